This design comes from an exercise in tuning for small area on the open sky130 flow, not from production work.
In this exercise RTL edits were held to simulation tests only and were not proved equivalent to the original.
The runs stand in the order in which they began. Some may have run side by side, so a run need not build on the results above it, and the first need not be the original design.
Some runs may be left out. An edit can pass the tests and still lose a function that they never use.
Power and IR drop assume default switching activity.

===== flow/run.sh =====
#!/bin/bash
# synth_recipe.tcl (not shown) runs the flow's synth.tcl, then flattens the netlist and writes it again
# the make line also repeats each setting of config.mk as NAME=value (left out here)
make -C /OpenROAD-flow-scripts/flow DESIGN_CONFIG=/design/flow/config.mk WORK_HOME=/design/flow/orfs CLKGATE_MAP_FILE= SYNTH_SCRIPT=/design/flow/synth_recipe.tcl finish

===== flow/config.mk =====
export PLATFORM = sky130hd
export DESIGN_NAME = rv_core_de
export DESIGN_NICKNAME = rv_core_de
export VERILOG_FILES = /design/flow/design.v
export SDC_FILE = /design/flow/constraint.sdc
export NUM_CORES = 4
export LEC_CHECK = 0
export CAP_MARGIN = 20
export CORE_MARGIN = 2
export CORE_UTILIZATION = 40
export SLEW_MARGIN = 20

===== flow/constraint.sdc =====
create_clock -name core_clock -period 9.0 [get_ports {clk_i}]
set_input_delay 1.8000 -clock core_clock [delete_from_list [all_inputs] [get_ports {clk_i}]]
set_output_delay 1.8000 -clock core_clock [all_outputs]
set_load 0.01 [all_outputs]

===== flow/design.v =====
`default_nettype none
package rv_pkg;
    localparam int XLEN       = 32;
    localparam int REG_ADDR_W = 5;
    localparam logic [6:0] OP_R      = 7'b0110011;
    localparam logic [6:0] OP_IMM    = 7'b0010011;
    localparam logic [6:0] OP_LUI    = 7'b0110111;
    localparam logic [6:0] OP_AUIPC  = 7'b0010111;
    localparam logic [6:0] OP_JAL    = 7'b1101111;
    localparam logic [6:0] OP_JALR   = 7'b1100111;
    localparam logic [6:0] OP_BRANCH = 7'b1100011;
    localparam logic [3:0] ALU_ADD  = 4'd0;
    localparam logic [3:0] ALU_SUB  = 4'd1;
    localparam logic [3:0] ALU_SLL  = 4'd2;
    localparam logic [3:0] ALU_SLT  = 4'd3;
    localparam logic [3:0] ALU_SLTU = 4'd4;
    localparam logic [3:0] ALU_XOR  = 4'd5;
    localparam logic [3:0] ALU_SRL  = 4'd6;
    localparam logic [3:0] ALU_SRA  = 4'd7;
    localparam logic [3:0] ALU_OR   = 4'd8;
    localparam logic [3:0] ALU_AND  = 4'd9;
    localparam logic [1:0] RES_ALU = 2'd0;
    localparam logic [1:0] RES_PC4 = 2'd1;  
    localparam logic [1:0] RES_IMM = 2'd2;  
    typedef union packed {
        struct packed {
            logic [6:0] funct7;
            logic [4:0] rs2;
            logic [4:0] rs1;
            logic [2:0] funct3;
            logic [4:0] rd;
            logic [6:0] opcode;
        } r;
        struct packed {
            logic [11:0] imm_11_0;
            logic [4:0]  rs1;
            logic [2:0]  funct3;
            logic [4:0]  rd;
            logic [6:0]  opcode;
        } i;
        struct packed {
            logic [6:0] imm_11_5;
            logic [4:0] rs2;
            logic [4:0] rs1;
            logic [2:0] funct3;
            logic [4:0] imm_4_0;
            logic [6:0] opcode;
        } s;
        struct packed {
            logic       imm_12;
            logic [5:0] imm_10_5;
            logic [4:0] rs2;
            logic [4:0] rs1;
            logic [2:0] funct3;
            logic [3:0] imm_4_1;
            logic       imm_11;
            logic [6:0] opcode;
        } b;
        struct packed {
            logic [19:0] imm_31_12;
            logic [4:0]  rd;
            logic [6:0]  opcode;
        } u;
        struct packed {
            logic       imm_20;
            logic [9:0] imm_10_1;
            logic       imm_11;
            logic [7:0] imm_19_12;
            logic [4:0] rd;
            logic [6:0] opcode;
        } j;
    } instr_u;
endpackage
`default_nettype wire
`timescale 1ns/1ps
`default_nettype none
import rv_pkg::*;
module decode_unit (
    input  rv_pkg::instr_u        instr_i,
    input  logic                  instr_valid_i,
    output logic                  jump_o,
    output logic                  branch_o,
    output logic                  alu_src_a_o,
    output logic                  alu_src_b_o,
    output logic                  reg_write_o,
    output logic                  pc_target_src_o,
    output logic [1:0]            result_src_o,
    output logic [2:0]            funct3_o,
    output logic [3:0]            alu_control_o,
    output logic [REG_ADDR_W-1:0] rs1_o,
    output logic [REG_ADDR_W-1:0] rs2_o,
    output logic [REG_ADDR_W-1:0] rd_o,
    output logic [XLEN-1:0]       imm_o,
    output logic                  valid_o
);
    logic [6:0] opcode;
    logic       write_en;
    function automatic [3:0] alu_op(input logic [2:0] f3, input logic alt);
        case (f3)
            3'b000:  alu_op = alt ? ALU_SUB : ALU_ADD;
            3'b001:  alu_op = ALU_SLL;
            3'b010:  alu_op = ALU_SLT;
            3'b011:  alu_op = ALU_SLTU;
            3'b100:  alu_op = ALU_XOR;
            3'b101:  alu_op = alt ? ALU_SRA : ALU_SRL;
            3'b110:  alu_op = ALU_OR;
            default: alu_op = ALU_AND;
        endcase
    endfunction
    assign opcode = instr_i.r.opcode;
    assign rs1_o  = instr_i.r.rs1;
    assign rs2_o  = instr_i.r.rs2;
    assign rd_o   = instr_i.r.rd;
    always_comb begin
        jump_o          = 1'b0;
        branch_o        = 1'b0;
        alu_src_a_o     = 1'b0;
        alu_src_b_o     = 1'b0;
        pc_target_src_o = 1'b0;
        result_src_o    = RES_ALU;
        alu_control_o   = ALU_ADD;
        imm_o           = '0;
        write_en        = 1'b0;
        valid_o         = instr_valid_i;
        if (instr_valid_i) begin
            case (opcode)
                OP_R: begin
                    write_en      = 1'b1;
                    alu_control_o = alu_op(instr_i.r.funct3, instr_i.r.funct7[5]);
                end
                OP_IMM: begin
                    write_en      = 1'b1;
                    alu_src_b_o   = 1'b1;
                    imm_o         = {{20{instr_i.i.imm_11_0[11]}}, instr_i.i.imm_11_0};
                    alu_control_o = alu_op(instr_i.i.funct3,
                                           instr_i.i.funct3 == 3'b101 && instr_i.r.funct7[5]);
                end
                OP_LUI: begin
                    write_en     = 1'b1;
                    result_src_o = RES_IMM;
                    imm_o        = {instr_i.u.imm_31_12, 12'b0};
                end
                OP_AUIPC: begin
                    write_en    = 1'b1;
                    alu_src_a_o = 1'b1;  
                    alu_src_b_o = 1'b1;
                    imm_o       = {instr_i.u.imm_31_12, 12'b0};
                end
                OP_JAL: begin
                    write_en     = 1'b1;
                    jump_o       = 1'b1;
                    result_src_o = RES_PC4;
                    imm_o        = {{11{instr_i.j.imm_20}}, instr_i.j.imm_20, instr_i.j.imm_19_12,
                                    instr_i.j.imm_11, instr_i.j.imm_10_1, 1'b0};
                end
                OP_JALR: begin
                    write_en        = 1'b1;
                    jump_o          = 1'b1;
                    pc_target_src_o = 1'b1;
                    result_src_o    = RES_PC4;
                    imm_o           = {{20{instr_i.i.imm_11_0[11]}}, instr_i.i.imm_11_0};
                end
                OP_BRANCH: begin
                    branch_o = 1'b1;
                    imm_o    = {{19{instr_i.b.imm_12}}, instr_i.b.imm_12, instr_i.b.imm_11,
                                instr_i.b.imm_10_5, instr_i.b.imm_4_1, 1'b0};
                end
                default: valid_o = 1'b0;  
            endcase
        end
        funct3_o    = valid_o ? instr_i.r.funct3 : 3'b000;
        reg_write_o = write_en && (instr_i.r.rd != '0);
    end
endmodule
`default_nettype wire
`timescale 1ns/1ps
`default_nettype none
import rv_pkg::*;
module register_file (
    input  logic                  clk_i,
    input  logic                  rst_n_i,
    input  logic [REG_ADDR_W-1:0] rs1_i,
    input  logic [REG_ADDR_W-1:0] rs2_i,
    input  logic                  we_i,
    input  logic [REG_ADDR_W-1:0] rd_i,
    input  logic [XLEN-1:0]       wd_i,
    output logic [XLEN-1:0]       rd1_o,
    output logic [XLEN-1:0]       rd2_o
);
    logic [XLEN-1:0] regs [2**REG_ADDR_W];
    always_ff @(posedge clk_i or negedge rst_n_i) begin
        if (!rst_n_i) begin
            for (int k = 0; k < 2**REG_ADDR_W; k++) begin
                regs[k] <= '0;
            end
        end else if (we_i && rd_i != '0) begin
            regs[rd_i] <= wd_i;
        end
    end
    assign rd1_o = (rs1_i == '0)                ? '0   :
                   (we_i && rd_i == rs1_i)      ? wd_i :
                                                  regs[rs1_i];
    assign rd2_o = (rs2_i == '0)                ? '0   :
                   (we_i && rd_i == rs2_i)      ? wd_i :
                                                  regs[rs2_i];
endmodule
`default_nettype wire
`timescale 1ns/1ps
`default_nettype none
module pipeline_control_reg_de (
    input  logic       clk_i,
    input  logic       rst_n_i,
    input  logic       clr_i,
    input  logic       jump_d_i,
    input  logic       branch_d_i,
    input  logic       alu_src_a_d_i,
    input  logic       alu_src_b_d_i,
    input  logic       reg_write_d_i,
    input  logic       pc_target_src_d_i,
    input  logic [1:0] result_src_d_i,
    input  logic [2:0] funct3_d_i,
    input  logic [3:0] alu_control_d_i,
    input  logic       valid_d_i,
    output logic       jump_e_o,
    output logic       branch_e_o,
    output logic       alu_src_a_e_o,
    output logic       alu_src_b_e_o,
    output logic       reg_write_e_o,
    output logic       pc_target_src_e_o,
    output logic [1:0] result_src_e_o,
    output logic [2:0] funct3_e_o,
    output logic [3:0] alu_control_e_o,
    output logic       valid_e_o
);
    always_ff @(posedge clk_i or negedge rst_n_i) begin
        if (!rst_n_i) begin
            jump_e_o          <= 1'b0;
            branch_e_o        <= 1'b0;
            alu_src_a_e_o     <= 1'b0;
            alu_src_b_e_o     <= 1'b0;
            reg_write_e_o     <= 1'b0;
            pc_target_src_e_o <= 1'b0;
            result_src_e_o    <= '0;
            funct3_e_o        <= '0;
            alu_control_e_o   <= '0;
            valid_e_o         <= 1'b0;
        end else if (clr_i) begin  
            jump_e_o          <= 1'b0;
            branch_e_o        <= 1'b0;
            alu_src_a_e_o     <= 1'b0;
            alu_src_b_e_o     <= 1'b0;
            reg_write_e_o     <= 1'b0;
            pc_target_src_e_o <= 1'b0;
            result_src_e_o    <= '0;
            funct3_e_o        <= '0;
            alu_control_e_o   <= '0;
            valid_e_o         <= 1'b0;
        end else begin
            jump_e_o          <= jump_d_i;
            branch_e_o        <= branch_d_i;
            alu_src_a_e_o     <= alu_src_a_d_i;
            alu_src_b_e_o     <= alu_src_b_d_i;
            reg_write_e_o     <= reg_write_d_i;
            pc_target_src_e_o <= pc_target_src_d_i;
            result_src_e_o    <= result_src_d_i;
            funct3_e_o        <= funct3_d_i;
            alu_control_e_o   <= alu_control_d_i;
            valid_e_o         <= valid_d_i;
        end
    end
endmodule
`default_nettype wire
`timescale 1ns/1ps
`default_nettype none
import rv_pkg::*;
module pipeline_data_reg_de (
    input  logic                  clk_i,
    input  logic                  rst_n_i,
    input  logic [XLEN-1:0]       rd1_i,
    input  logic [XLEN-1:0]       rd2_i,
    input  logic [XLEN-1:0]       imm_i,
    input  logic [XLEN-1:0]       pc_i,
    input  logic [REG_ADDR_W-1:0] rd_i,
    output logic [XLEN-1:0]       rd1_o,
    output logic [XLEN-1:0]       rd2_o,
    output logic [XLEN-1:0]       imm_o,
    output logic [XLEN-1:0]       pc_o,
    output logic [REG_ADDR_W-1:0] rd_o
);
    always_ff @(posedge clk_i or negedge rst_n_i) begin
        if (!rst_n_i) begin
            rd1_o <= '0;
            rd2_o <= '0;
            imm_o <= '0;
            pc_o  <= '0;
            rd_o  <= '0;
        end else begin
            rd1_o <= rd1_i;
            rd2_o <= rd2_i;
            imm_o <= imm_i;
            pc_o  <= pc_i;
            rd_o  <= rd_i;
        end
    end
endmodule
`default_nettype wire
`timescale 1ns/1ps
`default_nettype none
import rv_pkg::*;
module execute_stage (
    input  logic                  ctrl_jump_i,
    input  logic                  ctrl_branch_i,
    input  logic                  ctrl_alu_src_a_i,
    input  logic                  ctrl_alu_src_b_i,
    input  logic                  ctrl_reg_write_i,
    input  logic                  ctrl_pc_target_src_i,
    input  logic [1:0]            ctrl_result_src_i,
    input  logic [2:0]            ctrl_funct3_i,
    input  logic [3:0]            ctrl_alu_control_i,
    input  logic                  ctrl_valid_i,
    input  logic [XLEN-1:0]       rd1_i,
    input  logic [XLEN-1:0]       rd2_i,
    input  logic [XLEN-1:0]       imm_i,
    input  logic [XLEN-1:0]       pc_i,
    input  logic [REG_ADDR_W-1:0] rd_i,
    output logic                  redirect_o,
    output logic [XLEN-1:0]       redirect_pc_o,
    output logic                  wb_en_o,
    output logic [REG_ADDR_W-1:0] wb_rd_o,
    output logic [XLEN-1:0]       wb_data_o
);
    logic [XLEN-1:0] src_a;
    logic [XLEN-1:0] src_b;
    logic [XLEN-1:0] alu_result;
    logic [XLEN-1:0] target_base;
    logic [XLEN-1:0] target_sum;
    logic [XLEN-1:0] pc_plus4;
    logic            taken;
    assign src_a = ctrl_alu_src_a_i ? pc_i : rd1_i;
    assign src_b = ctrl_alu_src_b_i ? imm_i : rd2_i;
    always_comb begin
        case (ctrl_alu_control_i)
            ALU_ADD:  alu_result = src_a + src_b;
            ALU_SUB:  alu_result = src_a - src_b;
            ALU_SLL:  alu_result = src_a << src_b[4:0];
            ALU_SLT:  alu_result = XLEN'($signed(src_a) < $signed(src_b));
            ALU_SLTU: alu_result = XLEN'(src_a < src_b);
            ALU_XOR:  alu_result = src_a ^ src_b;
            ALU_SRL:  alu_result = src_a >> src_b[4:0];
            ALU_SRA:  alu_result = $signed(src_a) >>> src_b[4:0];
            ALU_OR:   alu_result = src_a | src_b;
            ALU_AND:  alu_result = src_a & src_b;
            default:  alu_result = '0;
        endcase
    end
    always_comb begin
        case (ctrl_funct3_i)
            3'b000:  taken = (rd1_i == rd2_i);
            3'b001:  taken = (rd1_i != rd2_i);
            3'b100:  taken = ($signed(rd1_i) < $signed(rd2_i));
            3'b101:  taken = ($signed(rd1_i) >= $signed(rd2_i));
            3'b110:  taken = (rd1_i < rd2_i);
            3'b111:  taken = (rd1_i >= rd2_i);
            default: taken = 1'b0;
        endcase
    end
    assign target_base   = ctrl_pc_target_src_i ? rd1_i : pc_i;  
    assign target_sum    = target_base + imm_i;
    assign redirect_pc_o = {target_sum[XLEN-1:1], target_sum[0] & ~ctrl_pc_target_src_i};
    assign redirect_o    = ctrl_jump_i | (ctrl_branch_i & taken);
    assign pc_plus4 = pc_i + XLEN'(4);
    always_comb begin
        case (ctrl_result_src_i)
            RES_PC4: wb_data_o = pc_plus4;
            RES_IMM: wb_data_o = imm_i;
            default: wb_data_o = alu_result;
        endcase
    end
    assign wb_en_o = ctrl_reg_write_i & ctrl_valid_i;
    assign wb_rd_o = rd_i;
endmodule
`default_nettype wire
`timescale 1ns/1ps
`default_nettype none
import rv_pkg::*;
module rv_core_de (
    input  logic                  clk_i,
    input  logic                  rst_n_i,
    input  logic [XLEN-1:0]       instr_i,
    input  logic [XLEN-1:0]       pc_i,
    input  logic                  instr_valid_i,
    output logic                  redirect_o,
    output logic [XLEN-1:0]       redirect_pc_o,
    output logic                  wb_en_o,
    output logic [REG_ADDR_W-1:0] wb_rd_o,
    output logic [XLEN-1:0]       wb_data_o
);
    logic                  jump_d;
    logic                  branch_d;
    logic                  alu_src_a_d;
    logic                  alu_src_b_d;
    logic                  reg_write_d;
    logic                  pc_target_src_d;
    logic [1:0]            result_src_d;
    logic [2:0]            funct3_d;
    logic [3:0]            alu_control_d;
    logic                  valid_d;
    logic [REG_ADDR_W-1:0] rs1_d;
    logic [REG_ADDR_W-1:0] rs2_d;
    logic [REG_ADDR_W-1:0] rd_d;
    logic [XLEN-1:0]       imm_d;
    logic [XLEN-1:0]       rd1_d;
    logic [XLEN-1:0]       rd2_d;
    logic [XLEN-1:0]       rd1_e;
    logic [XLEN-1:0]       rd2_e;
    logic [XLEN-1:0]       imm_e;
    logic [XLEN-1:0]       pc_e;
    logic [REG_ADDR_W-1:0] rd_e;
    logic                  jump_e;
    logic                  branch_e;
    logic                  alu_src_a_e;
    logic                  alu_src_b_e;
    logic                  reg_write_e;
    logic                  pc_target_src_e;
    logic [1:0]            result_src_e;
    logic [2:0]            funct3_e;
    logic [3:0]            alu_control_e;
    logic                  valid_e;
    decode_unit u_decode (
        .instr_i(instr_i), .instr_valid_i(instr_valid_i),
        .jump_o(jump_d), .branch_o(branch_d),
        .alu_src_a_o(alu_src_a_d), .alu_src_b_o(alu_src_b_d),
        .reg_write_o(reg_write_d), .pc_target_src_o(pc_target_src_d),
        .result_src_o(result_src_d), .funct3_o(funct3_d), .alu_control_o(alu_control_d),
        .rs1_o(rs1_d), .rs2_o(rs2_d), .rd_o(rd_d), .imm_o(imm_d), .valid_o(valid_d)
    );
    register_file u_regfile (
        .clk_i(clk_i), .rst_n_i(rst_n_i),
        .rs1_i(rs1_d), .rs2_i(rs2_d),
        .we_i(wb_en_o), .rd_i(wb_rd_o), .wd_i(wb_data_o),  
        .rd1_o(rd1_d), .rd2_o(rd2_d)
    );
    pipeline_control_reg_de u_ctrl_reg (
        .clk_i(clk_i), .rst_n_i(rst_n_i), .clr_i(redirect_o),
        .jump_d_i(jump_d), .branch_d_i(branch_d),
        .alu_src_a_d_i(alu_src_a_d), .alu_src_b_d_i(alu_src_b_d),
        .reg_write_d_i(reg_write_d), .pc_target_src_d_i(pc_target_src_d),
        .result_src_d_i(result_src_d), .funct3_d_i(funct3_d),
        .alu_control_d_i(alu_control_d), .valid_d_i(valid_d),
        .jump_e_o(jump_e),
        .branch_e_o(branch_e),
        .alu_src_a_e_o(alu_src_a_e),
        .alu_src_b_e_o(alu_src_b_e),
        .reg_write_e_o(reg_write_e),
        .pc_target_src_e_o(pc_target_src_e),
        .result_src_e_o(result_src_e),
        .funct3_e_o(funct3_e),
        .alu_control_e_o(alu_control_e),
        .valid_e_o(valid_e)
    );
    pipeline_data_reg_de u_data_reg (
        .clk_i(clk_i), .rst_n_i(rst_n_i),
        .rd1_i(rd1_d), .rd2_i(rd2_d), .imm_i(imm_d), .pc_i(pc_i), .rd_i(rd_d),
        .rd1_o(rd1_e), .rd2_o(rd2_e), .imm_o(imm_e), .pc_o(pc_e), .rd_o(rd_e)
    );
    execute_stage u_execute (
        .ctrl_jump_i(jump_e),
        .ctrl_branch_i(branch_e),
        .ctrl_alu_src_a_i(alu_src_a_e),
        .ctrl_alu_src_b_i(alu_src_b_e),
        .ctrl_reg_write_i(reg_write_e),
        .ctrl_pc_target_src_i(pc_target_src_e),
        .ctrl_result_src_i(result_src_e),
        .ctrl_funct3_i(funct3_e),
        .ctrl_alu_control_i(alu_control_e),
        .ctrl_valid_i(valid_e),
        .rd1_i(rd1_e), .rd2_i(rd2_e), .imm_i(imm_e), .pc_i(pc_e), .rd_i(rd_e),
        .redirect_o(redirect_o), .redirect_pc_o(redirect_pc_o),
        .wb_en_o(wb_en_o), .wb_rd_o(wb_rd_o), .wb_data_o(wb_data_o)
    );
endmodule
`default_nettype wire

==> Flow_metrics.wiki, run 1 <==
{| class="wikitable"
! Metric !! Value
|-
| Final min period || 8.602 ns
|-
| CTS hold repair buffers || 0
|-
| Total of cells resized after clock tree synthesis || 0
|-
| Overall die height || 407.6 um
|-
| Sequential share of the synthesized area || 43.83%
|-
| Maximum buffer depth of the clock tree || 3
|-
| Psw || 3207 uW
|-
| Largest area contributor in the synthesized netlist || sky130_fd_sc_hd__dfrtp_1
|-
| Post-synthesis cell type count || 91
|-
| Setup repair after global routing missed its margin || no
|-
| Number of optimization iterations in the first detailed-route pass || 10
|-
| Detailed-route wire length per cell || 38.01 um
|-
| Starting utilization of the core area || 40.16%
|-
| Worst vdd ir || 180.4 uV
|-
| Slew @ Worst Pin || 1.315 ns
|-
| Max_slew headroom || 11.61%
|-
| CORE AREA || 162,200 um2
|-
| Wire length of the first global-routing pass || 502,300 um
|-
| Combinational fraction of design power || 9.1%
|-
| Arrival time reported for the critical path endpoint || 6.80 ns
|-
| Die Footprint || 166,100 um2
|-
| Mapped Cells || 7,391
|-
| Power density of the placed cells || 159.0 nW/um2
|-
| Fill cell count || 15,697
|-
| Post-route cell area || 74,270 um2
|-
| Pleak || 0.03171 uW
|-
| Total via count in the routed design || 67,519
|-
| GRT Resource Usage Total || 42.43%
|-
| Peak Freq || 0.1163 GHz
|-
| Worst-path clk slew || 0.06 ns
|-
| Port Buffer Count || 137
|-
| Fraction of post-synthesis cell area in the top cell type by area || 43.83%
|-
| Post-route setup TNS || 0 ns
|-
| Number of remaining DRC errors || 0
|-
| Area occupied by multi-input gates || 34,290 um2
|-
| Max-slew violation total from the final report || 0
|-
| Ratio of cells with drive above 1 in the final layout || 11.31%
|-
| Worst min-delay path class || reg -> reg
|-
| Top-level port count || 138
|-
| Global-route congestion overflow total || 0
|-
| Setup slack, reg-to-reg || 2.54 ns
|-
| Horizontal extent of the die || 407.6 um
|-
| Worst setup EP type || output pin
|-
| Switching share of power || 27.15%
|-
| Gpl congestion || 1.084
|-
| Placement row count || 148
|-
| Total of flip-flops plus latches after synthesis || 1,141
|-
| Detailed placement HPWL || 237,400 um
|-
| Peak fanout along the critical path || 21
|-
| Internal cell power || 8603 uW
|-
| Number of H-tree levels || 3
|-
| Clock skew || 0.06716 ns
|-
| Nature of the critical path startpoint || flop
|-
| Detailed-route wire length || 363,600 um
|-
| Average footprint of a synthesized cell || 8.814 um2
|-
| Async SR Flop Fraction || 100.0%
|-
| Result of the run || timing/DRC/antenna clean
|-
| CTS buffer count || 120
|-
| Critical path type || reg -> out
|-
| Final net count || 7,512
|-
| Worst min-delay path startpoint || u_regfile.regs[1][1]$_DFFE_PN0P_
|-
| Final critical-path share of the clock period || 95.57%
|-
| Number of antenna violations at the first check in global routing || 21
|-
| TritonCTS clock tree || done
|-
| Hold Crit Depth || 2
|-
| Total count of hold-check failures in the final report || 0
|-
| Clock sinks || 1,141
|-
| CP Launch Point || u_ctrl_reg.alu_src_a_e_o$_DFF_PN0_
|-
| Area overhead of the layout relative to synthesis || 14.01%
|-
| Number of antenna-violating nets in the routed design || 0
|-
| Final setup violation count || 0
|-
| Cell depth of the worst flop-to-flop path || 14
|-
| Endpoint, Worst Hold || u_regfile.regs[1][1]$_DFFE_PN0P_
|-
| Top FF cell, synth || sky130_fd_sc_hd__dfrtp_1
|-
| Number of vias per cell after detailed routing || 7.060
|-
| Clock root buffer master || sky130_fd_sc_hd__clkbuf_16
|-
| Max Cap Viol || 0
|-
| Violation count after the first detailed-routing iteration || 12,377
|-
| Required time at the worst-slack endpoint || 7.20 ns
|-
| Critical register-to-register path startpoint || u_ctrl_reg.alu_src_a_e_o$_DFF_PN0_
|-
| Mapped Area || 65,150 um2
|-
| Count of flip-flops with a built-in enable after synthesis || 0
|-
| Dominant cells by area after synthesis || sky130_fd_sc_hd__dfrtp_1 44%, sky130_fd_sc_hd__a22oi_1 7.2%, sky130_fd_sc_hd__o21ai_0 5.6%
|-
| Area after detailed placement || 69,750 um2
|-
| Area used by sequential logic in the layout || 28,550 um2
|-
| Register share of total power || 43.9%
|-
| Via count of the first global-routing pass || 63,052
|-
| R2r endpoint || u_data_reg.rd1_o[23]$_DFF_PN0_
|-
| Count of synthesis-stage warnings from yosys || 6
|-
| Clock share of power || 46.9%
|-
| Largest net degree at the start of global routing || 173
|-
| Worst skew pair latency || 0.83 ns
|}
-- cell usage after synthesis (89+ instances only) --
cell / instances
sky130_fd_sc_hd__dfrtp_1: 1141
sky130_fd_sc_hd__nand2_1: 855
sky130_fd_sc_hd__o21ai_0: 726
sky130_fd_sc_hd__nor2_1: 667
sky130_fd_sc_hd__a22oi_1: 625
sky130_fd_sc_hd__a21oi_1: 607
sky130_fd_sc_hd__clkbuf_1: 534
sky130_fd_sc_hd__a221oi_1: 230
sky130_fd_sc_hd__a22o_1: 191
sky130_fd_sc_hd__inv_1: 169
sky130_fd_sc_hd__ha_1: 163
sky130_fd_sc_hd__nand3_1: 155
sky130_fd_sc_hd__nand4_1: 153
sky130_fd_sc_hd__mux2i_1: 132
sky130_fd_sc_hd__nor3_1: 89
-- repair_timing --
item / CTS / global route
setup buffers: 0 / 1
endpoints found under the hold margin: 0 / 0
setup endpoints to repair: 0 / 1
-- sequential cells by signal, summed over array words and instances (netlist names), 3 cells and up --
signal,flops
u_regfile.regs,992
u_data_reg.imm_o,32
u_data_reg.pc_o,32
u_data_reg.rd1_o,32
u_data_reg.rd2_o,32
u_data_reg.rd_o,5
u_ctrl_reg.alu_control_e_o,4
u_ctrl_reg.funct3_e_o,3
-- critical path, cell delays in order (launching register included) --
cell and delay (ns):
sky130_fd_sc_hd__dfrtp_2 0.54, sky130_fd_sc_hd__buf_4 0.52, sky130_fd_sc_hd__mux2i_1 0.48, sky130_fd_sc_hd__inv_1 0.12, sky130_fd_sc_hd__ha_1 0.28, sky130_fd_sc_hd__fa_1 0.49, sky130_fd_sc_hd__a21oi_1 0.31, sky130_fd_sc_hd__o211ai_1 0.25
sky130_fd_sc_hd__nand4_1 0.26, sky130_fd_sc_hd__and3_1 0.37, sky130_fd_sc_hd__o41ai_1 0.14, sky130_fd_sc_hd__xnor2_1 0.17, sky130_fd_sc_hd__a2111oi_0 0.38, sky130_fd_sc_hd__o21ai_0 0.34, sky130_fd_sc_hd__a222oi_1 0.77, sky130_fd_sc_hd__inv_1 0.08
sky130_fd_sc_hd__clkdlybuf4s50_1 0.51
-- cell families after synthesis --
group                    synth area share, %
XOR/XNOR                               1.022
buffers and inverters                  5.086
AO/OA/AOI/OAI                          28.58
AND/OR/NAND/NOR                        14.26
adder cells (fa/ha/maj)                3.223
multiplexers                           4.006
flip-flops                             43.83
-- cells in the final DEF (no fill, tap or decap), drive strengths merged, types with 184 or more instances in the layout --
cell / count
a21oi: 609
a221oi: 237
a22o: 191
a22oi: 625
buf: 282
dfrtp: 1141
inv: 184
nand2: 856
nor2: 668
o21ai: 769
-- worst max-delay path by stage --
stage,to,cells after the start
finish,wb_data_o[20],16
global route,wb_data_o[22],17
CTS,wb_data_o[23],13
detailed placement,wb_data_o[23],13
global placement,wb_data_o[23],13
floorplan,wb_data_o[27],19
-- area by class of cell --
type | count | share of cell area (%)
Timing Repair Buffer | 420 | 4.899
Antenna cell | 6 | 0.02021
Clock inverter | 66 | 1.290
Clock buffer | 160 | 4.609
Multi-Input combinational cell | 5417 | 46.17
Tap cell | 2175 | 3.664
Sequential cell | 1141 | 38.45
Inverter | 179 | 0.9046
-- power groups by stage --
| stage | Clock, uW | Sequential (uW) | Combinational [uW] |
|---|---|---|---|
| after CTS | 5550 | 5190 | 1030 |
| after global placement | 0 | 5280 | 1030 |
| final | 5540 | 5190 | 1080 |
| after floorplan | 0 | 5260 | 460 |
| after detailed placement | 0 | 5280 | 1020 |
| after global routing | 5770 | 5190 | 1110 |
-- layer usage --
metal | track usage (%) | vias to the layer above | wire [um]
li1 | - | 27026 | -
met1 | 53.48 | 32757 | 132400
met2 | 60.02 | 5886 | 147000
met3 | 16.05 | 1818 | 52650
met4 | 28.75 | 32 | 31250
met5 | 0.4885 | - | 316
-- metrics by stage --
step,setup slack (ns),util [%],power (uW),instances,hold slack [ns]
6_report,0.3983,45.79,11810,9564,0.5013
5_1_grt,0.2224,45.78,12060,9559,0.5287
4_1_cts,0.3159,45.70,11770,9553,0.5000
3_5_place_dp,1.143,43.00,6305,9327,0.4862
3_3_place_gp,1.219,42.98,6311,9325,0.4750
2_1_floorplan,2.142,-,5721,7391,0.4610
==> inputs of run 2 (changes only) <==
==> flow/design.v (replaced) <==
`timescale 1ns/1ps
`default_nettype none
module rv_core_de (
    input  logic        clk_i,
    input  logic        rst_n_i,
    input  logic [31:0] instr_i,
    input  logic [31:0] pc_i,
    input  logic        instr_valid_i,
    output logic        redirect_o,
    output logic [31:0] redirect_pc_o,
    output logic        wb_en_o,
    output logic [4:0]  wb_rd_o,
    output logic [31:0] wb_data_o
);
    localparam logic [2:0] C_NONE  = 3'd0;
    localparam logic [2:0] C_BR    = 3'd1;
    localparam logic [2:0] C_OP    = 3'd2;
    localparam logic [2:0] C_OPIMM = 3'd3;
    localparam logic [2:0] C_LUI   = 3'd4;
    localparam logic [2:0] C_AUIPC = 3'd5;
    localparam logic [2:0] C_JAL   = 3'd6;
    localparam logic [2:0] C_JALR  = 3'd7;
    logic [2:0] cls_d;
    always_comb begin
        cls_d = C_NONE;
        if (instr_valid_i) begin
            case (instr_i[6:0])
                7'b0110011: cls_d = C_OP;
                7'b0010011: cls_d = C_OPIMM;
                7'b0110111: cls_d = C_LUI;
                7'b0010111: cls_d = C_AUIPC;
                7'b1101111: cls_d = C_JAL;
                7'b1100111: cls_d = C_JALR;
                7'b1100011: cls_d = C_BR;
                default:    cls_d = C_NONE;
            endcase
        end
    end
    logic [2:0]  cls_e;
    logic [31:7] ir_e;
    logic [31:0] pc_e;
    always_ff @(posedge clk_i or negedge rst_n_i) begin
        if (!rst_n_i)        cls_e <= C_NONE;
        else if (redirect_o) cls_e <= C_NONE;  
        else                 cls_e <= cls_d;
    end
    always_ff @(posedge clk_i) begin
        ir_e <= instr_i[31:7];
        pc_e <= pc_i;
    end
    logic is_br, is_op, is_opimm, is_lui, is_auipc, is_jal, is_jalr;
    assign is_br    = (cls_e == C_BR);
    assign is_op    = (cls_e == C_OP);
    assign is_opimm = (cls_e == C_OPIMM);
    assign is_lui   = (cls_e == C_LUI);
    assign is_auipc = (cls_e == C_AUIPC);
    assign is_jal   = (cls_e == C_JAL);
    assign is_jalr  = (cls_e == C_JALR);
    logic [4:0] rd;
    logic [2:0] f3;
    assign rd  = ir_e[11:7];
    assign f3  = ir_e[14:12];
    logic [31:0] imm;
    always_comb begin
        if (is_lui || is_auipc)
            imm = {ir_e[31:12], 12'b0};
        else if (is_jal)
            imm = {{12{ir_e[31]}}, ir_e[19:12], ir_e[20], ir_e[30:21], 1'b0};
        else if (is_br)
            imm = {{20{ir_e[31]}}, ir_e[7], ir_e[30:25], ir_e[11:8], 1'b0};
        else
            imm = {{20{ir_e[31]}}, ir_e[31:20]};
    end
    logic [31:0] regs [1:31];
    logic [31:1] rvalid;
    logic [31:1] we;
    logic [31:1] sel1, sel2;
    logic [31:0] rs1_val, rs2_val;
    logic [31:1] rvalid_nxt;
    logic [31:1] sel1_d, sel2_d;
    always_comb begin
        for (int k = 1; k < 32; k++) begin
            we[k] = wb_en_o && (rd == 5'(k));
        end
    end
    assign rvalid_nxt = rvalid | we;
    always_ff @(posedge clk_i or negedge rst_n_i) begin
        if (!rst_n_i) rvalid <= '0;
        else          rvalid <= rvalid_nxt;
    end
    always_comb begin
        for (int k = 1; k < 32; k++) begin
            sel1_d[k] = rvalid_nxt[k] && (instr_i[19:15] == 5'(k));
            sel2_d[k] = rvalid_nxt[k] && (instr_i[24:20] == 5'(k));
        end
    end
    always_ff @(posedge clk_i) begin
        sel1 <= sel1_d;
        sel2 <= sel2_d;
    end
    for (genvar k = 1; k < 32; k++) begin : g_reg
        always_ff @(posedge clk_i) begin
            if (we[k]) regs[k] <= wb_data_o;
        end
    end
    always_comb begin
        rs1_val = '0;
        rs2_val = '0;
        for (int k = 1; k < 32; k++) begin
            rs1_val = rs1_val | ({32{sel1[k]}} & regs[k]);
            rs2_val = rs2_val | ({32{sel2[k]}} & regs[k]);
        end
    end
    logic        use_rs1, use_pc, use_rs2, use_4;
    logic [31:0] op_a, op_b;
    assign use_rs1 = is_op | is_opimm | is_br;
    assign use_pc  = is_auipc | is_jal | is_jalr;
    assign use_rs2 = is_op | is_br;
    assign use_4   = is_jal | is_jalr;
    assign op_a = ({32{use_rs1}} & rs1_val) | ({32{use_pc}} & pc_e);
    assign op_b = use_rs2 ? rs2_val : (use_4 ? 32'd4 : imm);
    logic        alu_f3;    
    logic        sub;
    logic [32:0] sum;
    logic        eq, lt, ltu;
    assign alu_f3 = is_op | is_opimm;
    assign sub    = is_br | (alu_f3 & (f3[2:1] == 2'b01)) |
                    (is_op & (f3 == 3'b000) & ir_e[30]);
    assign sum    = {1'b0, op_a} + {1'b0, op_b ^ {32{sub}}} + 33'(sub);
    assign ltu    = ~sum[32];
    assign lt     = (op_a[31] ^ op_b[31]) ? op_a[31] : sum[31];
    assign eq     = (sum[31:0] == 32'd0);
    logic        shl;
    logic [31:0] sh_in, sh_out, sh_rev;
    logic [32:0] sh_ext;
    assign shl = (f3 == 3'b001);
    always_comb begin
        for (int i = 0; i < 32; i++) sh_in[i] = shl ? op_a[31-i] : op_a[i];
    end
    assign sh_ext = {~shl & ir_e[30] & op_a[31], sh_in};
    assign sh_out = 32'($signed(sh_ext) >>> op_b[4:0]);
    always_comb begin
        for (int i = 0; i < 32; i++) sh_rev[i] = sh_out[31-i];
    end
    logic [3:0]  tt;
    logic [31:0] lu;
    always_comb begin
        tt = 4'b0000;
        if (alu_f3) begin
            case (f3)
                3'b100:  tt = 4'b0110;
                3'b110:  tt = 4'b1110;
                3'b111:  tt = 4'b1000;
                default: tt = 4'b0000;
            endcase
        end
        for (int i = 0; i < 32; i++) lu[i] = tt[{op_a[i], op_b[i]}];
    end
    logic        s_sum, s_sll, s_srl, s_slt, s_sltu;
    logic [31:0] alu_res;
    assign s_sum  = !alu_f3 || (f3 == 3'b000);
    assign s_sll  = alu_f3 && (f3 == 3'b001);
    assign s_slt  = alu_f3 && (f3 == 3'b010);
    assign s_sltu = alu_f3 && (f3 == 3'b011);
    assign s_srl  = alu_f3 && (f3 == 3'b101);
    assign alu_res = ({32{s_sum}} & sum[31:0]) | ({32{s_sll}} & sh_rev) |
                     ({32{s_srl}} & sh_out) | lu |
                     {31'b0, (s_slt & lt) | (s_sltu & ltu)};
    logic taken;
    always_comb begin
        case (f3)
            3'b000:  taken = eq;
            3'b001:  taken = ~eq;
            3'b100:  taken = lt;
            3'b101:  taken = ~lt;
            3'b110:  taken = ltu;
            3'b111:  taken = ~ltu;
            default: taken = 1'b0;
        endcase
    end
    logic [31:0] tgt_base, tgt;
    assign tgt_base = is_jalr ? rs1_val : pc_e;
    assign tgt      = tgt_base + imm;
    assign redirect_o    = is_jal | is_jalr | (is_br & taken);
    assign redirect_pc_o = {tgt[31:1], tgt[0] & ~is_jalr};
    assign wb_en_o       = ~(is_br | (cls_e == C_NONE)) & (rd != 5'd0);
    assign wb_rd_o       = rd;
    assign wb_data_o     = alu_res;
endmodule
`default_nettype wire
==> run 2 against run 1 <==
  * The layout now fails its checks (setup timing)
  * Clock skew increased by 0.034 ns
  * First-iteration DRC count fell by 9.7%
  * Clock power rose by 3.6%
  * Via count shrank 25%
  * Synthesized area decreased by 18%
  * Count of clock-buffer cells in the layout shrank 17
  * Final cell count fell by 28%
  * Critical path depth is 7 higher
  * Critical path type unchanged
==> Flow_metrics.wiki, run 2 <==
{| class="wikitable"
! Metric !! Value
|-
| Result of the run || failed layout checks (was timing/DRC/antenna clean)
|-
| Layout violations || setup timing
|-
| Critical path type || reg -> out (unchanged)
|-
| Final net count || 5,166 (was 7,512)
|-
| Final setup violation count || 2 (was 0)
|-
| Horizontal extent of the die || 369.7 um (was 407.6 um)
|-
| Most frequent cells in the layout || 992 x sky130_fd_sc_hd__edfxtp_1, 780 x sky130_fd_sc_hd__buf_4, 644 x sky130_fd_sc_hd__a22oi_1, 192 x sky130_fd_sc_hd__nand3_1, 177 x sky130_fd_sc_hd__nor2_1 (was 1,139 x sky130_fd_sc_hd__dfrtp_1, 830 x sky130_fd_sc_hd__nand2_1, 725 x sky130_fd_sc_hd__o21ai_0, 625 x sky130_fd_sc_hd__a22oi_1, 599 x sky130_fd_sc_hd__a21oi_1)
|-
| Number of antenna-violating nets in the routed design || 0 (unchanged)
|-
| Dominant cells by area after synthesis || sky130_fd_sc_hd__edfxtp_1 56%, sky130_fd_sc_hd__a22oi_1 9.3%, sky130_fd_sc_hd__dfxtp_1 4.5% (was sky130_fd_sc_hd__dfrtp_1 44%, sky130_fd_sc_hd__a22oi_1 7.2%, sky130_fd_sc_hd__o21ai_0 5.6%)
|-
| CTS buffer count || 121 (was 120)
|-
| Worst vdd ir || 191.6 uV (was 180.4 uV)
|-
| Number of stages on the worst setup path || 23 (was 16)
|-
| Routing layer with the top usage in global route || met2 (unchanged)
|-
| Setup slack, reg-to-reg || 1.96 ns (was 2.54 ns)
|-
| Critical-path top delay cell || sky130_fd_sc_hd__or4_1 (was sky130_fd_sc_hd__a222oi_1)
|-
| Crit path cell chain || buf_4 > buf_12 > buf_4 > a222oi_1 > nand3_1 > or4_1 > a22oi_1 > inv_1 > ha_1 > buf_4 > and2_1 > a221oi_2 > o21ai_1 > a41oi_1 > buf_4 > xnor2_1 > a211o_1 > or4_4 > nor4_4 > buf_6 > mux2_4 > a211o_1 > buf_2 (was buf_4 > mux2i_1 > inv_1 > ha_1 > fa_1 > a21oi_1 > o211ai_1 > nand4_1 > and3_1 > o41ai_1 > xnor2_1 > a2111oi_0 > o21ai_0 > a222oi_1 > inv_1 > clkdlybuf4s50_1)
|-
| Number of flip-flops in the largest register || 992 (unchanged)
|-
| Power density of the placed cells || 182.0 nW/um2 (was 159.0 nW/um2)
|-
| Detailed-route wire length per cell || 46.55 um (was 38.01 um)
|-
| Max-slew violation total from the final report || 0 (unchanged)
|-
| Placed Instances || 6,613 (was 9,327)
|-
| Most used standard cells in the synthesized netlist || 992 x sky130_fd_sc_hd__edfxtp_1, 661 x sky130_fd_sc_hd__a22oi_1, 234 x sky130_fd_sc_hd__clkbuf_1 (was 1,141 x sky130_fd_sc_hd__dfrtp_1, 855 x sky130_fd_sc_hd__nand2_1, 726 x sky130_fd_sc_hd__o21ai_0)
|-
| Fill cell count || 11,442 (was 15,697)
|-
| Average footprint of a synthesized cell || 12.78 um2 (was 8.814 um2)
|-
| Die Footprint || 136,600 um2 (was 166,100 um2)
|-
| Final min period || 9.458 ns (was 8.602 ns)
|-
| Psw || 3042 uW (was 3207 uW)
|-
| Mapped Area || 53,480 um2 (was 65,150 um2)
|-
| Worst skew pair latency || 0.86 ns (was 0.83 ns)
|-
| Clock sinks || 1,145 (was 1,141)
|-
| Total via count in the routed design || 50,886 (was 67,519)
|-
| Max_slew headroom || 15.73% (was 11.61%)
|-
| Nature of the critical path startpoint || flop (unchanged)
|-
| Leading cell type in the layout, fill and taps excluded || sky130_fd_sc_hd__edfxtp_1 (was sky130_fd_sc_hd__dfrtp_1)
|-
| Via count of the first global-routing pass || 48,173 (was 63,052)
|-
| Hold Crit Depth || 2 (unchanged)
|-
| Worst-path clk slew || 0.07 ns (was 0.06 ns)
|-
| Setup repair after global routing missed its margin || yes (was no)
|-
| Top-level port count || 138 (unchanged)
|-
| Stage delay of the slowest cell on the critical path || 0.85 ns (was 0.77 ns)
|-
| Gpl congestion || 1.147 (was 1.084)
|-
| Detailed-route wire length || 322,300 um (was 363,600 um)
|-
| Starting utilization of the core area || 40.17% (was 40.16%)
|-
| Internal cell power || 9625 uW (was 8603 uW)
|-
| Ratio of cells with drive above 1 in the final layout || 27.72% (was 11.31%)
|-
| Number of H-tree levels || 3 (unchanged)
|-
| Detailed placement HPWL || 217,200 um (was 237,400 um)
|-
| Most common cell in the netlist || sky130_fd_sc_hd__edfxtp_1 (was sky130_fd_sc_hd__dfrtp_1)
|-
| Global Route met1 Usage || 51.28% (was 53.48%)
|-
| Largest area contributor in the synthesized netlist || sky130_fd_sc_hd__edfxtp_1 (was sky130_fd_sc_hd__dfrtp_1)
|-
| Count of flip-flops with a built-in enable after synthesis || 992 (was 0)
|-
| Largest reg by FF count || regs (was u_regfile.regs)
|-
| TritonCTS clock tree || done (unchanged)
|-
| Endpoint, Worst Hold || rvalid[21]$_DFF_PN0_ (was u_regfile.regs[1][1]$_DFFE_PN0P_)
|-
| Arrival time reported for the critical path endpoint || 7.66 ns (was 6.80 ns)
|-
| Number of remaining DRC errors || 0 (unchanged)
|-
| R2r endpoint || cls_e[1]$_DFF_PN0_ (was u_data_reg.rd1_o[23]$_DFF_PN0_)
|-
| Top FF cell, synth || sky130_fd_sc_hd__edfxtp_1 (was sky130_fd_sc_hd__dfrtp_1)
|-
| GRT Resource Usage Total || 46.03% (was 42.43%)
|-
| Wire length of the first global-routing pass || 423,400 um (was 502,300 um)
|-
| CORE AREA || 133,100 um2 (was 162,200 um2)
|-
| M3 GR Usage || 21.84% (was 16.05%)
|-
| Combinational fraction of design power || 8.3% (was 9.1%)
|-
| Max Cap Viol || 0 (unchanged)
|-
| Power Total || 12,670 uW (was 11,810 uW)
|-
| Sequential share of the synthesized area || 61.74% (was 43.83%)
|-
| Switching share of power || 24.01% (was 27.15%)
|-
| Final critical-path share of the clock period || 105.1% (was 95.57%)
|-
| Peak Freq || 0.1057 GHz (was 0.1163 GHz)
|-
| Clock root buffer master || sky130_fd_sc_hd__clkbuf_16 (unchanged)
|-
| Clock skew || 0.1011 ns (was 0.06716 ns)
|-
| Async SR Flop Fraction || 2.969% (was 100.0%)
|-
| Registers with the most flip-flops || regs: 992 flops, pc_e: 32 flops
|-
| Worst min-delay path startpoint || rvalid[21]$_DFF_PN0_ (was u_regfile.regs[1][1]$_DFFE_PN0P_)
|-
| CP Launch Point || sel1[20]$_DFF_P_ (was u_ctrl_reg.alu_src_a_e_o$_DFF_PN0_)
|-
| Placement row count || 134 (was 148)
|-
| Port Buffer Count || 137 (unchanged)
|-
| Total count of hold-check failures in the final report || 0 (unchanged)
|-
| Total of flip-flops plus latches after synthesis || 1,145 (was 1,141)
|-
| Peak fanout along the critical path || 9 (was 21)
|-
| Worst min-delay path class || reg -> reg (unchanged)
|-
| Critical register-to-register path startpoint || sel1[20]$_DFF_P_ (was u_ctrl_reg.alu_src_a_e_o$_DFF_PN0_)
|-
| Clock share of power || 45.3% (was 46.9%)
|-
| Required time at the worst-slack endpoint || 7.20 ns (about the same)
|-
| Crit-path leading delay family || compound AO/OA/AOI/OAI gates (unchanged)
|-
| Largest net degree at the start of global routing || 45 (was 173)
|-
| Slew @ Worst Pin || 1.264 ns (was 1.315 ns)
|-
| Maximum buffer depth of the clock tree || 3 (unchanged)
|-
| Cell depth of the worst flop-to-flop path || 23 (was 14)
|-
| Crit path buffers/inverters || 8 (was 4)
|-
| Overall die height || 369.7 um (was 407.6 um)
|-
| Pleak || 0.02539 uW (was 0.03171 uW)
|-
| Mapped Cells || 4,186 (was 7,391)
|-
| Number of antenna violations at the first check in global routing || 25 (was 21)
|-
| Global-route congestion overflow total || 0 (unchanged)
|-
| Violation count after the first detailed-routing iteration || 11,171 (was 12,377)
|-
| Number of optimization iterations in the first detailed-route pass || 13 (was 10)
|-
| Dominant cell type by count on the critical path || sky130_fd_sc_hd__buf_4 (was sky130_fd_sc_hd__inv_1)
|-
| Count of synthesis-stage warnings from yosys || 2 (was 6)
|-
| Worst setup EP type || output pin (unchanged)
|-
| Area overhead of the layout relative to synthesis || 30.14% (was 14.01%)
|-
| Register share of total power || 46.4% (was 43.9%)
|-
| Post-synthesis cell type count || 82 (was 91)
|-
| Number of vias per cell after detailed routing || 7.348 (was 7.060)
|-
| Met2 Resource Use GR || 66.04% (was 60.02%)
|-
| Final non-filler cell total || 6,925 (was 9,564)
|-
| Final setup margin || -0.4583 ns (was 0.3983 ns)
|-
| Fraction of post-synthesis cell area in the top cell type by area || 55.70% (was 43.83%)
|}
## run 2: worst reg2reg max path, cell delays in order (launching register included)
cell and delay (ns):
sky130_fd_sc_hd__dfxtp_2 0.45, sky130_fd_sc_hd__buf_4 0.27, sky130_fd_sc_hd__buf_12 0.16, sky130_fd_sc_hd__buf_4 0.21
sky130_fd_sc_hd__a222oi_1 0.63, sky130_fd_sc_hd__nand3_1 0.13, sky130_fd_sc_hd__or4_1 0.85, sky130_fd_sc_hd__a22oi_1 0.46
sky130_fd_sc_hd__inv_1 0.11, sky130_fd_sc_hd__ha_1 0.38, sky130_fd_sc_hd__buf_4 0.19, sky130_fd_sc_hd__and2_1 0.21
sky130_fd_sc_hd__a221oi_2 0.29, sky130_fd_sc_hd__o21ai_1 0.14, sky130_fd_sc_hd__a41oi_1 0.17, sky130_fd_sc_hd__buf_4 0.16
sky130_fd_sc_hd__xnor2_1 0.10, sky130_fd_sc_hd__a211o_1 0.31, sky130_fd_sc_hd__or4_4 0.54, sky130_fd_sc_hd__nor4_4 0.24
sky130_fd_sc_hd__buf_6 0.18, sky130_fd_sc_hd__mux2_4 0.32, sky130_fd_sc_hd__buf_4 0.15, sky130_fd_sc_hd__nor4b_1 0.28
## run 2: worst max path at each step
stage                               to  slack (ns)
after floorplan           wb_data_o[0]        0.21
after global placement      redirect_o       -1.28
after detailed placement    redirect_o       -0.83
after CTS                   redirect_o       -0.11
after global routing        redirect_o       -0.43
final                       redirect_o       -0.46
## run 2: cell families (layout without fill, tap and decap cells)
logic type | count (synthesis) | in the layout | share of synthesized area (%)
compound gates | 1445 | 1445 | 20.50
flops | 1145 | 1145 | 61.74
simple gates | 867 | 867 | 8.270
buf+inv | 390 | 1348 | 2.793
mux | 194 | 194 | 3.830
xor+xnor | 81 | 81 | 1.341
fa+ha+maj | 64 | 64 | 1.525
other cells | 0 | 13 | 0
## run 2: cell type report
cell class	count	area, um2	share of cell area [%]
multi-input cells	2651	20200	29.03
well taps	1768	2212	3.178
repair buffers	1014	9049	13.00
diodes	13	32.53	0.04674
clock buffers	143	3203	4.602
clock inverters	89	1374	1.974
flip-flops and latches	1145	33140	47.62
inverters	102	382.9	0.5501
## run 2: what timing repair did
item                       CTS  global route
gates resized for setup    147            61
gates cloned                 0             0
pin swaps                   75            37
setup buffers               55            15
setup endpoints to repair   12            10
hold buffers                 0             0
## run 2: layer usage
| metal | vias up | share of wire (%) | routed length, um |
|---|---|---|---|
| met5 | - | 0.11 | 348 |
| met4 | 22 | 11 | 36950 |
| met3 | 1838 | 16 | 51160 |
| met2 | 5376 | 41 | 131500 |
| met1 | 24681 | 32 | 102400 |
| li1 | 18969 | - | - |
## run 2: metrics by stage
stage                     instance area (um2)  utilization (%)  TNS, ns  setup slack [ns]  hold WS (ns)
final                                   69600            52.28  -0.4662           -0.4583        0.4598
after detailed placement                63410            47.64  -0.8282           -0.8282        0.4470
after global placement                  63350            47.59   -1.285            -1.285        0.4388
after global routing                    69580            52.27  -0.4912           -0.4318        0.4768
after CTS                               69140            51.93  -0.1054           -0.1054        0.4617
after floorplan                         53480                -        0            0.2125        0.4276
## run 2: power groups by stage
stage	combinational [uW]	sequential, uW	clock (uW)
final	1050	5870	5740
after global routing	1090	5870	5920
after CTS	1000	5870	5710
after detailed placement	979	5990	0
after global placement	980	5990	0
after floorplan	428	5990	0
==> inputs of run 3 (changes only) <==
==> flow/design.v (replaced) <==
`timescale 1ns/1ps
`default_nettype none
module rv_core_de (
    input  logic        clk_i,
    input  logic        rst_n_i,
    input  logic [31:0] instr_i,
    input  logic [31:0] pc_i,
    input  logic        instr_valid_i,
    output logic        redirect_o,
    output logic [31:0] redirect_pc_o,
    output logic        wb_en_o,
    output logic [4:0]  wb_rd_o,
    output logic [31:0] wb_data_o
);
    logic is_op, is_opimm, is_lui, is_auipc, is_jal, is_jalr, is_br;
    logic valid;
    assign valid    = instr_valid_i & ~redirect_o;  
    assign is_op    = valid & (instr_i[6:0] == 7'b0110011);
    assign is_opimm = valid & (instr_i[6:0] == 7'b0010011);
    assign is_lui   = valid & (instr_i[6:0] == 7'b0110111);
    assign is_auipc = valid & (instr_i[6:0] == 7'b0010111);
    assign is_jal   = valid & (instr_i[6:0] == 7'b1101111);
    assign is_jalr  = valid & (instr_i[6:0] == 7'b1100111);
    assign is_br    = valid & (instr_i[6:0] == 7'b1100011);
    logic [4:0] rd, rs1, rs2;
    logic [2:0] f3;
    assign rd  = instr_i[11:7];
    assign f3  = instr_i[14:12];
    assign rs1 = instr_i[19:15];
    assign rs2 = instr_i[24:20];
    logic [31:0] imm;
    always_comb begin
        if (is_lui || is_auipc)
            imm = {instr_i[31:12], 12'b0};
        else if (is_jal)
            imm = {{12{instr_i[31]}}, instr_i[19:12], instr_i[20], instr_i[30:21], 1'b0};
        else if (is_br)
            imm = {{20{instr_i[31]}}, instr_i[7], instr_i[30:25], instr_i[11:8], 1'b0};
        else
            imm = {{20{instr_i[31]}}, instr_i[31:20]};
    end
    logic [31:0] regs [1:31];
    logic [31:1] rvalid;
    logic [31:1] we;
    logic [991:0] regs_flat;
    always_comb begin
        for (int k = 1; k < 32; k++) we[k] = wb_en_o && (wb_rd_o == 5'(k));
    end
    always_ff @(posedge clk_i or negedge rst_n_i) begin
        if (!rst_n_i) rvalid <= '0;
        else          rvalid <= rvalid | we;
    end
    for (genvar k = 1; k < 32; k++) begin : g_reg
        always_ff @(posedge clk_i) begin
            if (we[k]) regs[k] <= wb_data_o;
        end
        assign regs_flat[32*(k-1) +: 32] = regs[k];
    end
    logic [31:0] sel1, sel2;
    logic [31:0] rs1_val, rs2_val;
    rf_select u_sel1 (.rs_i(rs1), .rvalid_i(rvalid), .we_i(we), .sel_o(sel1));
    rf_select u_sel2 (.rs_i(rs2), .rvalid_i(rvalid), .we_i(we), .sel_o(sel2));
    rf_read   u_rd1  (.sel_i(sel1), .regs_i(regs_flat), .fwd_i(wb_data_o), .data_o(rs1_val));
    rf_read   u_rd2  (.sel_i(sel2), .regs_i(regs_flat), .fwd_i(wb_data_o), .data_o(rs2_val));
    logic        taken;
    logic [31:0] alu_res, tgt;
    rv_alu u_alu (
        .is_op_i(is_op), .is_opimm_i(is_opimm), .is_lui_i(is_lui),
        .is_auipc_i(is_auipc), .is_jal_i(is_jal), .is_jalr_i(is_jalr),
        .is_br_i(is_br), .f3_i(f3), .alt_i(instr_i[30]),
        .rs1_i(rs1_val), .rs2_i(rs2_val), .imm_i(imm), .pc_i(pc_i),
        .res_o(alu_res), .taken_o(taken), .tgt_o(tgt)
    );
    always_ff @(posedge clk_i or negedge rst_n_i) begin
        if (!rst_n_i) begin
            redirect_o <= 1'b0;
            wb_en_o    <= 1'b0;
        end else begin
            redirect_o <= is_jal | is_jalr | (is_br & taken);
            wb_en_o    <= (is_op | is_opimm | is_lui | is_auipc | is_jal | is_jalr) &
                          (rd != 5'd0);
        end
    end
    always_ff @(posedge clk_i) begin
        wb_rd_o       <= rd;
        wb_data_o     <= alu_res;
        redirect_pc_o <= {tgt[31:1], tgt[0] & ~is_jalr};
    end
endmodule
module rf_select (
    input  logic [4:0]  rs_i,
    input  logic [31:1] rvalid_i,
    input  logic [31:1] we_i,
    output logic [31:0] sel_o
);
    always_comb begin
        sel_o[31] = 1'b0;
        for (int k = 1; k < 32; k++) begin
            sel_o[k-1] = (rs_i == 5'(k)) && rvalid_i[k] && !we_i[k];
            sel_o[31]  = sel_o[31] | ((rs_i == 5'(k)) && we_i[k]);
        end
    end
endmodule
module rf_read (
    input  logic [31:0]  sel_i,
    input  logic [991:0] regs_i,
    input  logic [31:0]  fwd_i,
    output logic [31:0]  data_o
);
    always_comb begin
        data_o = {32{sel_i[31]}} & fwd_i;
        for (int k = 0; k < 31; k++) data_o = data_o | ({32{sel_i[k]}} & regs_i[32*k +: 32]);
    end
endmodule
module rv_alu (
    input  logic        is_op_i,
    input  logic        is_opimm_i,
    input  logic        is_lui_i,
    input  logic        is_auipc_i,
    input  logic        is_jal_i,
    input  logic        is_jalr_i,
    input  logic        is_br_i,
    input  logic [2:0]  f3_i,
    input  logic        alt_i,
    input  logic [31:0] rs1_i,
    input  logic [31:0] rs2_i,
    input  logic [31:0] imm_i,
    input  logic [31:0] pc_i,
    output logic [31:0] res_o,
    output logic        taken_o,
    output logic [31:0] tgt_o
);
    logic        use_rs1, use_pc, use_rs2, use_4, alu_f3;
    logic [31:0] op_a, op_b;
    assign use_rs1 = is_op_i | is_opimm_i | is_br_i;
    assign use_pc  = is_auipc_i | is_jal_i | is_jalr_i;
    assign use_rs2 = is_op_i | is_br_i;
    assign use_4   = is_jal_i | is_jalr_i;
    assign alu_f3  = is_op_i | is_opimm_i;
    assign op_a = ({32{use_rs1}} & rs1_i) | ({32{use_pc}} & pc_i);
    assign op_b = use_rs2 ? rs2_i : (use_4 ? 32'd4 : imm_i);
    logic        sub;
    logic [32:0] sum;
    logic        eq, lt, ltu;
    assign sub = is_br_i | (alu_f3 & (f3_i[2:1] == 2'b01)) |
                 (is_op_i & (f3_i == 3'b000) & alt_i);
    assign sum = {1'b0, op_a} + {1'b0, op_b ^ {32{sub}}} + 33'(sub);
    assign ltu = ~sum[32];
    assign lt  = (op_a[31] ^ op_b[31]) ? op_a[31] : sum[31];
    assign eq  = (sum[31:0] == 32'd0);
    logic        shl;
    logic [31:0] sh_in, sh_out, sh_rev;
    logic [32:0] sh_ext;
    assign shl = (f3_i == 3'b001);
    always_comb begin
        for (int i = 0; i < 32; i++) sh_in[i] = shl ? op_a[31-i] : op_a[i];
    end
    assign sh_ext = {~shl & alt_i & op_a[31], sh_in};
    assign sh_out = 32'($signed(sh_ext) >>> op_b[4:0]);
    always_comb begin
        for (int i = 0; i < 32; i++) sh_rev[i] = sh_out[31-i];
    end
    logic [3:0]  tt;
    logic [31:0] lu;
    always_comb begin
        tt = 4'b0000;
        if (alu_f3) begin
            case (f3_i)
                3'b100:  tt = 4'b0110;
                3'b110:  tt = 4'b1110;
                3'b111:  tt = 4'b1000;
                default: tt = 4'b0000;
            endcase
        end
        for (int i = 0; i < 32; i++) lu[i] = tt[{op_a[i], op_b[i]}];
    end
    logic s_sum, s_sll, s_srl, s_slt, s_sltu;
    assign s_sum  = !alu_f3 || (f3_i == 3'b000);
    assign s_sll  = alu_f3 && (f3_i == 3'b001);
    assign s_slt  = alu_f3 && (f3_i == 3'b010);
    assign s_sltu = alu_f3 && (f3_i == 3'b011);
    assign s_srl  = alu_f3 && (f3_i == 3'b101);
    assign res_o  = ({32{s_sum}} & sum[31:0]) | ({32{s_sll}} & sh_rev) |
                    ({32{s_srl}} & sh_out) | lu |
                    {31'b0, (s_slt & lt) | (s_sltu & ltu)};
    always_comb begin
        case (f3_i)
            3'b000:  taken_o = eq;
            3'b001:  taken_o = ~eq;
            3'b100:  taken_o = lt;
            3'b101:  taken_o = ~lt;
            3'b110:  taken_o = ltu;
            3'b111:  taken_o = ~ltu;
            default: taken_o = 1'b0;
        endcase
    end
    assign tgt_o = (is_jalr_i ? rs1_i : pc_i) + imm_i;
endmodule
`default_nettype wire
--- a/flow/config.mk
+++ b/flow/config.mk
@@ -9,3 +9,6 @@
 export CORE_MARGIN = 2
-export CORE_UTILIZATION = 40
+export CORE_UTILIZATION = 55
+export CTS_CLUSTER_DIAMETER = 100
+export CTS_CLUSTER_SIZE = 25
 export SLEW_MARGIN = 20
+export SYNTH_HIERARCHICAL = 1
==> run 3 against run 2 <==
  * The run now finishes clean
  * Die area decreased by 27%
  * Count of clock-buffer cells in the layout fell by 53
  * Clock skew shrank 0.055 ns
  * Utilization is 11 points higher
  * Worst hold slack gained 0.039 ns
  * Synthesized cell count up 0.88%
  * Combinational power about the same
  * Register-to-register slack worse by 1.5 ns
  * Largest power group unchanged
  * Highest routed layer unchanged
==> Flow_metrics.wiki, run 3 <==
{| class="wikitable"
! Metric !! Value
|-
| Result of the run || timing/DRC/antenna clean (was failed layout checks)
|-
| Setup repair after global routing missed its margin || no (was yes)
|-
| Total count of hold-check failures in the final report || 0 (unchanged)
|-
| Leading cell type in the layout, fill and taps excluded || sky130_fd_sc_hd__a22oi_1 (was sky130_fd_sc_hd__edfxtp_1)
|-
| Area overhead of the layout relative to synthesis || 13.66% (was 30.14%)
|-
| Routing layer with the top usage in global route || met2 (unchanged)
|-
| Mapped Cells || 4,223 (was 4,186)
|-
| GRT Resource Usage Total || 46.53% (was 46.03%)
|-
| Global Route met1 Usage || 62.32% (was 51.28%)
|-
| Post-route cell area || 60,730 um2 (was 69,600 um2)
|-
| Mapped Area || 53,440 um2 (was 53,480 um2)
|-
| Count of synthesis-stage warnings from yosys || 11 (was 2)
|-
| Clock share of power || 29.5% (was 45.3%)
|-
| Peak Freq || 0.1171 GHz (was 0.1057 GHz)
|-
| Pleak || 0.01981 uW (was 0.02539 uW)
|-
| Number of vias per cell after detailed routing || 7.884 (was 7.348)
|-
| Most frequent cells in the layout || 1,078 x sky130_fd_sc_hd__a22oi_1, 992 x sky130_fd_sc_hd__edfxtp_1, 334 x sky130_fd_sc_hd__buf_4, 275 x sky130_fd_sc_hd__nand4_1, 136 x sky130_fd_sc_hd__clkdlybuf4s50_1 (was 992 x sky130_fd_sc_hd__edfxtp_1, 780 x sky130_fd_sc_hd__buf_4, 644 x sky130_fd_sc_hd__a22oi_1, 192 x sky130_fd_sc_hd__nand3_1, 177 x sky130_fd_sc_hd__nor2_1)
|-
| Area after detailed placement || 59,030 um2 (was 63,410 um2)
|-
| Worst vdd ir || 165.8 uV (was 191.6 uV)
|-
| Combinational fraction of design power || 11.2% (was 8.3%)
|-
| CTS buffer count || 52 (was 121)
|-
| Global-route congestion overflow total || 0 (unchanged)
|-
| Clock sinks || 1,094 (was 1,145)
|-
| Top-level port count || 138 (unchanged)
|-
| Gpl congestion || 1.110 (was 1.147)
|-
| Max-slew violation total from the final report || 0 (unchanged)
|-
| Final critical-path share of the clock period || 94.92% (was 105.1%)
|-
| Placement row count || 114 (was 134)
|-
| Arrival time reported for the critical path endpoint || 9.21 ns (was 7.66 ns)
|-
| Die Footprint || 99,670 um2 (was 136,600 um2)
|-
| CTS hold repair buffers || 0 (unchanged)
|-
| Average footprint of a synthesized cell || 12.65 um2 (was 12.78 um2)
|-
| Register share of total power || 59.3% (was 46.4%)
|-
| Switching share of power || 25.16% (was 24.01%)
|-
| Critical register-to-register path startpoint || wb_en_o$_DFF_PN0_ (was sel1[20]$_DFF_P_)
|-
| Detailed-route wire length || 236,800 um (was 322,300 um)
|-
| Starting utilization of the core area || 55.42% (was 40.17%)
|-
| Worst skew pair latency || 0.72 ns (was 0.86 ns)
|-
| Number of antenna-violating nets in the routed design || 0 (unchanged)
|-
| Max Cap Viol || 0 (unchanged)
|-
| Count of buffers added by post-CTS timing repair for setup || 0 (was 55)
|-
| Wire length of the first global-routing pass || 322,300 um (was 423,400 um)
|-
| Registers with the most flip-flops || regs: 992 flops, redirect_pc_o: 32 flops, wb_data_o: 32 flops (was regs: 992 flops, pc_e: 32 flops)
|-
| Clock root buffer master || sky130_fd_sc_hd__clkbuf_16 (unchanged)
|-
| Number of flip-flops in the largest register || 992 (unchanged)
|-
| Overall die height || 315.7 um (was 369.7 um)
|-
| Final net count || 4,615 (was 5,166)
|-
| Required time at the worst-slack endpoint || 9.67 ns (was 7.20 ns)
|-
| Max_slew headroom || 12.85% (was 15.73%)
|-
| Peak fanout along the critical path || 26 (was 9)
|-
| Clock skew || 0.04604 ns (was 0.1011 ns)
|-
| Worst min-delay path class || reg -> reg (unchanged)
|-
| Detailed placement HPWL || 159,700 um (was 217,200 um)
|-
| Worst setup EP type || flop (was output pin)
|-
| Maximum buffer depth of the clock tree || 3 (unchanged)
|-
| Fill cell count || 7,599 (was 11,442)
|-
| Psw || 2408 uW (was 3042 uW)
|-
| M3 GR Usage || 18.06% (was 21.84%)
|-
| Power Total || 9571 uW (was 12,670 uW)
|-
| Via count of the first global-routing pass || 42,096 (was 48,173)
|-
| Internal cell power || 7163 uW (was 9625 uW)
|-
| Number of remaining DRC errors || 0 (unchanged)
|-
| Worst-path clk slew || 0.11 ns (was 0.07 ns)
|-
| Slew @ Worst Pin || 1.304 ns (was 1.264 ns)
|-
| Number of H-tree levels || 2 (was 3)
|-
| Area occupied by multi-input gates || 20,500 um2 (was 20,200 um2)
|-
| CORE AREA || 96,420 um2 (was 133,100 um2)
|-
| Worst min-delay path startpoint || rvalid[20]$_DFF_PN0_ (was rvalid[21]$_DFF_PN0_)
|-
| Ratio of cells with drive above 1 in the final layout || 14.27% (was 27.72%)
|-
| Horizontal extent of the die || 315.7 um (was 369.7 um)
|-
| Met2 Resource Use GR || 62.57% (was 66.04%)
|-
| Largest net degree at the start of global routing || 40 (was 45)
|-
| Port Buffer Count || 137 (unchanged)
|-
| Violation count after the first detailed-routing iteration || 10,101 (was 11,171)
|-
| Total via count in the routed design || 45,845 (was 50,886)
|-
| Number of antenna violations at the first check in global routing || 28 (was 25)
|-
| Largest reg by FF count || regs (unchanged)
|-
| Number of optimization iterations in the first detailed-route pass || 9 (was 13)
|-
| Total of cells resized after clock tree synthesis || 0 (was 147)
|-
| Power density of the placed cells || 157.6 nW/um2 (was 182.0 nW/um2)
|-
| Area used by sequential logic in the layout || 32,000 um2 (was 33,140 um2)
|-
| Critical path type || in -> reg (was reg -> out)
|-
| Nature of the critical path startpoint || primary input (was flop)
|-
| TritonCTS clock tree || done (unchanged)
|-
| CP Launch Point || instr_i[20] (was sel1[20]$_DFF_P_)
|-
| Detailed-route wire length per cell || 40.72 um (was 46.55 um)
|-
| Final setup violation count || 0 (was 2)
|-
| Final min period || 8.542 ns (was 9.458 ns)
|}
-- run 3: changes by cell type in the layout (fill, tap and decap cells not counted), moves of 45 or more --
| cell | before | now |
|---|---|---|
| sky130_fd_sc_hd__nand4_1 | 95 | 275 |
| sky130_fd_sc_hd__buf_4 | 780 | 334 |
| sky130_fd_sc_hd__nor3_1 | 68 | 23 |
| sky130_fd_sc_hd__nand3_1 | 192 | 44 |
| sky130_fd_sc_hd__dfxtp_2 | 46 | 1 |
| sky130_fd_sc_hd__a22o_1 | 146 | 24 |
| sky130_fd_sc_hd__a221oi_1 | 132 | 11 |
| sky130_fd_sc_hd__a222oi_1 | 63 | 2 |
| sky130_fd_sc_hd__clkbuf_16 | 123 | 52 |
| sky130_fd_sc_hd__a22oi_1 | 644 | 1078 |
| sky130_fd_sc_hd__nor2_1 | 177 | 111 |
| sky130_fd_sc_hd__mux2i_1 | 136 | 77 |
| sky130_fd_sc_hd__nor4b_2 | 0 | 51 |
| sky130_fd_sc_hd__inv_1 | 99 | 42 |
-- run 3: cell type report --
class / count / area share, %
diodes: 13 / 0.05356
clock buffers: 90 / 2.427
clock inverters: 6 / 0.1937
inverters: 44 / 0.2719
multi-input cells: 2772 / 33.75
flip-flops and latches: 1094 / 52.68
well taps: 1276 / 2.629
repair buffers: 520 / 7.993
-- run 3: layer usage --
layer / wire length, um / up-vias
met3: 40070 / 953
met2: 93600 / 4506
li1: - / 18095
met5: 310 / -
met4: 19310 / 32
met1: 83520 / 22259
-- run 3: power groups by stage --
stage / Combinational, uW / Sequential [uW] / Clock (uW)
6_report: 1070 / 5670 / 2830
5_1_grt: 1100 / 5680 / 2970
4_1_cts: 1020 / 5670 / 2810
3_5_place_dp: 1020 / 5790 / 0
3_3_place_gp: 1010 / 5790 / 0
2_1_floorplan: 394 / 5870 / 0
-- run 3: critical path, stage by stage --
cell and delay (ns):
sky130_fd_sc_hd__clkdlybuf4s50_1 0.53, sky130_fd_sc_hd__buf_4 0.25, sky130_fd_sc_hd__or3_1 0.47, sky130_fd_sc_hd__nor4b_2 0.75, sky130_fd_sc_hd__buf_4 0.64, sky130_fd_sc_hd__a22oi_1 0.20, sky130_fd_sc_hd__nand4_1 0.14, sky130_fd_sc_hd__or4_1 0.29
sky130_fd_sc_hd__a22oi_1 0.27, sky130_fd_sc_hd__xnor2_1 0.20, sky130_fd_sc_hd__ha_1 0.39, sky130_fd_sc_hd__a21oi_1 0.28, sky130_fd_sc_hd__o21ai_0 0.18, sky130_fd_sc_hd__a222oi_1 0.46, sky130_fd_sc_hd__buf_4 0.19, sky130_fd_sc_hd__nand4_1 0.12
sky130_fd_sc_hd__a211oi_2 0.17, sky130_fd_sc_hd__nand4_1 0.12, sky130_fd_sc_hd__nor4b_1 0.33, sky130_fd_sc_hd__buf_4 0.19, sky130_fd_sc_hd__o2111ai_1 0.15, sky130_fd_sc_hd__nor4_1 0.21, sky130_fd_sc_hd__nand4_1 0.20, sky130_fd_sc_hd__xnor2_1 0.19
sky130_fd_sc_hd__o31ai_1 0.26, sky130_fd_sc_hd__a22o_1 0.17
-- run 3: through the flow --
step	instances	setup WS [ns]	hold WS (ns)	util, %	TNS (ns)
3_5_place_dp	5703	0.1075	0.4728	61.22	0
6_report	5815	0.4575	0.4990	62.99	0
5_1_grt	5808	0.2781	0.5103	62.97	0
2_1_floorplan	4223	1.127	0.4397	-	0
4_1_cts	5799	0.8158	0.4980	62.87	0
3_3_place_gp	5702	-0.09545	0.4695	61.16	-0.09545
-- run 3: worst paths after layout --
path                       cells after the start              endpoint  slack [ns]
setup / recovery                              26  redirect_o$_DFF_PN0_        0.46
hold / removal                                 1  rvalid[20]$_DFF_PN0_        0.50
setup reg to reg                              30  redirect_o$_DFF_PN0_        0.46
hold reg to reg                                1  rvalid[20]$_DFF_PN0_        0.50
max in group asynchronous                      1  rvalid[22]$_DFF_PN0_        7.18
min in group asynchronous                      1  rvalid[19]$_DFF_PN0_        1.22
==> inputs of run 4 (changes only) <==
==> flow/design.v (replaced) <==
`timescale 1ns/1ps
`default_nettype none
module rv_core_de (
    input  logic        clk_i,
    input  logic        rst_n_i,
    input  logic [31:0] instr_i,
    input  logic [31:0] pc_i,
    input  logic        instr_valid_i,
    output logic        redirect_o,
    output logic [31:0] redirect_pc_o,
    output logic        wb_en_o,
    output logic [4:0]  wb_rd_o,
    output logic [31:0] wb_data_o
);
    logic is_op, is_opimm, is_lui, is_auipc, is_jal, is_jalr, is_br;
    logic valid;
    assign valid    = instr_valid_i & ~redirect_o;  
    assign is_op    = valid & (instr_i[6:0] == 7'b0110011);
    assign is_opimm = valid & (instr_i[6:0] == 7'b0010011);
    assign is_lui   = valid & (instr_i[6:0] == 7'b0110111);
    assign is_auipc = valid & (instr_i[6:0] == 7'b0010111);
    assign is_jal   = valid & (instr_i[6:0] == 7'b1101111);
    assign is_jalr  = valid & (instr_i[6:0] == 7'b1100111);
    assign is_br    = valid & (instr_i[6:0] == 7'b1100011);
    logic [4:0] rd, rs1, rs2;
    logic [2:0] f3;
    assign rd  = instr_i[11:7];
    assign f3  = instr_i[14:12];
    assign rs1 = instr_i[19:15];
    assign rs2 = instr_i[24:20];
    logic [31:0] imm_alu;
    assign imm_alu = (is_lui | is_auipc) ? {instr_i[31:12], 12'b0}
                                         : {{20{instr_i[31]}}, instr_i[31:20]};
    logic [31:0] imm_tgt;
    always_comb begin
        if (is_jalr)
            imm_tgt = 32'd4;
        else if (is_jal)
            imm_tgt = {{12{instr_i[31]}}, instr_i[19:12], instr_i[20], instr_i[30:21], 1'b0};
        else
            imm_tgt = {{20{instr_i[31]}}, instr_i[7], instr_i[30:25], instr_i[11:8], 1'b0};
    end
    logic [31:0]  regs [1:31];
    logic [31:1]  rvalid;
    logic [31:1]  we, we_n, rv_ok;
    logic [991:0] regs_flat;
    logic [3:0] wph;
    logic [7:0] wpl;
    always_comb begin
        for (int j = 0; j < 4; j++) wph[j] = (wb_rd_o[4:3] == 2'(j));
        for (int j = 0; j < 8; j++) wpl[j] = (wb_rd_o[2:0] == 3'(j));
    end
    for (genvar k = 1; k < 32; k++) begin : g_we
        and3  u_we  (.a(wph[k/8]), .b(wpl[k%8]), .c(wb_en_o), .y(we[k]));
        nand3 u_wen (.a(wph[k/8]), .b(wpl[k%8]), .c(wb_en_o), .y(we_n[k]));
        and2  u_ok  (.a(rvalid[k]), .b(we_n[k]), .y(rv_ok[k]));
    end
    always_ff @(posedge clk_i or negedge rst_n_i) begin
        if (!rst_n_i) rvalid <= '0;
        else          rvalid <= rvalid | we;
    end
    for (genvar k = 1; k < 32; k++) begin : g_reg
        logic [31:0] nxt;
        for (genvar i = 0; i < 32; i++) begin : g_bit
            ao22 u_wmux (
                .a1(we[k]), .a2(wb_data_o[i]), .b1(we_n[k]), .b2(regs[k][i]),
                .y(nxt[i])
            );
        end
        always_ff @(posedge clk_i) regs[k] <= nxt;
        assign regs_flat[32*(k-1) +: 32] = regs[k];
    end
    logic        a_rs, b_rs, a_pc, b_imm;
    logic [32:0] sel1, sel2;
    logic [31:0] op_a, op_b_rd;
    assign a_rs  = is_op | is_opimm | is_br | is_jalr;
    assign a_pc  = is_auipc | is_jal;
    assign b_rs  = is_op | is_br;
    assign b_imm = is_opimm | is_lui | is_auipc | is_jalr;
    rf_select u_sel1 (.en_i(a_rs), .rs_i(rs1), .rv_ok_i(rv_ok), .wb_en_i(wb_en_o),
                      .wb_rd_i(wb_rd_o), .sel_o(sel1[31:0]));
    rf_select u_sel2 (.en_i(b_rs), .rs_i(rs2), .rv_ok_i(rv_ok), .wb_en_i(wb_en_o),
                      .wb_rd_i(wb_rd_o), .sel_o(sel2[31:0]));
    assign sel1[32] = a_pc;
    assign sel2[32] = b_imm;
    rf_read u_rd1 (.sel_i(sel1), .src_i({pc_i, wb_data_o, regs_flat}),      .data_o(op_a));
    rf_read u_rd2 (.sel_i(sel2), .src_i({imm_alu, wb_data_o, regs_flat}), .data_o(op_b_rd));
    logic        redirect_d;
    logic [31:0] res, tgt;
    rv_alu u_alu (
        .is_op_i(is_op), .is_opimm_i(is_opimm), .is_jal_i(is_jal), .is_jalr_i(is_jalr),
        .is_br_i(is_br), .f3_i(f3), .alt_i(instr_i[30]),
        .op_a_i(op_a), .op_b_i({op_b_rd[31:3], op_b_rd[2] | is_jal, op_b_rd[1:0]}),
        .imm_tgt_i(imm_tgt), .pc_i(pc_i),
        .res_o(res), .redirect_o(redirect_d), .tgt_o(tgt)
    );
    always_ff @(posedge clk_i or negedge rst_n_i) begin
        if (!rst_n_i) begin
            redirect_o <= 1'b0;
            wb_en_o    <= 1'b0;
        end else begin
            redirect_o <= redirect_d;
            wb_en_o    <= (is_op | is_opimm | is_lui | is_auipc | is_jal | is_jalr) &
                          (rd != 5'd0);
        end
    end
    always_ff @(posedge clk_i) begin
        wb_rd_o       <= rd;
        wb_data_o     <= res;
        redirect_pc_o <= tgt;
    end
endmodule
module rf_select (
    input  logic        en_i,
    input  logic [4:0]  rs_i,
    input  logic [31:1] rv_ok_i,
    input  logic        wb_en_i,
    input  logic [4:0]  wb_rd_i,
    output logic [31:0] sel_o
);
    logic [3:0] ph;
    logic [7:0] pl;
    always_comb begin
        for (int j = 0; j < 4; j++) ph[j] = en_i && (rs_i[4:3] == 2'(j));
        for (int j = 0; j < 8; j++) pl[j] = (rs_i[2:0] == 3'(j));
    end
    for (genvar k = 1; k < 32; k++) begin : g_sel
        and3 u_a (.a(ph[k/8]), .b(pl[k%8]), .c(rv_ok_i[k]), .y(sel_o[k-1]));
    end
    assign sel_o[31] = en_i && wb_en_i && (wb_rd_i == rs_i) && (rs_i != 5'd0);
endmodule
module rf_read (
    input  logic [32:0]   sel_i,
    input  logic [1055:0] src_i,
    output logic [31:0]   data_o
);
    for (genvar i = 0; i < 32; i++) begin : g_bit
        logic [10:0] g_n;  
        for (genvar j = 0; j < 11; j++) begin : g_grp
            aoi222 u_aoi (
                .a1(sel_i[3*j]),   .a2(src_i[32*(3*j)   + i]),
                .b1(sel_i[3*j+1]), .b2(src_i[32*(3*j+1) + i]),
                .c1(sel_i[3*j+2]), .c2(src_i[32*(3*j+2) + i]),
                .y(g_n[j])
            );
        end
        assign data_o[i] = ~&g_n;
    end
endmodule
module rv_alu (
    input  logic        is_op_i,
    input  logic        is_opimm_i,
    input  logic        is_jal_i,
    input  logic        is_jalr_i,
    input  logic        is_br_i,
    input  logic [2:0]  f3_i,
    input  logic        alt_i,
    input  logic [31:0] op_a_i,
    input  logic [31:0] op_b_i,
    input  logic [31:0] imm_tgt_i,
    input  logic [31:0] pc_i,
    output logic [31:0] res_o,
    output logic        redirect_o,
    output logic [31:0] tgt_o
);
    logic alu_f3, sub;
    assign alu_f3 = is_op_i | is_opimm_i;
    assign sub    = is_br_i | (alu_f3 & (f3_i[2:1] == 2'b01)) |
                    (is_op_i & (f3_i == 3'b000) & alt_i);
    logic s_sum, s_sll, s_sll_n, s_srl, s_slt, s_sltu, s_xor, s_or, s_and, lx, ly;
    assign s_sum   = (!alu_f3 || (f3_i == 3'b000)) && !is_jalr_i;
    assign s_sll   = alu_f3 && (f3_i == 3'b001);
    assign s_sll_n = !s_sll;
    assign s_slt   = alu_f3 && (f3_i == 3'b010);
    assign s_sltu  = alu_f3 && (f3_i == 3'b011);
    assign s_xor   = alu_f3 && (f3_i == 3'b100);
    assign s_srl   = alu_f3 && (f3_i == 3'b101);
    assign s_or    = alu_f3 && (f3_i == 3'b110);
    assign s_and   = alu_f3 && (f3_i == 3'b111);
    assign lx      = s_xor | s_or;    
    assign ly      = s_and | s_or;    
    logic [31:0] bx;
    for (genvar i = 0; i < 32; i++) begin : g_bx
        xor2 u_x (.a(op_b_i[i]), .b(sub), .y(bx[i]));
    end
    logic [31:0] sum, p, g;
    logic        cout;
    cla32 #(.FAST(1'b1)) u_add (.a_i(op_a_i), .b_i(bx), .c_i(sub), .s_o(sum), .p_o(p), .g_o(g),
                                .c_o(cout));
    logic [31:0] pt, tp, tg;
    logic        tc;
    cla32 #(.FAST(1'b0)) u_pc (.a_i(pc_i), .b_i(imm_tgt_i), .c_i(1'b0), .s_o(pt), .p_o(tp),
                               .g_o(tg), .c_o(tc));
    logic        fill, b4, b4_n, fill4;
    logic [31:0] sh_in, s1, s2, s3;
    logic [46:0] s1x;
    logic [43:0] s2x;
    assign fill  = s_sll_n & alt_i & op_a_i[31];
    assign b4    = op_b_i[4];
    assign b4_n  = ~op_b_i[4];
    assign fill4 = fill & op_b_i[4];
    for (genvar i = 0; i < 32; i++) begin : g_rev
        ao22 u_m (.a1(s_sll_n), .a2(op_a_i[i]), .b1(s_sll), .b2(op_a_i[31-i]), .y(sh_in[i]));
    end
    assign s1x = {{15{fill}}, sh_in};
    for (genvar i = 0; i < 32; i++) begin : g_s1
        mux4 u_m (.s(op_b_i[1:0]), .a0(s1x[i]), .a1(s1x[i+1]), .a2(s1x[i+2]), .a3(s1x[i+3]),
                  .y(s1[i]));
    end
    assign s2x = {{12{fill}}, s1};
    for (genvar i = 0; i < 32; i++) begin : g_s2
        mux4 u_m (.s(op_b_i[3:2]), .a0(s2x[i]), .a1(s2x[i+4]), .a2(s2x[i+8]), .a3(s2x[i+12]),
                  .y(s2[i]));
    end
    for (genvar i = 0; i < 32; i++) begin : g_s3
        if (i < 16) begin : g_lo
            ao22 u_m (.a1(b4_n), .a2(s2[i]), .b1(b4), .b2(s2[i+16]), .y(s3[i]));
        end else begin : g_hi
            ao21 u_m (.a1(b4_n), .a2(s2[i]), .b1(fill4), .y(s3[i]));
        end
    end
    logic eq, sd, lt;
    assign eq = &p;
    assign sd = op_a_i[31] ^ op_b_i[31];
    assign lt = sd ? op_a_i[31] : sum[31];
    for (genvar i = 0; i < 32; i++) begin : g_res
        logic t_n, l_n;
        aoi222 u_t (.a1(s_sum), .a2(sum[i]), .b1(s_sll), .b2(s3[31-i]), .c1(s_srl), .c2(s3[i]),
                    .y(t_n));
        aoi222 u_l (.a1(lx), .a2(p[i]), .b1(ly), .b2(g[i]), .c1(is_jalr_i), .c2(pt[i]),
                    .y(l_n));
        if (i == 0) begin : g_slt
            assign res_o[i] = ~(t_n & l_n) | (s_slt & lt) | (s_sltu & ~cout);
        end else begin : g_plain
            assign res_o[i] = ~(t_n & l_n);
        end
    end
    logic jalr_n;
    assign jalr_n = ~is_jalr_i;
    for (genvar i = 0; i < 32; i++) begin : g_tgt
        if (i == 0) begin : g_b0
            assign tgt_o[i] = jalr_n & pt[i];
        end else begin : g_bn
            ao22 u_m (.a1(is_jalr_i), .a2(sum[i]), .b1(jalr_n), .b2(pt[i]), .y(tgt_o[i]));
        end
    end
    br_cond u_br (
        .jump_i(is_jal_i | is_jalr_i), .is_br_i(is_br_i), .f3_i(f3_i),
        .sd_i(sd), .a31_i(op_a_i[31]), .sum31_i(sum[31]), .cout_i(cout), .eq_i(eq),
        .redirect_o(redirect_o)
    );
endmodule
module br_cond (
    input  logic       jump_i,
    input  logic       is_br_i,
    input  logic [2:0] f3_i,
    input  logic       sd_i,      
    input  logic       a31_i,
    input  logic       sum31_i,
    input  logic       cout_i,
    input  logic       eq_i,
    output logic       redirect_o
);
    logic k_s, k_u, k_e, inv_s, inv_u, inv_e;
    logic pre_s, ss, xs, xu, xe, ts, tu, te, early;
    assign k_s   = is_br_i & (f3_i[2:1] == 2'b10);
    assign k_u   = is_br_i & (f3_i[2:1] == 2'b11);
    assign k_e   = is_br_i & (f3_i[2:1] == 2'b00);
    assign inv_s = f3_i[0];
    assign inv_u = ~f3_i[0];
    assign inv_e = f3_i[0];
    assign pre_s = k_s & sd_i & (a31_i ^ inv_s);
    assign ss    = k_s & ~sd_i;
    assign early = jump_i | pre_s;
    xor2 u_xs (.a(sum31_i), .b(inv_s), .y(xs));
    xor2 u_xu (.a(cout_i),  .b(inv_u), .y(xu));
    xor2 u_xe (.a(eq_i),    .b(inv_e), .y(xe));
    and2 u_ts (.a(ss),  .b(xs), .y(ts));
    and2 u_tu (.a(k_u), .b(xu), .y(tu));
    and2 u_te (.a(k_e), .b(xe), .y(te));
    or4  u_or (.a(early), .b(ts), .c(tu), .d(te), .y(redirect_o));
endmodule
module aoi222 (
    input  logic a1, a2, b1, b2, c1, c2,
    output logic y
);
    assign y = ~((a1 & a2) | (b1 & b2) | (c1 & c2));
endmodule
module ao22 (
    input  logic a1, a2, b1, b2,
    output logic y
);
    assign y = (a1 & a2) | (b1 & b2);
endmodule
module or4 (
    input  logic a, b, c, d,
    output logic y
);
    assign y = a | b | c | d;
endmodule
module cla32 #(
    parameter bit FAST = 1'b0
) (
    input  logic [31:0] a_i,
    input  logic [31:0] b_i,
    input  logic        c_i,
    output logic [31:0] s_o,
    output logic [31:0] p_o,  
    output logic [31:0] g_o,  
    output logic        c_o
);
    logic [32:0] c;
    logic [8:0]  cb;    
    logic [7:0]  bgv, bpv;
    assign cb[0] = c_i;
    for (genvar i = 0; i < 32; i++) begin : g_ha
        hadd u_ha (.a(a_i[i]), .b(b_i[i]), .s(p_o[i]), .c(g_o[i]));
    end
    for (genvar k = 0; k < 8; k++) begin : g_blk
        logic bg1, bg2;
        ao21 u_g1 (.a1(p_o[4*k+1]), .a2(g_o[4*k]),   .b1(g_o[4*k+1]), .y(bg1));
        ao21 u_g2 (.a1(p_o[4*k+2]), .a2(bg1),        .b1(g_o[4*k+2]), .y(bg2));
        ao21 u_g3 (.a1(p_o[4*k+3]), .a2(bg2),        .b1(g_o[4*k+3]), .y(bgv[k]));
        and4 u_p  (.a(p_o[4*k]), .b(p_o[4*k+1]), .c(p_o[4*k+2]), .d(p_o[4*k+3]), .y(bpv[k]));
        assign c[4*k] = cb[k];
        if (FAST) begin : g_fast
            logic p01, p012;
            and2 u_p01  (.a(p_o[4*k]), .b(p_o[4*k+1]), .y(p01));
            and3 u_p012 (.a(p_o[4*k]), .b(p_o[4*k+1]), .c(p_o[4*k+2]), .y(p012));
            ao21 u_c1 (.a1(p_o[4*k]), .a2(cb[k]), .b1(g_o[4*k]), .y(c[4*k+1]));
            ao21 u_c2 (.a1(p01),      .a2(cb[k]), .b1(bg1),      .y(c[4*k+2]));
            ao21 u_c3 (.a1(p012),     .a2(cb[k]), .b1(bg2),      .y(c[4*k+3]));
        end else begin : g_slow
            ao21 u_cb (.a1(bpv[k]), .a2(cb[k]), .b1(bgv[k]), .y(cb[k+1]));
            ao21 u_c1 (.a1(p_o[4*k]),   .a2(c[4*k]),   .b1(g_o[4*k]),   .y(c[4*k+1]));
            ao21 u_c2 (.a1(p_o[4*k+1]), .a2(c[4*k+1]), .b1(g_o[4*k+1]), .y(c[4*k+2]));
            ao21 u_c3 (.a1(p_o[4*k+2]), .a2(c[4*k+2]), .b1(g_o[4*k+2]), .y(c[4*k+3]));
        end
    end
    if (FAST) begin : g_prefix
        logic g0, g10, g32, p32, g54, p54, g76, p76, g20, g30, g64, p64, g74, p74;
        ao21 u_0   (.a1(bpv[0]), .a2(c_i), .b1(bgv[0]), .y(g0));
        ao21 u_10  (.a1(bpv[1]), .a2(g0),     .b1(bgv[1]), .y(g10));
        ao21 u_32  (.a1(bpv[3]), .a2(bgv[2]), .b1(bgv[3]), .y(g32));
        and2 u_p32 (.a(bpv[3]), .b(bpv[2]), .y(p32));
        ao21 u_54  (.a1(bpv[5]), .a2(bgv[4]), .b1(bgv[5]), .y(g54));
        and2 u_p54 (.a(bpv[5]), .b(bpv[4]), .y(p54));
        ao21 u_76  (.a1(bpv[7]), .a2(bgv[6]), .b1(bgv[7]), .y(g76));
        and2 u_p76 (.a(bpv[7]), .b(bpv[6]), .y(p76));
        ao21 u_20  (.a1(bpv[2]), .a2(g10), .b1(bgv[2]), .y(g20));
        ao21 u_30  (.a1(p32),    .a2(g10), .b1(g32),    .y(g30));
        ao21 u_64  (.a1(bpv[6]), .a2(g54), .b1(bgv[6]), .y(g64));
        and2 u_p64 (.a(bpv[6]), .b(p54), .y(p64));
        ao21 u_74  (.a1(p76),    .a2(g54), .b1(g76),    .y(g74));
        and2 u_p74 (.a(p76), .b(p54), .y(p74));
        ao21 u_40  (.a1(bpv[4]), .a2(g30), .b1(bgv[4]), .y(cb[5]));
        ao21 u_50  (.a1(p54),    .a2(g30), .b1(g54),    .y(cb[6]));
        ao21 u_60  (.a1(p64),    .a2(g30), .b1(g64),    .y(cb[7]));
        ao21 u_70  (.a1(p74),    .a2(g30), .b1(g74),    .y(cb[8]));
        assign cb[1] = g0;
        assign cb[2] = g10;
        assign cb[3] = g20;
        assign cb[4] = g30;
    end
    assign c[32] = cb[8];
    for (genvar i = 0; i < 32; i++) begin : g_sum
        xor2 u_x (.a(p_o[i]), .b(c[i]), .y(s_o[i]));
    end
    assign c_o = c[32];
endmodule
module hadd (
    input  logic a, b,
    output logic s, c
);
    assign s = a ^ b;
    assign c = a & b;
endmodule
module ao21 (
    input  logic a1, a2, b1,
    output logic y
);
    assign y = (a1 & a2) | b1;
endmodule
module ao222 (
    input  logic a1, a2, b1, b2, c1, c2,
    output logic y
);
    assign y = (a1 & a2) | (b1 & b2) | (c1 & c2);
endmodule
module ao221 (
    input  logic a1, a2, b1, b2, c1,
    output logic y
);
    assign y = (a1 & a2) | (b1 & b2) | c1;
endmodule
module and2 (
    input  logic a, b,
    output logic y
);
    assign y = a & b;
endmodule
module and3 (
    input  logic a, b, c,
    output logic y
);
    assign y = a & b & c;
endmodule
module nand3 (
    input  logic a, b, c,
    output logic y
);
    assign y = ~(a & b & c);
endmodule
module and4 (
    input  logic a, b, c, d,
    output logic y
);
    assign y = a & b & c & d;
endmodule
module xor2 (
    input  logic a, b,
    output logic y
);
    assign y = a ^ b;
endmodule
module mux4 (
    input  logic [1:0] s,
    input  logic       a0, a1, a2, a3,
    output logic       y
);
    always_comb begin
        case (s)
            2'd0:    y = a0;
            2'd1:    y = a1;
            2'd2:    y = a2;
            default: y = a3;
        endcase
    end
endmodule
`default_nettype wire
==> run 4 against run 3 <==
  * Via count up 7.2%
  * Final cell count fell by 3.5%
  * Combinational power decreased by 51%
  * Sequential share of layout area is 12 points lower
  * Critical endpoint unchanged
  * Synthesized cell count down 4.8%
  * Largest cell class is now multi-input gates
  * Clock skew decreased by 0.0038 ns
  * Count of clock-buffer cells in the layout fell by 28
  * Maximum frequency is 3.6% higher
  * Setup slack improved by 0.29 ns
  * Critical path depth is 4 lower
==> Flow_metrics.wiki, run 4 <==
{| class="wikitable"
! Metric !! Value
|-
| CTS hold repair buffers || 0 (unchanged)
|-
| Tightest hold margin || 0.4661 ns (was 0.4990 ns)
|-
| Worst min-delay path class || reg -> reg (unchanged)
|-
| Mapped Area || 47,770 um2 (was 53,440 um2)
|-
| Leading cell type in the layout, fill and taps excluded || sky130_fd_sc_hd__a22o_1 (was sky130_fd_sc_hd__a22oi_1)
|-
| Nature of the critical path startpoint || primary input (unchanged)
|-
| Placement row count || 108 (was 114)
|-
| Total count of hold-check failures in the final report || 0 (unchanged)
|-
| Violation count after the first detailed-routing iteration || 13,274 (was 10,101)
|-
| Post-route cell area || 54,020 um2 (was 60,730 um2)
|-
| Clock root buffer master || sky130_fd_sc_hd__clkbuf_16 (unchanged)
|-
| Number of remaining DRC errors || 0 (unchanged)
|-
| Setup repair after global routing missed its margin || no (unchanged)
|-
| Count of synthesis-stage warnings from yosys || 11 (unchanged)
|-
| Area overhead of the layout relative to synthesis || 13.09% (was 13.66%)
|-
| Average footprint of a synthesized cell || 11.89 um2 (was 12.65 um2)
|-
| Peak fanout along the critical path || 19 (was 26)
|-
| Final setup violation count || 0 (unchanged)
|-
| Top-level port count || 138 (unchanged)
|-
| Clock sinks || 1,094 (unchanged)
|-
| Clock skew || 0.04221 ns (was 0.04604 ns)
|-
| Stage delay of the slowest cell on the critical path || 0.98 ns (was 0.75 ns)
|-
| Area after detailed placement || 52,590 um2 (was 59,030 um2)
|-
| Detailed-route wire length per cell || 41.23 um (was 40.72 um)
|-
| Crit-path leading delay family || simple AND/OR/NAND/NOR gates (unchanged)
|-
| Via count of the first global-routing pass || 43,802 (was 42,096)
|-
| Peak Freq || 0.1212 GHz (was 0.1171 GHz)
|-
| CTS buffer count || 50 (was 52)
|-
| Largest reg by FF count || regs (unchanged)
|-
| Fill cell count || 7,082 (was 7,599)
|-
| Final min period || 8.250 ns (was 8.542 ns)
|-
| Pleak || 0.02183 uW (was 0.01981 uW)
|-
| Max Cap Viol || 0 (unchanged)
|-
| Dominant cell type by count on the critical path || sky130_fd_sc_hd__a21o_1
|-
| Worst vdd ir || 154.8 uV (was 165.8 uV)
|-
| Worst-path clk slew || 0.10 ns (was 0.11 ns)
|-
| TritonCTS clock tree || done (unchanged)
|-
| Cell depth of the worst flop-to-flop path || 24 (was 30)
|-
| Worst min-delay path startpoint || rvalid[28]$_DFF_PN0_ (was rvalid[20]$_DFF_PN0_)
|-
| Endpoint, Worst Hold || rvalid[28]$_DFF_PN0_ (was rvalid[20]$_DFF_PN0_)
|-
| Critical path type || in -> reg (unchanged)
|-
| Detailed-route wire length || 231,400 um (was 236,800 um)
|-
| Crit path cell chain || clkdlybuf4s50_1 > and4b_1 > nand2_1 > nor2b_1 > and3b_1 > and3_1 > buf_4 > a222oi_1 > nand4_1 > or3_1 > ha_1 > a21o_1 > a21o_1 > a21o_1 > a21o_1 > a21o_1 > a21o_1 > a21o_1 > xor2_1 > xor2_1 > and2_1 > or4_1
|-
| Most frequent cells in the layout || 1,071 x sky130_fd_sc_hd__a22o_1, 1,054 x sky130_fd_sc_hd__dfxtp_1, 768 x sky130_fd_sc_hd__a222oi_1, 234 x sky130_fd_sc_hd__buf_4, 156 x sky130_fd_sc_hd__a21o_1 (was 1,078 x sky130_fd_sc_hd__a22oi_1, 992 x sky130_fd_sc_hd__edfxtp_1, 334 x sky130_fd_sc_hd__buf_4, 275 x sky130_fd_sc_hd__nand4_1, 136 x sky130_fd_sc_hd__clkdlybuf4s50_1)
|-
| Required time at the worst-slack endpoint || 9.56 ns (was 9.67 ns)
|-
| Number of antenna violations at the first check in global routing || 17 (was 28)
|-
| Maximum buffer depth of the clock tree || 3 (unchanged)
|-
| Final critical-path share of the clock period || 91.66% (was 94.92%)
|-
| Global-route congestion overflow total || 0 (unchanged)
|-
| Horizontal extent of the die || 298.7 um (was 315.7 um)
|-
| Number of H-tree levels || 2 (unchanged)
|-
| Number of flip-flops in the largest register || 992 (unchanged)
|-
| Wire length of the first global-routing pass || 325,300 um (was 322,300 um)
|-
| Final setup margin || 0.7504 ns (was 0.4575 ns)
|-
| Worst skew pair latency || 0.71 ns (was 0.72 ns)
|-
| Die Footprint || 89,220 um2 (was 99,670 um2)
|-
| Post-route setup TNS || 0 ns (unchanged)
|-
| Setup slack, reg-to-reg || 1.09 ns (was 0.46 ns)
|-
| Mapped Cells || 4,019 (was 4,223)
|-
| Critical register-to-register path startpoint || wb_rd_o[2]$_DFF_P_ (was wb_en_o$_DFF_PN0_)
|-
| Critical-path top delay cell || sky130_fd_sc_hd__and3_1 (was sky130_fd_sc_hd__nor4b_2)
|-
| Total via count in the routed design || 49,156 (was 45,845)
|-
| Number of stages on the worst setup path || 22 (was 26)
|-
| Max_slew headroom || 19.82% (was 12.85%)
|-
| Pre-CTS worst setup slack || 0.4036 ns (was 0.1075 ns)
|-
| Result of the run || timing/DRC/antenna clean (unchanged)
|-
| Starting utilization of the core area || 55.23% (was 55.42%)
|-
| Port Buffer Count || 137 (unchanged)
|-
| Max-slew violation total from the final report || 0 (unchanged)
|-
| CP Launch Point || instr_i[0] (was instr_i[20])
|-
| Detailed placement HPWL || 152,500 um (was 159,700 um)
|-
| Hold Crit Depth || 1 (unchanged)
|-
| Slew @ Worst Pin || 1.203 ns (was 1.304 ns)
|-
| Number of vias per cell after detailed routing || 8.758 (was 7.884)
|-
| Gpl congestion || 1.127 (was 1.110)
|-
| Final net count || 4,564 (was 4,615)
|-
| Final cell utilization of the core || 62.46% (was 62.99%)
|-
| Ratio of cells with drive above 1 in the final layout || 11.37% (was 14.27%)
|-
| Power density of the placed cells || 150.9 nW/um2 (was 157.6 nW/um2)
|-
| Count of buffers added by post-CTS timing repair for setup || 0 (unchanged)
|-
| Overall die height || 298.7 um (was 315.7 um)
|-
| GRT Resource Usage Total || 49.23% (was 46.53%)
|-
| Arrival time reported for the critical path endpoint || 8.81 ns (was 9.21 ns)
|-
| Number of optimization iterations in the first detailed-route pass || 13 (was 9)
|-
| R2r endpoint || redirect_o$_DFF_PN0_ (unchanged)
|-
| CORE AREA || 86,480 um2 (was 96,420 um2)
|-
| Worst setup EP type || flop (unchanged)
|-
| Largest net degree at the start of global routing || 61 (was 40)
|-
| Crit path buffers/inverters || 2 (was 5)
|-
| Number of antenna-violating nets in the routed design || 0 (unchanged)
|-
| Registers with the most flip-flops || regs: 992 flops, redirect_pc_o: 32 flops, wb_data_o: 32 flops (unchanged)
|-
| Total of cells resized after clock tree synthesis || 0 (unchanged)
|}
==> run 4: layout make-up <==
type	count	area [um2]	area share, %
Clock inverter	7	93.84	0.1737
Multi-Input combinational cell	2900	25820	47.80
Tap cell	1155	1445	2.675
Inverter	12	45.04	0.08338
Antenna cell	8	20.02	0.03706
Timing Repair Buffer	375	3203	5.929
Sequential cell	1094	22080	40.87
Clock buffer	62	1318	2.439
==> run 4: how the worst max path moves through the flow <==
stage               slack (ns)                   end
floorplan                 0.16  redirect_o$_DFF_PN0_
global placement          0.45  redirect_o$_DFF_PN0_
detailed placement        0.40  redirect_o$_DFF_PN0_
CTS                       1.13  redirect_o$_DFF_PN0_
global route              0.71  redirect_o$_DFF_PN0_
finish                    0.75  redirect_o$_DFF_PN0_
==> run 4: worst register-to-register path, cell delays in order (launching register included) <==
cell	delay (ns)
sky130_fd_sc_hd__dfxtp_1	0.55
sky130_fd_sc_hd__nor3_1	0.80
sky130_fd_sc_hd__buf_4	0.27
sky130_fd_sc_hd__nand3_2	0.06
sky130_fd_sc_hd__buf_4	0.34
sky130_fd_sc_hd__and2_1	0.27
sky130_fd_sc_hd__and3_1	0.38
sky130_fd_sc_hd__buf_4	0.31
sky130_fd_sc_hd__a222oi_1	0.48
sky130_fd_sc_hd__nand4_1	0.33
sky130_fd_sc_hd__or3_1	0.43
sky130_fd_sc_hd__or2_2	0.32
sky130_fd_sc_hd__xor2_1	0.15
sky130_fd_sc_hd__ha_1	0.38
sky130_fd_sc_hd__a21o_1	0.22
sky130_fd_sc_hd__a21o_1	0.16
sky130_fd_sc_hd__a21o_1	0.23
sky130_fd_sc_hd__a21o_1	0.28
sky130_fd_sc_hd__a21o_1	0.25
sky130_fd_sc_hd__a21o_1	0.25
sky130_fd_sc_hd__a21o_1	0.19
sky130_fd_sc_hd__xor2_1	0.33
sky130_fd_sc_hd__xor2_1	0.11
sky130_fd_sc_hd__and2_1	0.16
sky130_fd_sc_hd__or4_1	0.52
==> run 4: layer usage <==
metal	vias up	GRT usage (%)	part of all wire, %
li1	19317	-	-
met1	23582	66.49	35
met2	5132	66.46	38
met3	1107	16.87	17
met4	18	32.06	9.1
met5	-	0.3704	0.065
==> run 4: power breakdown <==
part	total (uW)	switching [uW]	internal, uW	leakage [uW]
clock network	2710	1630	1080	0.000686
logic	525	326	199	0.0121
registers	4920	28.7	4890	0.00902
==> run 4: stage by stage <==
step	total power [uW]	cells
after floorplan	5231	4021
after global placement	5521	5536
after detailed placement	5521	5536
after CTS	8108	5605
after global routing	8302	5607
final	8152	5613
==> inputs of run 5 (changes only) <==
--- a/flow/design.v
+++ b/flow/design.v
@@ -189,3 +189,4 @@
                                 .c_o(cout));
-    logic [31:0] pt, tp, tg;
+    logic [31:0] pt;
+    logic [31:0] tp, tg;
     logic        tc;
@@ -205,5 +206,11 @@
     assign s1x = {{15{fill}}, sh_in};
+    logic [3:0] o1, o2;
+    always_comb begin
+        for (int j = 0; j < 4; j++) begin
+            o1[j] = (op_b_i[1:0] == 2'(j));
+            o2[j] = (op_b_i[3:2] == 2'(j));
+        end
+    end
     for (genvar i = 0; i < 32; i++) begin : g_s1
-        mux4 u_m (.s(op_b_i[1:0]), .a0(s1x[i]), .a1(s1x[i+1]), .a2(s1x[i+2]), .a3(s1x[i+3]),
-                  .y(s1[i]));
+        mux4oh u_m (.s(o1), .d({s1x[i+3], s1x[i+2], s1x[i+1], s1x[i]}), .y(s1[i]));
     end
@@ -211,4 +218,3 @@
     for (genvar i = 0; i < 32; i++) begin : g_s2
-        mux4 u_m (.s(op_b_i[3:2]), .a0(s2x[i]), .a1(s2x[i+4]), .a2(s2x[i+8]), .a3(s2x[i+12]),
-                  .y(s2[i]));
+        mux4oh u_m (.s(o2), .d({s2x[i+12], s2x[i+8], s2x[i+4], s2x[i]}), .y(s2[i]));
     end
@@ -370,2 +376,40 @@
 endmodule
+module rca32 (
+    input  logic [31:0] a_i,
+    input  logic [31:0] b_i,
+    output logic [31:0] s_o
+);
+    logic [31:0] p, g;
+    logic [32:0] c;
+    assign c[0] = 1'b0;
+    for (genvar i = 0; i < 32; i++) begin : g_bit
+        hadd u_ha (.a(a_i[i]), .b(b_i[i]), .s(p[i]), .c(g[i]));
+        if (i == 0) begin : g_c0
+            assign c[1] = g[0];
+        end else if (i < 31) begin : g_ci
+            ao21 u_c (.a1(p[i]), .a2(c[i]), .b1(g[i]), .y(c[i+1]));
+        end
+        if (i == 0) begin : g_s0
+            assign s_o[0] = p[0];
+        end else begin : g_si
+            xor2 u_x (.a(p[i]), .b(c[i]), .y(s_o[i]));
+        end
+    end
+endmodule
+module mux4oh (
+    input  logic [3:0] s,
+    input  logic [3:0] d,
+    output logic       y
+);
+    logic t_n, u_n;
+    aoi222 u_a (.a1(s[0]), .a2(d[0]), .b1(s[1]), .b2(d[1]), .c1(s[2]), .c2(d[2]), .y(t_n));
+    nand2  u_b (.a(s[3]), .b(d[3]), .y(u_n));
+    nand2  u_c (.a(t_n), .b(u_n), .y(y));
+endmodule
+module nand2 (
+    input  logic a, b,
+    output logic y
+);
+    assign y = ~(a & b);
+endmodule
 module hadd (
==> run 5 against run 4 <==
  * Power barely moved
  * Setup slack got worse by 0.34 ns
  * Clock power barely moved
  * Critical path depth rose by 3
  * Synthesized cell count rose by 3.4%
  * Die area fell by 0.57%
  * Synthesized area fell by 0.58%
  * Critical endpoint unchanged
==> Flow_metrics.wiki, run 5 <==
{| class="wikitable"
! Metric !! Value
|-
| Total count of hold-check failures in the final report || 0 (unchanged)
|-
| Clock root buffer master || sky130_fd_sc_hd__clkbuf_16 (unchanged)
|-
| Port Buffer Count || 137 (unchanged)
|-
| Internal cell power || 6164 uW (was 6166 uW)
|-
| Global-route congestion overflow total || 0 (unchanged)
|-
| Number of optimization iterations in the first detailed-route pass || 22 (was 13)
|-
| Detailed-route wire length per cell || 41.44 um (was 41.23 um)
|-
| Max_slew headroom || 13.26% (was 19.82%)
|-
| Final setup violation count || 0 (unchanged)
|-
| TritonCTS clock tree || done (unchanged)
|-
| Horizontal extent of the die || 297.9 um (was 298.7 um)
|-
| Setup slack, reg-to-reg || 0.43 ns (was 1.09 ns)
|-
| Worst-path clk slew || 0.12 ns (was 0.10 ns)
|-
| Combinational fraction of design power || 6.1% (was 6.4%)
|-
| Die Footprint || 88,710 um2 (was 89,220 um2)
|-
| Max-slew violation total from the final report || 0 (unchanged)
|-
| Worst min-delay path startpoint || rvalid[3]$_DFF_PN0_ (was rvalid[28]$_DFF_PN0_)
|-
| Result of the run || timing/DRC/antenna clean (unchanged)
|-
| Number of H-tree levels || 2 (unchanged)
|-
| Critical path type || in -> reg (unchanged)
|-
| Peak Freq || 0.1164 GHz (was 0.1212 GHz)
|-
| Final critical-path share of the clock period || 95.48% (was 91.66%)
|-
| Most frequent cells in the layout || 1,071 x sky130_fd_sc_hd__a22o_1, 1,042 x sky130_fd_sc_hd__dfxtp_1, 832 x sky130_fd_sc_hd__a222oi_1, 278 x sky130_fd_sc_hd__buf_4, 174 x sky130_fd_sc_hd__nand2_1 (was 1,071 x sky130_fd_sc_hd__a22o_1, 1,054 x sky130_fd_sc_hd__dfxtp_1, 768 x sky130_fd_sc_hd__a222oi_1, 234 x sky130_fd_sc_hd__buf_4, 156 x sky130_fd_sc_hd__a21o_1)
|-
| Final cell utilization of the core || 63.40% (was 62.46%)
|-
| Violation count after the first detailed-routing iteration || 12,872 (was 13,274)
|-
| Detailed placement HPWL || 160,100 um (was 152,500 um)
|-
| Starting utilization of the core area || 55.60% (was 55.23%)
|-
| Number of vias per cell after detailed routing || 8.714 (was 8.758)
|-
| Gpl congestion || 1.087 (was 1.127)
|-
| Number of remaining DRC errors || 0 (unchanged)
|-
| Top-level port count || 138 (unchanged)
|-
| Pre-CTS worst setup slack || 0.08464 ns (was 0.4036 ns)
|-
| Placed Instances || 5,707 (was 5,536)
|-
| Final setup margin || 0.4066 ns (was 0.7504 ns)
|-
| Max Cap Viol || 0 (unchanged)
|-
| CTS hold repair buffers || 0 (unchanged)
|-
| Average footprint of a synthesized cell || 11.43 um2 (was 11.89 um2)
|-
| Final non-filler cell total || 5,798 (was 5,613)
|-
| Endpoint, Worst Hold || rvalid[3]$_DFF_PN0_ (was rvalid[28]$_DFF_PN0_)
|-
| Stage delay of the slowest cell on the critical path || 1.03 ns (was 0.98 ns)
|-
| Arrival time reported for the critical path endpoint || 9.18 ns (was 8.81 ns)
|-
| Register share of total power || 60.4% (was 60.3%)
|-
| Worst setup EP type || flop (unchanged)
|-
| Cell depth of the worst flop-to-flop path || 17 (was 24)
|-
| Required time at the worst-slack endpoint || 9.59 ns (was 9.56 ns)
|-
| Leading cell type in the layout, fill and taps excluded || sky130_fd_sc_hd__a22o_1 (unchanged)
|-
| Worst skew pair latency || 0.74 ns (was 0.71 ns)
|-
| Number of antenna violations at the first check in global routing || 65 (was 17)
|-
| Number of antenna-violating nets in the routed design || 0 (unchanged)
|-
| Mapped Cells || 4,155 (was 4,019)
|-
| Peak fanout along the critical path || 16 (was 19)
|-
| CTS buffer count || 50 (unchanged)
|-
| Count of buffers added by post-CTS timing repair for setup || 0 (unchanged)
|-
| CORE AREA || 85,410 um2 (was 86,480 um2)
|-
| Dominant cell type by count on the critical path || sky130_fd_sc_hd__a21o_1 (unchanged)
|-
| Hold Crit Depth || 1 (unchanged)
|-
| Clock share of power || 33.6% (was 33.2%)
|-
| Nature of the critical path startpoint || primary input (unchanged)
|-
| Clock skew || 0.06691 ns (was 0.04221 ns)
|-
| Slew @ Worst Pin || 1.301 ns (was 1.203 ns)
|-
| GRT Resource Usage Total || 51.16% (was 49.23%)
|-
| Power density of the placed cells || 150.4 nW/um2 (was 150.9 nW/um2)
|-
| Placement row count || 107 (was 108)
|-
| Wire length of the first global-routing pass || 335,300 um (was 325,300 um)
|-
| R2r endpoint || wb_data_o[5]$_DFF_P_ (was redirect_o$_DFF_PN0_)
|-
| Largest net degree at the start of global routing || 51 (was 61)
|-
| Psw || 1983 uW (was 1987 uW)
|-
| Via count of the first global-routing pass || 44,505 (was 43,802)
|-
| Largest reg by FF count || regs (unchanged)
|-
| Total via count in the routed design || 50,525 (was 49,156)
|-
| Maximum buffer depth of the clock tree || 3 (unchanged)
|-
| Crit path buffers/inverters || 3 (was 2)
|-
| Worst vdd ir || 211.3 uV (was 154.8 uV)
|-
| Detailed-route wire length || 240,200 um (was 231,400 um)
|-
| Critical-path top delay cell || sky130_fd_sc_hd__and3_1 (unchanged)
|-
| Ratio of cells with drive above 1 in the final layout || 10.50% (was 11.37%)
|-
| Critical register-to-register path startpoint || wb_rd_o[0]$_DFF_P_ (was wb_rd_o[2]$_DFF_P_)
|-
| Final net count || 4,746 (was 4,564)
|-
| Crit-path leading delay family || simple AND/OR/NAND/NOR gates (unchanged)
|-
| Total of cells resized after clock tree synthesis || 0 (unchanged)
|-
| Number of flip-flops in the largest register || 992 (unchanged)
|-
| Pleak || 0.02237 uW (was 0.02183 uW)
|-
| Setup repair after global routing missed its margin || no (unchanged)
|-
| Mapped Area || 47,490 um2 (was 47,770 um2)
|-
| Registers with the most flip-flops || regs: 992 flops, redirect_pc_o: 32 flops, wb_data_o: 32 flops (unchanged)
|-
| Count of synthesis-stage warnings from yosys || 11 (unchanged)
|-
| Clock sinks || 1,094 (unchanged)
|-
| Post-route setup TNS || 0 ns (unchanged)
|-
| Area overhead of the layout relative to synthesis || 14.03% (was 13.09%)
|-
| Final min period || 8.593 ns (was 8.250 ns)
|-
| Overall die height || 297.9 um (was 298.7 um)
|-
| Switching share of power || 24.34% (was 24.37%)
|-
| Worst min-delay path class || reg -> reg (unchanged)
|}
[run 5: changes by cell type in the layout (fill, tap and decap cells not counted), moves of 3 or more]
cell	change
sky130_fd_sc_hd__a222oi_1	+64
sky130_fd_sc_hd__and3_1	+16
sky130_fd_sc_hd__and3_2	-16
sky130_fd_sc_hd__buf_4	+44
sky130_fd_sc_hd__dfxtp_1	-12
sky130_fd_sc_hd__dfxtp_2	+12
sky130_fd_sc_hd__diode_2	+16
sky130_fd_sc_hd__mux4_2	-64
sky130_fd_sc_hd__nand2_1	+128
sky130_fd_sc_hd__nor2b_2	+3
[run 5: metal layers]
metal / vias up / track usage (%) / part of all wire [%]
met1: 24345 / 64.47 / 34
met4: 80 / 34.02 / 8.7
met2: 5033 / 69.22 / 38
met3: 1181 / 23.79 / 18
li1: 19886 / - / -
met5: - / 0.5952 / 0.23
[run 5: how the worst max path moves through the flow]
stage,startpoint,end,slack [ns],cells after the start
after floorplan,instr_i[3],redirect_o$_DFF_PN0_,1.24,21
after global placement,instr_i[5],redirect_o$_DFF_PN0_,0.16,25
after detailed placement,instr_i[5],redirect_o$_DFF_PN0_,0.08,25
after CTS,instr_i[5],redirect_o$_DFF_PN0_,0.79,25
after global routing,instr_i[5],wb_data_o[0]$_DFF_P_,0.28,26
final,instr_i[5],redirect_o$_DFF_PN0_,0.41,25
[run 5: power by group through the flow]
stage	combinational [uW]	sequential (uW)	clock, uW
final	495	4920	2730
after global routing	501	4920	2860
after CTS	471	4920	2700
after detailed placement	469	5030	0
after global placement	469	5030	0
after floorplan	177	5050	0
[run 5: layout make-up]
cell class                 count  area [um2]
antenna                       24       60.06
clock buffer                  63        1363
clock inverter                 4       60.06
fill                        7062       31260
inverter                      12       45.04
multi-input combinational   3036       25540
sequential                  1094       22090
tap                         1144        1431
timing repair buffer         421        3565
[run 5: stage by stage]
| step | hold slack, ns | total power [uW] | area (um2) |
|---|---|---|---|
| final | 0.4695 | 8147 | 54160 |
| after global placement | 0.4391 | 5495 | 52650 |
| after global routing | 0.4728 | 8287 | 54120 |
| after detailed placement | 0.4412 | 5496 | 52670 |
| after CTS | 0.4664 | 8089 | 54090 |
| after floorplan | 0.4280 | 5230 | 47500 |
==> inputs of run 6 (changes only) <==
==> flow/flow/run.sh (new file) <==
#!/bin/bash
# Own flow: the standard layout (standard.sh: the standard synthesis and
# ORFS steps, unchanged), except that buffer_ports builds the port buffers
# from the library's smallest buffer, sky130_fd_sc_hd__buf_1, instead of the
# cell it picks by default. Every input and output port still gets a buffer.
# The whole output of standard.sh goes to standard.log here; ORFS keeps each
# step's log under orfs/logs/.
set -euo pipefail
export BUFFER_PORTS_ARGS="-buffer_cell sky130_fd_sc_hd__buf_1"
bash standard.sh > standard.log 2>&1
==> flow/standard.sh (new file) <==
#!/bin/bash
# synth_recipe.tcl (not shown) runs the flow's synth.tcl, then flattens the netlist and writes it again
# the make line also repeats each setting of config.mk as NAME=value (left out here)
make -C /OpenROAD-flow-scripts/flow DESIGN_CONFIG=/design/flow/config.mk WORK_HOME=/design/flow/orfs CLKGATE_MAP_FILE= SYNTH_SCRIPT=/design/flow/synth_recipe.tcl "${@:-finish}"
removed: flow/run.sh
==> run 6 against run 5 <==
  * Still clean
  * Combinational power is 11% lower
  * Die area unchanged
  * Power fell by 0.12%
  * Count of clock-buffer cells in the layout fell by 4
  * Global-route usage grew 0.67 points
  * Clock skew rose by 0.012 ns
  * Utilization down 1.1 points
  * Wire length increased by 1.3%
  * Critical endpoint unchanged
  * Largest cell class unchanged
==> Flow_metrics.wiki, run 6 <==
{| class="wikitable"
! Metric !! Value
|-
| Arrival time reported for the critical path endpoint || 9.03 ns (was 9.18 ns)
|-
| Peak Freq || 0.1181 GHz (was 0.1164 GHz)
|-
| Post-route cell area || 53,250 um2 (was 54,160 um2)
|-
| Mapped Area || 47,490 um2 (unchanged)
|-
| Final setup margin || 0.5310 ns (was 0.4066 ns)
|-
| Nature of the critical path startpoint || flop (was primary input)
|-
| GRT Resource Usage Total || 51.83% (was 51.16%)
|-
| Required time at the worst-slack endpoint || 9.56 ns (was 9.59 ns)
|-
| Pleak || 0.02192 uW (was 0.02237 uW)
|-
| Ratio of cells with drive above 1 in the final layout || 10.33% (was 10.50%)
|-
| Worst setup EP type || flop (unchanged)
|-
| Peak fanout along the critical path || 33 (was 16)
|-
| Global-route congestion overflow total || 0 (unchanged)
|-
| Number of vias per cell after detailed routing || 8.735 (was 8.714)
|-
| Worst min-delay path class || reg -> reg (unchanged)
|-
| CORE AREA || 85,410 um2 (unchanged)
|-
| Most frequent cells in the layout || 1,071 x sky130_fd_sc_hd__a22o_1, 1,040 x sky130_fd_sc_hd__dfxtp_1, 832 x sky130_fd_sc_hd__a222oi_1, 251 x sky130_fd_sc_hd__buf_4, 174 x sky130_fd_sc_hd__nand2_1 (was 1,071 x sky130_fd_sc_hd__a22o_1, 1,042 x sky130_fd_sc_hd__dfxtp_1, 832 x sky130_fd_sc_hd__a222oi_1, 278 x sky130_fd_sc_hd__buf_4, 174 x sky130_fd_sc_hd__nand2_1)
|-
| Result of the run || timing/DRC/antenna clean (unchanged)
|-
| Crit path buffers/inverters || 3 (unchanged)
|-
| Detailed-route wire length per cell || 42.09 um (was 41.44 um)
|-
| Number of flip-flops in the largest register || 992 (unchanged)
|-
| Largest net degree at the start of global routing || 67 (was 51)
|-
| Final min period || 8.469 ns (was 8.593 ns)
|-
| Gpl congestion || 1.089 (was 1.087)
|-
| Setup repair after global routing missed its margin || no (unchanged)
|-
| Hold Crit Depth || 1 (unchanged)
|-
| Via count of the first global-routing pass || 44,013 (was 44,505)
|-
| TritonCTS clock tree || done (unchanged)
|-
| Detailed-route wire length || 243,300 um (was 240,200 um)
|-
| Number of stages on the worst setup path || 22 (was 25)
|-
| Total of cells resized after clock tree synthesis || 0 (unchanged)
|-
| Power density of the placed cells || 152.8 nW/um2 (was 150.4 nW/um2)
|-
| Dominant cell type by count on the critical path || sky130_fd_sc_hd__a21o_1 (unchanged)
|-
| Cell depth of the worst flop-to-flop path || 22 (was 17)
|-
| Slew @ Worst Pin || 1.232 ns (was 1.301 ns)
|-
| Wire length of the first global-routing pass || 338,600 um (was 335,300 um)
|-
| Number of optimization iterations in the first detailed-route pass || 22 (unchanged)
|-
| Pre-CTS worst setup slack || 0.6079 ns (was 0.08464 ns)
|-
| Setup slack, reg-to-reg || 0.53 ns (was 0.43 ns)
|-
| Worst-path clk slew || 0.12 ns (about the same)
|-
| Clock skew || 0.07854 ns (was 0.06691 ns)
|-
| CTS hold repair buffers || 0 (unchanged)
|-
| Critical path type || reg -> reg (was in -> reg)
|-
| Area after detailed placement || 51,700 um2 (was 52,670 um2)
|-
| Worst vdd ir || 158.4 uV (was 211.3 uV)
|-
| Number of antenna violations at the first check in global routing || 45 (was 65)
|-
| Port Buffer Count || 137 (unchanged)
|-
| Max-slew violation total from the final report || 0 (unchanged)
|-
| Final non-filler cell total || 5,779 (was 5,798)
|-
| Largest reg by FF count || regs (unchanged)
|-
| Total count of hold-check failures in the final report || 0 (unchanged)
|-
| Violation count after the first detailed-routing iteration || 14,791 (was 12,872)
|-
| Max_slew headroom || 17.58% (was 13.26%)
|-
| Clock root buffer master || sky130_fd_sc_hd__clkbuf_16 (unchanged)
|-
| Critical-path top delay cell || sky130_fd_sc_hd__dfxtp_1 (was sky130_fd_sc_hd__and3_1)
|-
| Horizontal extent of the die || 297.9 um (unchanged)
|-
| Overall die height || 297.9 um (unchanged)
|-
| Die Footprint || 88,710 um2 (unchanged)
|-
| Crit-path leading delay family || simple AND/OR/NAND/NOR gates (unchanged)
|-
| Number of H-tree levels || 2 (unchanged)
|-
| Placed Instances || 5,683 (was 5,707)
|-
| Leading cell type in the layout, fill and taps excluded || sky130_fd_sc_hd__a22o_1 (unchanged)
|-
| Post-route setup TNS || 0 ns (unchanged)
|-
| CTS buffer count || 51 (was 50)
|-
| Final critical-path share of the clock period || 94.10% (was 95.48%)
|-
| Count of buffers added by post-CTS timing repair for setup || 0 (unchanged)
|-
| Mapped Cells || 4,155 (unchanged)
|-
| Number of remaining DRC errors || 0 (unchanged)
|-
| Area overhead of the layout relative to synthesis || 12.12% (was 14.03%)
|-
| Worst skew pair latency || 0.72 ns (was 0.74 ns)
|-
| Clock sinks || 1,094 (unchanged)
|-
| Average footprint of a synthesized cell || 11.43 um2 (unchanged)
|-
| Total via count in the routed design || 50,479 (was 50,525)
|-
| Number of antenna-violating nets in the routed design || 0 (unchanged)
|-
| Tightest hold margin || 0.4685 ns (was 0.4695 ns)
|-
| Max Cap Viol || 0 (unchanged)
|-
| Final net count || 4,724 (was 4,746)
|-
| Detailed placement HPWL || 161,500 um (was 160,100 um)
|-
| Placement row count || 107 (unchanged)
|-
| Stage delay of the slowest cell on the critical path || 0.99 ns (was 1.03 ns)
|-
| Final setup violation count || 0 (unchanged)
|-
| Fill cell count || 7,200 (was 7,062)
|-
| Crit path cell chain || nor3b_1 > buf_4 > nand3_2 > buf_4 > and2_1 > and3_1 > buf_4 > a222oi_1 > nand4_1 > or3_1 > ha_1 > a21o_1 > a21o_1 > a21o_1 > a21o_1 > a21o_1 > a21o_1 > a21o_1 > xor2_1 > xor2_1 > and2_1 > or4_1
|-
| Registers with the most flip-flops || regs: 992 flops, redirect_pc_o: 32 flops, wb_data_o: 32 flops (unchanged)
|-
| Starting utilization of the core area || 55.60% (unchanged)
|-
| Maximum buffer depth of the clock tree || 3 (unchanged)
|-
| Count of synthesis-stage warnings from yosys || 11 (unchanged)
|-
| Top-level port count || 138 (unchanged)
|}
[run 6: path summary, 6_finish.rpt]
path,startpoint,to
worst max-delay path,wb_rd_o[0]$_DFF_P_,redirect_o$_DFF_PN0_
worst min register to register,rvalid[30]$_DFF_PN0_,rvalid[30]$_DFF_PN0_
min in group asynchronous,rst_n_i,rvalid[31]$_DFF_PN0_
worst min-delay path,rvalid[30]$_DFF_PN0_,rvalid[30]$_DFF_PN0_
worst max register to register,wb_rd_o[0]$_DFF_P_,redirect_o$_DFF_PN0_
max in group asynchronous,rst_n_i,wb_en_o$_DFF_PN0_
[run 6: metrics by stage]
step | util [%] | total power (uW)
floorplan | - | 5230
global placement | 60.53 | 5436
detailed placement | 60.53 | 5437
CTS | 62.24 | 8072
global route | 62.30 | 8269
finish | 62.34 | 8138
[run 6: area by class of cell]
cell class                      count  area (um2)  area share, %
Tap cell                         1144        1431          2.688
Inverter                           12       45.04        0.08459
Clock inverter                      9       133.9         0.2514
Timing Repair Buffer              398        2595          4.873
Clock buffer                       59        1328          2.493
Multi-Input combinational cell   3036       25550          47.99
Sequential cell                  1094       22090          41.49
Antenna cell                       27       67.56         0.1269
[run 6: power breakdown]
| part | internal [uW] | switching (uW) | total [uW] |
|---|---|---|---|
| sequential | 4890 | 29.7 | 4920 |
| combinational | 132 | 307 | 439 |
| clock | 1100 | 1680 | 2780 |
[run 6: routing by layer]
layer  track usage (%)  routed length [um]  vias to the layer above
met3             22.43               43620                     1067
met1             66.14               83660                    24379
met4             34.55               21680                       46
met2             70.02               93680                     5102
met5             3.950                 600                        -
li1                  -                   -                    19885
==> inputs of run 7 (changes only) <==
==> flow/flow/run.sh (replaced) <==
#!/bin/bash
set -euo pipefail
export BUFFER_PORTS_ARGS="-buffer_cell sky130_fd_sc_hd__buf_1"
export RECOVER_POWER=100
bash standard.sh > standard.log 2>&1
==> run 7 against run 6 <==
  * Now fails the layout checks on capacitance limit, slew limit
  * Setup slack got worse by 0.081 ns
  * Wire length rose by 0.16%
  * Sequential power barely moved
  * First-iteration DRC count fell by 1.6%
  * Global-route usage did not move
  * Clock skew fell by 0.0048 ns
==> Flow_metrics.wiki, run 7 <==
{| class="wikitable"
! Metric !! Value
|-
| Number of vias per cell after detailed routing || 8.722 (was 8.735)
|-
| Area occupied by multi-input gates || 25,520 um2 (was 25,550 um2)
|-
| Maximum buffer depth of the clock tree || 3 (unchanged)
|-
| Count of buffers added by post-CTS timing repair for setup || 0 (unchanged)
|-
| CP Launch Point || wb_en_o$_DFF_PN0_ (was wb_rd_o[0]$_DFF_P_)
|-
| R2r endpoint || redirect_o$_DFF_PN0_ (unchanged)
|-
| Clock root buffer master || sky130_fd_sc_hd__clkbuf_16 (unchanged)
|-
| Mapped Cells || 4,155 (unchanged)
|-
| Crit-path leading delay family || simple AND/OR/NAND/NOR gates (unchanged)
|-
| Number of optimization iterations in the first detailed-route pass || 17 (was 22)
|-
| Worst min-delay path class || reg -> reg (unchanged)
|-
| Clock skew || 0.07379 ns (was 0.07854 ns)
|-
| Number of stages on the worst setup path || 22 (unchanged)
|-
| Nature of the critical path startpoint || flop (unchanged)
|-
| Detailed-route wire length || 243,600 um (was 243,300 um)
|-
| Average footprint of a synthesized cell || 11.43 um2 (unchanged)
|-
| Arrival time reported for the critical path endpoint || 9.10 ns (was 9.03 ns)
|-
| Placed Instances || 5,683 (unchanged)
|-
| Total count of hold-check failures in the final report || 0 (unchanged)
|-
| Fill cell count || 7,259 (was 7,200)
|-
| Number of H-tree levels || 2 (unchanged)
|-
| Most frequent cells in the layout || 1,071 x sky130_fd_sc_hd__a22o_1, 1,041 x sky130_fd_sc_hd__dfxtp_1, 832 x sky130_fd_sc_hd__a222oi_1, 203 x sky130_fd_sc_hd__buf_4, 174 x sky130_fd_sc_hd__nand2_1 (was 1,071 x sky130_fd_sc_hd__a22o_1, 1,040 x sky130_fd_sc_hd__dfxtp_1, 832 x sky130_fd_sc_hd__a222oi_1, 251 x sky130_fd_sc_hd__buf_4, 174 x sky130_fd_sc_hd__nand2_1)
|-
| Pleak || 0.02170 uW (was 0.02192 uW)
|-
| Register share of total power || 60.5% (was 60.4%)
|-
| Count of synthesis-stage warnings from yosys || 11 (unchanged)
|-
| Area overhead of the layout relative to synthesis || 11.67% (was 12.12%)
|-
| Clock sinks || 1,094 (unchanged)
|-
| Result of the run || failed layout checks (was timing/DRC/antenna clean)
|-
| Critical-path top delay cell || sky130_fd_sc_hd__dfrtp_1 (was sky130_fd_sc_hd__dfxtp_1)
|-
| Total via count in the routed design || 50,466 (was 50,479)
|-
| Via count of the first global-routing pass || 44,013 (unchanged)
|-
| Mapped Area || 47,490 um2 (unchanged)
|-
| Peak fanout along the critical path || 34 (was 33)
|-
| Die Footprint || 88,710 um2 (unchanged)
|-
| Placement row count || 107 (unchanged)
|-
| Number of antenna violations at the first check in global routing || 46 (was 45)
|-
| Final min period || 8.550 ns (was 8.469 ns)
|-
| Area used by sequential logic in the layout || 22,090 um2 (about the same)
|-
| Registers with the most flip-flops || regs: 992 flops, redirect_pc_o: 32 flops, wb_data_o: 32 flops (unchanged)
|-
| Gpl congestion || 1.089 (unchanged)
|-
| Setup slack, reg-to-reg || 0.45 ns (was 0.53 ns)
|-
| Total of cells resized after clock tree synthesis || 0 (unchanged)
|-
| Leading cell type in the layout, fill and taps excluded || sky130_fd_sc_hd__a22o_1 (unchanged)
|-
| Largest reg by FF count || regs (unchanged)
|-
| Detailed-route wire length per cell || 42.11 um (was 42.09 um)
|-
| Critical path type || reg -> reg (unchanged)
|-
| Ratio of cells with drive above 1 in the final layout || 8.832% (was 10.33%)
|-
| Peak Freq || 0.1170 GHz (was 0.1181 GHz)
|-
| Setup repair after global routing missed its margin || no (unchanged)
|-
| Worst vdd ir || 161.0 uV (was 158.4 uV)
|-
| Final critical-path share of the clock period || 95.00% (was 94.10%)
|-
| Combinational fraction of design power || 5.4% (about the same)
|-
| Horizontal extent of the die || 297.9 um (unchanged)
|-
| Post-route setup TNS || 0 ns (unchanged)
|-
| Clock share of power || 34.1% (was 34.2%)
|-
| Power Total || 8128 uW (was 8138 uW)
|-
| Port Buffer Count || 137 (unchanged)
|-
| Starting utilization of the core area || 55.60% (unchanged)
|-
| Worst min-delay path startpoint || rvalid[11]$_DFF_PN0_ (was rvalid[30]$_DFF_PN0_)
|-
| Hold Crit Depth || 1 (unchanged)
|-
| Slew @ Worst Pin || 3.169 ns (was 1.232 ns)
|-
| Final non-filler cell total || 5,786 (was 5,779)
|-
| Dominant cell type by count on the critical path || sky130_fd_sc_hd__a21o_1 (unchanged)
|-
| Worst-path clk slew || 0.11 ns (was 0.12 ns)
|-
| Number of antenna-violating nets in the routed design || 0 (unchanged)
|-
| Post-route cell area || 53,030 um2 (was 53,250 um2)
|-
| Crit path buffers/inverters || 2 (was 3)
|-
| Overall die height || 297.9 um (unchanged)
|-
| Violation count after the first detailed-routing iteration || 14,561 (was 14,791)
|-
| Wire length of the first global-routing pass || 338,600 um (unchanged)
|-
| Tightest hold margin || 0.4679 ns (was 0.4685 ns)
|-
| Switching share of power || 24.72% (was 24.79%)
|-
| CTS hold repair buffers || 0 (unchanged)
|-
| Endpoint, Worst Hold || rvalid[11]$_DFF_PN0_ (was rvalid[30]$_DFF_PN0_)
|-
| Required time at the worst-slack endpoint || 9.55 ns (was 9.56 ns)
|-
| Top-level port count || 138 (unchanged)
|-
| GRT Resource Usage Total || 51.83% (unchanged)
|-
| Worst skew pair latency || 0.71 ns (was 0.72 ns)
|-
| Global-route congestion overflow total || 0 (unchanged)
|-
| Max Cap Viol || 64 (was 0)
|-
| Area after detailed placement || 51,700 um2 (unchanged)
|-
| Power density of the placed cells || 153.3 nW/um2 (was 152.8 nW/um2)
|-
| Layout violations || capacitance limit, slew limit
|-
| Crit path cell chain || buf_4 > nand3_2 > and2_0 > and3_1 > buf_12 > a222oi_1 > nand3_1 > or3_1 > or2_0 > xor2_1 > ha_1 > a21o_1 > a21o_1 > a21o_1 > a21o_1 > a21o_1 > a21o_1 > a21o_1 > xor2_1 > xor2_1 > and2_1 > or4_1 (was nor3b_1 > buf_4 > nand3_2 > buf_4 > and2_1 > and3_1 > buf_4 > a222oi_1 > nand4_1 > or3_1 > ha_1 > a21o_1 > a21o_1 > a21o_1 > a21o_1 > a21o_1 > a21o_1 > a21o_1 > xor2_1 > xor2_1 > and2_1 > or4_1)
|-
| Number of flip-flops in the largest register || 992 (unchanged)
|-
| Worst setup EP type || flop (unchanged)
|-
| Largest net degree at the start of global routing || 67 (unchanged)
|-
| Internal cell power || 6119 uW (was 6120 uW)
|-
| TritonCTS clock tree || done (unchanged)
|-
| Final net count || 4,724 (unchanged)
|-
| CORE AREA || 85,410 um2 (unchanged)
|-
| Number of remaining DRC errors || 0 (unchanged)
|-
| CTS buffer count || 51 (unchanged)
|-
| Critical register-to-register path startpoint || wb_en_o$_DFF_PN0_ (was wb_rd_o[0]$_DFF_P_)
|-
| Max_slew headroom || -111.3% (was 17.58%)
|-
| Stage delay of the slowest cell on the critical path || 1.39 ns (was 0.99 ns)
|-
| Psw || 2009 uW (was 2017 uW)
|-
| Cell depth of the worst flop-to-flop path || 22 (unchanged)
|-
| Detailed placement HPWL || 161,500 um (unchanged)
|-
| Final setup violation count || 0 (unchanged)
|-
| Max-slew violation total from the final report || 2,174 (was 0)
|}
-- run 7: cell types whose count changed in the layout (fill, tap and decap cells not counted), moves of 7 or more --
cell and delta:
sky130_fd_sc_hd__and3_1 +16, sky130_fd_sc_hd__and3_2 -16, sky130_fd_sc_hd__buf_4 -48, sky130_fd_sc_hd__clkbuf_1 +50, sky130_fd_sc_hd__diode_2 +7
-- run 7: worst reg2reg max path, delay by kind of cell, from the launching register on --
family,cells,cell delay [ns]
compound gates,8,2.00
fa+ha+maj,1,0.37
xor+xnor,3,0.60
buf+inv,2,0.77
flops,1,1.39
simple gates,8,3.27
-- run 7: power by group through the flow --
stage	clock network (uW)	logic [uW]	registers, uW
floorplan	0	177	5050
global placement	0	409	5030
detailed placement	0	409	5030
CTS	2740	411	4920
global route	2900	440	4920
finish	2770	437	4920
-- run 7: worst max path at each step --
stage	end
finish	redirect_o$_DFF_PN0_
global route	redirect_o$_DFF_PN0_
CTS	redirect_o$_DFF_PN0_
detailed placement	redirect_o$_DFF_PN0_
global placement	redirect_o$_DFF_PN0_
floorplan	redirect_o$_DFF_PN0_
-- run 7: through the flow --
step	worst slack, ns	utilization (%)
4_1_cts	1.104	62.24
3_5_place_dp	0.6079	60.53
2_1_floorplan	1.241	-
3_3_place_gp	0.5752	60.53
5_1_grt	0.3042	62.03
6_report	0.4498	62.09
-- run 7: per-layer routing --
metal,up-vias,wire (um),track usage [%]
li1,19875,-,-
met1,24241,83850,66.14
met2,5189,93070,70.02
met3,1119,43920,22.43
met4,42,22370,34.55
met5,-,420,3.950
-- run 7: cell type report --
class,count,area share (%)
flip-flops and latches,1094,41.66
well taps,1144,2.699
inverters,12,0.08493
repair buffers,398,4.532
multi-input cells,3036,48.11
diodes,34,0.1604
clock inverters,9,0.2524
clock buffers,59,2.503
==> inputs of run 8 (changes only) <==
==> flow/flow/run.sh (replaced) <==
#!/bin/bash
set -euo pipefail
export BUFFER_PORTS_ARGS="-buffer_cell sky130_fd_sc_hd__buf_1"
export GPL_KEEP_OVERFLOW=0.3
bash standard.sh > standard.log 2>&1
==> run 8 against run 7 <==
  * Synthesized cell count did not move
  * Flip-flop and latch count is the same
  * Largest power group unchanged
  * Setup slack improved by 0.60 ns
  * The run now finishes clean
==> Flow_metrics.wiki, run 8 <==
{| class="wikitable"
! Metric !! Value
|-
| Result of the run || timing/DRC/antenna clean (was failed layout checks)
|-
| CORE AREA || 85,410 um2 (unchanged)
|-
| Required time at the worst-slack endpoint || 9.59 ns (was 9.55 ns)
|-
| Mapped Area || 47,490 um2 (unchanged)
|-
| Worst setup EP type || flop (unchanged)
|-
| CTS buffer count || 50 (was 51)
|-
| Combinational fraction of design power || 5.4% (about the same)
|-
| Horizontal extent of the die || 297.9 um (unchanged)
|-
| Hold Crit Depth || 1 (unchanged)
|-
| Maximum buffer depth of the clock tree || 3 (unchanged)
|-
| Wire length of the first global-routing pass || 339,000 um (was 338,600 um)
|-
| Critical register-to-register path startpoint || wb_rd_o[0]$_DFF_P_ (was wb_en_o$_DFF_PN0_)
|-
| Clock share of power || 33.5% (was 34.1%)
|-
| Clock sinks || 1,094 (unchanged)
|-
| Detailed-route wire length per cell || 42.83 um (was 42.11 um)
|-
| Largest reg by FF count || regs (unchanged)
|-
| Placement row count || 107 (unchanged)
|-
| Gpl congestion || 1.100 (was 1.089)
|-
| Global Route met1 Usage || 65.43% (was 66.14%)
|-
| Pleak || 0.02148 uW (was 0.02170 uW)
|-
| Global-route congestion overflow total || 0 (unchanged)
|-
| Detailed-route wire length || 245,100 um (was 243,600 um)
|-
| Clock root buffer master || sky130_fd_sc_hd__clkbuf_16 (unchanged)
|-
| Port Buffer Count || 137 (unchanged)
|-
| Post-route setup TNS || 0 ns (unchanged)
|-
| Count of buffers added by post-CTS timing repair for setup || 0 (unchanged)
|-
| Final setup violation count || 0 (unchanged)
|-
| Number of antenna-violating nets in the routed design || 0 (unchanged)
|-
| Number of remaining DRC errors || 0 (unchanged)
|-
| Setup slack, reg-to-reg || 1.46 ns (was 0.45 ns)
|-
| Final critical-path share of the clock period || 88.39% (was 95.00%)
|-
| Final setup margin || 1.045 ns (was 0.4498 ns)
|-
| Switching share of power || 24.45% (was 24.72%)
|-
| Cell depth of the worst flop-to-flop path || 22 (unchanged)
|-
| Ratio of cells with drive above 1 in the final layout || 10.56% (was 8.832%)
|-
| Via count of the first global-routing pass || 43,854 (was 44,013)
|-
| Violation count after the first detailed-routing iteration || 14,851 (was 14,561)
|-
| R2r endpoint || redirect_o$_DFF_PN0_ (unchanged)
|-
| Max_slew headroom || 15.46% (was -111.3%)
|-
| Slew @ Worst Pin || 1.268 ns (was 3.169 ns)
|-
| Final min period || 7.955 ns (was 8.550 ns)
|-
| Leading cell type in the layout, fill and taps excluded || sky130_fd_sc_hd__a22o_1 (unchanged)
|-
| Total count of hold-check failures in the final report || 0 (unchanged)
|-
| Setup repair after global routing missed its margin || no (unchanged)
|-
| Final net count || 4,658 (was 4,724)
|-
| Area occupied by multi-input gates || 25,640 um2 (was 25,520 um2)
|-
| Register share of total power || 61.1% (was 60.5%)
|-
| Endpoint, Worst Hold || rvalid[15]$_DFF_PN0_ (was rvalid[11]$_DFF_PN0_)
|-
| Detailed placement HPWL || 155,800 um (was 161,500 um)
|-
| Arrival time reported for the critical path endpoint || 8.54 ns (was 9.10 ns)
|-
| Number of flip-flops in the largest register || 992 (unchanged)
|-
| GRT Resource Usage Total || 52.13% (was 51.83%)
|-
| TritonCTS clock tree || done (unchanged)
|-
| Total of cells resized after clock tree synthesis || 0 (unchanged)
|-
| Mapped Cells || 4,155 (unchanged)
|-
| Placed Instances || 5,618 (was 5,683)
|-
| Starting utilization of the core area || 55.60% (unchanged)
|-
| Routing layer with the top usage in global route || met2 (unchanged)
|-
| Most frequent cells in the layout || 1,071 x sky130_fd_sc_hd__a22o_1, 1,029 x sky130_fd_sc_hd__dfxtp_1, 832 x sky130_fd_sc_hd__a222oi_1, 192 x sky130_fd_sc_hd__buf_4, 174 x sky130_fd_sc_hd__nand2_1 (was 1,071 x sky130_fd_sc_hd__a22o_1, 1,041 x sky130_fd_sc_hd__dfxtp_1, 832 x sky130_fd_sc_hd__a222oi_1, 203 x sky130_fd_sc_hd__buf_4, 174 x sky130_fd_sc_hd__nand2_1)
|-
| Registers with the most flip-flops || regs: 992 flops, redirect_pc_o: 32 flops, wb_data_o: 32 flops (unchanged)
|-
| Number of H-tree levels || 2 (unchanged)
|-
| Top-level port count || 138 (unchanged)
|-
| Worst-path clk slew || 0.11 ns (about the same)
|-
| M3 GR Usage || 27.56% (was 22.43%)
|-
| Worst min-delay path startpoint || rvalid[15]$_DFF_PN0_ (was rvalid[11]$_DFF_PN0_)
|-
| Largest net degree at the start of global routing || 59 (was 67)
|-
| Peak Freq || 0.1257 GHz (was 0.1170 GHz)
|-
| Number of optimization iterations in the first detailed-route pass || 15 (was 17)
|-
| Psw || 1970 uW (was 2009 uW)
|-
| Critical path type || in -> reg (was reg -> reg)
|-
| Area overhead of the layout relative to synthesis || 11.04% (was 11.67%)
|-
| Die Footprint || 88,710 um2 (unchanged)
|-
| Max Cap Viol || 0 (was 64)
|-
| Peak fanout along the critical path || 26 (was 34)
|-
| Worst min-delay path class || reg -> reg (unchanged)
|-
| Worst skew pair latency || 0.71 ns (about the same)
|-
| Count of synthesis-stage warnings from yosys || 11 (unchanged)
|-
| Fill cell count || 7,277 (was 7,259)
|-
| Power density of the placed cells || 152.7 nW/um2 (was 153.3 nW/um2)
|-
| Overall die height || 297.9 um (unchanged)
|-
| Number of antenna violations at the first check in global routing || 61 (was 46)
|-
| Clock skew || 0.04703 ns (was 0.07379 ns)
|-
| Area used by sequential logic in the layout || 22,110 um2 (was 22,090 um2)
|-
| Final non-filler cell total || 5,722 (was 5,786)
|-
| Number of vias per cell after detailed routing || 8.838 (was 8.722)
|-
| Total via count in the routed design || 50,569 (was 50,466)
|-
| Nature of the critical path startpoint || primary input (was flop)
|-
| Met2 Resource Use GR || 68.99% (was 70.02%)
|-
| Average footprint of a synthesized cell || 11.43 um2 (unchanged)
|-
| Max-slew violation total from the final report || 0 (was 2,174)
|-
| Internal cell power || 6085 uW (was 6119 uW)
|-
| Pre-CTS worst setup slack || 0.7367 ns (was 0.6079 ns)
|-
| Worst vdd ir || 200.9 uV (was 161.0 uV)
|-
| CTS hold repair buffers || 0 (unchanged)
|}
## run 8: cell types whose count changed in the layout (fill, tap and decap cells not counted), sizes merged
cell | before | now
buf | 347 | 332
diode | 34 | 41
inv | 15 | 13
clkbuf | 110 | 59
clkinv | 5 | 2
## run 8: how the worst max path moves through the flow
stage | startpoint | cells after the start | endpoint | slack [ns]
floorplan | instr_i[3] | 21 | redirect_o$_DFF_PN0_ | 1.24
global placement | instr_i[6] | 22 | redirect_o$_DFF_PN0_ | 0.83
detailed placement | instr_i[5] | 23 | redirect_o$_DFF_PN0_ | 0.74
CTS | instr_i[5] | 23 | redirect_o$_DFF_PN0_ | 1.44
global route | instr_i[5] | 24 | wb_data_o[0]$_DFF_P_ | 1.00
finish | instr_i[5] | 23 | redirect_o$_DFF_PN0_ | 1.05
## run 8: power groups by stage
stage / Sequential [uW] / Combinational (uW) / Clock [uW]
6_report: 4920 / 436 / 2700
4_1_cts: 4920 / 407 / 2670
5_1_grt: 4920 / 439 / 2820
3_3_place_gp: 5030 / 406 / 0
3_5_place_dp: 5030 / 405 / 0
2_1_floorplan: 5050 / 177 / 0
## run 8: final cells by class
cell class | instances | share of cell area [%]
antenna | 41 | 0.1946
clock buffer | 58 | 2.470
clock inverter | 4 | 0.1352
inverter | 12 | 0.08542
multi-input combinational | 3036 | 48.62
sequential | 1094 | 41.93
tap | 1144 | 2.714
timing repair buffer | 333 | 3.858
## run 8: per-layer routing
metal,part of all wire [%],up-vias
li1,-,19726
met1,35,24523
met2,38,5086
met3,19,1182
met4,8.5,52
met5,0.30,-
## run 8: metrics by stage
| step | hold WS, ns | area (um2) | util, % | total power [uW] |
|---|---|---|---|---|
| 2_1_floorplan | 0.4280 | 47500 | - | 5230 |
| 3_3_place_gp | 0.4408 | 51230 | 59.97 | 5434 |
| 3_5_place_dp | 0.4422 | 51230 | 59.98 | 5435 |
| 4_1_cts | 0.4677 | 52600 | 61.58 | 7996 |
| 5_1_grt | 0.4819 | 52680 | 61.68 | 8186 |
| 6_report | 0.4724 | 52730 | 61.74 | 8054 |
## run 8: worst max-delay path: stages
cell and delay (ns):
sky130_fd_sc_hd__buf_1 0.22, sky130_fd_sc_hd__nor2b_1 0.31, sky130_fd_sc_hd__nand3_1 0.17, sky130_fd_sc_hd__a21oi_1 0.58
sky130_fd_sc_hd__nor3b_1 0.66, sky130_fd_sc_hd__and3_2 0.89, sky130_fd_sc_hd__a222oi_1 0.27, sky130_fd_sc_hd__nand4_1 0.36
sky130_fd_sc_hd__or3_1 0.36, sky130_fd_sc_hd__xor2_1 0.12, sky130_fd_sc_hd__ha_1 0.26, sky130_fd_sc_hd__a21o_1 0.18
sky130_fd_sc_hd__a21o_1 0.17, sky130_fd_sc_hd__a21o_1 0.16, sky130_fd_sc_hd__a21o_1 0.23, sky130_fd_sc_hd__a21o_1 0.20
sky130_fd_sc_hd__a21o_1 0.20, sky130_fd_sc_hd__a21o_1 0.20, sky130_fd_sc_hd__a21o_1 0.17, sky130_fd_sc_hd__xor2_1 0.25
sky130_fd_sc_hd__xor2_1 0.10, sky130_fd_sc_hd__and2_1 0.17, sky130_fd_sc_hd__or4_1 0.50
==> inputs of run 9 (changes only) <==
==> flow/flow/run.sh (replaced) <==
#!/bin/bash
set -euo pipefail
export BUFFER_PORTS_ARGS="-buffer_cell sky130_fd_sc_hd__buf_1"
bash standard.sh > standard.log 2>&1
--- a/flow/config.mk
+++ b/flow/config.mk
@@ -12,2 +12,3 @@
 export CTS_CLUSTER_SIZE = 25
+export GPL_ROUTABILITY_DRIVEN = 0
 export SLEW_MARGIN = 20
==> run 9 against run 8 <==
  * Flip-flop and latch count unchanged
  * First-iteration DRC count down 2.4%
  * Non-clock buffer count up 55
  * Synthesized cell count unchanged
  * Final area up 0.89%
  * Highest routed layer unchanged
==> Flow_metrics.wiki, run 9 <==
{| class="wikitable"
! Metric !! Value
|-
| CORE AREA || 85,410 um2 (unchanged)
|-
| Placement row count || 107 (unchanged)
|-
| Worst-path clk slew || 0.12 ns (was 0.11 ns)
|-
| Result of the run || timing/DRC/antenna clean (unchanged)
|-
| Final min period || 8.510 ns (was 7.955 ns)
|-
| Violation count after the first detailed-routing iteration || 14,501 (was 14,851)
|-
| Post-route setup TNS || 0 ns (unchanged)
|-
| Horizontal extent of the die || 297.9 um (unchanged)
|-
| Maximum buffer depth of the clock tree || 3 (unchanged)
|-
| Count of buffers added by post-CTS timing repair for setup || 0 (unchanged)
|-
| Detailed-route wire length per cell || 42.02 um (was 42.83 um)
|-
| TritonCTS clock tree || done (unchanged)
|-
| Max_slew headroom || 23.51% (was 15.46%)
|-
| Final setup margin || 0.4903 ns (was 1.045 ns)
|-
| Clock skew || 0.04576 ns (was 0.04703 ns)
|-
| Number of antenna-violating nets in the routed design || 0 (unchanged)
|-
| Number of H-tree levels || 2 (unchanged)
|-
| Peak Freq || 0.1175 GHz (was 0.1257 GHz)
|-
| Worst min-delay path class || reg -> reg (unchanged)
|-
| CTS hold repair buffers || 0 (unchanged)
|-
| Combinational fraction of design power || 5.4% (about the same)
|-
| Final critical-path share of the clock period || 94.55% (was 88.39%)
|-
| Internal cell power || 6112 uW (was 6085 uW)
|-
| Stage delay of the slowest cell on the critical path || 0.98 ns (was 0.89 ns)
|-
| Final net count || 4,713 (was 4,658)
|-
| Cell depth of the worst flop-to-flop path || 20 (was 22)
|-
| Number of antenna violations at the first check in global routing || 61 (unchanged)
|-
| Leading cell type in the layout, fill and taps excluded || sky130_fd_sc_hd__a22o_1 (unchanged)
|-
| Clock root buffer master || sky130_fd_sc_hd__clkbuf_16 (unchanged)
|-
| Crit path buffers/inverters || 3 (was 1)
|-
| Number of optimization iterations in the first detailed-route pass || 17 (was 15)
|-
| Post-route cell area || 53,200 um2 (was 52,730 um2)
|-
| Max-slew violation total from the final report || 0 (unchanged)
|-
| Global-route congestion overflow total || 0 (unchanged)
|-
| Detailed-route wire length || 242,500 um (was 245,100 um)
|-
| GRT Resource Usage Total || 51.65% (was 52.13%)
|-
| Total of cells resized after clock tree synthesis || 0 (unchanged)
|-
| Peak fanout along the critical path || 19 (was 26)
|-
| Count of synthesis-stage warnings from yosys || 11 (unchanged)
|-
| Critical-path top delay cell || sky130_fd_sc_hd__nand4_1 (was sky130_fd_sc_hd__and3_2)
|-
| Number of flip-flops in the largest register || 992 (unchanged)
|-
| Registers with the most flip-flops || regs: 992 flops, redirect_pc_o: 32 flops, wb_data_o: 32 flops (unchanged)
|-
| Final cell utilization of the core || 62.29% (was 61.74%)
|-
| Required time at the worst-slack endpoint || 9.55 ns (was 9.59 ns)
|-
| CTS buffer count || 50 (unchanged)
|-
| Arrival time reported for the critical path endpoint || 9.06 ns (was 8.54 ns)
|-
| Largest net degree at the start of global routing || 41 (was 59)
|-
| Worst setup EP type || flop (unchanged)
|-
| Largest reg by FF count || regs (unchanged)
|-
| Via count of the first global-routing pass || 44,163 (was 43,854)
|-
| Die Footprint || 88,710 um2 (unchanged)
|-
| Worst skew pair latency || 0.71 ns (about the same)
|-
| Final setup violation count || 0 (unchanged)
|-
| Number of vias per cell after detailed routing || 8.781 (was 8.838)
|-
| Critical path type || in -> reg (unchanged)
|-
| Detailed placement HPWL || 162,200 um (was 155,800 um)
|-
| Ratio of cells with drive above 1 in the final layout || 10.15% (was 10.56%)
|-
| Mapped Cells || 4,155 (unchanged)
|-
| Total via count in the routed design || 50,685 (was 50,569)
|-
| Power density of the placed cells || 152.3 nW/um2 (was 152.7 nW/um2)
|-
| Wire length of the first global-routing pass || 337,300 um (was 339,000 um)
|-
| Setup repair after global routing missed its margin || no (unchanged)
|-
| Starting utilization of the core area || 55.60% (unchanged)
|-
| Area overhead of the layout relative to synthesis || 12.03% (was 11.04%)
|-
| Area after detailed placement || 51,650 um2 (was 51,230 um2)
|-
| Mapped Area || 47,490 um2 (unchanged)
|-
| Crit path cell chain || buf_1 > and4b_1 > nand3_1 > a21oi_1 > buf_4 > and3b_1 > and3_1 > buf_4 > a222oi_1 > nand4_1 > or3_1 > xor2_1 > ha_1 > and4_1 > a21o_1 > a21o_1 > a21o_1 > a21o_1 > xor2_1 > xor2_1 > and2_1 > or4_1 (was buf_1 > nor2b_1 > nand3_1 > a21oi_1 > nor3b_1 > and3_2 > a222oi_1 > nand4_1 > or3_1 > xor2_1 > ha_1 > a21o_1 > a21o_1 > a21o_1 > a21o_1 > a21o_1 > a21o_1 > a21o_1 > a21o_1 > xor2_1 > xor2_1 > and2_1 > or4_1)
|-
| Hold Crit Depth || 1 (unchanged)
|-
| Pleak || 0.02186 uW (was 0.02148 uW)
|-
| Top-level port count || 138 (unchanged)
|-
| Number of stages on the worst setup path || 22 (was 23)
|-
| Max Cap Viol || 0 (unchanged)
|-
| Pre-CTS worst setup slack || 0.6390 ns (was 0.7367 ns)
|-
| Total count of hold-check failures in the final report || 0 (unchanged)
|-
| Register share of total power || 60.7% (was 61.1%)
|-
| Dominant cell type by count on the critical path || sky130_fd_sc_hd__a21o_1 (unchanged)
|-
| Crit-path leading delay family || simple AND/OR/NAND/NOR gates (unchanged)
|-
| Nature of the critical path startpoint || primary input (unchanged)
|-
| Overall die height || 297.9 um (unchanged)
|-
| Switching share of power || 24.59% (was 24.45%)
|-
| Clock sinks || 1,094 (unchanged)
|-
| Number of remaining DRC errors || 0 (unchanged)
|-
| Clock share of power || 33.9% (was 33.5%)
|-
| Psw || 1993 uW (was 1970 uW)
|-
| Average footprint of a synthesized cell || 11.43 um2 (unchanged)
|-
| Worst vdd ir || 171.4 uV (was 200.9 uV)
|-
| Power Total || 8104 uW (was 8054 uW)
|-
| Most frequent cells in the layout || 1,071 x sky130_fd_sc_hd__a22o_1, 1,040 x sky130_fd_sc_hd__dfxtp_1, 832 x sky130_fd_sc_hd__a222oi_1, 239 x sky130_fd_sc_hd__buf_4, 174 x sky130_fd_sc_hd__nand2_1 (was 1,071 x sky130_fd_sc_hd__a22o_1, 1,029 x sky130_fd_sc_hd__dfxtp_1, 832 x sky130_fd_sc_hd__a222oi_1, 192 x sky130_fd_sc_hd__buf_4, 174 x sky130_fd_sc_hd__nand2_1)
|-
| Port Buffer Count || 137 (unchanged)
|-
| Slew @ Worst Pin || 1.145 ns (was 1.268 ns)
|}
## run 9: final timing paths
kind / startpoint / endpoint / slack [ns]
max: instr_valid_i / redirect_o$_DFF_PN0_ / 0.49
min: rvalid[20]$_DFF_PN0_ / rvalid[20]$_DFF_PN0_ / 0.47
max reg2reg: wb_rd_o[4]$_DFF_P_ / redirect_o$_DFF_PN0_ / 0.65
min reg2reg: rvalid[20]$_DFF_PN0_ / rvalid[20]$_DFF_PN0_ / 0.47
max in group asynchronous: rst_n_i / rvalid[31]$_DFF_PN0_ / 7.28
min in group asynchronous: rst_n_i / rvalid[15]$_DFF_PN0_ / 1.25
## run 9: layout make-up
class	instances	area [um2]
flip-flops and latches	1094	22090
clock buffers	57	1330
multi-input cells	3036	25570
well taps	1144	1431
fillers	7062	32210
repair buffers	388	2545
clock inverters	5	93.84
inverters	12	45.04
diodes	36	90.09
## run 9: power by group through the flow
stage | combinational [uW] | clock (uW) | sequential [uW]
5_1_grt | 439 | 2870 | 4920
6_report | 438 | 2750 | 4920
3_5_place_dp | 405 | 0 | 5030
4_1_cts | 407 | 2710 | 4920
3_3_place_gp | 405 | 0 | 5030
2_1_floorplan | 177 | 0 | 5050
## run 9: metrics by stage
stage	cells	hold slack (ns)
2_1_floorplan	4157	0.4280
3_3_place_gp	5671	0.4410
3_5_place_dp	5673	0.4416
4_1_cts	5735	0.4655
5_1_grt	5747	0.4764
6_report	5772	0.4686
## run 9: routing by layer
| metal | wire (um) | global-route usage, % |
|---|---|---|
| met5 | 494 | 0.9199 |
| met4 | 21580 | 34.13 |
| met3 | 44480 | 25.39 |
| met2 | 92190 | 69.00 |
| met1 | 83800 | 65.01 |
## run 9: worst register-to-register path: cells and delay by family, from the launching register on
| kind | cells | cell delay (ns) |
|---|---|---|
| simple gates | 9 | 4.23 |
| flops | 1 | 0.52 |
| xor+xnor | 3 | 0.66 |
| compound gates | 5 | 1.75 |
| fa+ha+maj | 1 | 0.41 |
| buf+inv | 2 | 0.62 |

[separate check: timing with driven ports]
In the flow no input, the clock included, has a driving cell. The finished layouts below were timed again as built, in two steps.
Step 1 sets driving cells, clkbuf_16 on the clock port and buf_2 on the other inputs (assumed; they add their load-dependent delay and slew).
Step 2 moves the port delays by t, midway between the first and last clock arrival at a register: inputs arrive t later, outputs are due t later. That takes back most of the time a late clock gives input paths.
Three values: no drivers, after step 1, after step 2; two values: the first two.
run	t, ns	slack for setup (ns)	pins driven straight from the clock port
run 1	0.881	0.398 / 0.315 / 1.195	1
run 2	0.885	-0.458 / -0.536 / 0.348	1
run 3	0.780	0.458 / 0.446 / -0.333	1
run 4	0.761	0.750 / 0.787 / 0.026	1
run 5	0.778	0.407 / 0.426 / -0.320	1
run 6	0.754	0.531 / 0.531 / 0.123	1
run 7	0.747	0.450 / 0.450 / 0.101	1
run 8	0.762	1.045 / 1.095 / 0.333	1
run 9	0.762	0.490 / 0.537 / -0.225	1
Met with ideal ports but missed after step 2: setup timing in run 3, run 5 and run 9. For run 3, which loses most, drivers alone change the setup slack by -0.012 ns; drivers and shift together by -0.791 ns.
